What follows belongs to an exercise in optimizing a design on an open flow for a short achievable clock period and few clock cycles; a production flow would make more cautious choices. At most, simulation tests tie the RTL to the original design; equivalence was not proved. The runs stand in the order in which they began. Some may have run side by side, so a run need not build on the results above it, and the first need not be the original design. The series may have gaps, and a smaller design here may also do less where the tests do not look. Function not checked in runs 4 to 7: the RTL went through the layout flow alone. The clock cells of runs 9 to 15 come from the design's own scripts or RTL, not from TritonCTS. The flow treats the clock pin as an ideal source. Dropping or thinning the clock tree relies on that and would not hold on a real chip. Power is estimated from default activity; no workload was simulated.

File: flow/config.mk
export PLATFORM = sky130hd
export DESIGN_NAME = sha256_msg_padder
export DESIGN_NICKNAME = sha256_msg_padder
export VERILOG_FILES = /design/flow/design.v
export SDC_FILE = /design/flow/constraint.sdc
export NUM_CORES = 4
export LEC_CHECK = 0
export CAP_MARGIN = 20
export CORE_AREA = 5 5 475 475
export DIE_AREA = 0 0 480 480
export SLEW_MARGIN = 20
File: flow/design.v
package sha256_pkg;
   localparam logic [255:0] SHA256_IV = {
      32'h6a09e667, 32'hbb67ae85, 32'h3c6ef372, 32'ha54ff53a,
      32'h510e527f, 32'h9b05688c, 32'h1f83d9ab, 32'h5be0cd19
   };
   localparam logic [7:0] PAD_BYTE = 8'h80;
   localparam logic [1:0] FILL  = 2'd0;
   localparam logic [1:0] PAD   = 2'd1;
   localparam logic [1:0] ISSUE = 2'd2;
   localparam logic [1:0] WAIT  = 2'd3;
endpackage
import sha256_pkg::*;
module sha256_last_word
(
   input  logic [31:0] data,
   input  logic [2:0]  n,
   output logic [31:0] word,
   output logic        pad_pending
);
   logic [2:0] nb;
   always_comb begin
      nb   = (n > 3'd4) ? 3'd4 : n;   
      word = '0;
      for (int unsigned b = 0; b < 4; b++) begin
         if (b < 32'(nb)) begin
            word[31-8*b -: 8] = data[31-8*b -: 8];
         end else if (b == 32'(nb)) begin
            word[31-8*b -: 8] = PAD_BYTE;
         end
      end
      pad_pending = (nb == 3'd4);
   end
endmodule
import sha256_pkg::*;
module sha256_msg_padder
#(
   parameter int unsigned DATA_WIDTH = 32
)
(
   input  logic                  clk,
   input  logic                  rst_n,
   input  logic                  i_valid,
   input  logic [DATA_WIDTH-1:0] i_data,
   input  logic                  i_last,
   input  logic [2:0]            i_last_bytes,
   output logic                  o_ready,
   output logic [511:0]          o_block,
   output logic [255:0]          o_hash_in,
   output logic                  o_load,
   input  logic [255:0]          i_digest,
   input  logic                  i_digest_valid,
   output logic [255:0]          o_digest,
   output logic                  o_done
);
   logic [31:0]  bw [16];
   logic [3:0]   wcnt;
   logic         b_fill;     
   logic         b_fin;      
   logic         b_full;     
   logic         b_first;    
   logic         b_final;    
   logic         mid_msg;    
   logic         f_nb4;      
   logic         f_fits;     
   logic         ovf_pend;   
   logic         ovf_pad;    
   logic [58:0]  wlen;       
   logic [1:0]   lb;         
   logic [63:0]  len_bits;
   logic [255:0] hash_a;
   logic         busy;       
   logic         a_final;
   logic [31:0]  lw_word, in_word;
   logic         lw_pad, accept, nb4, copy, dv;
   sha256_last_word u_last_word (
      .data        (i_data),
      .n           (i_last_bytes),
      .word        (lw_word),
      .pad_pending (lw_pad)
   );
   assign nb4       = lw_pad;
   assign in_word   = i_last ? lw_word : i_data;
   assign accept    = b_fill && i_valid;
   assign dv        = busy && i_digest_valid;
   assign copy      = b_full && (!busy || i_digest_valid);
   assign len_bits  = {wlen, lb, 3'b000};
   assign o_ready   = b_fill;
   assign o_hash_in = hash_a;
   always_ff @(posedge clk) begin
      for (int unsigned i = 0; i < 16; i++) begin
         if (b_fill) begin
            if (wcnt == 4'(i)) bw[i] <= in_word;
         end else if (b_fin) begin
            if (4'(i) >= wcnt) begin
               if (4'(i) == wcnt && f_nb4)         bw[i] <= {PAD_BYTE, 24'h0};
               else if (f_fits && i == 14)         bw[i] <= len_bits[63:32];
               else if (f_fits && i == 15)         bw[i] <= len_bits[31:0];
               else                                bw[i] <= '0;
            end
         end else if (copy && ovf_pend) begin
            if (i == 0)       bw[i] <= ovf_pad ? {PAD_BYTE, 24'h0} : 32'h0;
            else if (i == 14) bw[i] <= len_bits[63:32];
            else if (i == 15) bw[i] <= len_bits[31:0];
            else              bw[i] <= '0;
         end
      end
   end
   always_ff @(posedge clk or negedge rst_n) begin
      if (!rst_n) begin
         wcnt     <= '0;
         b_fill   <= 1'b1;
         b_fin    <= 1'b0;
         b_full   <= 1'b0;
         b_first  <= 1'b0;
         b_final  <= 1'b0;
         mid_msg  <= 1'b0;
         f_nb4    <= 1'b0;
         f_fits   <= 1'b0;
         ovf_pend <= 1'b0;
         ovf_pad  <= 1'b0;
         wlen     <= '0;
         lb       <= '0;
      end else begin
         if (accept) begin
            wcnt <= wcnt + 4'd1;
            if (!i_last) begin
               wlen <= wlen + 59'd1;
               if (wcnt == 4'd15) begin
                  b_fill  <= 1'b0;
                  b_full  <= 1'b1;
                  b_first <= !mid_msg;
                  b_final <= 1'b0;
                  mid_msg <= 1'b1;
               end
            end else begin
               wlen    <= wlen + {58'd0, nb4};
               lb      <= nb4 ? 2'd0 : i_last_bytes[1:0];
               f_nb4   <= nb4;
               f_fits  <= nb4 ? (wcnt <= 4'd12) : (wcnt <= 4'd13);
               b_first <= !mid_msg;
               b_fill  <= 1'b0;
               if (wcnt == 4'd15) begin
                  b_full   <= 1'b1;
                  b_final  <= 1'b0;
                  mid_msg  <= 1'b1;
                  ovf_pend <= 1'b1;
                  ovf_pad  <= nb4;
               end else begin
                  b_fin <= 1'b1;
               end
            end
         end
         if (b_fin) begin
            b_fin   <= 1'b0;
            b_full  <= 1'b1;
            b_final <= f_fits;
            if (f_fits) begin
               wlen    <= '0;
               mid_msg <= 1'b0;
            end else begin
               mid_msg  <= 1'b1;
               ovf_pend <= 1'b1;
               ovf_pad  <= 1'b0;
            end
         end
         if (copy) begin
            if (ovf_pend) begin
               b_first  <= 1'b0;
               b_final  <= 1'b1;
               ovf_pend <= 1'b0;
               wlen     <= '0;
               mid_msg  <= 1'b0;
            end else begin
               b_full <= 1'b0;
               b_fill <= 1'b1;
               wcnt   <= '0;
            end
         end
      end
   end
   always_ff @(posedge clk) begin
      if (copy) begin
         for (int unsigned i = 0; i < 16; i++) o_block[511-32*i -: 32] <= bw[i];
      end
      if (copy && b_first)  hash_a <= SHA256_IV;
      else if (dv)          hash_a <= i_digest;
      if (dv && a_final)    o_digest <= i_digest;
   end
   always_ff @(posedge clk or negedge rst_n) begin
      if (!rst_n) begin
         busy    <= 1'b0;
         a_final <= 1'b0;
         o_load  <= 1'b0;
         o_done  <= 1'b0;
      end else begin
         o_load <= copy;
         o_done <= dv && a_final;
         if (copy) begin
            busy    <= 1'b1;
            a_final <= b_final;
         end else if (dv) begin
            busy <= 1'b0;
         end
      end
   end
endmodule
File: flow/constraint.sdc
create_clock -name core_clock -period 4.0 [get_ports {clk}]
set_input_delay 0.8000 -clock core_clock [delete_from_list [all_inputs] [get_ports {clk}]]
set_output_delay 0.8000 -clock core_clock [all_outputs]
set_load 0.01 [all_outputs]
File: flow/run.sh
#!/bin/bash
# synth_recipe.tcl (not shown) runs the flow's synth.tcl, then flattens the netlist and writes it again
# the make line also repeats each setting of config.mk as NAME=value (left out here)
make -C /OpenROAD-flow-scripts/flow DESIGN_CONFIG=/design/flow/config.mk WORK_HOME=/design/flow/orfs CLKGATE_MAP_FILE= SYNTH_SCRIPT=/design/flow/synth_recipe.tcl finish
==> flow_results.org, run 1 <==
** Run status
- Result of the run :: complete, no violations

** Floorplanning
- Die Span X :: 480 um
- Die footprint :: 230,000 um2
- Starting utilization of the core area :: 0.238
- The floorplan step defined a core boundary enclosing 220,000 um2.
- 1,323 I/O pins were placed.
- Chip height :: 480 um
- Number of standard-cell rows in the floorplan :: 172

** Clock tree
- CTS tree :: done
- In this run the deepest clock path goes through 3 buffers.
- CTS placed an instance of clkbuf_16 at the clock tree root.
- Clock latency on the worst-skew pair :: 800 ps
- Counting the buffers created by CTS gives 168.
- The tree built by TritonCTS fans out to 1,615 sinks.
- The H-tree was split into 4 levels.
- Clock-pin transition on the worst setup and hold timing paths :: 60 ps

** Yosys
- Of the post-synthesis cell area, the dominant cell type holds 0.735.
- Mean Syn Cell Area :: 17.3 um2
- Yosys mapped a number of flops with a built-in enable equal to 1,280.
- Distinct cells, synth :: 50
- Synthesized flop and latch total :: 1,615
- In the post-synthesis netlist, the cell with the most instances is edfxtp_1.
- Biggest area contributors in the synthesized netlist :: edfxtp_1 74%, dfxtp_1 9.8%, nand2_1 4.2%
- In the synthesized netlist the dominant register cell turns out to be edfxtp_1.
- After technology mapping, the gate count stands at 3,030.
- Async S/R FF share, synth :: 0.0489
- The biggest area contributor in the post-synthesis netlist is edfxtp_1.
- Sequential area share after synthesis :: 0.871
- When the netlist entered floorplanning its net count stood at 3,332.
- Most frequent cells after synthesis :: 1,280 x edfxtp_1, 581 x nand2_1, 256 x dfxtp_1
- Combined area of all synthesized cells :: 52,300 um2
- Yosys printed 3 warnings.

** Critical path
- Critical path required time :: 3200 ps
- In this design, the stage delay of the slowest critical-path cell is 670 ps.
- In this run the worst path has a maximum fanout of 22.
- The critical path is of the register to primary output type.
- The worst setup path is captured at a primary output.
- Traced cell by cell, the critical path runs through buf_4, clkdlybuf4s50_1.
- STA classifies the critical path startpoint as a register.
- Critical path data arrival time :: 2360 ps
- Among all stages on the critical path, the largest delay is contributed by clkdlybuf4s50_1.

** Timing
- For this run, the top clock speed supported by timing is 0.316 GHz.
- Measured against its own limit, the worst slew margin works out to 0.348.
- Dividing the final minimum period by the clock period gives 0.791.
- The routed design could run at a clock period as short as 3160 ps.
- Actual transition at the worst max-transition pin :: 977 ps
- Max-slew violations :: 0
- Final number of setup-violating endpoints :: 0
- The number of hold-slack violations in the final timing report was 0.
- The clock arrives with 50.5 ps of skew.
- RSZ-0062 raised after global routing :: no
- Post-Route Hold Slack :: 412 ps

** Global routing
- Number of global-route vias before repair :: 32.2k
- The first global-routing pass estimated 279 mm of wire.
- Remaining global-route overflow :: 0
- In the global route stage, overall resource usage came out at 0.176.
- Entering global routing, the biggest net connects 96 pins.
- The number of antenna violations at the first check in global routing was 69.

** Placement
- The count of buffers added on input and output ports is 1,322.
- HPWL after detailed placement :: 161 mm
- # placed instances :: 7,292
- Routability-driven placement finished with a final weighted congestion of 0.905.

** Drt
- The final route contains 32.6k vias.
- Summed over all layers, the routed wires come to 211 mm.
- Via density :: 4.28
- Detail-routed net length per standard cell :: 27.7 um
- The count of nets left with antenna violations once routing finished came out at 0.
- First-iteration detailed-routing DRC count :: 3,023
- In the routed design, unresolved DRC markers number 0.
- Length of the first detailed-routing pass in iterations :: 5

** Power and ir drop
- Leak pwr :: 27.0 nW
- The worst-case IR drop observed on VDD is 0.448 mV.
- Areal power density over the cells :: 804 nW/um2

** Cells and area
- FILL cells :: 21.1k
- Compared with the post-synthesis result, the final layout area differs by 45.3%.
- Final net count :: 4,808
- After the flow finishes, the layout carries non-filler instances totaling 7,618.
- Of the cells placed in the final design, the portion with a size suffix greater than 1 is 0.0856.

** Job
- Maximum capacitance violations :: 0

** Worst hold path
- Path type of the worst min-delay path :: register to register
-- placed cells by master, fill, tap and decap left out, types with 6 or more instances in the layout --
cell type,n
a21o_1,57
and2_1,26
edfxtp_1,1280
nand2_1,578
nor3_1,13
clkinvlp_4,10
xor2_1,28
clkinv_1,21
inv_6,6
dfxtp_1,256
ha_1,6
buf_12,41
inv_16,6
o21ai_0,26
diode_2,9
a21oi_1,161
nor2_1,73
clkbuf_8,8
clkinv_4,6
inv_1,20
or3_1,14
nand4_1,34
nand3_1,154
xnor2_1,12
clkbuf_16,171
dfrtp_1,78
clkbuf_1,36
or4_1,6
clkinv_2,30
clkdlybuf4s50_1,1321
and3_1,19
buf_4,63
bufinv_16,14
o31ai_1,7
-- through the flow --
step	power [mW]	setup TNS (ps)	area, um2	setup WS, ps	utilization
global route	63.6	0	76000	731	0.346
global placement	45.8	0	70300	203	0.320
finish	61.1	0	76000	837	0.346
floorplan	32.9	-39120	52300	-317	-
CTS	62.1	0	76000	719	0.346
detailed placement	46.1	0	70300	111	0.320
-- routing by layer --
| metal | vias up | global-route usage | routed length (um) |
|---|---|---|---|
| met5 | - | 0 | 518 |
| met4 | 78 | 0.0726 | 9710 |
| met3 | 380 | 0.0604 | 19100 |
| met2 | 1602 | 0.314 | 108000 |
| met1 | 16500 | 0.190 | 74100 |
| li1 | 14100 | - | - |
-- sequential cells by signal, summed over array words and instances (netlist names), 2 cells and up --
register,cells
hash_a,256
o_block,512
wcnt,4
bw,512
wlen,59
o_digest,256
lb,2
-- worst max-delay path, delay by kind of cell (launching register included) --
family	cells	cell delay, ps
buf+inv	2	1000
flops	1	540
-- report_power, final --
group          switching (mW)  internal [mW]  total [mW]
Combinational            10.7           7.29        18.0
Sequential               2.10           25.2        27.3
Clock                    6.83           9.04        15.9
-- cell families after synthesis --
logic type | after synthesis | share of synthesized area
buffers and inverters | 141 | 0.0104
AND/OR/NAND/NOR | 944 | 0.0790
multiplexers | 2 | 0.000407
flip-flops | 1615 | 0.871
AO/OA/AOI/OAI | 282 | 0.0311
adder cells (fa/ha/maj) | 6 | 0.00144
XOR/XNOR | 40 | 0.00670
-- worst paths after layout --
kind	from	endpoint	slack [ps]	cells past startpoint
worst max-delay path	b_fill	o_ready	840	2
worst min-delay path	bw[0][1]	o_block[481]	410	0
worst max register to register	b_fill	wlen[56]	1240	6
worst min register to register	bw[0][1]	o_block[481]	410	0
max in group asynchronous	rst_n	wlen[14]	2650	3
min in group asynchronous	rst_n	o_load	490	2
-- timing repair --
item,in CTS,in global routing
hold buffers,1,0
setup buffers,0,0
gates resized for setup,0,0
endpoints found under the hold margin,27,0
-- layout make-up --
type | count | area (um2) | share of cell area
clock buffers | 215 | 4520 | 0.0595
flip-flops and latches | 1615 | 45500 | 0.599
repair buffers | 1427 | 14500 | 0.191
multi-input cells | 1274 | 6480 | 0.0853
diodes | 9 | 22.5 | 0.000296
clock inverters | 100 | 1110 | 0.0147
well taps | 2958 | 3700 | 0.0487
inverters | 20 | 75.1 | 0.000988
Testbench counts, summed over its fixed seeds: cycles 5,957.
==> run 2: changes to the inputs <==
--- a/flow/config.mk
+++ b/flow/config.mk
@@ -7,5 +7,6 @@
 export LEC_CHECK = 0
 export CAP_MARGIN = 20
-export CORE_AREA = 5 5 475 475
-export DIE_AREA = 0 0 480 480
+export CORE_AREA = 5 5 335 335
+export DIE_AREA = 0 0 340 340
+export SETUP_SLACK_MARGIN = 2.5
 export SLEW_MARGIN = 20
==> run 2 against run 1 <==
  * The flow now stops in I/O pin placement (3_2_place_iop)
  * Synthesized cell count did not move
  * Synthesized area unchanged
==> flow_results.org, run 2 <==
** Yosys
- The number of enable-type register cells in the synthesized netlist was 1,280 (unchanged).
- The number of warnings printed during yosys synthesis came to 3 (unchanged).
- The distinct cell type count after synthesis came to 50 (unchanged).
- Most frequent cells after synthesis :: 1,280 x edfxtp_1, 581 x nand2_1, 256 x dfxtp_1
- The count of state elements after synthesis came to 1,615 (unchanged).
- Complex-gate fraction of the synthesized area :: 0.0311 (unchanged)
- Among all cell types in the netlist, the one instantiated most often is edfxtp_1.
- Combined area of all synthesized cells :: 52,300 um2 (unchanged)
- Most common flop cell mapped by yosys :: edfxtp_1
- By area, the combinational part of the netlist is dominated by simple AND/OR/NAND/NOR gates.
- Mean Syn Cell Area :: 17.3 um2 (unchanged)
- Biggest area contributors in the synthesized netlist :: edfxtp_1 74%, dfxtp_1 9.8%, nand2_1 4.2%
- Gate count of the mapped netlist :: 3,030 (unchanged)
- The proportion of synthesized flip-flops having asynchronous set or reset came to 0.0489 (unchanged).
- Sequential area share after synthesis :: 0.871 (unchanged)
- The simple logic cell fraction of the synthesized area was 0.0790 (unchanged).
- XOR/XNOR share of the synthesized area :: 0.00670 (unchanged)
- The area share of the leading cell type in the synthesized netlist was 0.735 (unchanged).
- The portion of netlist area occupied by mux cells was 0.000407 (unchanged).
- The post-synthesis adder-cell area fraction came to 0.00144 (unchanged).
- The largest total area in the synthesized netlist belongs to edfxtp_1.
- The net count after synthesis came to 3,332 (unchanged).

** Floorplanning
- Chip height :: 340 um (-29%)
- Number of standard-cell rows in the floorplan :: 121 (-30%)
- The initial core utilization came to 0.482 (+0.244).
- The die width came to 340 um (-29%).

** Run status
- The run stopped with a tool error.
- The tool reported: "[ERROR PPL-0024] Number of IO pins (1323) exceeds maximum number of available positions (1228). Increase the die perimeter from 1360.00um to 1799.28um".
- The stage where the run came to a stop is I/O pin placement (3_2_place_iop).
## run 2: cell counts after synthesis
Identical to the previous run, type by type.
## run 2: logic make-up after synthesis
kind of cell / Yosys count
multiplexers: 2
flip-flops: 1615
adder cells (fa/ha/maj): 6
AO/OA/AOI/OAI: 282
AND/OR/NAND/NOR: 944
buffers and inverters: 141
XOR/XNOR: 40
==> run 3: changes to the inputs <==
--- a/flow/config.mk
+++ b/flow/config.mk
@@ -7,6 +7,6 @@
 export LEC_CHECK = 0
 export CAP_MARGIN = 20
-export CORE_AREA = 5 5 335 335
-export DIE_AREA = 0 0 340 340
+export CORE_AREA = 5 5 475 475
+export DIE_AREA = 0 0 480 480
 export SETUP_SLACK_MARGIN = 2.5
 export SLEW_MARGIN = 20
==> run 3 against run 2 <==
  * The run now finishes clean
  * Synthesized area is the same
  * Synthesized cell count did not move
==> flow_results.org, run 3 <==
** Drt
- In the routed layout, each cell is associated on average with a via count of 4.60.
- After detailed routing, the number of remaining DRC violations is 0.
- The routed layout has 39.0k vias.
- Once detail routing completed, the nets flagged for antenna violations numbered 0.
- Total wire length :: 274 mm
- Detail-routed net length per standard cell :: 32.4 um
- After the first detailed-routing iteration, the DRC count stood at 3,546.
- The pre-antenna-repair detailed-routing pass consisted of 8 iterations.

** Timing
- At the pin with the least slew margin, the transition time is 887 ps.
- Setup repair after global routing could not meet its margin everywhere.
- The number of hold-slack violations in the final timing report came to 0.
- Total Negative Setup Slacks :: 0 ps
- Setup violations remaining at the end of the flow were counted as 0.
- The max-slew violation count was 0.
- Max Clk Rate :: 0.370 GHz
- The smallest clock period supported by the final layout is computed as 2700 ps.
- Headroom to the max-slew limit came out at 0.409.
- Post-Route Hold Slack :: 397 ps
- Between clock sinks in the finished design, the worst skew comes to 41.6 ps.
- Tcrit/Tclk final :: 0.676

** Job
- Max-cap violations in this run came to 0.

** Cells and area
- Leading cell types in the layout, fill and taps excluded :: 1,280 x edfxtp_1, 629 x buf_2, 578 x buf_6
- In the final layout, the share of cells above drive strength 1 is 0.603.
- Leading cell type in the layout, fill and taps excluded :: edfxtp_1
- Area growth syn-to-layout :: 78.7%
- Registers with the most flip-flops :: bw x512, o_block x512
- Final net count :: 5,656

** Critical path
- The largest individual stage delay along the critical path comes from the cell dfstp_4.
- Reg-to-reg critical path startpoint :: b_fill
- The number of buffers and inverters on the critical path is 9.
- Critical Path Max Stage Delay :: 630 ps
- The worst setup path is of the register to register kind.
- Critical path data arrival time :: 3220 ps
- STA classifies the critical path startpoint as a register.
- Highest fanout seen on the critical path :: 6
- STA classifies the critical path endpoint as a register.
- Gate family responsible for the most delay along the worst path :: buffers and inverters
- The most critical setup path has its startpoint at b_fill.
- Critical path's most frequent cell :: buf_6
- Critical path required time :: 4520 ps
- Ordered list of cells on the worst path :: buf_4, buf_6, buf_6, clkinvlp_4, nand2_4, nor2_4, buf_6, buf_4, a211oi_4, buf_12, buf_12, clkbuf_16

** Power and ir drop
- Cell internal power was estimated by the tool at 51.6 mW.
- Overall Power :: 78.5 mW
- The share of total power dissipated in combinational logic is 0.440.
- The analysis attributes to net switching a power of 26.9 mW.
- Relative contribution of the clock network to total power :: 0.197
- Leak pwr :: 37.2 nW
- For this design the ratio of total power to cell area is 840 nW/um2.
- Fraction of power consumed by sequential logic :: 0.363
- Peak supply drop :: 0.481 mV
- Net switching share of the total power :: 0.343

** Yosys
- Most common cell in the netlist :: edfxtp_1
- The distinct cell type count after synthesis is 50 (unchanged).
- Combined area of all synthesized cells :: 52,300 um2 (unchanged)
- Top cell type by total area after synthesis :: edfxtp_1
- The net count after synthesis came to 3,332 (unchanged).
- Yosys warning count :: 3 (unchanged)
- Async S/R FF share, synth :: 0.0489 (unchanged)
- Top-area cell type share of the netlist area :: 0.735 (unchanged)
- Mean Syn Cell Area :: 17.3 um2 (unchanged)
- Most common flop cell mapped by yosys :: edfxtp_1
- Synthesized flop and latch total :: 1,615 (unchanged)
- Sequential area share after synthesis :: 0.871 (unchanged)
- The cell count after synthesis was 3,030 (unchanged).
- Biggest area contributors in the synthesized netlist :: edfxtp_1 74%, dfxtp_1 9.8%, nand2_1 4.2%
- Number of enable-type register cells in the synthesized netlist :: 1,280 (unchanged)
- Most frequent cells after synthesis :: 1,280 x edfxtp_1, 581 x nand2_1, 256 x dfxtp_1

** Global routing
- For met1 alone, demand over resource in global routing was 0.228.
- For this run, the total global-route usage over all layers was measured as 0.219.
- Pin count of the biggest net entering global routing :: 65
- For met3 alone, demand over resource in global routing was 0.0645.
- Initial antenna violation count :: 80
- The via count of the first global-routing pass is 38.2k.
- The first global-routing pass estimated 343 mm of wire.
- Global routing finished with a remaining overflow of 0.
- For met2 alone, demand over resource in global routing was 0.389.
- Peak-usage layer in the global routing report :: met2

** Clock tree
- Deepest clock path buffer count :: 3
- The H-tree generated during clock tree synthesis spans 4 levels.
- For the worst-skew pair, the clock arrives at the later sink with an insertion delay of 820 ps.
- After clock tree synthesis, the clock-pin slew on the worst setup and hold paths is 60 ps.
- Clock tree synthesis inserted a total of 166 buffers.
- CTS tree :: done
- Cell at the root of the clock tree :: clkbuf_16
- For this design, the sink count on the clock tree is 1,615.

** Floorplanning
- After floorplanning, the core was sized to cover 220,000 um2.
- Die Span X :: 480 um (+41%)
- Number of standard-cell rows in the floorplan :: 172 (+42%)
- 1,323 I/O pins were placed.
- The die covers 230,000 um2.
- The floorplan die height is 480 um (+41%).
- Starting utilization of the core area :: 0.238 (-0.244)

** Worst hold path
- Hold_sp :: bw[15][13]
- The worst hold path belongs to the class register to register.

** Run status
- Result of the run :: complete, no violations

** Placement
- RD Place Congestion :: 0.902
- HPWL after detailed placement :: 157 mm
- Buffers added on ports :: 1,322
==> run 3: cell counts after synthesis <==
No cell type changed its count.
==> run 3: worst register-to-register path: stages (launching register included) <==
cell	delay (ps)
dfstp_4	630
buf_4	110
buf_6	80
buf_6	100
clkinvlp_4	140
nand2_4	150
nor2_4	60
buf_6	140
buf_4	150
a211oi_4	350
buf_12	190
buf_12	140
clkbuf_16	180
==> run 3: logic make-up after synthesis <==
kind of cell | synth area share
compound gates | 0.0311
xor+xnor | 0.00670
fa+ha+maj | 0.00144
buf+inv | 0.0104
flops | 0.871
mux | 0.000407
simple gates | 0.0790
==> run 3: final timing paths <==
kind	depth (start not counted)	slack [ps]	to
setup / recovery	12	1300	bw[13][28]
max in group asynchronous	3	2590	b_fill
hold / removal	0	400	o_block[13]
hold reg to reg	0	400	o_block[13]
min in group asynchronous	2	550	o_load
setup reg to reg	12	1300	bw[13][28]
==> run 3: power by group through the flow <==
| stage | sequential (mW) | combinational, mW | clock (mW) |
|---|---|---|---|
| 2_1_floorplan | 28.7 | 4.26 | 0 |
| 3_3_place_gp | 27.7 | 17.8 | 0 |
| 3_5_place_dp | 27.8 | 18.0 | 0 |
| 4_1_cts | 28.1 | 30.3 | 15.6 |
| 5_1_grt | 28.9 | 35.5 | 16.5 |
| 6_report | 28.5 | 34.6 | 15.5 |
==> run 3: per-stage QoR <==
step	cells	instance area, um2	setup WS (ps)	util
finish	8469	93500	1300	0.425
CTS	8208	87900	1420	0.400
global route	8453	93400	1300	0.425
detailed placement	7290	70200	172	0.320
floorplan	3030	52400	631	-
global placement	7289	70200	103	0.320
==> run 3: cell type report <==
type / count / area, um2
Antenna cell: 26 / 65.1
Clock buffer: 216 / 4390
Clock inverter: 83 / 950
Fill cell: 19100 / 126000
Inverter: 20 / 87.6
Multi-Input combinational cell: 1289 / 11400
Sequential cell: 1615 / 45900
Tap cell: 2958 / 3700
Timing Repair Buffer: 2262 / 27000
==> run 3: what timing repair did <==
item / in CTS / in global routing
cloned: 215 / 41
hold endpoints to repair: 0 / 3
endpoints found under the setup margin: 3153 / 3153
setup buffers: 404 / 193
hold buffers: 0 / 1
pin swaps: 379 / 281
resized for setup: 6451 / 704
==> run 3: routing by layer <==
layer	vias to the layer above	part of all wire
met5	-	0.0016
met3	770	0.088
li1	16000	-
met4	70	0.081
met2	2413	0.50
met1	19800	0.33
==> run 4: changes to the inputs <==
--- a/flow/design.v
+++ b/flow/design.v
@@ -54,23 +54,28 @@
 );
    logic [31:0]  bw [16];
-   logic [3:0]   wcnt;
+   logic [15:0]  wsel;       
+   logic [15:0]  above;      
+   logic [15:0]  tmask;      
+   logic [15:0]  ptail;      
    logic         b_fill;     
    logic         b_fin;      
+   logic         b_ovf;      
    logic         b_full;     
    logic         b_first;    
    logic         b_final;    
    logic         mid_msg;    
-   logic         f_nb4;      
    logic         f_fits;     
    logic         ovf_pend;   
    logic         ovf_pad;    
    logic [58:0]  wlen;       
+   logic [58:0]  wlen_inc;
    logic [1:0]   lb;         
    logic [63:0]  len_bits;
+   logic         len_wr;
    logic [255:0] hash_a;
    logic         busy;       
    logic         a_final;
    logic [31:0]  lw_word, in_word;
-   logic         lw_pad, accept, nb4, copy, dv;
+   logic         lw_pad, accept, nb4, copy, dv, w15;
    sha256_last_word u_last_word (
       .data        (i_data),
@@ -84,23 +89,19 @@
    assign dv        = busy && i_digest_valid;
    assign copy      = b_full && (!busy || i_digest_valid);
+   assign w15       = wsel[15];
+   assign wlen_inc  = wlen + 59'd1;
    assign len_bits  = {wlen, lb, 3'b000};
+   assign len_wr    = (b_fin && f_fits) || b_ovf;
    assign o_ready   = b_fill;
    assign o_hash_in = hash_a;
    always_ff @(posedge clk) begin
       for (int unsigned i = 0; i < 16; i++) begin
-         if (b_fill) begin
-            if (wcnt == 4'(i)) bw[i] <= in_word;
-         end else if (b_fin) begin
-            if (4'(i) >= wcnt) begin
-               if (4'(i) == wcnt && f_nb4)         bw[i] <= {PAD_BYTE, 24'h0};
-               else if (f_fits && i == 14)         bw[i] <= len_bits[63:32];
-               else if (f_fits && i == 15)         bw[i] <= len_bits[31:0];
-               else                                bw[i] <= '0;
-            end
-         end else if (copy && ovf_pend) begin
-            if (i == 0)       bw[i] <= ovf_pad ? {PAD_BYTE, 24'h0} : 32'h0;
-            else if (i == 14) bw[i] <= len_bits[63:32];
-            else if (i == 15) bw[i] <= len_bits[31:0];
-            else              bw[i] <= '0;
+         if (wsel[i]) begin
+            bw[i] <= in_word;
+         end else if (tmask[i] || b_ovf) begin
+            if (ptail[i] || (i == 0 && b_ovf && ovf_pad)) bw[i] <= {PAD_BYTE, 24'h0};
+            else if (i == 14 && len_wr)                   bw[i] <= len_bits[63:32];
+            else if (i == 15 && len_wr)                   bw[i] <= len_bits[31:0];
+            else                                          bw[i] <= '0;
          end
       end
@@ -108,12 +109,15 @@
    always_ff @(posedge clk or negedge rst_n) begin
       if (!rst_n) begin
-         wcnt     <= '0;
+         wsel     <= 16'd1;
+         above    <= 16'hfffe;
+         tmask    <= '0;
+         ptail    <= '0;
          b_fill   <= 1'b1;
          b_fin    <= 1'b0;
+         b_ovf    <= 1'b0;
          b_full   <= 1'b0;
          b_first  <= 1'b0;
          b_final  <= 1'b0;
          mid_msg  <= 1'b0;
-         f_nb4    <= 1'b0;
          f_fits   <= 1'b0;
          ovf_pend <= 1'b0;
@@ -122,9 +126,14 @@
          lb       <= '0;
       end else begin
+         tmask <= '0;
+         ptail <= '0;
+         b_fin <= 1'b0;
+         b_ovf <= 1'b0;
          if (accept) begin
-            wcnt <= wcnt + 4'd1;
+            wsel  <= {wsel[14:0], 1'b0};
+            above <= {above[14:0], 1'b0};
             if (!i_last) begin
-               wlen <= wlen + 59'd1;
-               if (wcnt == 4'd15) begin
+               wlen <= wlen_inc;
+               if (w15) begin
                   b_fill  <= 1'b0;
                   b_full  <= 1'b1;
@@ -134,11 +143,11 @@
                end
             end else begin
-               wlen    <= wlen + {58'd0, nb4};
+               if (nb4) wlen <= wlen_inc;
                lb      <= nb4 ? 2'd0 : i_last_bytes[1:0];
-               f_nb4   <= nb4;
-               f_fits  <= nb4 ? (wcnt <= 4'd12) : (wcnt <= 4'd13);
+               f_fits  <= nb4 ? above[13] : above[14];
                b_first <= !mid_msg;
                b_fill  <= 1'b0;
-               if (wcnt == 4'd15) begin
+               wsel    <= '0;
+               if (w15) begin
                   b_full   <= 1'b1;
                   b_final  <= 1'b0;
@@ -148,9 +157,10 @@
                end else begin
                   b_fin <= 1'b1;
+                  tmask <= above;
+                  if (nb4) ptail <= {wsel[14:0], 1'b0};
                end
             end
          end
          if (b_fin) begin
-            b_fin   <= 1'b0;
             b_full  <= 1'b1;
             b_final <= f_fits;
@@ -164,15 +174,20 @@
             end
          end
+         if (b_ovf) begin
+            b_full  <= 1'b1;
+            b_first <= 1'b0;
+            b_final <= 1'b1;
+            wlen    <= '0;
+            mid_msg <= 1'b0;
+         end
          if (copy) begin
+            b_full <= 1'b0;
             if (ovf_pend) begin
-               b_first  <= 1'b0;
-               b_final  <= 1'b1;
                ovf_pend <= 1'b0;
-               wlen     <= '0;
-               mid_msg  <= 1'b0;
+               b_ovf    <= 1'b1;
             end else begin
-               b_full <= 1'b0;
                b_fill <= 1'b1;
-               wcnt   <= '0;
+               wsel   <= 16'd1;
+               above  <= 16'hfffe;
             end
          end
==> run 4 against run 3 <==
  * Sequential share of layout area up 1.8 points
  * Final area down 0.48%
  * Clock-buffer cell count up 7
  * Largest cell class unchanged
  * Largest power group is now registers
==> flow_results.org, run 4 <==
** Run status
- The run finished with no timing, DRC or antenna violations.

** Yosys
- The proportion of synthesized flip-flops having asynchronous set or reset was 0.0824 (+0.0335).
- The share of the yosys chip area belonging to registers is 0.820 (-0.0508).
- Top-area cell type share of the netlist area :: 0.670 (-0.0649)
- The net count after synthesis came to 3,979 (+19%).
- Yosys warning count :: 3 (unchanged)
- Most common flop cell mapped by yosys :: edfxtp_1
- Number of enable-type register cells in the synthesized netlist :: 1,280 (unchanged)
- The distinct cell type count after synthesis was 55 (+10%).
- Gate count of the mapped netlist :: 3,682 (+22%)
- The count of state elements after synthesis came to 1,674 (+3.7%).
- Yosys attributes the largest share of cell area to edfxtp_1 67%, dfxtp_1 8.9%, dfrtp_1 5.3%.
- The largest total area in the synthesized netlist belongs to edfxtp_1.
- Combined area of all synthesized cells :: 57,400 um2 (+9.7%)
- Mean Syn Cell Area :: 15.6 um2 (-9.7%)
- Most frequent cells after synthesis :: 1,280 x edfxtp_1, 579 x nand2_1, 256 x dfxtp_1
- Most common cell in the netlist :: edfxtp_1

** Timing
- The maximum frequency from static timing analysis came to 0.430 GHz (+16%).
- Setup repair after global routing could not meet its margin everywhere.
- Crit path time final :: 2330 ps (-378 ps)
- Max-slew violations :: 0 (unchanged)
- The normalized max-slew margin came to 0.350 (-0.0588).
- The worst-case setup margin in the final layout is 1670 ps (+378 ps).
- Tcrit/Tclk final :: 0.581 (-0.0946)
- The setup violation total in the final timing report was 0 (unchanged).
- Actual transition at the worst max-transition pin :: 975 ps (+88.3 ps)
- The number of hold-slack violations in the final timing report came to 0 (unchanged).
- Post-Route Skew :: 57.3 ps (+15.8 ps)

** Cells and area
- Share of final-layout standard cells stronger than drive strength 1 :: 0.504 (-0.0987)
- Leaving out fill and tap cells, the most frequent cells in the layout are 1,280 x edfxtp_1, 625 x buf_2, 508 x buf_6.
- Core Util, Final :: 0.423 (-0.00203)
- The post-layout net count came to 6,000 (+6.1%).
- The final cell count without fillers is 8,828 (+4.2%).
- Registers with the most flip-flops :: bw x512, o_block x512
- Area growth syn-to-layout :: 62.2%
- The library cell used most frequently in the layout, excluding fill and tap cells, is edfxtp_1.

** Floorplanning
- The standard cell core area is 220,000 um2 (unchanged).
- Starting utilization of the core area :: 0.261 (+0.0231)
- Number of standard-cell rows in the floorplan :: 172 (unchanged)
- Die Span X :: 480 um (unchanged)
- The die outline area was 230,000 um2 (unchanged).
- Number of placed I/O pins :: 1,323 (unchanged)
- Chip height :: 480 um (unchanged)

** Global routing
- Remaining global-route overflow :: 0 (unchanged)
- Gr usage total :: 0.228 (+0.00902)
- The met2 usage is 0.388 (-0.00142).
- Fraction of met1 tracks used by global routing :: 0.252 (+0.0245)
- Peak-usage layer in the global routing report :: met2
- Initial antenna violation count :: 60 (-25%)
- First-pass GRT wire length :: 362 mm (+5.4%)
- Number of global-route vias before repair :: 41.5k (+8.9%)
- Pin count of the biggest net entering global routing :: 106 (+63%)
- Met3 track utilization from global routing :: 0.0576 (-0.00692)

** Critical path
- Critical Path Start Type :: register
- Type of the worst setup path :: register to primary output
- Endpoint of the most critical setup path :: o_ready
- Critical path data arrival time :: 1530 ps (-1690 ps)
- Highest fanout seen on the critical path :: 2 (-4)
- Gate family responsible for the most delay along the worst path :: flip-flops
- The endpoint required time on the critical path came to 3200 ps (-1320 ps).
- The worst register-to-register path begins at b_fill.
- Number of cells on the worst reg-to-reg path :: 8 (-4)
- The most critical setup path has its startpoint at b_fill.
- Critical Path Max Stage Delay :: 630 ps (about the same)
- The total number of cells along the worst setup path is 1 (-11).
- The slack of the worst reg-to-reg path came to 1740 ps (+440 ps).
- Ordered list of cells on the worst path :: buf_6
- Among all stages on the critical path, the largest delay is contributed by dfstp_2.
- STA classifies the critical path endpoint as a primary output.
- The sum of buffers and inverters on the critical path came to 1 (-8).
- Endpoint of the worst register-to-register path :: wlen[38]

** Drt
- Detail-routed net length per standard cell :: 31.8 um (-1.7%)
- The number of vias per cell came to 4.79 (+4.1%).
- The via count of the routed design is 42.3k (+8.5%).
- Total wire length :: 281 mm (+2.5%)
- First-iteration detailed-routing DRC count :: 4,336 (+22%)
- Remaining design rule violation count :: 0 (unchanged)
- The number of iterations in the first detailed-routing pass was 5 (-3).
- Antenna Violating Nets Remaining :: 0 (unchanged)

** Placement
- # placed instances :: 7,836 (+7.5%)
- The detailed placer's ending HPWL came to 172 mm (+9.5%).
- DP Worst Slack :: 727 ps (+554 ps)
- Buffers added on ports :: 1,322 (unchanged)
- RD Place Congestion :: 0.896 (-0.69%)

** Clock tree
- Clock latency on the worst-skew pair :: 820 ps (about the same)
- The depth of the CTS H-tree is 4 (unchanged).
- The post-CTS clock slew at the launch and capture registers of the worst setup and hold paths came to 60 ps (about the same).
- Clock tree synthesis selected as its root buffer the cell clkbuf_16.
- The total clock sinks came to 1,674 (+3.7%).
- CTS tree :: done
- The total CTS buffers came to 173 (+4.2%).
- The deepest clock path buffer count was 3 (unchanged).

** Power and ir drop
- Leak pwr :: 37.6 nW (+1.1%)
- The power density over the cells was 771 nW/um2 (-8.2%).
- The worst ir drop on vdd was 0.453 mV (-5.8%).

** Job
- Maximum capacitance violations :: 0 (unchanged)

** Worst hold path
- Path type of the worst min-delay path :: input pin to asynchronous set/reset pin
==> run 4: timing repair <==
action                                 in CTS  in global routing
setup buffers                             298                111
hold buffers                                1                  0
gates cloned                              192                 48
pin swaps                                 145                166
gates resized for setup                  5874                680
setup endpoints to repair                3163               2962
endpoints found under the hold margin       1                  0
==> run 4: logic make-up after synthesis <==
family | synth area share
DFF | 0.820
and+or+nand+nor | 0.128
AOI/OAI and AO/OA | 0.0305
buffers and inverters | 0.0163
xor gates and xnor gates | 0.00382
muxes | 0.000698
adders and majority gates | 0.000218
==> run 4: worst min-delay path by stage <==
stage | startpoint | to | slack (ps)
floorplan | bw[15][0] | o_block[0] | 400
global placement | bw[6][27] | o_block[315] | 400
detailed placement | bw[11][22] | o_block[150] | 400
CTS | rst_n | wlen[3] | 10
global route | rst_n | wlen[3] | 70
finish | rst_n | wlen[3] | 70
==> run 4: stage by stage <==
stage	TNS (ps)	area, um2	total power, mW	hold WS, ps
4_1_cts	0	88300	69.6	9.91
3_5_place_dp	0	74700	45.1	405
5_1_grt	0	93000	74.1	72.5
6_report	0	93000	71.7	67.1
2_1_floorplan	-4359280	57400	32.0	400
3_3_place_gp	0	74600	44.8	400
==> run 4: layout make-up <==
class / instances / area [um2]
inverters: 9 / 37.5
diodes: 21 / 52.6
multi-input cells: 1806 / 12900
fillers: 19500 / 127000
clock inverters: 98 / 1050
clock buffers: 223 / 4660
flip-flops and latches: 1674 / 47400
repair buffers: 2039 / 23200
well taps: 2958 / 3700
==> run 4: power breakdown <==
group,internal [mW],switching [mW]
clock,9.26,7.03
sequential,25.7,2.86
combinational,13.4,13.5
==> run 4: metal layers <==
metal	part of all wire	routed length [um]
met1	0.34	96300
met2	0.49	136000
met3	0.085	23800
met4	0.086	24300
met5	0.00091	257
==> run 5: changes to the inputs <==
--- a/flow/design.v
+++ b/flow/design.v
@@ -69,5 +69,7 @@
    logic         ovf_pad;    
    logic [58:0]  wlen;       
-   logic [58:0]  wlen_inc;
+   logic         inc_q;      
+   logic [58:0]  wlen_sum;
+   logic         init;       
    logic [1:0]   lb;         
    logic [63:0]  len_bits;
@@ -90,6 +92,6 @@
    assign copy      = b_full && (!busy || i_digest_valid);
    assign w15       = wsel[15];
-   assign wlen_inc  = wlen + 59'd1;
-   assign len_bits  = {wlen, lb, 3'b000};
+   assign wlen_sum  = wlen + {58'd0, inc_q};
+   assign len_bits  = {wlen_sum, lb, 3'b000};
    assign len_wr    = (b_fin && f_fits) || b_ovf;
    assign o_ready   = b_fill;
@@ -109,9 +111,10 @@
    always_ff @(posedge clk or negedge rst_n) begin
       if (!rst_n) begin
-         wsel     <= 16'd1;
-         above    <= 16'hfffe;
+         init     <= 1'b1;
+         wsel     <= '0;
+         above    <= '0;
          tmask    <= '0;
          ptail    <= '0;
-         b_fill   <= 1'b1;
+         b_fill   <= 1'b0;
          b_fin    <= 1'b0;
          b_ovf    <= 1'b0;
@@ -124,6 +127,15 @@
          ovf_pad  <= 1'b0;
          wlen     <= '0;
+         inc_q    <= 1'b0;
          lb       <= '0;
       end else begin
+         init  <= 1'b0;
+         if (init) begin
+            b_fill <= 1'b1;
+            wsel   <= 16'd1;
+            above  <= 16'hfffe;
+         end
+         wlen  <= wlen_sum;
+         inc_q <= accept && (!i_last || nb4);
          tmask <= '0;
          ptail <= '0;
@@ -134,5 +146,4 @@
             above <= {above[14:0], 1'b0};
             if (!i_last) begin
-               wlen <= wlen_inc;
                if (w15) begin
                   b_fill  <= 1'b0;
@@ -143,5 +154,4 @@
                end
             end else begin
-               if (nb4) wlen <= wlen_inc;
                lb      <= nb4 ? 2'd0 : i_last_bytes[1:0];
                f_fits  <= nb4 ? above[13] : above[14];
@@ -194,11 +204,19 @@
       end
    end
+   logic [511:0] blk_b;
+   logic [255:0] hash_nxt;
+   logic         hash_iv, hash_dg, dig_ld;
+   always_comb begin
+      for (int unsigned i = 0; i < 16; i++) blk_b[511-32*i -: 32] = bw[i];
+   end
+   assign hash_iv  = copy && b_first;
+   assign hash_dg  = dv && !hash_iv;
+   assign dig_ld   = dv && a_final;
+   assign hash_nxt = ({256{hash_iv}} & SHA256_IV) | ({256{hash_dg}} & i_digest) |
+                     ({256{!hash_iv && !hash_dg}} & hash_a);
    always_ff @(posedge clk) begin
-      if (copy) begin
-         for (int unsigned i = 0; i < 16; i++) o_block[511-32*i -: 32] <= bw[i];
-      end
-      if (copy && b_first)  hash_a <= SHA256_IV;
-      else if (dv)          hash_a <= i_digest;
-      if (dv && a_final)    o_digest <= i_digest;
+      o_block  <= ({512{copy}} & blk_b) | ({512{!copy}} & o_block);
+      hash_a   <= hash_nxt;
+      o_digest <= ({256{dig_ld}} & i_digest) | ({256{!dig_ld}} & o_digest);
    end
    always_ff @(posedge clk or negedge rst_n) begin
==> run 5 against run 4 <==
  * The layout now fails its checks (hold timing)
  * Clock-buffer cell count up 8
  * Total power increased by 3.1%
  * Global-route usage grew 1.2 points
  * Synthesized area fell by 1.2%
  * Die area unchanged
  * Core utilization down 0.68 points
  * Critical endpoint is now bw[14][26]
  * Highest routed layer unchanged
==> flow_results.org, run 5 <==
** Run status
- The flow ran to the end, but the layout failed its checks.
- Layout violations :: hold timing

** Yosys
- The number of warnings printed during yosys synthesis is 3 (unchanged).
- Yosys attributes the largest share of cell area to edfxtp_1 68%, dfxtp_1 9.0%, dfrtp_1 6.1%.
- Mean Syn Cell Area :: 17.4 um2 (+12%)
- By instance count, the leading cell after synthesis is edfxtp_1.
- Post-Synthesis Net Count :: 3,551 (-11%)
- The proportion of synthesized flip-flops having asynchronous set or reset was 0.0835 (+0.00109).
- The count of state elements after synthesis came to 1,676 (+0.12%).
- Distinct cells, synth :: 55 (unchanged)
- Gate count of the mapped netlist :: 3,252 (-12%)
- Top cell type by total area after synthesis :: edfxtp_1
- Most common flop cell mapped by yosys :: edfxtp_1
- Most frequent cells after synthesis :: 1,280 x edfxtp_1, 261 x and2_1, 256 x dfxtp_1
- The number of enable-type register cells in the synthesized netlist was 1,280 (unchanged).
- Sequential area share after synthesis :: 0.831 (+0.0106)
- Top-area cell type share of the netlist area :: 0.678 (+0.00823)
- Combined area of all synthesized cells :: 56,700 um2 (-1.2%)

** Global routing
- The wire length of the first global-routing pass came to 371 mm (+2.6%).
- Number of global-route vias before repair :: 39.9k (-3.9%)
- Met3 track utilization from global routing :: 0.0716 (+0.0140)
- Pin count of the biggest net entering global routing :: 88 (-17%)
- Initial antenna violation count :: 96 (+60%)
- The global routing stage identified its most utilized layer as met2.
- Remaining global-route overflow :: 0 (unchanged)
- The met1 usage in global routing was 0.252 (-0.000940).
- The combined global-route utilization of all metal layers is 0.240 (+0.0117).
- The met2 usage came to 0.421 (+0.0334).

** Floorplanning
- Number of placed I/O pins :: 1,323 (unchanged)
- The initial core utilization was 0.258 (-0.00317).
- The floorplan die height is 480 um (unchanged).
- The standard cell core area is 220,000 um2 (unchanged).
- Die footprint :: 230,000 um2 (unchanged)
- Die Span X :: 480 um (unchanged)
- Number of standard-cell rows in the floorplan :: 172 (unchanged)

** Critical path
- STA classifies the critical path endpoint as a register.
- Number of cells on the worst reg-to-reg path :: 6 (-2)
- The worst register-to-register path begins at wlen[9].
- The endpoint required time on the critical path is 4550 ps (+1350 ps).
- Highest fanout seen on the critical path :: 5 (+3)
- Critical path data arrival time :: 3110 ps (+1580 ps)
- STA classifies the critical path startpoint as a register.
- The worst register-to-register path ends at bw[14][26].
- The slack of the worst reg-to-reg path came to 1440 ps (-300 ps).
- Type of the worst setup path :: register to register

** Drt
- The wire length per cell after detailed routing is 35.0 um (+9.9%).
- First-iteration detailed-routing DRC count :: 4,100 (-5.4%)
- The via count of the routed design is 40.9k (-3.4%).
- Total wire length :: 297 mm (+5.5%)
- Via density :: 4.83 (+0.68%)
- The count of nets left with antenna violations after detail routing was 0 (unchanged).
- Remaining design rule violation count :: 0 (unchanged)
- Length of the first detailed-routing pass in iterations :: 6 (+1)

** Clock tree
- The total CTS buffers is 176 (+1.7%).
- Clock latency on the worst-skew pair :: 820 ps (about the same)
- TritonCTS sink count :: 1,676 (+0.12%)
- CTS H-tree depth :: 4 (unchanged)
- TritonCTS built the clock tree.
- Cell at the root of the clock tree :: clkbuf_16
- The post-CTS clock slew at the launch and capture registers of the worst setup and hold paths came to 60 ps (about the same).
- The deepest clock path buffer count is 3 (unchanged).

** Power and ir drop
- The leakage power of the design is 36.1 nW (-4.0%).
- The overall power of the completed layout came to 74.0 mW (+3.1%).
- Areal power density over the cells :: 808 nW/um2 (+4.8%)
- The worst ir drop on vdd came to 0.522 mV (+15%).

** Timing
- The max-slew violation count is 0 (unchanged).
- The transition at the pin with the smallest max-transition slack was 685 ps (-290 ps).
- Post-Route Hold Slack :: -57.6 ps (-125 ps)
- The clock period minus worst slack was 2560 ps (+235 ps).
- The worst-case clock skew came to 45.9 ps (-11.5 ps).
- Tcrit/Tclk final :: 0.640 (+0.0588)
- Setup repair after global routing could not meet its margin everywhere.
- The setup violation total in the final timing report was 0 (unchanged).
- Max Clk Rate :: 0.391 GHz (-9.2%)
- The number of hold-slack violations in the final timing report is 9 (+9).
- The normalized max-slew margin was 0.543 (+0.194).

** Worst hold path
- Path type of the worst min-delay path :: input pin to asynchronous set/reset pin

** Cells and area
- The filler cell count was 19.5k (+0.067%).
- Combined flip-flop and latch cell area :: 47,400 um2 (about the same)
- Final net count :: 5,635 (-6.1%)
- Combined area of the multi-input logic cells :: 10,700 um2 (-17%)
- Leaving out fill and tap cells, the most frequent cell in the layout is edfxtp_1.
- Area growth syn-to-layout :: 61.5%
- Share of final-layout standard cells stronger than drive strength 1 :: 0.470 (-0.0344)
- Leading cell types in the layout, fill and taps excluded :: 1,280 x edfxtp_1, 597 x buf_2, 515 x buf_6

** Placement
- The number of buffer cells added on primary ports is 1,322 (unchanged).
- The detailed placer's ending HPWL was 181 mm (+5.4%).
- RD Place Congestion :: 0.903 (+0.75%)

** Job
- Maximum capacitance violations :: 0 (unchanged)
[run 5: logic make-up after synthesis]
logic type | after synthesis | share of synthesized area
simple gates | 881 | 0.0886
fa+ha+maj | 3 | 0.000663
buf+inv | 226 | 0.0153
other cells | 1 | 0.0000662
mux | 4 | 0.000707
xor+xnor | 44 | 0.00680
compound gates | 417 | 0.0572
flops | 1676 | 0.831
[run 5: layout make-up]
| type | count | area share |
|---|---|---|
| Sequential cell | 1676 | 0.518 |
| Timing Repair Buffer | 2081 | 0.259 |
| Multi-Input combinational cell | 1391 | 0.117 |
| Clock buffer | 231 | 0.0528 |
| Tap cell | 2958 | 0.0404 |
| Clock inverter | 97 | 0.0119 |
| Antenna cell | 26 | 0.000711 |
| Inverter | 10 | 0.000451 |
[run 5: per-layer routing]
layer	wire, um	up-vias
met5	662	-
met4	24000	102
met3	26400	752
met2	148000	2581
met1	97900	20700
li1	-	16700
[run 5: worst max-delay path by stage]
stage          slack [ps]         end  depth (start not counted)            from
5_1_grt              1420    wlen[43]                          8        wlen[16]
6_report             1440  bw[14][26]                          6         wlen[9]
3_5_place_dp          570   bw[15][7]                          7          i_last
2_1_floorplan       -5140    register                          3  i_digest_valid
4_1_cts              1520  bw[14][29]                          5        wlen[10]
3_3_place_gp          550   bw[14][7]                          7          i_last
[run 5: worst max-delay path, stage by stage, from the launching register on]
cell and delay (ps):
dfrtp_1 390, nand4_1 280, or4_4 560, or4b_4 580, buf_6 160, o211ai_1 220
nand3_1 100
[run 5: power by group]
part	internal [mW]	switching [mW]
Combinational	14.6	14.0
Sequential	25.7	2.75
Clock	9.63	7.25
Total	50.0	24.0
[run 5: timing repair]
action	in CTS	in global routing
endpoints found under the hold margin	53	41
resized for setup	5913	314
pin swaps	227	109
setup buffers	353	120
gates cloned	194	42
endpoints found under the setup margin	3200	2917
[run 5: metrics by stage]
stage                     utilization  setup slack (ps)  setup TNS (ps)  instances  area (um2)
after detailed placement        0.336               570               0       7407       73800
after global routing            0.416              1420               0       8451       91500
after CTS                       0.401              1520               0       8282       88200
after global placement          0.336               550               0       7407       73800
after floorplan                     -             -5140        -2820870       3252       56700
final                           0.416              1440               0       8470       91500
==> run 6: changes to the inputs <==
--- a/flow/design.v
+++ b/flow/design.v
@@ -58,4 +58,5 @@
    logic [15:0]  tmask;      
    logic [15:0]  ptail;      
+   logic         init;       
    logic         b_fill;     
    logic         b_fin;      
@@ -68,14 +69,15 @@
    logic         ovf_pend;   
    logic         ovf_pad;    
-   logic [58:0]  wlen;       
+   logic [1:0]   lb;         
+   logic [58:0]  wlen;
    logic         inc_q;      
-   logic [58:0]  wlen_sum;
-   logic         init;       
-   logic [1:0]   lb;         
+   logic [7:1]   cy;         
+   logic         settled;    
+   logic         wlen_clr;
    logic [63:0]  len_bits;
-   logic         len_wr;
-   logic [255:0] hash_a;
+   logic         fin_go, ovf_go, len_wr;
    logic         busy;       
    logic         a_final;
+   logic         have_dig;   
    logic [31:0]  lw_word, in_word;
    logic         lw_pad, accept, nb4, copy, dv, w15;
@@ -92,18 +94,41 @@
    assign copy      = b_full && (!busy || i_digest_valid);
    assign w15       = wsel[15];
-   assign wlen_sum  = wlen + {58'd0, inc_q};
-   assign len_bits  = {wlen_sum, lb, 3'b000};
-   assign len_wr    = (b_fin && f_fits) || b_ovf;
+   assign settled   = !inc_q && (cy == '0);
+   assign fin_go    = b_fin && settled;
+   assign ovf_go    = b_ovf && settled;
+   assign len_wr    = (fin_go && f_fits) || ovf_go;
+   assign wlen_clr  = len_wr;
+   assign len_bits  = {wlen, lb, 3'b000};
    assign o_ready   = b_fill;
-   assign o_hash_in = hash_a;
+   always_ff @(posedge clk or negedge rst_n) begin
+      if (!rst_n) begin
+         wlen  <= '0;
+         inc_q <= 1'b0;
+         cy    <= '0;
+      end else begin
+         inc_q <= accept && (!i_last || nb4);
+         if (wlen_clr) begin
+            wlen <= '0;
+            cy   <= '0;
+         end else begin
+            wlen[7:0] <= wlen[7:0] + {7'd0, inc_q};
+            cy[1]     <= inc_q && (wlen[7:0] == 8'hff);
+            for (int unsigned c = 1; c < 7; c++) begin
+               wlen[8*c +: 8] <= wlen[8*c +: 8] + {7'd0, cy[c]};
+               cy[c+1]        <= cy[c] && (wlen[8*c +: 8] == 8'hff);
+            end
+            wlen[58:56] <= wlen[58:56] + {2'd0, cy[7]};
+         end
+      end
+   end
    always_ff @(posedge clk) begin
       for (int unsigned i = 0; i < 16; i++) begin
          if (wsel[i]) begin
             bw[i] <= in_word;
-         end else if (tmask[i] || b_ovf) begin
-            if (ptail[i] || (i == 0 && b_ovf && ovf_pad)) bw[i] <= {PAD_BYTE, 24'h0};
-            else if (i == 14 && len_wr)                   bw[i] <= len_bits[63:32];
-            else if (i == 15 && len_wr)                   bw[i] <= len_bits[31:0];
-            else                                          bw[i] <= '0;
+         end else if ((tmask[i] && fin_go) || ovf_go) begin
+            if (ptail[i] || (i == 0 && ovf_pad)) bw[i] <= {PAD_BYTE, 24'h0};
+            else if (i == 14 && len_wr)          bw[i] <= len_bits[63:32];
+            else if (i == 15 && len_wr)          bw[i] <= len_bits[31:0];
+            else                                 bw[i] <= '0;
          end
       end
@@ -126,9 +151,7 @@
          ovf_pend <= 1'b0;
          ovf_pad  <= 1'b0;
-         wlen     <= '0;
-         inc_q    <= 1'b0;
          lb       <= '0;
       end else begin
-         init  <= 1'b0;
+         init <= 1'b0;
          if (init) begin
             b_fill <= 1'b1;
@@ -136,10 +159,4 @@
             above  <= 16'hfffe;
          end
-         wlen  <= wlen_sum;
-         inc_q <= accept && (!i_last || nb4);
-         tmask <= '0;
-         ptail <= '0;
-         b_fin <= 1'b0;
-         b_ovf <= 1'b0;
          if (accept) begin
             wsel  <= {wsel[14:0], 1'b0};
@@ -166,27 +183,29 @@
                   ovf_pad  <= nb4;
                end else begin
-                  b_fin <= 1'b1;
-                  tmask <= above;
-                  if (nb4) ptail <= {wsel[14:0], 1'b0};
+                  b_fin   <= 1'b1;
+                  tmask   <= above;
+                  ptail   <= nb4 ? {wsel[14:0], 1'b0} : 16'd0;
+                  ovf_pad <= 1'b0;
                end
             end
          end
-         if (b_fin) begin
+         if (fin_go) begin
+            b_fin   <= 1'b0;
+            tmask   <= '0;
+            ptail   <= '0;
             b_full  <= 1'b1;
             b_final <= f_fits;
             if (f_fits) begin
-               wlen    <= '0;
                mid_msg <= 1'b0;
             end else begin
                mid_msg  <= 1'b1;
                ovf_pend <= 1'b1;
-               ovf_pad  <= 1'b0;
-            end
-         end
-         if (b_ovf) begin
+            end
+         end
+         if (ovf_go) begin
+            b_ovf   <= 1'b0;
             b_full  <= 1'b1;
             b_first <= 1'b0;
             b_final <= 1'b1;
-            wlen    <= '0;
             mid_msg <= 1'b0;
          end
@@ -210,23 +229,25 @@
       for (int unsigned i = 0; i < 16; i++) blk_b[511-32*i -: 32] = bw[i];
    end
-   assign hash_iv  = copy && b_first;
+   assign hash_iv = copy && b_first;
+   assign dig_ld  = dv && a_final;
    assign hash_dg  = dv && !hash_iv;
-   assign dig_ld   = dv && a_final;
    assign hash_nxt = ({256{hash_iv}} & SHA256_IV) | ({256{hash_dg}} & i_digest) |
-                     ({256{!hash_iv && !hash_dg}} & hash_a);
+                     ({256{!hash_iv && !hash_dg}} & o_hash_in);
    always_ff @(posedge clk) begin
-      o_block  <= ({512{copy}} & blk_b) | ({512{!copy}} & o_block);
-      hash_a   <= hash_nxt;
-      o_digest <= ({256{dig_ld}} & i_digest) | ({256{!dig_ld}} & o_digest);
+      o_block   <= copy ? blk_b : (o_block & {512{busy}});
+      o_hash_in <= hash_nxt;
+      o_digest  <= dig_ld ? i_digest : (o_digest & {256{have_dig}});
    end
    always_ff @(posedge clk or negedge rst_n) begin
       if (!rst_n) begin
-         busy    <= 1'b0;
-         a_final <= 1'b0;
-         o_load  <= 1'b0;
-         o_done  <= 1'b0;
+         busy     <= 1'b0;
+         a_final  <= 1'b0;
+         have_dig <= 1'b0;
+         o_load   <= 1'b0;
+         o_done   <= 1'b0;
       end else begin
          o_load <= copy;
-         o_done <= dv && a_final;
+         o_done <= dig_ld;
+         if (dig_ld) have_dig <= 1'b1;
          if (copy) begin
             busy    <= 1'b1;
==> run 6 against run 5 <==
  * First-iteration DRC count is 71% higher
  * Highest routed layer unchanged
  * The run now finishes clean
  * Combinational power is 86% higher
  * Non-clock buffer count is 377 higher
  * Final area is 22% higher
  * Largest power group unchanged
  * Sequential power is 9.2% higher
==> flow_results.org, run 6 <==
** Placement
- The number of buffer cells added on primary ports came to 1,322 (unchanged).
- The final weighted congestion in routability-driven placement was 1.02 (+13%).
- The detailed placer's ending HPWL was 235 mm (+30%).

** Drt
- The number of vias per cell came to 5.45 (+13%).
- The number of iterations in the first detailed-routing pass came to 8 (+2).
- Antenna Violating Nets Remaining :: 0 (unchanged)
- The via count of the routed design was 60.5k (+48%).
- The total wirelength of the detailed-routed design was 412 mm (+39%).
- First-iteration detailed-routing DRC count :: 7,018 (+71%)
- Detail-routed net length per standard cell :: 37.1 um (+5.9%)
- Remaining design rule violation count :: 0 (unchanged)

** Clock tree
- Deepest clock path buffer count :: 3 (unchanged)
- CTS tree :: done
- The insertion delay of the later-clocked pin in the worst-skew pair was 870 ps (+50 ps).
- TritonCTS sink count :: 1,684 (+0.48%)
- Clock-pin transition on the worst setup and hold timing paths :: 70 ps (about the same)
- The cell sitting at the root of the clock tree is a clkbuf_16.
- The depth of the CTS H-tree came to 4 (unchanged).
- Total clock buffers created by CTS :: 190 (+8.0%)

** Critical path
- Among cell families on the critical path, the largest total delay comes from buffers and inverters.
- Critical Path Start Type :: register
- The sum of buffers and inverters on the critical path came to 7 (+6).
- Ordered list of cells on the worst path :: nor4_4, buf_6, and3_4, buf_12, buf_16, buf_12, buf_6, a211o_4, buf_12, buf_12
- The worst setup path is of the register to register kind.
- Critical Path Sink Type :: register
- The most numerous cell type found on the critical path is buf_12.
- The peak per-stage delay on the critical path came to 480 ps (-100 ps).
- Among all stages on the critical path, the largest delay is contributed by dfrtp_1.
- Critical path data arrival time :: 2840 ps (-270 ps)
- The endpoint required time on the critical path is 4590 ps (+40 ps).
- Highest fanout seen on the critical path :: 5 (unchanged)

** Global routing
- First-pass GRT wire length :: 522 mm (+41%)
- Pin count of the biggest net entering global routing :: 136 (+55%)
- Initial antenna violation count :: 99 (+3.1%)
- The via count of the first global-routing pass came to 56.1k (+41%).
- The total global routing overflow is 0 (unchanged).
- Gr usage total :: 0.332 (+0.0919)

** Yosys
- The complex-gate fraction of the synthesized area came to 0.127 (+0.0699).
- The area share of the leading cell type in the synthesized netlist is 0.340 (-0.338).
- Top cell type by total area after synthesis :: dfxtp_1
- The number of enable-type register cells in the synthesized netlist is 512 (-60%).
- Most common flop cell mapped by yosys :: dfxtp_1
- After synthesis, the largest family of logic cells by area is simple AND/OR/NAND/NOR gates.
- Among all cell types in the netlist, the one instantiated most often is nand2_1.
- Synthesized flop and latch total :: 1,684 (+0.48%)
- Biggest area contributors in the synthesized netlist :: dfxtp_1 34%, edfxtp_1 26%, nand2_1 6.9%
- Most frequent cells after synthesis :: 1,104 x nand2_1, 1,024 x dfxtp_1, 796 x o21ai_0
- XOR/XNOR share of the synthesized area :: 0.00320 (-0.00361)
- The distinct cell type count after synthesis came to 57 (+3.6%).
- Simple-Gate Fraction of Synth Area :: 0.175 (+0.0867)
- Gate count of the mapped netlist :: 5,770 (+77%)
- Post-Synthesis Net Count :: 6,082 (+71%)
- Adder and majority gate portion of the synthesized area :: 0.00332 (+0.00266)
- Yosys warning count :: 3 (unchanged)
- The share of the yosys chip area belonging to registers is 0.657 (-0.174).
- The post-synthesis instance area was 60,300 um2 (+6.4%).
- Mean Syn Cell Area :: 10.4 um2 (-40%)
- Async S/R FF share, synth :: 0.0879 (+0.00435)
- Multiplexer share of the synthesized area :: 0.000519 (-0.000188)

** Floorplanning
- Chip height :: 480 um (unchanged)
- The die outline area was 230,000 um2 (unchanged).
- Number of placed I/O pins :: 1,323 (unchanged)
- The die width was 480 um (unchanged).
- Floorplan core area :: 220,000 um2 (unchanged)
- The number of standard-cell rows in the floorplan was 172 (unchanged).
- Starting utilization of the core area :: 0.274 (+0.0165)

** Power and ir drop
- Relative contribution of the clock network to total power :: 0.181 (-0.047)
- The worst ir drop on vdd was 0.503 mV (-3.5%).
- The overall power of the completed layout came to 103 mW (+39%).
- Net switching share of the total power :: 0.388 (+0.0633)
- The power density over the cells is 921 nW/um2 (+14%).
- The leakage power of the design came to 45.9 nW (+27%).
- The switching power of the nets is 40.0 mW (+66%).
- Cell-internal power :: 63.1 mW (+26%)
- The share of power burned in combinational logic came to 0.517 (+0.130).
- The relative contribution of sequential cells to total power is 0.301 (-0.084).

** Timing
- Final number of setup-violating endpoints :: 0 (unchanged)
- Max Clk Rate :: 0.444 GHz (+14%)
- RSZ-0062 raised after global routing :: yes
- Post-Route Skew :: 86.1 ps (+40.2 ps)
- Max_slew headroom :: 0.275 (-0.269)
- Fin. Hold Viols :: 0 (-9)
- Max-slew violations :: 0 (unchanged)
- Total Negative Setup Slacks :: 0 ps (unchanged)
- The transition at the pin with the smallest max-transition slack is 1090 ps (+403 ps).
- Tcrit/Tclk final :: 0.564 (-0.0764)
- Crit path time final :: 2250 ps (-306 ps)

** Cells and area
- Core Util, Final :: 0.509 (+0.0924)
- In the final layout, the registers with the most flip-flops are bw x512, o_block x512.
- In the layout the commonest cells are 1,069 x buf_6, 879 x dfxtp_2, 870 x nand2_1.
- The filler cell count is 18.5k (-5.2%).
- The post-layout net count came to 8,248 (+46%).
- Share of final-layout standard cells stronger than drive strength 1 :: 0.590 (+0.120)
- Leading cell type in the layout, fill and taps excluded :: buf_6
- Relative to the synthesized area, the layout overhead comes to 85.5%.

** Job
- Maximum capacitance violations :: 0 (unchanged)

** Worst hold path
- The path class of the tightest hold or removal check is input pin to asynchronous set/reset pin.

** Run status
- Result of the run :: complete, no violations
run 6: area by class of cell:
class,instances,area [um2],area share
Timing Repair Buffer,2458,34500,0.308
Sequential cell,1684,41300,0.369
Tap cell,2958,3700,0.0331
Antenna cell,50,125,0.00112
Inverter,16,60.1,0.000537
Clock inverter,92,1170,0.0105
Multi-Input combinational cell,3586,25500,0.228
Clock buffer,269,5490,0.0491
run 6: worst paths after layout:
| kind | start | to | slack (ps) | depth (start not counted) |
|---|---|---|---|---|
| worst max-delay path | cy[2] | bw[5][12] | 1750 | 10 |
| worst min-delay path | rst_n | ptail[14] | 20 | 1 |
| worst max register to register | cy[2] | bw[5][12] | 1750 | 10 |
| worst min register to register | bw[5][18] | o_block[338] | 460 | 2 |
| max in group asynchronous | rst_n | tmask[2] | 2600 | 2 |
| min in group core_clock | i_last_bytes[1] | lb[1] | 290 | 2 |
run 6: metrics by stage:
stage | instance area (um2) | hold WS [ps] | setup slack (ps) | instances
floorplan | 62700 | 444 | 2020 | 5770
global placement | 77200 | 446 | 695 | 9640
detailed placement | 77200 | 448 | 668 | 9641
CTS | 105000 | -34.2 | 1690 | 10800
global route | 112000 | 8.07 | 1690 | 11100
finish | 112000 | 18.9 | 1750 | 11100
run 6: kinds of logic (layout without fill, tap and decap cells):
| family | after synthesis | count (layout) |
|---|---|---|
| and+or+nand+nor | 2256 | 2262 |
| xor gates and xnor gates | 22 | 22 |
| adders and majority gates | 16 | 16 |
| other | 1 | 51 |
| DFF | 1684 | 1684 |
| AOI/OAI and AO/OA | 1254 | 1282 |
| buffers and inverters | 534 | 2835 |
| muxes | 3 | 3 |
run 6: power by group through the flow:
stage	registers [mW]	clock network [mW]	logic, mW
2_1_floorplan	29.3	0	10.9
3_3_place_gp	28.6	0	29.1
3_5_place_dp	28.6	0	29.2
4_1_cts	30.6	18.8	47.3
5_1_grt	31.4	19.5	54.6
6_report	31.0	18.7	53.3
run 6: metal layers:
metal / global-route usage / part of all wire / vias to the layer above
met1: 0.432 / 0.39 / 30500
li1: - / - / 24800
met2: 0.475 / 0.41 / 4171
met4: 0.163 / 0.063 / 38
met5: 0 / 0.00057 / -
met3: 0.134 / 0.13 / 956
run 6: timing repair:
action | in CTS | in global routing
endpoints found under the setup margin | 3212 | 2944
hold endpoints to repair | 7 | 0
gates cloned | 305 | 41
pin swaps | 198 | 171
setup buffers | 522 | 191
hold buffers | 2 | 0
resized for setup | 8495 | 963
==> run 7: changes to the inputs <==
--- a/flow/config.mk
+++ b/flow/config.mk
@@ -6,4 +6,5 @@
 export NUM_CORES = 4
 export LEC_CHECK = 0
+export ABC_CLOCK_PERIOD_IN_PS = 1500
 export CAP_MARGIN = 20
 export CORE_AREA = 5 5 475 475
==> run 7 against run 6 <==
  * Still clean
  * Sequential share of layout area did not move
  * Critical path depth did not move
  * Via count unchanged
  * Hold slack unchanged
  * Clock power hardly changed
  * Sequential cell count unchanged
  * Combinational power is essentially flat
  * Critical path type unchanged
  * Highest routed layer unchanged
==> flow_results.org, run 7 <==
** Clock tree
- TritonCTS built the clock tree.
- The post-CTS clock slew at the launch and capture registers of the worst setup and hold paths came to 70 ps (about the same).
- The insertion delay of the later-clocked pin in the worst-skew pair was 870 ps (about the same).
- Deepest clock path buffer count :: 3 (unchanged)
- CTS H-tree depth :: 4 (unchanged)
- The root buffer cell chosen for the clock tree is clkbuf_16.
- TritonCTS sink count :: 1,684 (unchanged)
- Total clock buffers created by CTS :: 190 (unchanged)

** Timing
- The maximum frequency from static timing analysis is 0.444 GHz (unchanged).
- Post-Route Skew :: 86.1 ps (unchanged)
- Post-Route Hold Slack :: 18.9 ps (unchanged)
- Total Negative Setup Slacks :: 0 ps (unchanged)
- The transition at the pin with the smallest max-transition slack came to 1090 ps (unchanged).
- Max_slew headroom :: 0.275 (unchanged)
- The final period utilization was 0.564 (unchanged).
- The worst-case setup margin in the final layout came to 1750 ps (unchanged).
- Fin. Hold Viols :: 0 (unchanged)
- Setup repair after global routing could not meet its margin everywhere.
- Crit path time final :: 2250 ps (unchanged)
- The setup violation total in the final timing report was 0 (unchanged).
- The max-slew violation count is 0 (unchanged).

** Floorplanning
- The initial core utilization is 0.274 (unchanged).
- The standard cell core area came to 220,000 um2 (unchanged).
- Number of placed I/O pins :: 1,323 (unchanged)
- Number of standard-cell rows in the floorplan :: 172 (unchanged)
- Chip height :: 480 um (unchanged)
- Die footprint :: 230,000 um2 (unchanged)
- The die width was 480 um (unchanged).

** Drt
- Total wire length :: 412 mm (unchanged)
- First-iteration detailed-routing DRC count :: 7,018 (unchanged)
- Remaining design rule violation count :: 0 (unchanged)
- Via density :: 5.45 (unchanged)
- Length of the first detailed-routing pass in iterations :: 8 (unchanged)
- Overall via count from detail_route :: 60.5k (unchanged)
- Antenna Violating Nets Remaining :: 0 (unchanged)
- Detail-routed net length per standard cell :: 37.1 um (unchanged)

** Cells and area
- The end-of-flow core utilization was 0.509 (unchanged).
- The layout cell share with drive strength beyond 1 is 0.590 (unchanged).
- Leaving out fill and tap cells, the most frequent cell in the layout is buf_6.
- Leading cell types in the layout, fill and taps excluded :: 1,069 x buf_6, 879 x dfxtp_2, 870 x nand2_1
- The filler cell count was 18.5k (unchanged).
- The footprint of the multi-input gates came to 25,500 um2 (unchanged).
- The post-layout net count is 8,248 (unchanged).
- Area growth syn-to-layout :: 85.5% (unchanged)
- Final design area excluding fillers :: 112,000 um2 (unchanged)
- The combined flip-flop and latch cell area is 41,300 um2 (unchanged).
- Registers with the most flip-flops :: bw x512, o_block x512
- Non-Filler Instances :: 11.1k (unchanged)

** Job
- The number of max-cap violations was 0 (unchanged).

** Critical path
- The depth of the worst register-to-register path was 10 (unchanged).
- The sum of buffers and inverters on the critical path came to 7 (unchanged).
- Reg-to-reg critical path startpoint :: cy[2]
- Gate family responsible for the most delay along the worst path :: buffers and inverters
- Highest fanout seen on the critical path :: 5 (unchanged)
- STA classifies the critical path endpoint as a register.
- Critical Path Max Stage Delay :: 480 ps (about the same)
- By instance count, the cell type seen most on the critical path is buf_12.
- Critical Path Start Type :: register
- Walking the worst path, the cells encountered are nor4_4, buf_6, and3_4, buf_12, buf_16, buf_12, buf_6, a211o_4, buf_12, buf_12.
- In this run the worst setup path begins at cy[2].
- Library cell contributing the largest single delay on the critical path :: dfrtp_1
- The endpoint required time on the critical path came to 4590 ps (about the same).
- Type of the worst setup path :: register to register
- Critical path data arrival time :: 2840 ps (about the same)
- The slack of the worst reg-to-reg path is 1750 ps (about the same).
- The worst register-to-register path ends at bw[5][12].

** Yosys
- The area share of the leading cell type in the synthesized netlist is 0.340 (unchanged).
- Number of enable-type register cells in the synthesized netlist :: 512 (unchanged)
- The number of warnings printed during yosys synthesis was 3 (unchanged).
- The cell count after synthesis is 5,770 (unchanged).
- dfxtp_1 takes more of the synthesized area than any other cell.
- Yosys attributes the largest share of cell area to dfxtp_1 34%, edfxtp_1 26%, nand2_1 6.9%.
- Post-Synthesis Net Count :: 6,082 (unchanged)
- Combined area of all synthesized cells :: 60,300 um2 (unchanged)
- The mean post-synth cell area came to 10.4 um2 (unchanged).
- Synthesized flop and latch total :: 1,684 (unchanged)
- Sequential area share after synthesis :: 0.657 (unchanged)
- Most common flop cell mapped by yosys :: dfxtp_1
- Most frequent cells after synthesis :: 1,104 x nand2_1, 1,024 x dfxtp_1, 796 x o21ai_0
- Async S/R FF share, synth :: 0.0879 (unchanged)
- Most common cell in the netlist :: nand2_1
- The distinct cell type count after synthesis was 57 (unchanged).

** Placement
- DP Worst Slack :: 668 ps (unchanged)
- Buffers added on ports :: 1,322 (unchanged)
- Post-detailed-placement cell area :: 77,200 um2 (unchanged)
- RD Place Congestion :: 1.02 (unchanged)
- The number of placed cells counting well taps came to 9,641 (unchanged).
- HPWL after detailed placement :: 235 mm (unchanged)

** Global routing
- Pin count of the biggest net entering global routing :: 136 (unchanged)
- The wire length of the first global-routing pass is 522 mm (unchanged).
- The number of antenna violations at the first check in global routing was 99 (unchanged).
- Gr usage total :: 0.332 (unchanged)
- The total global routing overflow came to 0 (unchanged).
- The via count of the first global-routing pass was 56.1k (unchanged).

** Power and ir drop
- The share of power burned in combinational logic came to 0.517 (about the same).
- Areal power density over the cells :: 921 nW/um2 (unchanged)
- The leakage power of the design was 45.9 nW (unchanged).
- Relative contribution of the clock network to total power :: 0.181 (about the same)
- The worst ir drop on vdd is 0.503 mV (unchanged).
- Cell-internal power :: 63.1 mW (unchanged)
- Overall Power :: 103 mW (unchanged)
- The switching portion of total power came to 0.388 (unchanged).
- The relative contribution of sequential cells to total power is 0.301 (about the same).
- The switching power of the nets came to 40.0 mW (unchanged).

** Run status
- Result of the run :: complete, no violations

** Worst hold path
- The tightest min-delay check is of the input pin to asynchronous set/reset pin type.
==> run 7: worst max path at each step <==
stage | end | cells after the start
global placement | bw[15][11] | 6
global route | bw[5][12] | 10
finish | bw[5][12] | 10
detailed placement | bw[3][11] | 6
CTS | o_hash_in[96] | 1
floorplan | bw[0][7] | 6
==> run 7: kinds of logic (layout without fill, tap and decap cells) <==
group | count (synthesis) | after routing | share of synthesized area
simple gates | 2256 | 2262 | 0.175
flops | 1684 | 1684 | 0.657
compound gates | 1254 | 1282 | 0.127
buf+inv | 534 | 2835 | 0.0339
xor+xnor | 22 | 22 | 0.00320
fa+ha+maj | 16 | 16 | 0.00332
mux | 3 | 3 | 0.000519
other cells | 1 | 51 | 0.0000622
==> run 7: layout make-up <==
class,count,share of cell area
Antenna cell,50,0.00112
Clock buffer,269,0.0491
Clock inverter,92,0.0105
Inverter,16,0.000537
Multi-Input combinational cell,3586,0.228
Sequential cell,1684,0.369
Tap cell,2958,0.0331
Timing Repair Buffer,2458,0.308
==> run 7: per-layer routing <==
layer	vias to the layer above	global-route usage	part of all wire
li1	24800	-	-
met1	30500	0.432	0.39
met2	4171	0.475	0.41
met3	956	0.134	0.13
met4	38	0.163	0.063
met5	-	0	0.00057
==> run 7: what timing repair did <==
item / in CTS / in global routing
hold buffers: 2 / 0
setup buffers: 522 / 191
endpoints found under the setup margin: 3212 / 2944
endpoints found under the hold margin: 7 / 0
pin swaps: 198 / 171
gates cloned: 305 / 41
gates resized for setup: 8495 / 963
==> run 7: power groups by stage <==
stage / registers (mW) / clock network [mW] / logic [mW]
3_5_place_dp: 28.6 / 0 / 29.2
3_3_place_gp: 28.6 / 0 / 29.1
6_report: 31.0 / 18.7 / 53.3
5_1_grt: 31.4 / 19.5 / 54.6
4_1_cts: 30.6 / 18.8 / 47.3
2_1_floorplan: 29.3 / 0 / 10.9
==> run 7: worst reg2reg max path: stages (launching register included) <==
cell	delay, ps
dfrtp_1	480
nor4_4	70
buf_6	130
and3_4	190
buf_12	140
buf_16	140
buf_12	120
buf_6	100
a211o_4	360
buf_12	150
buf_12	130
==> run 8: changes to the inputs <==
--- a/flow/design.v
+++ b/flow/design.v
@@ -58,8 +58,12 @@
    logic [15:0]  tmask;      
    logic [15:0]  ptail;      
+   logic [15:0]  jsel;       
+   logic [31:0]  keepm;      
+   logic [31:0]  padm;       
    logic         init;       
    logic         b_fill;     
    logic         b_fin;      
    logic         b_ovf;      
+   logic         b_lw;       
    logic         b_full;     
    logic         b_first;    
@@ -76,9 +80,10 @@
    logic         wlen_clr;
    logic [63:0]  len_bits;
-   logic         fin_go, ovf_go, len_wr;
+   logic         len_go;
    logic         busy;       
    logic         a_final;
    logic         have_dig;   
-   logic [31:0]  lw_word, in_word;
+   logic [31:0]  lw_word, in_word, lw_keep, lw_padb;
+   logic [2:0]   nbc;
    logic         lw_pad, accept, nb4, copy, dv, w15;
    sha256_last_word u_last_word (
@@ -89,5 +94,12 @@
    );
    assign nb4       = lw_pad;
-   assign in_word   = i_last ? lw_word : i_data;
+   assign in_word   = i_data;
+   assign nbc       = (i_last_bytes > 3'd4) ? 3'd4 : i_last_bytes;
+   always_comb begin
+      for (int unsigned b = 0; b < 4; b++) begin
+         lw_keep[31-8*b -: 8] = (32'(nbc) > b)  ? 8'hff : 8'h00;
+         lw_padb[31-8*b -: 8] = (32'(nbc) == b) ? PAD_BYTE : 8'h00;
+      end
+   end
    assign accept    = b_fill && i_valid;
    assign dv        = busy && i_digest_valid;
@@ -95,8 +107,6 @@
    assign w15       = wsel[15];
    assign settled   = !inc_q && (cy == '0);
-   assign fin_go    = b_fin && settled;
-   assign ovf_go    = b_ovf && settled;
-   assign len_wr    = (fin_go && f_fits) || ovf_go;
-   assign wlen_clr  = len_wr;
+   assign len_go    = settled && b_lw;
+   assign wlen_clr  = len_go;
    assign len_bits  = {wlen, lb, 3'b000};
    assign o_ready   = b_fill;
@@ -126,8 +136,10 @@
          if (wsel[i]) begin
             bw[i] <= in_word;
-         end else if ((tmask[i] && fin_go) || ovf_go) begin
+         end else if (jsel[i]) begin
+            bw[i] <= (bw[i] & keepm) | padm;
+         end else if (i >= 14 && len_go) begin
+            bw[i] <= (i == 14) ? len_bits[63:32] : len_bits[31:0];
+         end else if (tmask[i] || b_ovf) begin
             if (ptail[i] || (i == 0 && ovf_pad)) bw[i] <= {PAD_BYTE, 24'h0};
-            else if (i == 14 && len_wr)          bw[i] <= len_bits[63:32];
-            else if (i == 15 && len_wr)          bw[i] <= len_bits[31:0];
             else                                 bw[i] <= '0;
          end
@@ -141,7 +153,11 @@
          tmask    <= '0;
          ptail    <= '0;
+         jsel     <= '0;
+         keepm    <= '0;
+         padm     <= '0;
          b_fill   <= 1'b0;
          b_fin    <= 1'b0;
          b_ovf    <= 1'b0;
+         b_lw     <= 1'b0;
          b_full   <= 1'b0;
          b_first  <= 1'b0;
@@ -153,5 +169,10 @@
          lb       <= '0;
       end else begin
-         init <= 1'b0;
+         init  <= 1'b0;
+         b_fin <= 1'b0;
+         b_ovf <= 1'b0;
+         tmask <= '0;
+         ptail <= '0;
+         jsel  <= '0;
          if (init) begin
             b_fill <= 1'b1;
@@ -176,35 +197,28 @@
                b_fill  <= 1'b0;
                wsel    <= '0;
-               if (w15) begin
-                  b_full   <= 1'b1;
-                  b_final  <= 1'b0;
-                  mid_msg  <= 1'b1;
-                  ovf_pend <= 1'b1;
-                  ovf_pad  <= nb4;
-               end else begin
-                  b_fin   <= 1'b1;
-                  tmask   <= above;
-                  ptail   <= nb4 ? {wsel[14:0], 1'b0} : 16'd0;
-                  ovf_pad <= 1'b0;
-               end
+               b_fin   <= 1'b1;
+               jsel    <= wsel;
+               keepm   <= lw_keep;
+               padm    <= lw_padb;
+               tmask   <= above;
+               ptail   <= nb4 ? {wsel[14:0], 1'b0} : 16'd0;
+               ovf_pad <= nb4 && w15;
             end
          end
-         if (fin_go) begin
-            b_fin   <= 1'b0;
-            tmask   <= '0;
-            ptail   <= '0;
+         if (b_fin && !f_fits) begin
+            b_full   <= 1'b1;
+            b_final  <= 1'b0;
+            mid_msg  <= 1'b1;
+            ovf_pend <= 1'b1;
+         end
+         if (b_ovf) begin
+            b_first <= 1'b0;
+         end
+         if ((b_fin && f_fits) || b_ovf) begin
+            b_lw <= 1'b1;
+         end
+         if (len_go) begin
+            b_lw    <= 1'b0;
             b_full  <= 1'b1;
-            b_final <= f_fits;
-            if (f_fits) begin
-               mid_msg <= 1'b0;
-            end else begin
-               mid_msg  <= 1'b1;
-               ovf_pend <= 1'b1;
-            end
-         end
-         if (ovf_go) begin
-            b_ovf   <= 1'b0;
-            b_full  <= 1'b1;
-            b_first <= 1'b0;
             b_final <= 1'b1;
             mid_msg <= 1'b0;
@@ -224,17 +238,16 @@
    end
    logic [511:0] blk_b;
-   logic [255:0] hash_nxt;
-   logic         hash_iv, hash_dg, dig_ld;
+   logic         blk_hold, nxt_first, iv_now, dig_ld, have_h;
    always_comb begin
       for (int unsigned i = 0; i < 16; i++) blk_b[511-32*i -: 32] = bw[i];
    end
-   assign hash_iv = copy && b_first;
-   assign dig_ld  = dv && a_final;
-   assign hash_dg  = dv && !hash_iv;
-   assign hash_nxt = ({256{hash_iv}} & SHA256_IV) | ({256{hash_dg}} & i_digest) |
-                     ({256{!hash_iv && !hash_dg}} & o_hash_in);
+   assign blk_hold  = busy && !i_digest_valid;
+   assign nxt_first = b_full && b_first;
+   assign iv_now    = nxt_first && !busy;
+   assign dig_ld    = dv && a_final;
    always_ff @(posedge clk) begin
-      o_block   <= copy ? blk_b : (o_block & {512{busy}});
-      o_hash_in <= hash_nxt;
+      o_block   <= blk_hold ? (o_block & {512{busy}}) : blk_b;
+      o_hash_in <= dv ? (nxt_first ? SHA256_IV : i_digest)
+                      : (iv_now ? SHA256_IV : (o_hash_in & {256{have_h}}));
       o_digest  <= dig_ld ? i_digest : (o_digest & {256{have_dig}});
    end
@@ -244,4 +257,5 @@
          a_final  <= 1'b0;
          have_dig <= 1'b0;
+         have_h   <= 1'b0;
          o_load   <= 1'b0;
          o_done   <= 1'b0;
@@ -250,4 +264,5 @@
          o_done <= dig_ld;
          if (dig_ld) have_dig <= 1'b1;
+         if (dv || iv_now) have_h <= 1'b1;
          if (copy) begin
             busy    <= 1'b1;
==> flow/flow/run.sh (new file) <==
#!/bin/bash
# The standard layout with a hand-built clock tree in place of TritonCTS
# (pre_cts.tcl, manual_cts.tcl). Make's output goes to run_make.log; each
# ORFS step also writes its own log under orfs/logs.
set -euo pipefail
export PRE_CTS_TCL="$(pwd)/flow/pre_cts.tcl"
bash standard.sh finish > run_make.log 2>&1
==> flow/flow/manual_cts.tcl (new file) <==

proc mcts_split {items axis depth} {
  # splits items ({x y payload} lists) into 2^depth groups
  if {$depth == 0} { return [list $items] }
  set sorted [lsort -real -index $axis $items]
  set h [expr {[llength $sorted] / 2}]
  set a [lrange $sorted 0 [expr {$h - 1}]]
  set b [lrange $sorted $h end]
  set nax [expr {1 - $axis}]
  return [concat [mcts_split $a $nax [expr {$depth - 1}]] [mcts_split $b $nax [expr {$depth - 1}]]]
}

proc mcts_centroid {items} {
  set sx 0.0; set sy 0.0
  foreach it $items { set sx [expr {$sx + [lindex $it 0]}]; set sy [expr {$sy + [lindex $it 1]}] }
  set n [llength $items]
  return [list [expr {$sx / $n}] [expr {$sy / $n}]]
}

proc mcts_place {inst x y} {
  set m [$inst getMaster]
  set w [$m getWidth]; set h [$m getHeight]
  $inst setLocation [expr {int($x - $w / 2)}] [expr {int($y - $h / 2)}]
  $inst setPlacementStatus PLACED
}

# depths: increasing bisection depths of the buffer levels, e.g. {2 6} for
# four first-level buffers driving 64 last-level buffers; cells: the cell of
# each level (an even number of inverting levels keeps the clock's sense).
proc build_manual_clock_tree {clk_name depths cells} {
  set block [ord::get_db_block]
  set db [ord::get_db]
  set clknet [$block findNet $clk_name]
  set items {}
  foreach it [$clknet getITerms] {
    set bb [[$it getInst] getBBox]
    lappend items [list [expr {([$bb xMin] + [$bb xMax]) / 2.0}] [expr {([$bb yMin] + [$bb yMax]) / 2.0}] $it]
  }
  set dmax [lindex $depths end]
  puts "manual cts: [llength $items] sinks, buffer levels at depths $depths"
  set groups [mcts_split $items 0 $dmax]
  # sinks of each group: the flip-flop pins, as {x y iterm}
  set level [expr {[llength $depths] - 1}]
  set prevd $dmax
  while {$level >= 0} {
    set d [lindex $depths $level]
    # merge groups of the finer split into groups at depth d
    set per [expr {1 << ($prevd - $d)}]
    if {$level == [llength $depths] - 1} { set per 1 }
    set merged {}
    for {set g 0} {$g < [llength $groups]} {incr g $per} {
      set m {}
      foreach gg [lrange $groups $g [expr {$g + $per - 1}]] { set m [concat $m $gg] }
      lappend merged $m
    }
    set next {}
    set bi 0
    set master [$db findMaster [lindex $cells $level]]
    set mterms [$master getMTerms]
    foreach mt $mterms {
      if {[$mt getSigType] ne "SIGNAL"} { continue }
      if {[$mt getIoType] eq "INPUT"} { set in_pin [$mt getName] } else { set out_pin [$mt getName] }
    }
    foreach grp $merged {
      set c [mcts_centroid $grp]
      set inst [odb::dbInst_create $block $master "mcts_l${level}_$bi"]
      set net [odb::dbNet_create $block "mcts_net_l${level}_$bi"]
      $net setSigType CLOCK
      foreach it $grp {
        set iterm [lindex $it 2]
        $iterm disconnect
        $iterm connect $net
      }
      [$inst findITerm $out_pin] connect $net
      mcts_place $inst [lindex $c 0] [lindex $c 1]
      lappend next [list [list [lindex $c 0] [lindex $c 1] [$inst findITerm $in_pin]]]
      incr bi
    }
    set groups $next
    set prevd $d
    incr level -1
  }
  foreach grp $groups { foreach it $grp { [lindex $it 2] connect $clknet } }
  $clknet setSigType CLOCK
}
==> flow/flow/pre_cts.tcl (new file) <==
# Sourced by ORFS's cts.tcl before clock tree synthesis: builds the clock
# tree by hand (manual_cts.tcl) and turns clock_tree_synthesis into a no-op,
# so the rest of the CTS step (legalization, timing repair) runs on it.
# Four levels of inverters (an even number, so the clock keeps its sense):
# 4 driven by the clock port, then 32, 64 and 256, each driving the next
# level's inverters in its region; the last level drives the flip-flops.
source [file join [file dirname [info script]] manual_cts.tcl]
set inv sky130_fd_sc_hd__inv_16
build_manual_clock_tree clk {2 5 6 8} [list $inv $inv $inv $inv]
rename clock_tree_synthesis mcts_tritoncts
proc clock_tree_synthesis {args} {
  puts "manual cts: clock_tree_synthesis $args skipped, the tree is built"
  set_propagated_clock [all_clocks]
}
==> flow/standard.sh (new file) <==
#!/bin/bash
# synth_recipe.tcl (not shown) runs the flow's synth.tcl, then flattens the netlist and writes it again
# the make line also repeats each setting of config.mk as NAME=value (left out here)
make -C /OpenROAD-flow-scripts/flow DESIGN_CONFIG=/design/flow/config.mk WORK_HOME=/design/flow/orfs CLKGATE_MAP_FILE= SYNTH_SCRIPT=/design/flow/synth_recipe.tcl "${@:-finish}"
--- a/flow/config.mk
+++ b/flow/config.mk
@@ -6,8 +6,8 @@
 export NUM_CORES = 4
 export LEC_CHECK = 0
-export ABC_CLOCK_PERIOD_IN_PS = 1500
 export CAP_MARGIN = 20
 export CORE_AREA = 5 5 475 475
 export DIE_AREA = 0 0 480 480
+export HOLD_SLACK_MARGIN = 0.05
 export SETUP_SLACK_MARGIN = 2.5
 export SLEW_MARGIN = 20
removed: flow/run.sh
==> run 8 against run 7 <==
  * The flow now stops in global routing (5_1_grt)
  * Synthesized area increased by 6.1%
  * Synthesized cell count is 23% higher
==> flow_results.org, run 8 <==
** Yosys
- The share of the yosys chip area belonging to registers was 0.629 (-0.0276).
- Post-Synthesis Net Count :: 7,426 (+22%)
- nand2_1 is the most common cell in the netlist.
- Top cell type by total area after synthesis :: dfxtp_1
- Gate count of the mapped netlist :: 7,114 (+23%)
- The mean post-synth cell area was 8.99 um2 (-14%).
- The distinct cell type count after synthesis was 45 (-21%).
- Ranked by total cell area, the synthesized netlist is headed by dfxtp_1 32%, edfxtp_1 24%, nand2_1 18%.
- Most frequent cells after synthesis :: 3,085 x nand2_1, 1,024 x dfxtp_1, 785 x o21ai_0
- Yosys warning count :: 3 (unchanged)
- Synthesized flop and latch total :: 1,710 (+1.5%)
- The proportion of synthesized flip-flops having asynchronous set or reset is 0.102 (+0.0139).
- Top-area cell type share of the netlist area :: 0.321 (-0.0196)
- Combined area of all synthesized cells :: 64,000 um2 (+6.1%)
- Most common flop cell mapped by yosys :: dfxtp_1
- Number of enable-type register cells in the synthesized netlist :: 512 (unchanged)

** Global routing
- Global routing finished with a remaining overflow of 59.
- Entering global routing, the biggest net connects 105 pins.
- For this run, the total global-route usage over all layers was measured as 0.613.

** Placement
- The detailed placer's ending HPWL was 257 mm (+9.3%).
- # placed instances :: 10.9k (+13%)
- The final weighted congestion in routability-driven placement is 1.03 (+0.82%).
- Buffers added on ports :: 1,322 (unchanged)
- DP Worst Slack :: 696 ps (+28.2 ps)
- Post-detailed-placement cell area :: 79,900 um2 (+3.5%)

** Run status
- Result of the run :: did not finish
- The tool reported: "[ERROR GRT-0232] Routing congestion too high. Check the congestion heatmap in the GUI".
- Last stage reached :: global routing (5_1_grt)

** Floorplanning
- The floorplan die height is 480 um (unchanged).
- Number of placed I/O pins :: 1,323 (unchanged)
- The initial core utilization came to 0.291 (+0.0168).
- The number of standard-cell rows in the floorplan is 172 (unchanged).
- Die Span X :: 480 um (unchanged)
run 8: power by group through the flow:
stage	Sequential, mW	Combinational (mW)	Clock [mW]
CTS	29.5	41.7	98.8
floorplan	28.0	8.06	0
detailed placement	27.5	24.6	0
global placement	27.4	24.5	0
run 8: routing by layer:
layer  GRT overflow  GRT usage
met5              1      0.338
met3              0      0.490
met4             24      0.588
met2             34      0.778
met1              0      0.587
run 8: cell families after synthesis:
family / share of synthesized area
compound gates: 0.104
flops: 0.629
buf+inv: 0.0344
xor+xnor: 0.00548
simple gates: 0.223
fa+ha+maj: 0.00313
other cells: 0.0000586
mux: 0.000470
run 8: worst min-delay path by stage:
stage / slack (ps) / to / startpoint
after floorplan: 430 / b_first / mid_msg
after global placement: 430 / o_block[17] / o_block[17]
after detailed placement: 430 / o_block[1] / o_block[1]
after CTS: 440 / o_block[26] / o_block[26]
run 8: metrics by stage:
stage	hold slack (ps)	total power, mW
3_3_place_gp	427	51.8
2_1_floorplan	425	36.1
4_1_cts	442	170
3_5_place_dp	429	52.1
run 8: repair_timing:
action	CTS
setup endpoints to repair	3219
gates cloned	302
hold buffers	0
pin swaps	753
setup buffers	725
resized for setup	8946
Testbench counts for the RTL of run 8, summed over its fixed seeds: cycles 5,962.
==> run 9: changes to the inputs <==
--- a/flow/design.v
+++ b/flow/design.v
@@ -58,7 +58,4 @@
    logic [15:0]  tmask;      
    logic [15:0]  ptail;      
-   logic [15:0]  jsel;       
-   logic [31:0]  keepm;      
-   logic [31:0]  padm;       
    logic         init;       
    logic         b_fill;     
@@ -84,6 +81,5 @@
    logic         a_final;
    logic         have_dig;   
-   logic [31:0]  lw_word, in_word, lw_keep, lw_padb;
-   logic [2:0]   nbc;
+   logic [31:0]  lw_word, in_word;
    logic         lw_pad, accept, nb4, copy, dv, w15;
    sha256_last_word u_last_word (
@@ -94,12 +90,5 @@
    );
    assign nb4       = lw_pad;
-   assign in_word   = i_data;
-   assign nbc       = (i_last_bytes > 3'd4) ? 3'd4 : i_last_bytes;
-   always_comb begin
-      for (int unsigned b = 0; b < 4; b++) begin
-         lw_keep[31-8*b -: 8] = (32'(nbc) > b)  ? 8'hff : 8'h00;
-         lw_padb[31-8*b -: 8] = (32'(nbc) == b) ? PAD_BYTE : 8'h00;
-      end
-   end
+   assign in_word   = i_last ? lw_word : i_data;
    assign accept    = b_fill && i_valid;
    assign dv        = busy && i_digest_valid;
@@ -107,5 +96,5 @@
    assign w15       = wsel[15];
    assign settled   = !inc_q && (cy == '0);
-   assign len_go    = settled && b_lw;
+   assign len_go    = settled && (b_lw || (b_fin && f_fits) || b_ovf);
    assign wlen_clr  = len_go;
    assign len_bits  = {wlen, lb, 3'b000};
@@ -136,6 +125,4 @@
          if (wsel[i]) begin
             bw[i] <= in_word;
-         end else if (jsel[i]) begin
-            bw[i] <= (bw[i] & keepm) | padm;
          end else if (i >= 14 && len_go) begin
             bw[i] <= (i == 14) ? len_bits[63:32] : len_bits[31:0];
@@ -153,7 +140,4 @@
          tmask    <= '0;
          ptail    <= '0;
-         jsel     <= '0;
-         keepm    <= '0;
-         padm     <= '0;
          b_fill   <= 1'b0;
          b_fin    <= 1'b0;
@@ -174,5 +158,4 @@
          tmask <= '0;
          ptail <= '0;
-         jsel  <= '0;
          if (init) begin
             b_fill <= 1'b1;
@@ -197,11 +180,16 @@
                b_fill  <= 1'b0;
                wsel    <= '0;
-               b_fin   <= 1'b1;
-               jsel    <= wsel;
-               keepm   <= lw_keep;
-               padm    <= lw_padb;
-               tmask   <= above;
-               ptail   <= nb4 ? {wsel[14:0], 1'b0} : 16'd0;
-               ovf_pad <= nb4 && w15;
+               if (w15) begin
+                  b_full   <= 1'b1;
+                  b_final  <= 1'b0;
+                  mid_msg  <= 1'b1;
+                  ovf_pend <= 1'b1;
+                  ovf_pad  <= nb4;
+               end else begin
+                  b_fin   <= 1'b1;
+                  tmask   <= above;
+                  ptail   <= nb4 ? {wsel[14:0], 1'b0} : 16'd0;
+                  ovf_pad <= 1'b0;
+               end
             end
          end
==> flow/flow/run.sh (replaced) <==
#!/bin/bash
# The standard layout with a hand-built clock tree in place of TritonCTS
# (pre_cts.tcl, manual_cts.tcl): the clock port drives four buffers, each
# drives 16 leaf buffers, each leaf about 28 flip-flops. Make's output goes
# to run_make.log; each ORFS step also writes its own log under orfs/logs.
set -euo pipefail
export PRE_CTS_TCL="$(pwd)/flow/pre_cts.tcl"
bash standard.sh finish > run_make.log 2>&1
--- a/flow/flow/manual_cts.tcl
+++ b/flow/flow/manual_cts.tcl
@@ -26,9 +26,9 @@
 
 # depths: increasing bisection depths of the buffer levels, e.g. {2 6} for
-# four first-level buffers driving 64 last-level buffers; cells: the cell of
-# each level (an even number of inverting levels keeps the clock's sense).
-proc build_manual_clock_tree {clk_name depths cells} {
+# four first-level buffers driving 64 last-level buffers.
+proc build_manual_clock_tree {clk_name depths buf_cell} {
   set block [ord::get_db_block]
   set db [ord::get_db]
+  set master [$db findMaster $buf_cell]
   set clknet [$block findNet $clk_name]
   set items {}
@@ -56,10 +56,4 @@
     set next {}
     set bi 0
-    set master [$db findMaster [lindex $cells $level]]
-    set mterms [$master getMTerms]
-    foreach mt $mterms {
-      if {[$mt getSigType] ne "SIGNAL"} { continue }
-      if {[$mt getIoType] eq "INPUT"} { set in_pin [$mt getName] } else { set out_pin [$mt getName] }
-    }
     foreach grp $merged {
       set c [mcts_centroid $grp]
@@ -72,7 +66,7 @@
         $iterm connect $net
       }
-      [$inst findITerm $out_pin] connect $net
+      [$inst findITerm X] connect $net
       mcts_place $inst [lindex $c 0] [lindex $c 1]
-      lappend next [list [list [lindex $c 0] [lindex $c 1] [$inst findITerm $in_pin]]]
+      lappend next [list [list [lindex $c 0] [lindex $c 1] [$inst findITerm A]]]
       incr bi
     }
==> flow/flow/pre_cts.tcl (replaced) <==
# Sourced by ORFS's cts.tcl before clock tree synthesis: builds the clock
# tree by hand (manual_cts.tcl) and turns clock_tree_synthesis into a no-op,
# so the rest of the CTS step (legalization, timing repair) runs on it.
source [file join [file dirname [info script]] manual_cts.tcl]
build_manual_clock_tree clk {2 4 7} sky130_fd_sc_hd__clkbuf_16
rename clock_tree_synthesis mcts_tritoncts
proc clock_tree_synthesis {args} {
  puts "manual cts: clock_tree_synthesis $args skipped, the tree is built"
  set_propagated_clock [all_clocks]
}
==> run 9 against run 8 <==
  * Now clean on timing, DRC and antenna
  * Synthesized cell count shrank 18%
  * Synthesized area shrank 7.0%
==> flow_results.org, run 9 <==
** Timing
- Setup violations remaining at the end of the flow were counted as 0.
- Actual transition at the worst max-transition pin :: 1150 ps
- Setup total negative slack on the finished layout was measured at 0 ps.
- Post-Route Skew :: 67.1 ps
- Tcrit/Tclk final :: 0.538
- Fin. Hold Viols :: 0
- Counting I/O delays and the setup requirement, the final critical path takes 2150 ps.
- Post-Route Hold Slack :: 224 ps
- The worst pin sits at a relative slew slack of 0.234.
- Max Clk Rate :: 0.464 GHz
- Max-slew violations :: 0
- Crit path setup slack, layout :: 1850 ps
- Setup repair after global routing could not meet its margin everywhere.

** Placement
- # placed instances :: 9,798 (-10%)
- The pre-CTS setup slack came to 596 ps (-100 ps).
- The detailed placer's ending HPWL was 221 mm (-14%).
- Buffers added on ports :: 1,322 (unchanged)
- The final weighted congestion in routability-driven placement came to 0.973 (-5.2%).

** Drt
- Length of the first detailed-routing pass in iterations :: 6
- Detail-routed net length per standard cell :: 35.0 um
- In this run, the number of DRC markers left after iteration 0 of detailed routing was 6,303.
- The routed layout has 57.9k vias.
- Antenna Violating Nets Remaining :: 0
- For this block, the routed nets add up to 387 mm of wire.
- Remaining design rule violation count :: 0
- Via density :: 5.24

** Power and ir drop
- Total power for the finished layout comes to 91.4 mW.
- The share of total power dissipated in the clock network is 0.141.
- Cell-internal power :: 56.3 mW
- Switching pwr :: 35.1 mW
- For this design the ratio of total power to cell area is 844 nW/um2.
- VDD sags by at most 0.566 mV.
- Proportion of power drawn by combinational gates :: 0.507
- Summed over all cells, the static leakage comes to 47.9 nW.
- Net switching share of the total power :: 0.384
- Fraction of power consumed by sequential logic :: 0.352

** Cells and area
- Final net count :: 8,347
- The library cell used most frequently in the layout, excluding fill and tap cells, is nand2_1.
- Combined area of the multi-input logic cells :: 26,900 um2
- The largest registers in the layout are bw x512, o_block x512.
- Non-Filler Instances :: 11.1k
- Area growth syn-to-layout :: 82.1%
- Share of final-layout standard cells stronger than drive strength 1 :: 0.637
- Leading cell types in the layout, fill and taps excluded :: 1,156 x nand2_1, 1,083 x buf_6, 867 x dfxtp_2
- In the final layout, flip-flops and latches occupy 41,300 um2.
- FILL cells :: 18.6k

** Yosys
- Async S/R FF share, synth :: 0.0890 (-0.0128)
- The area share of the leading cell type in the synthesized netlist came to 0.345 (+0.0242).
- The biggest area contributor in the post-synthesis netlist is dfxtp_1.
- After synthesis, the most frequently instantiated cells are 2,212 x nand2_1, 1,024 x dfxtp_1, 512 x edfxtp_1.
- The count of state elements after synthesis was 1,686 (-1.4%).
- Sequential area share after synthesis :: 0.666 (+0.0374)
- By area the synthesized netlist is led by dfxtp_1 34%, edfxtp_1 26%, nand2_1 14%.
- Distinct cells, synth :: 57 (+27%)
- Number of enable-type register cells in the synthesized netlist :: 512 (unchanged)
- In the synthesized netlist the dominant register cell turns out to be dfxtp_1.
- In the post-synthesis netlist, the cell with the most instances is nand2_1.
- Yosys warning count :: 3 (unchanged)
- The cell count after synthesis is 5,847 (-18%).
- The mean post-synth cell area came to 10.2 um2 (+13%).
- The net count after synthesis came to 6,159 (-17%).
- The post-synthesis instance area was 59,500 um2 (-7.0%).

** Clock tree
- Clock latency on the worst-skew pair, taken at its later pin, is 600 ps.
- Clock-pin slew was measured on the worst setup and hold paths at 70 ps.

** Global routing
- Pin count of the biggest net entering global routing :: 147
- Initial antenna violation count :: 93
- The via count of the first global-routing pass was 54.8k.
- The first global-routing pass estimated 482 mm of wire.
- Gr usage total :: 0.303
- Remaining global-route overflow :: 0

** Floorplanning
- The number of standard-cell rows in the floorplan came to 172 (unchanged).
- Chip height :: 480 um (unchanged)
- The region available for standard cell placement spans 220,000 um2.
- Starting utilization of the core area :: 0.271 (-0.0204)
- Number of placed I/O pins :: 1,323 (unchanged)
- Die footprint :: 230,000 um2
- The die width came to 480 um (unchanged).

** Job
- Maximum capacitance violations :: 0

** Run status
- Result of the run :: complete, no violations

** Worst hold path
- Path type of the worst min-delay path :: input pin to asynchronous set/reset pin

** Critical path
- Reg2Reg Setup Slack :: 1850 ps
- Endpoint of the worst register-to-register path :: bw[15][14]
- Highest fanout seen on the critical path :: 8
- STA puts the critical path data arrival time at 2480 ps.
- Reg-to-reg critical path startpoint :: b_ovf
- Critical Path Sink Type :: register
- Number of cells on the worst reg-to-reg path :: 5
- At the worst endpoint, the required time is 4320 ps.
- Type of the worst setup path :: register to register
- The worst setup path is launched from a register.
[run 9: cell types whose count changed after synthesis, moves of 44 or more]
| cell | change |
|---|---|
| nand2_1 | -873 |
| o21ai_0 | -450 |
| clkbuf_1 | -248 |
| and2_1 | +237 |
| a21oi_1 | -130 |
| nor2_1 | -120 |
| buf_2 | +113 |
| a2bb2oi_1 | +102 |
| nor2b_1 | +62 |
| and3_1 | +54 |
| a221o_1 | -53 |
| a22o_1 | +44 |
[run 9: repair_timing]
action | 4_1_cts | 5_1_grt
endpoints found under the setup margin | 3215 | 3156
endpoints found under the hold margin | 0 | 0
resized for setup | 8571 | 1432
hold buffers | 0 | 0
setup buffers | 516 | 189
pin swaps | 461 | 477
gates cloned | 295 | 45
[run 9: worst max path at each step]
| stage | to | slack (ps) | cells after the start | from |
|---|---|---|---|---|
| after floorplan | bw[10][29] | 2000 | 4 | i_last_bytes[1] |
| after global placement | bw[11][23] | 640 | 5 | i_last |
| after detailed placement | bw[11][23] | 600 | 5 | i_last |
| after CTS | bw[15][0] | 1890 | 5 | b_ovf |
| after global routing | bw[15][0] | 1860 | 5 | b_ovf |
| final | bw[15][14] | 1850 | 5 | b_ovf |
[run 9: layout make-up]
type	instances	share of cell area
Sequential cell	1686	0.382
Timing Repair Buffer	2388	0.300
Multi-Input combinational cell	3795	0.248
Buffer	148	0.0342
Tap cell	2958	0.0342
Antenna cell	65	0.00150
Inverter	16	0.000589
[run 9: worst max-delay path: stages (launching register included)]
cell     delay [ps]
dfrtp_1         420
buf_12          140
a211o_4         310
and3_4          180
or4_4           600
buf_12          210
[run 9: per-stage QoR]
step	instance area, um2	utilization
after floorplan	61400	-
after global placement	76500	0.348
after detailed placement	76500	0.348
after CTS	100000	0.457
after global routing	108000	0.492
final	108000	0.493
[run 9: layer usage]
| layer | global-route usage | share of wire |
|---|---|---|
| met5 | 0 | 0.0011 |
| met4 | 0.289 | 0.13 |
| met3 | 0.0801 | 0.099 |
| met2 | 0.514 | 0.47 |
| met1 | 0.300 | 0.30 |
[run 9: kinds of logic after synthesis]
family                   after synthesis  share of synthesized area
AND/OR/NAND/NOR                     3000                      0.218
flip-flops                          1686                      0.666
AO/OA/AOI/OAI                        688                     0.0776
buffers and inverters                431                     0.0310
XOR/XNOR                              22                    0.00324
adder cells (fa/ha/maj)               16                    0.00337
multiplexers                           3                   0.000589
other                                  1                  0.0000631
[run 9: power by group through the flow]
stage / combinational (mW) / clock, mW / sequential (mW)
after floorplan: 8.33 / 0 / 29.8
after global placement: 26.5 / 0 / 29.0
after detailed placement: 26.7 / 0 / 29.1
after CTS: 40.9 / 12.9 / 31.4
after global routing: 47.3 / 13.6 / 32.6
final: 46.4 / 12.9 / 32.2
Testbench counts for the RTL of run 9, summed over its fixed seeds: cycles 5,957.
==> run 10: changes to the inputs <==
==> flow/design.v: back to that of run 8 <==
==> flow/flow/run.sh (replaced) <==
#!/bin/bash
# The standard layout with a hand-built clock tree in place of TritonCTS
# (pre_cts.tcl, manual_cts.tcl). Make's output goes to run_make.log; each
# ORFS step also writes its own log under orfs/logs.
set -euo pipefail
export PRE_CTS_TCL="$(pwd)/flow/pre_cts.tcl"
bash standard.sh finish > run_make.log 2>&1
--- a/flow/flow/manual_cts.tcl
+++ b/flow/flow/manual_cts.tcl
@@ -26,9 +26,9 @@
 
 # depths: increasing bisection depths of the buffer levels, e.g. {2 6} for
-# four first-level buffers driving 64 last-level buffers.
-proc build_manual_clock_tree {clk_name depths buf_cell} {
+# four first-level buffers driving 64 last-level buffers; cells: the cell of
+# each level (an even number of inverting levels keeps the clock's sense).
+proc build_manual_clock_tree {clk_name depths cells} {
   set block [ord::get_db_block]
   set db [ord::get_db]
-  set master [$db findMaster $buf_cell]
   set clknet [$block findNet $clk_name]
   set items {}
@@ -56,4 +56,10 @@
     set next {}
     set bi 0
+    set master [$db findMaster [lindex $cells $level]]
+    set mterms [$master getMTerms]
+    foreach mt $mterms {
+      if {[$mt getSigType] ne "SIGNAL"} { continue }
+      if {[$mt getIoType] eq "INPUT"} { set in_pin [$mt getName] } else { set out_pin [$mt getName] }
+    }
     foreach grp $merged {
       set c [mcts_centroid $grp]
@@ -66,7 +72,7 @@
         $iterm connect $net
       }
-      [$inst findITerm X] connect $net
+      [$inst findITerm $out_pin] connect $net
       mcts_place $inst [lindex $c 0] [lindex $c 1]
-      lappend next [list [list [lindex $c 0] [lindex $c 1] [$inst findITerm A]]]
+      lappend next [list [list [lindex $c 0] [lindex $c 1] [$inst findITerm $in_pin]]]
       incr bi
     }
==> flow/flow/pre_cts.tcl (replaced) <==
# Sourced by ORFS's cts.tcl before clock tree synthesis. It replaces
# clock_tree_synthesis with a hand-built tree (manual_cts.tcl), built when
# cts.tcl calls clock_tree_synthesis, that is after repair_clock_inverters,
# so the rest of the CTS step (legalization, timing repair) runs on it.
# Four levels of inverters (an even number, so the clock keeps its sense):
# 4 driven by the clock port, then 32, 64 and 256, each driving the next
# level's inverters in its region; the last level drives the flip-flops.
source [file join [file dirname [info script]] manual_cts.tcl]
rename clock_tree_synthesis mcts_tritoncts
proc clock_tree_synthesis {args} {
  puts "manual cts: clock_tree_synthesis $args replaced by the manual tree"
  set inv sky130_fd_sc_hd__inv_16
  build_manual_clock_tree clk {2 5 6 8} [list $inv $inv $inv $inv]
  set_propagated_clock [all_clocks]
}
--- a/flow/config.mk
+++ b/flow/config.mk
@@ -10,4 +10,4 @@
 export DIE_AREA = 0 0 480 480
 export HOLD_SLACK_MARGIN = 0.05
-export SETUP_SLACK_MARGIN = 2.5
+export SETUP_SLACK_MARGIN = 2.2
 export SLEW_MARGIN = 20
==> run 10 against run 9 <==
  * Sequential power is 14% lower
  * Core utilization is 9.6 points lower
  * Clock power up 66%
  * Final area fell by 20%
  * Synthesized area is 7.5% higher
==> flow_results.org, run 10 <==
** Drt
- Routed met1 length :: 121 mm (+3.4%)
- The met2 wirelength from detailed routing is 169 mm (-7.3%).
- The via count of the routed design came to 58.7k (+1.3%).
- The count of nets left with antenna violations after detail routing is 0 (unchanged).
- Detail-routed net length per standard cell :: 31.4 um (-10%)
- Wire length on met3 :: 33.9 mm (-12%)
- Via density :: 5.11 (-2.4%)
- First-iteration detailed-routing DRC count :: 5,932 (-5.9%)
- The residual DRC count is 0 (unchanged).
- Routed signal wires occupy layers up through met5.
- Total wire length :: 360 mm (-6.9%)
- Length of the first detailed-routing pass in iterations :: 6 (unchanged)

** Yosys
- The share of the yosys chip area belonging to registers is 0.629 (-0.0374).
- Async S/R FF share, synth :: 0.102 (+0.0128)
- The cell count after synthesis was 7,114 (+22%).
- Combined area of all synthesized cells :: 64,000 um2 (+7.5%)
- Most common flop cell mapped by yosys :: dfxtp_1
- The number of enable-type register cells in the synthesized netlist came to 512 (unchanged).
- In the synthesized netlist, the cells that appear most often are 3,085 x nand2_1, 1,024 x dfxtp_1, 785 x o21ai_0.
- Synthesized flop and latch total :: 1,710 (+1.4%)
- Most common cell in the netlist :: nand2_1
- Mean Syn Cell Area :: 8.99 um2 (-12%)
- Yosys warning count :: 3 (unchanged)
- The area share of the leading cell type in the synthesized netlist is 0.321 (-0.0242).
- Summed over all instances, the cell type with the most area after synthesis is dfxtp_1.
- The distinct cell type count after synthesis was 45 (-21%).
- Biggest area contributors in the synthesized netlist :: dfxtp_1 32%, edfxtp_1 24%, nand2_1 18%
- The net count after synthesis came to 7,426 (+21%).

** Cells and area
- The library cell used most frequently in the layout, excluding fill and tap cells, is nand2_1.
- In the layout the commonest cells are 3,075 x nand2_1, 783 x o21ai_0, 780 x dfxtp_1.
- The final instance area was 87,100 um2 (-20%).
- The largest registers in the layout are bw x512, o_block x512.
- Area growth syn-to-layout :: 36.2%
- The final cell count without fillers came to 11.5k (+3.8%).
- Core Util, Final :: 0.397 (-0.0963)
- Share of final-layout standard cells stronger than drive strength 1 :: 0.229 (-0.409)
- The post-layout net count is 8,791 (+5.3%).

** Timing
- The worst-case setup margin in the final layout was 1760 ps (-82.0 ps).
- The setup violation total in the final timing report came to 0 (unchanged).
- Setup repair after global routing could not meet its margin everywhere.
- The max-slew violation count is 0 (unchanged).
- The worst hold slack after final layout is 396 ps (+173 ps).
- Max_slew headroom :: 0.210 (-0.0237)
- Crit path time final :: 2240 ps (+82.0 ps)
- Fin. Hold Viols :: 0 (unchanged)
- The final period utilization was 0.559 (+0.0205).
- Actual transition at the worst max-transition pin :: 1180 ps (+35.5 ps)
- Total Negative Setup Slacks :: 0 ps (unchanged)
- Max Clk Rate :: 0.447 GHz (-3.7%)
- The worst-case clock skew is 26.9 ps (-40.1 ps).

** Power and ir drop
- The leakage power of the design was 37.6 nW (-22%).
- Net switching share of the total power :: 0.479 (+0.0953)
- The overall power of the completed layout is 72.7 mW (-20%).
- The power density over the cells is 834 nW/um2 (-1.2%).
- The worst ir drop on vdd was 0.564 mV (-0.43%).
- The share of power burned in combinational logic was 0.324 (-0.183).
- The clock network fraction of design power came to 0.294 (+0.153).
- The relative contribution of sequential cells to total power was 0.382 (+0.030).
- The cell-internal power came to 37.9 mW (-33%).
- The switching power of the nets came to 34.9 mW (-0.73%).

** Critical path
- Critical Path Sink Type :: register
- Critical path required time :: 4150 ps (-170 ps)
- Type of the worst setup path :: register to register
- The worst setup path is launched from a register.
- Critical path data arrival time :: 2380 ps (-100 ps)
- The highest fanout seen on the critical path was 14 (+6).

** Floorplanning
- Chip height :: 480 um (unchanged)
- The die outline area came to 230,000 um2 (unchanged).
- The number of standard-cell rows in the floorplan was 172 (unchanged).
- Number of placed I/O pins :: 1,323 (unchanged)
- The initial core utilization came to 0.291 (+0.0204).
- The die width was 480 um (unchanged).
- Floorplan core area :: 220,000 um2 (unchanged)

** Placement
- DP Worst Slack :: 769 ps (+173 ps)
- RD Place Congestion :: 0.998 (+2.6%)
- Post-detailed-placement cell area :: 79,800 um2 (+4.3%)
- The detailed placer's ending HPWL came to 255 mm (+16%).
- # placed instances :: 10.9k (+12%)
- The number of buffer cells added on primary ports is 1,322 (unchanged).

** Clock tree
- The insertion delay of the later-clocked pin in the worst-skew pair is 410 ps (-190 ps).
- Clock-pin transition on the worst setup and hold timing paths :: 40 ps (-30 ps)
- CTS Hold Buffers Added :: 0 (unchanged)

** Global routing
- Initial antenna violation count :: 87 (-6.5%)
- The total global routing overflow is 0 (unchanged).
- First-pass GRT wire length :: 475 mm (-1.5%)
- The via count of the first global-routing pass was 56.1k (+2.4%).
- Pin count of the biggest net entering global routing :: 105 (-29%)
- Gr usage total :: 0.295 (-0.00790)

** Run status
- The run finished with no timing, DRC or antenna violations.

** Job
- The number of max-cap violations is 0 (unchanged).

** Worst hold path
- The worst hold path belongs to the class input pin to asynchronous set/reset pin.
## run 10: cell count changes in the layout (fill, tap and decap cells not counted), sizes merged, moves of 61 or more
cell	previous run	this run
a2bb2oi	102	0
or3	74	3
and2	342	108
inv	15	368
nand2	2214	3085
nor2b	79	17
clkdlybuf4s15	4	211
and3	138	77
a21oi	36	166
o21ai	335	785
nor2	112	231
buf	2067	896
## run 10: worst max-delay path: stages, from the launching register on
cell and delay [ps]:
dfrtp_2 560, clkinvlp_2 740, and3_1 410, a221o_1 260
## run 10: cell type report
cell class / instances / area [um2]
fillers: 22100 / 133000
flip-flops and latches: 1710 / 40800
multi-input cells: 4847 / 22100
repair buffers: 1550 / 13300
inverters: 369 / 7200
well taps: 2958 / 3700
diodes: 44 / 110
repair inverters: 1 / 5.00
## run 10: kinds of logic after synthesis
logic type	after synthesis	share of synthesized area
AO/OA/AOI/OAI	1164	0.104
adder cells (fa/ha/maj)	16	0.00313
AND/OR/NAND/NOR	3611	0.223
multiplexers	3	0.000470
other	1	0.0000586
buffers and inverters	569	0.0344
flip-flops	1710	0.629
XOR/XNOR	40	0.00548
## run 10: power by group through the flow
stage	combinational, mW	sequential [mW]	clock, mW
final	23.6	27.8	21.4
after global routing	24.8	28.2	22.7
after CTS	24.2	27.7	21.8
after detailed placement	24.0	27.6	0
after global placement	23.9	27.5	0
after floorplan	6.91	28.0	0
## run 10: timing repair
| action | CTS | global route |
|---|---|---|
| resized for setup | 4164 | 498 |
| gates cloned | 39 | 7 |
| setup buffers | 84 | 14 |
| endpoints found under the setup margin | 2986 | 771 |
| pin swaps | 49 | 14 |
## run 10: worst paths after layout
| check | from | slack, ps | cells past startpoint | end |
|---|---|---|---|---|
| setup / recovery | wsel[15] | 1760 | 3 | bw[15][5] |
| hold / removal | rst_n | 400 | 1 | ptail[1] |
| setup reg to reg | wsel[15] | 1760 | 3 | bw[15][5] |
| hold reg to reg | o_block[307] | 430 | 2 | o_block[307] |
| max in group asynchronous | rst_n | 2600 | 2 | wlen[51] |
| min in group core_clock | o_block[307] | 430 | 2 | o_block[307] |
## run 10: metal layers
metal / global-route usage / up-vias
li1: - / 26200
met1: 0.314 / 28300
met2: 0.493 / 3227
met3: 0.0845 / 926
met4: 0.233 / 58
met5: 0 / -
Testbench counts for the RTL of run 10, summed over its fixed seeds: cycles 5,962.
==> run 11: changes to the inputs <==
==> flow/flow/pre_cts.tcl (replaced) <==
# Sourced by ORFS's cts.tcl before clock tree synthesis. It replaces
# clock_tree_synthesis with a hand-built tree (manual_cts.tcl), built when
# cts.tcl calls clock_tree_synthesis, so the rest of the CTS step
# (legalization, timing repair) runs on it. Three levels of clock buffers:
# 4 driven by the clock port, then 16 and 128, each driving the next level's
# buffers in its region; the last level drives the flip-flops.
source [file join [file dirname [info script]] manual_cts.tcl]
rename clock_tree_synthesis mcts_tritoncts
proc clock_tree_synthesis {args} {
  puts "manual cts: clock_tree_synthesis $args replaced by the manual tree"
  set buf sky130_fd_sc_hd__clkbuf_16
  build_manual_clock_tree clk {2 4 7} [list $buf $buf $buf]
  set_propagated_clock [all_clocks]
}
==> run 11 against run 10 <==
  * Sequential cell count unchanged
  * First-iteration DRC count about the same
  * Sequential share of layout area shrank 0.43 points
  * Global-route usage fell by 0.76 points
  * Largest power group unchanged
  * Setup slack improved by 87 ps
  * Sequential power increased by 6%
  * Still clean
  * Synthesized area stayed put
==> flow_results.org, run 11 <==
** Global routing
- Remaining global-route overflow :: 0 (unchanged)
- The number of antenna violations at the first check in global routing is 91 (+4.6%).
- First-pass GRT wire length :: 463 mm (-2.5%)
- The maximum number of pins on one net before global-route repair was 108 (+2.9%).
- Number of global-route vias before repair :: 54.3k (-3.2%)
- Gr usage total :: 0.288 (-0.00760)

** Floorplanning
- Starting utilization of the core area :: 0.291 (unchanged)
- Floorplan core area :: 220,000 um2 (unchanged)
- The die outline area is 230,000 um2 (unchanged).
- Chip height :: 480 um (unchanged)
- Die Span X :: 480 um (unchanged)
- Number of placed I/O pins :: 1,323 (unchanged)
- The number of standard-cell rows in the floorplan came to 172 (unchanged).

** Yosys
- The post-synthesis instance area came to 64,000 um2 (unchanged).
- Of all cell types, the one taking the most synthesized area is dfxtp_1.
- Among all flip-flop cells after synthesis, the most frequent one is dfxtp_1.
- Async S/R FF share, synth :: 0.102 (unchanged)
- The number of warnings printed during yosys synthesis came to 3 (unchanged).
- The area share of the leading cell type in the synthesized netlist is 0.321 (unchanged).
- Biggest area contributors in the synthesized netlist :: dfxtp_1 32%, edfxtp_1 24%, nand2_1 18%
- The distinct cell type count after synthesis was 45 (unchanged).
- The mean post-synth cell area was 8.99 um2 (unchanged).
- Sequential area share after synthesis :: 0.629 (unchanged)
- Post-Synthesis Net Count :: 7,426 (unchanged)
- The cell count after synthesis was 7,114 (unchanged).
- Ranked by instance count, the synthesized netlist is headed by 3,085 x nand2_1, 1,024 x dfxtp_1, 785 x o21ai_0.
- Synthesized flop and latch total :: 1,710 (unchanged)
- By instance count, the leading cell after synthesis is nand2_1.
- The number of enable-type register cells in the synthesized netlist came to 512 (unchanged).

** Cells and area
- Registers with the most flip-flops :: bw x512, o_block x512
- The post-layout net count came to 8,726 (-0.74%).
- The library cell used most frequently in the layout, excluding fill and tap cells, is nand2_1.
- The area growth from synthesis to layout is 41.7%.
- In the layout the commonest cells are 3,079 x nand2_1, 950 x buf_6, 841 x dfxtp_2.
- The layout cell share with drive strength beyond 1 is 0.322 (+0.0927).
- FILL cells :: 21.7k (-1.9%)

** Drt
- Total wire length :: 353 mm (-2.1%)
- The number of vias per cell is 5.03 (-1.6%).
- The first-iteration detailed-routing DRC count came to 5,935 (+0.051%).
- The number of iterations in the first detailed-routing pass is 6 (unchanged).
- Antenna Violating Nets Remaining :: 0 (unchanged)
- Overall via count from detail_route :: 57.5k (-2.1%)
- Remaining design rule violation count :: 0 (unchanged)
- Detail-routed net length per standard cell :: 30.9 um (-1.6%)

** Critical path
- The peak per-stage delay on the critical path was 570 ps (-170 ps).
- The total number of cells along the worst setup path came to 7 (+4).
- Critical path's most frequent cell :: buf_12
- The critical path goes through or3b_4, nor4_4, buf_4, buf_12, buf_12, or4b_4, buf_12.
- Critical path data arrival time :: 2490 ps (+110 ps)
- Reg2Reg Setup Slack :: 1850 ps (+90 ps)
- Critical path required time :: 4340 ps (+190 ps)
- The slowest stage of the critical path belongs to the cell or4b_4.
- Grouping stages by cell kind, the critical path spends the most delay in simple AND/OR/NAND/NOR gates.
- The highest fanout seen on the critical path is 5 (-9).
- Count of buffer and inverter cells on the critical path :: 4 (+3)
- The worst setup path is launched from a register.
- Type of the worst setup path :: register to register
- STA classifies the critical path endpoint as a register.
- Number of cells on the worst reg-to-reg path :: 7 (+4)

** Timing
- Post-Route Hold Slack :: 259 ps (-138 ps)
- Tcrit/Tclk final :: 0.537 (-0.0218)
- The sum of negative setup slack is 0 ps (unchanged).
- The worst-case clock skew was 65.6 ps (+38.6 ps).
- The setup violation total in the final timing report is 0 (unchanged).
- Max_slew headroom :: 0.178 (-0.0323)
- The transition at the pin with the smallest max-transition slack is 1230 ps (+48.4 ps).
- The max-slew violation count was 0 (unchanged).
- The clock period minus worst slack is 2150 ps (-87.2 ps).
- The maximum frequency from static timing analysis came to 0.465 GHz (+4.1%).
- The number of hold-slack violations in the final timing report was 0 (unchanged).
- Setup repair after global routing could not meet its margin everywhere.

** Clock tree
- Clock latency on the worst-skew pair :: 600 ps (+190 ps)
- Clock-pin transition on the worst setup and hold timing paths :: 70 ps (+30 ps)
- CTS Hold Buffers Added :: 0 (unchanged)

** Placement
- The detailed placer's ending HPWL is 255 mm (unchanged).
- The number of buffer cells added on primary ports is 1,322 (unchanged).
- The final weighted congestion in routability-driven placement came to 0.998 (unchanged).

** Power and ir drop
- The leakage power of the design is 38.4 nW (+2.1%).
- Peak supply drop :: 0.484 mV (-14%)
- The power density over the cells came to 777 nW/um2 (-6.9%).

** Worst hold path
- The worst hold path belongs to the class input pin to asynchronous set/reset pin.

** Run status
- Result of the run :: complete, no violations

** Job
- Maximum capacitance violations :: 0 (unchanged)
## run 11: cell families (layout without fill, tap and decap cells)
group	Yosys count	in the layout	synth area share
flops	1710	1710	0.629
mux	3	3	0.000470
xor+xnor	40	40	0.00548
buf+inv	569	1854	0.0344
other cells	1	53	0.0000586
simple gates	3611	3624	0.223
compound gates	1164	1164	0.104
fa+ha+maj	16	16	0.00313
## run 11: stage by stage
step / instance area [um2] / total power, mW / setup slack, ps / utilization / std cells
after detailed placement: 79800 / 51.6 / 769 / 0.363 / 10900
after floorplan: 64500 / 34.9 / 2070 / - / 7114
final: 90600 / 70.4 / 1850 / 0.412 / 11400
after global routing: 90500 / 72.9 / 1820 / 0.412 / 11400
after global placement: 79800 / 51.4 / 757 / 0.363 / 10900
after CTS: 89300 / 69.8 / 1820 / 0.406 / 11300
## run 11: cell type report
class                   count  area, um2  share of cell area
inverters                  13       68.8            0.000760
well taps                2958       3700              0.0408
multi-input cells        4848      21900               0.242
flip-flops and latches   1710      42000               0.464
repair buffers           1692      19100               0.210
repair inverters            1       7.51           0.0000829
diodes                     52        130             0.00144
plain buffers             148       3700              0.0409
## run 11: repair_timing
action | 4_1_cts | 5_1_grt
cloned | 22 | 9
setup endpoints to repair | 2983 | 1466
setup buffers | 157 | 99
pin swaps | 17 | 20
gates resized for setup | 7342 | 70
## run 11: power by group
group,switching (mW),leakage [nW],internal [mW]
clock,6.38,1.82,6.54
combinational,14.9,20.6,13.1
sequential,4.81,16.0,24.6
total,26.1,38.4,44.2
## run 11: path summary, 6_finish.rpt
path / startpoint / to
worst min-delay path: rst_n / ptail[1]
worst max-delay path: b_lw / bw[14][31]
min in group core_clock: o_block[348] / o_block[348]
max in group asynchronous: rst_n / wsel[13]
worst min register to register: o_block[348] / o_block[348]
worst max register to register: b_lw / bw[14][31]
## run 11: metal layers
| layer | up-vias | global-route usage | wire length [um] |
|---|---|---|---|
| met2 | 2863 | 0.481 | 166000 |
| met3 | 726 | 0.0784 | 33100 |
| met4 | 62 | 0.227 | 35100 |
| li1 | 25900 | - | - |
| met5 | - | 0 | 389 |
| met1 | 27900 | 0.307 | 118000 |
==> run 12: changes to the inputs <==
==> flow/flow/pre_cts.tcl (replaced) <==
# Sourced by ORFS's cts.tcl before clock tree synthesis. It replaces
# clock_tree_synthesis with a hand-built tree (manual_cts.tcl), built when
# cts.tcl calls clock_tree_synthesis, that is after repair_clock_inverters,
# so the rest of the CTS step (legalization, timing repair) runs on it.
# Four levels of inverters (an even number, so the clock keeps its sense):
# 4 driven by the clock port, then 32, 64 and 256, each driving the next
# level's inverters in its region; the last level drives the flip-flops.
source [file join [file dirname [info script]] manual_cts.tcl]
rename clock_tree_synthesis mcts_tritoncts
proc clock_tree_synthesis {args} {
  puts "manual cts: clock_tree_synthesis $args replaced by the manual tree"
  set inv sky130_fd_sc_hd__inv_16
  build_manual_clock_tree clk {2 5 6 8} [list $inv $inv $inv $inv]
  set_propagated_clock [all_clocks]
}
--- a/flow/config.mk
+++ b/flow/config.mk
@@ -10,4 +10,4 @@
 export DIE_AREA = 0 0 480 480
 export HOLD_SLACK_MARGIN = 0.05
-export SETUP_SLACK_MARGIN = 2.2
+export SETUP_SLACK_MARGIN = 2.35
 export SLEW_MARGIN = 20
==> run 12 against run 11 <==
  * Sequential share of layout area shrank 6.3 points
  * Still clean
  * Critical endpoint is now bw[14][29]
  * Clock power grew 67%
  * Global-route usage grew 1.6 points
  * Clock skew shrank 20 ps
  * Largest power group is now combinational logic
  * Combinational power grew 34%
  * Sequential power is essentially flat
  * Total power grew 26%
  * Final area grew 16%
  * Highest routed layer unchanged
  * First-iteration DRC count grew 25%
  * Register-to-register slack gained 70 ps
  * Die area is the same
==> flow_results.org, run 12 <==
** Placement
- The detailed placer's ending HPWL was 253 mm (-0.94%).
- RD Place Congestion :: 0.997 (-0.19%)
- The number of buffer cells added on primary ports is 1,322 (unchanged).
- # placed instances :: 10.9k (+0.018%)

** Clock tree
- CTS Hold Buffers Added :: 0 (unchanged)
- The insertion delay of the later-clocked pin in the worst-skew pair came to 420 ps (-180 ps).
- The post-CTS clock slew at the launch and capture registers of the worst setup and hold paths came to 40 ps (-30 ps).

** Drt
- The number of iterations in the first detailed-routing pass came to 6 (unchanged).
- The total wirelength of the detailed-routed design was 406 mm (+15%).
- The wire length per cell after detailed routing was 33.8 um (+9.4%).
- Antenna Violating Nets Remaining :: 0 (unchanged)
- The first-iteration detailed-routing DRC count was 7,425 (+25%).
- Via density :: 5.37 (+6.8%)
- Overall via count from detail_route :: 64.6k (+12%)
- Remaining design rule violation count :: 0 (unchanged)

** Job
- Maximum capacitance violations :: 0 (unchanged)

** Timing
- The maximum frequency from static timing analysis came to 0.482 GHz (+3.5%).
- Total Negative Setup Slacks :: 0 ps (unchanged)
- The final period utilization was 0.519 (-0.0184).
- RSZ-0062 raised after global routing :: yes
- Post-Route Hold Slack :: 424 ps (+165 ps)
- The worst-case clock skew came to 45.9 ps (-19.7 ps).
- The transition at the pin with the smallest max-transition slack came to 1120 ps (-115 ps).
- The clock period minus worst slack came to 2070 ps (-73.6 ps).
- Max_slew headroom :: 0.255 (+0.0769)
- Max-slew violations :: 0 (unchanged)
- Fin. Hold Viols :: 0 (unchanged)
- The setup violation total in the final timing report was 0 (unchanged).

** Yosys
- Top-area cell type share of the netlist area :: 0.321 (unchanged)
- Ranked by instance count, the synthesized netlist is headed by 3,085 x nand2_1, 1,024 x dfxtp_1, 785 x o21ai_0.
- The number of enable-type register cells in the synthesized netlist is 512 (unchanged).
- Yosys warning count :: 3 (unchanged)
- The share of the yosys chip area belonging to registers came to 0.629 (unchanged).
- Most common flop cell mapped by yosys :: dfxtp_1
- The count of state elements after synthesis was 1,710 (unchanged).
- Combined area of all synthesized cells :: 64,000 um2 (unchanged)
- By area the synthesized netlist is led by dfxtp_1 32%, edfxtp_1 24%, nand2_1 18%.
- Multiplexer share of the synthesized area :: 0.000469 (unchanged)
- The simple logic cell fraction of the synthesized area is 0.223 (unchanged).
- The net count after synthesis came to 7,426 (unchanged).
- The post-synthesis adder-cell area fraction came to 0.00313 (unchanged).
- By instance count, the leading cell after synthesis is nand2_1.
- The mean post-synth cell area was 8.99 um2 (unchanged).
- Async S/R FF share, synth :: 0.102 (unchanged)
- Main combinational cell family by area after synthesis :: simple AND/OR/NAND/NOR gates
- Complex-gate fraction of the synthesized area :: 0.104 (unchanged)
- The distinct cell type count after synthesis is 45 (unchanged).
- Top cell type by total area after synthesis :: dfxtp_1
- Gate count of the mapped netlist :: 7,114 (unchanged)
- The xor/xnor cell area share of the yosys netlist was 0.00548 (unchanged).

** Critical path
- By startpoint and endpoint, the worst setup path is classified as register to register.
- Timing startpoint of the critical path :: cy[6]
- Traced cell by cell, the critical path runs through or3b_4, nor4_4, buf_12, and2_4, clkbuf_16, a221o_1.
- Critical Path Sink Type :: register
- Critical Path Start Type :: register
- Highest fanout seen on the critical path :: 7 (+2)
- The peak per-stage delay on the critical path came to 450 ps (-120 ps).
- Reg-to-reg critical path startpoint :: cy[6]
- On the critical path, the stage with the largest delay is an instance of dfrtp_2.
- Critical path required time :: 4260 ps (-80 ps)
- Critical path data arrival time :: 2340 ps (-150 ps)

** Cells and area
- Area growth syn-to-layout :: 64.0%
- The post-layout net count is 9,340 (+7.0%).
- Registers with the most flip-flops :: bw x512, o_block x512
- Combined flip-flop and latch cell area :: 42,100 um2 (about the same)
- Leading cell types in the layout, fill and taps excluded :: 2,659 x nand2_1, 964 x buf_6, 820 x dfxtp_2
- Combined area of the multi-input logic cells :: 25,000 um2 (+14%)
- The filler cell count is 19.9k (-8.3%).
- Leaving out fill and tap cells, the most frequent cell in the layout is nand2_1.
- Non-Filler Instances :: 12.0k (+5.3%)
- Share of final-layout standard cells stronger than drive strength 1 :: 0.444 (+0.122)

** Global routing
- The maximum number of pins on one net before global-route repair was 101 (-6.5%).
- Number of global-route vias before repair :: 58.0k (+6.8%)
- Initial antenna violation count :: 103 (+13%)
- Remaining global-route overflow :: 0 (unchanged)
- The combined global-route utilization of all metal layers is 0.303 (+0.0155).
- The wire length of the first global-routing pass is 487 mm (+5.2%).

** Power and ir drop
- The leakage power of the design came to 45.6 nW (+19%).
- Areal power density over the cells :: 844 nW/um2 (+8.7%)
- The worst ir drop on vdd is 0.563 mV (+16%).
- Overall Power :: 88.5 mW (+26%)

** Floorplanning
- The die outline area was 230,000 um2 (unchanged).
- Floorplan core area :: 220,000 um2 (unchanged)
- Chip height :: 480 um (unchanged)
- The number of standard-cell rows in the floorplan was 172 (unchanged).
- The I/O pin count was 1,323 (unchanged).
- The die width was 480 um (unchanged).
- The initial core utilization came to 0.291 (unchanged).

** Worst hold path
- Path type of the worst min-delay path :: input pin to asynchronous set/reset pin

** Run status
- The run finished with no timing, DRC or antenna violations.
## run 12: cell counts after synthesis
Identical to the previous run, type by type.
## run 12: layout make-up
cell class,instances,area share
tap,2958,0.0353
sequential,1710,0.401
timing repair buffer,2086,0.255
inverter,369,0.0686
timing repair inverter,1,0.0000716
antenna,42,0.00100
multi-input combinational,4860,0.238
## run 12: per-stage QoR
stage	setup WS (ps)	utilization	area, um2
final	1930	0.477	105000
after global routing	1890	0.477	105000
after CTS	1890	0.432	94800
after detailed placement	994	0.363	79800
after global placement	1020	0.363	79800
after floorplan	2070	-	64900
## run 12: worst max-delay path: cells and delay by family (launching register included)
family	cells	cell delay [ps]
buffers and inverters	2	360
AND/OR/NAND/NOR	3	970
flip-flops	1	450
AO/OA/AOI/OAI	1	150
## run 12: cell families after synthesis
logic type               Yosys count
flip-flops                      1710
AO/OA/AOI/OAI                   1164
other                              1
multiplexers                       3
XOR/XNOR                          40
buffers and inverters            569
adder cells (fa/ha/maj)           16
AND/OR/NAND/NOR                 3611
## run 12: final timing paths
check,end,slack (ps),depth (start not counted)
setup / recovery,bw[14][29],1930,6
hold / removal,jsel[0],420,1
setup reg to reg,bw[14][29],1930,6
hold reg to reg,o_block[482],420,2
max in group asynchronous,jsel[5],2600,2
min in group core_clock,o_block[482],420,2
## run 12: routing by layer
layer,vias to the layer above,part of all wire,GRT usage
met2,4302,0.46,0.497
met3,1410,0.10,0.0894
met5,-,0.0013,0
met4,70,0.12,0.265
li1,27400,-,-
met1,31400,0.32,0.318
## run 12: what timing repair did
action	in CTS	in global routing
setup buffers	220	196
resized for setup	7337	1296
endpoints found under the setup margin	3147	2534
pin swaps	40	174
cloned	95	180
## run 12: power by group
group | leakage (nW) | switching (mW) | internal [mW]
clock network | 3.48 | 16.0 | 5.54
registers | 16.0 | 4.82 | 24.7
logic | 26.1 | 19.3 | 18.2
==> run 13: changes to the inputs <==
--- a/flow/config.mk
+++ b/flow/config.mk
@@ -10,4 +10,4 @@
 export DIE_AREA = 0 0 480 480
 export HOLD_SLACK_MARGIN = 0.05
-export SETUP_SLACK_MARGIN = 2.35
+export SETUP_SLACK_MARGIN = 2.5
 export SLEW_MARGIN = 20
==> run 13 against run 12 <==
  * Register-to-register slack worse by 190 ps
  * Synthesized cell count is the same
  * Hold slack got worse by 60 ps
  * Critical endpoint is now bw[14][17]
  * Clock power barely moved
  * First-iteration DRC count rose by 7.2%
  * Final area is 9.9% higher
  * Combinational power up 19%
  * Highest routed layer unchanged
  * Sequential share of layout area is 3.6 points lower
  * Critical path depth unchanged
==> flow_results.org, run 13 <==
** Yosys
- The proportion of synthesized flip-flops having asynchronous set or reset was 0.102 (unchanged).
- The net count after synthesis came to 7,426 (unchanged).
- The number of warnings printed during yosys synthesis was 3 (unchanged).
- Among all flip-flop cells after synthesis, the most frequent one is dfxtp_1.
- The mean post-synth cell area is 8.99 um2 (unchanged).
- Biggest area contributors in the synthesized netlist :: dfxtp_1 32%, edfxtp_1 24%, nand2_1 18%
- Combined area of all synthesized cells :: 64,000 um2 (unchanged)
- By instance count, the leading cell after synthesis is nand2_1.
- Top-area cell type share of the netlist area :: 0.321 (unchanged)
- Gate count of the mapped netlist :: 7,114 (unchanged)
- The commonest cells after synthesis are 3,085 x nand2_1, 1,024 x dfxtp_1, 785 x o21ai_0.
- The distinct cell type count after synthesis came to 45 (unchanged).
- The count of state elements after synthesis was 1,710 (unchanged).
- The largest total area in the synthesized netlist belongs to dfxtp_1.
- Sequential area share after synthesis :: 0.629 (unchanged)
- The number of enable-type register cells in the synthesized netlist was 512 (unchanged).

** Drt
- The number of iterations in the first detailed-routing pass was 8 (+2).
- Overall via count from detail_route :: 67.9k (+5.2%)
- The residual DRC count is 0 (unchanged).
- Total wire length :: 438 mm (+7.8%)
- The number of vias per cell is 5.50 (+2.3%).
- The count of nets left with antenna violations after detail routing is 0 (unchanged).
- First-iteration detailed-routing DRC count :: 7,961 (+7.2%)
- Detail-routed net length per standard cell :: 35.4 um (+4.8%)

** Timing
- The final period utilization is 0.566 (+0.0475).
- The clock period minus worst slack was 2260 ps (+190 ps).
- Max_slew headroom :: 0.411 (+0.156)
- Final number of setup-violating endpoints :: 0 (unchanged)
- Setup repair after global routing could not meet its margin everywhere.
- Max Clk Rate :: 0.442 GHz (-8.4%)
- Actual transition at the worst max-transition pin :: 884 ps (-234 ps)
- Total Negative Setup Slacks :: 0 ps (unchanged)
- The max-slew violation count came to 0 (unchanged).
- The worst-case clock skew came to 36.9 ps (-9.02 ps).
- Fin. Hold Viols :: 0 (unchanged)

** Cells and area
- FILL cells :: 18.5k (-7.1%)
- Combined area of the multi-input logic cells :: 29,600 um2 (+18%)
- Combined flip-flop and latch cell area :: 42,000 um2 (about the same)
- Leading cell types in the layout, fill and taps excluded :: 1,983 x nand2_1, 1,049 x buf_6, 847 x dfxtp_2
- Share of final-layout standard cells stronger than drive strength 1 :: 0.558 (+0.114)
- Leading cell type in the layout, fill and taps excluded :: nand2_1
- Compared with the post-synthesis result, the final layout area differs by 80.2%.
- The post-layout net count is 9,670 (+3.5%).
- The largest registers in the layout are bw x512, o_block x512.

** Floorplanning
- Number of placed I/O pins :: 1,323 (unchanged)
- The initial core utilization is 0.291 (unchanged).
- Chip height :: 480 um (unchanged)
- Die footprint :: 230,000 um2 (unchanged)
- The number of standard-cell rows in the floorplan came to 172 (unchanged).
- Die Span X :: 480 um (unchanged)
- Floorplan core area :: 220,000 um2 (unchanged)

** Critical path
- Count of buffer and inverter cells on the critical path :: 3 (+1)
- Critical path data arrival time :: 2370 ps (+30 ps)
- Library cell contributing the largest single delay on the critical path :: or4_4
- Reg-to-reg critical path startpoint :: cy[1]
- The slack of the worst reg-to-reg path was 1740 ps (-190 ps).
- Critical path required time :: 4110 ps (-150 ps)
- Walking the worst path, the cells encountered are or4_4, nor4_4, buf_6, buf_12, or4b_4, clkbuf_16.
- Gate family responsible for the most delay along the worst path :: simple AND/OR/NAND/NOR gates
- The critical path in this run is classified as register to register.
- Critical Path Start Type :: register
- The worst setup path is captured at a register.
- The depth of the worst register-to-register path is 6 (unchanged).
- The highest fanout seen on the critical path was 9 (+2).
- Endpoint of the worst register-to-register path :: bw[14][17]
- Critical Path Max Stage Delay :: 540 ps (+90 ps)

** Global routing
- The global routing stage identified its most utilized layer as met2.
- Number of global-route vias before repair :: 64.0k (+10%)
- Pin count of the biggest net entering global routing :: 105 (+4.0%)
- The met2 usage is 0.542 (+0.0443).
- First-pass GRT wire length :: 560 mm (+15%)
- The number of antenna violations at the first check in global routing is 68 (-34%).
- Fraction of met1 tracks used by global routing :: 0.394 (+0.0768)
- Met3 track utilization from global routing :: 0.108 (+0.0187)
- Remaining global-route overflow :: 0 (unchanged)
- Gr usage total :: 0.352 (+0.0483)

** Run status
- Result of the run :: complete, no violations

** Placement
- The final weighted congestion in routability-driven placement is 1.03 (+2.9%).
- The number of buffer cells added on primary ports is 1,322 (unchanged).
- The detailed placer's ending HPWL came to 257 mm (+1.8%).

** Power and ir drop
- The power density over the cells was 836 nW/um2 (-0.89%).
- Leak pwr :: 49.7 nW (+9.0%)
- The worst ir drop on vdd was 0.568 mV (+0.91%).
- The overall power of the completed layout came to 96.4 mW (+8.9%).

** Clock tree
- Clock-pin transition on the worst setup and hold timing paths :: 40 ps (about the same)
- The insertion delay of the later-clocked pin in the worst-skew pair is 420 ps (about the same).

** Worst hold path
- The worst hold path belongs to the class input pin to asynchronous set/reset pin.

** Job
- Maximum capacitance violations :: 0 (unchanged)
## run 13: cell count changes in the layout (fill, tap and decap cells not counted), moves of 71 or more
cell,delta
clkbuf_16,-81
nand2_1,-676
nand2_2,+376
buf_6,+85
buf_16,+191
nand2_4,+285
buf_4,+92
o21ai_0,-71
o21ai_2,+84
## run 13: how the worst max path moves through the flow
stage,start,endpoint,slack [ps],depth (start not counted)
floorplan,cy[4],bw[14][0],2080,4
global placement,i_digest_valid,o_digest[42],680,5
detailed placement,i_digest_valid,o_digest[42],700,5
CTS,cy[1],bw[15][22],1890,7
global route,cy[4],bw[15][24],1740,7
finish,cy[1],bw[14][17],1740,6
## run 13: layout make-up
type | instances | share of cell area
Antenna cell | 49 | 0.00106
Multi-Input combinational cell | 4887 | 0.257
Tap cell | 2958 | 0.0321
Inverter | 369 | 0.0625
Timing Repair inverter | 3 | 0.000228
Timing Repair Buffer | 2387 | 0.282
Sequential cell | 1710 | 0.365
## run 13: per-stage QoR
stage	utilization	hold WS, ps	std cells	setup slack, ps	cell area (um2)
after floorplan	-	425	7114	2080	66000
after global placement	0.364	427	10900	681	79900
after detailed placement	0.364	429	10900	696	79900
after CTS	0.489	440	12100	1890	107000
after global routing	0.524	403	12300	1740	115000
final	0.524	364	12400	1740	115000
## run 13: what timing repair did
item	in CTS	in global routing
cloned	312	34
setup buffers	511	175
endpoints found under the hold margin	0	0
setup endpoints to repair	3216	2926
pin swaps	399	368
hold buffers	0	0
gates resized for setup	8731	1533
## run 13: metal layers
layer / vias to the layer above / share of wire
li1: 28300 / -
met2: 4934 / 0.44
met3: 1550 / 0.12
met1: 33200 / 0.33
met4: 36 / 0.11
met5: - / 0.00060
## run 13: power by group
group / switching [mW] / internal [mW]
logic: 22.2 / 22.5
registers: 5.30 / 24.8
clock network: 16.0 / 5.54
total: 43.6 / 52.8
## run 13: cell families after synthesis
group,count (synthesis),synth area share
AOI/OAI and AO/OA,1164,0.104
xor gates and xnor gates,40,0.00548
adders and majority gates,16,0.00313
buffers and inverters,569,0.0344
DFF,1710,0.629
muxes,3,0.000470
other,1,0.0000586
and+or+nand+nor,3611,0.223
==> run 14: changes to the inputs <==
--- a/flow/config.mk
+++ b/flow/config.mk
@@ -10,4 +10,4 @@
 export DIE_AREA = 0 0 480 480
 export HOLD_SLACK_MARGIN = 0.05
-export SETUP_SLACK_MARGIN = 2.5
+export SETUP_SLACK_MARGIN = 2.45
 export SLEW_MARGIN = 20
==> run 14 against run 13 <==
  * Critical path depth rose by 1
  * Wire length fell by 1.0%
  * Largest power group unchanged
  * Hold slack improved by 34 ps
  * Still clean
==> flow_results.org, run 14 <==
** Yosys
- The number of warnings printed during yosys synthesis came to 3 (unchanged).
- The proportion of synthesized flip-flops having asynchronous set or reset is 0.102 (unchanged).
- Synthesized flop and latch total :: 1,710 (unchanged)
- The post-synthesis instance area is 64,000 um2 (unchanged).
- The distinct cell type count after synthesis is 45 (unchanged).
- The net count after synthesis came to 7,426 (unchanged).
- Top cell type by total area after synthesis :: dfxtp_1
- Yosys attributes the largest share of cell area to dfxtp_1 32%, edfxtp_1 24%, nand2_1 18%.
- In the post-synthesis netlist, the cell with the most instances is nand2_1.
- Gate count of the mapped netlist :: 7,114 (unchanged)
- After synthesis, the most frequently instantiated cells are 3,085 x nand2_1, 1,024 x dfxtp_1, 785 x o21ai_0.
- Top-area cell type share of the netlist area :: 0.321 (unchanged)
- The share of the yosys chip area belonging to registers is 0.629 (unchanged).
- The number of enable-type register cells in the synthesized netlist is 512 (unchanged).
- In the synthesized netlist the dominant register cell turns out to be dfxtp_1.
- The mean post-synth cell area was 8.99 um2 (unchanged).

** Timing
- Post-Route Skew :: 51.2 ps (+14.3 ps)
- Final number of setup-violating endpoints :: 0 (unchanged)
- Max_slew headroom :: 0.331 (-0.0797)
- RSZ-0062 raised after global routing :: yes
- The clock period minus worst slack was 2150 ps (-118 ps).
- The transition at the pin with the smallest max-transition slack was 1000 ps (+118 ps).
- The final period utilization is 0.537 (-0.0295).
- Total Negative Setup Slacks :: 0 ps (unchanged)
- The number of hold-slack violations in the final timing report was 0 (unchanged).
- The maximum frequency from static timing analysis came to 0.466 GHz (+5.5%).
- Max-slew violations :: 0 (unchanged)

** Placement
- The number of buffer cells added on primary ports came to 1,322 (unchanged).
- The detailed placer's ending HPWL was 260 mm (+1.0%).
- The total placed instance area is 80,000 um2 (+0.17%).
- RD Place Congestion :: 0.946 (-7.8%)

** Clock tree
- The total of hold buffers inserted after clock tree synthesis was 0 (unchanged).
- Clock latency on the worst-skew pair :: 430 ps (about the same)
- The post-CTS clock slew at the launch and capture registers of the worst setup and hold paths came to 40 ps (about the same).

** Cells and area
- The filler cell count is 18.7k (+1.2%).
- Final design area excluding fillers :: 115,000 um2 (+0.20%)
- The post-layout net count came to 9,687 (+0.18%).
- Share of final-layout standard cells stronger than drive strength 1 :: 0.566 (+0.00795)
- In the layout the commonest cells are 1,912 x nand2_1, 1,089 x buf_6, 852 x dfxtp_2.
- The library cell used most frequently in the layout, excluding fill and tap cells, is nand2_1.
- Relative to the synthesized area, the layout overhead comes to 80.5%.
- Registers with the most flip-flops :: bw x512, o_block x512

** Critical path
- Critical path required time :: 4260 ps (+150 ps)
- Count of buffer and inverter cells on the critical path :: 3 (unchanged)
- The critical path data arrival time is 2410 ps (+40 ps).
- Critical Path Start Type :: register
- Library cell contributing the largest single delay on the critical path :: or4_4
- The kind of cell with the highest combined delay along the critical path is simple AND/OR/NAND/NOR gates.
- Type of the worst setup path :: register to register
- Highest fanout seen on the critical path :: 14 (+5)
- The critical path goes through or4_4, nor4_4, buf_6, buf_8, and2_4, buf_16, a221o_1.
- The worst setup path is captured at a register.
- The slack of the worst reg-to-reg path is 1850 ps (+120 ps).
- The peak per-stage delay on the critical path was 570 ps (+30 ps).

** Drt
- The first-iteration detailed-routing DRC count was 8,318 (+4.5%).
- The number of vias per cell came to 5.45 (-0.83%).
- The total wirelength of the detailed-routed design was 433 mm (-1.0%).
- Remaining design rule violation count :: 0 (unchanged)
- The count of nets left with antenna violations after detail routing is 0 (unchanged).
- Detail-routed net length per standard cell :: 35.0 um (-1.3%)
- The via count of the routed design came to 67.6k (-0.57%).
- The number of iterations in the first detailed-routing pass is 6 (-2).

** Global routing
- Pin count of the biggest net entering global routing :: 123 (+17%)
- Number of global-route vias before repair :: 63.4k (-0.94%)
- The wire length of the first global-routing pass was 551 mm (-1.7%).
- Remaining global-route overflow :: 0 (unchanged)
- Gr usage total :: 0.345 (-0.00615)
- The number of antenna violations at the first check in global routing was 82 (+21%).

** Run status
- Result of the run :: complete, no violations

** Power and ir drop
- Switching pwr :: 42.8 mW (-1.8%)
- Relative contribution of the clock network to total power :: 0.227 (+0.003)
- Proportion of power drawn by combinational gates :: 0.458 (-0.006)
- The worst ir drop on vdd came to 0.568 mV (about the same).
- The switching portion of total power is 0.450 (-0.00228).
- Leak pwr :: 49.7 nW (about the same)
- The relative contribution of sequential cells to total power came to 0.315 (+0.003).
- The power density over the cells was 824 nW/um2 (-1.5%).
- The cell-internal power came to 52.4 mW (-0.85%).

** Floorplanning
- Chip height :: 480 um (unchanged)
- Floorplan core area :: 220,000 um2 (unchanged)
- The number of standard-cell rows in the floorplan is 172 (unchanged).
- Die Span X :: 480 um (unchanged)
- Number of placed I/O pins :: 1,323 (unchanged)
- The die outline area is 230,000 um2 (unchanged).
- Starting utilization of the core area :: 0.291 (unchanged)

** Worst hold path
- In this run the worst hold path is classified as input pin to asynchronous set/reset pin.

** Job
- Maximum capacitance violations :: 0 (unchanged)
## run 14: worst paths after layout
check,startpoint,endpoint,cells after the start
max,cy[2],bw[14][0],7
min,rst_n,jsel[0],1
max reg2reg,cy[2],bw[14][0],7
min reg2reg,o_block[340],o_block[340],2
max in group asynchronous,rst_n,wsel[13],2
min in group core_clock,o_block[340],o_block[340],2
## run 14: power groups by stage
stage | Clock (mW) | Sequential (mW) | Combinational, mW
2_1_floorplan | 0 | 28.0 | 7.90
5_1_grt | 22.8 | 30.3 | 44.7
3_5_place_dp | 0 | 27.5 | 24.3
4_1_cts | 21.8 | 29.4 | 38.0
6_report | 21.6 | 29.9 | 43.6
3_3_place_gp | 0 | 27.4 | 24.2
## run 14: cell type report
type / instances / area (um2) / share of cell area
Tap cell: 2958 / 3700 / 0.0321
Antenna cell: 64 / 160 / 0.00139
Multi-Input combinational cell: 4884 / 30000 / 0.260
Sequential cell: 1710 / 42000 / 0.364
Timing Repair inverter: 1 / 7.51 / 0.0000650
Inverter: 369 / 7200 / 0.0624
Timing Repair Buffer: 2409 / 32300 / 0.280
## run 14: cell families (layout without fill, tap and decap cells)
logic type               after synthesis  after routing  synth area share
XOR/XNOR                              40             40           0.00548
adder cells (fa/ha/maj)               16             16           0.00313
other                                  1             65         0.0000586
buffers and inverters                569           2779            0.0344
multiplexers                           3              3          0.000470
flip-flops                          1710           1710             0.629
AO/OA/AOI/OAI                       1164           1164             0.104
AND/OR/NAND/NOR                     3611           3660             0.223
## run 14: what timing repair did
item / 4_1_cts / 5_1_grt
cloned: 281 / 68
setup buffers: 500 / 176
resized for setup: 8569 / 1775
pin swaps: 389 / 300
setup endpoints to repair: 3234 / 2950
## run 14: metal layers
| layer | part of all wire | wire length (um) | track usage | vias up |
|---|---|---|---|---|
| li1 | - | - | - | 28300 |
| met5 | 0.00084 | 362 | 0 | - |
| met2 | 0.44 | 190000 | 0.534 | 4913 |
| met1 | 0.33 | 145000 | 0.389 | 32700 |
| met3 | 0.11 | 48300 | 0.104 | 1535 |
| met4 | 0.11 | 49700 | 0.299 | 50 |
## run 14: metrics by stage
step | utilization | hold slack, ps | worst slack (ps) | instances | power, mW
after floorplan | - | 425 | 2080 | 7114 | 35.9
after global placement | 0.364 | 428 | 946 | 11000 | 51.6
after detailed placement | 0.364 | 429 | 954 | 11000 | 51.8
after CTS | 0.483 | 412 | 1860 | 12100 | 89.2
after global routing | 0.525 | 454 | 1850 | 12400 | 97.9
final | 0.525 | 399 | 1850 | 12400 | 95.2
==> run 15: changes to the inputs <==
--- a/flow/config.mk
+++ b/flow/config.mk
@@ -10,4 +10,4 @@
 export DIE_AREA = 0 0 480 480
 export HOLD_SLACK_MARGIN = 0.05
-export SETUP_SLACK_MARGIN = 2.45
+export SETUP_SLACK_MARGIN = 2.3
 export SLEW_MARGIN = 20
==> run 15 against run 14 <==
  * First-iteration DRC count decreased by 17%
  * Via count decreased by 6.4%
  * Critical path depth decreased by 1
  * Hold slack improved by 13 ps
  * Sequential power decreased by 2%
  * Synthesized area unchanged
==> flow_results.org, run 15 <==
** Timing
- Setup repair after global routing could not meet its margin everywhere.
- The worst-case clock skew came to 27.4 ps (-23.8 ps).
- The maximum frequency from static timing analysis came to 0.474 GHz (+1.9%).
- Fin. Hold Viols :: 0 (unchanged)
- Post-Route Hold Slack :: 411 ps (+12.8 ps)
- Actual transition at the worst max-transition pin :: 1200 ps (+200 ps)
- Final number of setup-violating endpoints :: 0 (unchanged)
- The clock period minus worst slack was 2110 ps (-39.6 ps).
- The max-slew violation count is 0 (unchanged).
- Tcrit/Tclk final :: 0.527 (-0.00989)
- Total Negative Setup Slacks :: 0 ps (unchanged)
- The normalized max-slew margin is 0.198 (-0.133).

** Placement
- The detailed placer's ending HPWL was 256 mm (-1.5%).
- The final weighted congestion in routability-driven placement is 1.01 (+6.5%).
- The number of buffer cells added on primary ports is 1,322 (unchanged).

** Power and ir drop
- Overall Power :: 85.5 mW (-10%)
- Peak supply drop :: 0.578 mV (+1.7%)
- The power density over the cells was 852 nW/um2 (+3.4%).
- Leak pwr :: 43.8 nW (-12%)

** Job
- Maximum capacitance violations :: 0 (unchanged)

** Global routing
- Initial antenna violation count :: 103 (+26%)
- Pin count of the biggest net entering global routing :: 117 (-4.9%)
- The combined global-route utilization of all metal layers came to 0.302 (-0.0430).
- The total global routing overflow came to 0 (unchanged).
- The via count of the first global-routing pass is 56.5k (-11%).
- First-pass GRT wire length :: 484 mm (-12%)

** Yosys
- Post-Synthesis Net Count :: 7,426 (unchanged)
- Async S/R FF share, synth :: 0.102 (unchanged)
- In the post-synthesis netlist, the cell with the most instances is nand2_1.
- In the synthesized netlist, the cells that appear most often are 3,085 x nand2_1, 1,024 x dfxtp_1, 785 x o21ai_0.
- The post-synthesis instance area is 64,000 um2 (unchanged).
- The largest total area in the synthesized netlist belongs to dfxtp_1.
- The count of state elements after synthesis came to 1,710 (unchanged).
- The number of warnings printed during yosys synthesis was 3 (unchanged).
- The number of enable-type register cells in the synthesized netlist was 512 (unchanged).
- The mean post-synth cell area was 8.99 um2 (unchanged).
- The area share of the leading cell type in the synthesized netlist was 0.321 (unchanged).
- Sorting the synthesized cells by area gives the leading types as dfxtp_1 32%, edfxtp_1 24%, nand2_1 18%.
- The distinct cell type count after synthesis came to 45 (unchanged).
- Among all flip-flop cells after synthesis, the most frequent one is dfxtp_1.
- The share of the yosys chip area belonging to registers was 0.629 (unchanged).
- Gate count of the mapped netlist :: 7,114 (unchanged)

** Critical path
- The slack of the worst reg-to-reg path was 1890 ps (+40 ps).
- Tracing the worst setup path back leads to its startpoint at cy[6].
- Type of the worst setup path :: register to register
- Critical path required time :: 4100 ps (-160 ps)
- Critical path data arrival time :: 2210 ps (-200 ps)
- Critical Path Sink Type :: register
- STA classifies the critical path startpoint as a register.
- Highest fanout seen on the critical path :: 16 (+2)
- Reg-to-reg critical path startpoint :: cy[6]
- The endpoint identified for the worst register-to-register timing path is bw[14][11].
- The depth of the worst register-to-register path came to 6 (-1).

** Drt
- The number of vias per cell came to 5.35 (-1.8%).
- Length of the first detailed-routing pass in iterations :: 6 (unchanged)
- The first-iteration detailed-routing DRC count was 6,901 (-17%).
- Overall via count from detail_route :: 63.2k (-6.4%)
- Total wire length :: 408 mm (-5.8%)
- The wire length per cell after detailed routing came to 34.6 um (-1.2%).
- The residual DRC count is 0 (unchanged).
- The count of nets left with antenna violations after detail routing was 0 (unchanged).

** Cells and area
- The footprint of the multi-input gates was 25,200 um2 (-16%).
- Combined flip-flop and latch cell area :: 41,500 um2 (-1.3%)
- The layout cell share with drive strength beyond 1 was 0.398 (-0.168).
- The post-layout net count was 9,126 (-5.8%).
- Registers with the most flip-flops :: bw x512, o_block x512
- Leading cell types in the layout, fill and taps excluded :: 2,505 x nand2_1, 535 x dfxtp_2, 516 x buf_6
- Area growth syn-to-layout :: 56.9%
- FILL cells :: 20.6k (+10%)
- Leaving out fill and tap cells, the most frequent cell in the layout is nand2_1.

** Run status
- The flow ran to the end and the layout has no timing, DRC or antenna violations.

** Worst hold path
- Path type of the worst min-delay path :: input pin to asynchronous set/reset pin

** Floorplanning
- The number of standard-cell rows in the floorplan came to 172 (unchanged).
- Die Span X :: 480 um (unchanged)
- Floorplan core area :: 220,000 um2 (unchanged)
- The floorplan die height came to 480 um (unchanged).
- The initial core utilization was 0.291 (unchanged).
- The die outline area was 230,000 um2 (unchanged).
- Number of placed I/O pins :: 1,323 (unchanged)

** Clock tree
- The insertion delay of the later-clocked pin in the worst-skew pair is 410 ps (-20 ps).
- The post-CTS clock slew at the launch and capture registers of the worst setup and hold paths was 40 ps (about the same).
- The total of hold buffers inserted after clock tree synthesis came to 0 (unchanged).
run 15: cell types whose count changed in the layout (fill, tap and decap cells not counted), moves of 74 or more:
cell,change
o21ai_1,+92
dfxtp_2,-317
nand2_2,-302
nor2_1,+86
nand2_1,+593
buf_4,-189
buf_2,+373
buf_16,-183
buf_6,-573
nor2_4,-74
clkbuf_16,+84
nand2_4,-270
o21ai_2,-130
dfxtp_1,+351
run 15: how the worst max path moves through the flow:
stage,depth (start not counted),slack [ps],end
6_report,6,1890,bw[14][11]
3_5_place_dp,5,930,o_hash_in[144]
3_3_place_gp,5,940,o_hash_in[144]
2_1_floorplan,2,2070,bw[10][0]
5_1_grt,7,1900,bw[14][31]
4_1_cts,6,1870,bw[14][21]
run 15: where the power goes:
group,internal (mW),total (mW),leakage (nW),switching (mW)
Sequential,24.4,29.2,15.9,4.87
Combinational,15.7,34.7,24.4,19.0
Clock,5.54,21.5,3.48,16.0
Total,45.6,85.5,43.8,39.9
run 15: worst max-delay path, cell delays in order (launching register included):
cell and delay [ps]:
dfrtp_2 460, or3b_4 420, nor4_4 300, buf_12 170, buf_12 130, or4b_4 130
buf_12 160
run 15: what timing repair did:
action | 4_1_cts | 5_1_grt
resized for setup | 6070 | 1787
pin swaps | 30 | 512
endpoints found under the setup margin | 3043 | 1937
cloned | 67 | 197
setup buffers | 133 | 81
run 15: layout make-up:
cell class                 instances  share of cell area
antenna                           42             0.00105
sequential                      1710               0.413
inverter                         369              0.0717
timing repair buffer            1883               0.225
tap                             2958              0.0369
timing repair inverter             1           0.0000748
multi-input combinational       4849               0.252
run 15: logic make-up after synthesis:
kind of cell,count (synthesis),synth area share
AO/OA/AOI/OAI,1164,0.104
buffers and inverters,569,0.0344
other,1,0.0000586
AND/OR/NAND/NOR,3611,0.223
XOR/XNOR,40,0.00548
adder cells (fa/ha/maj),16,0.00313
multiplexers,3,0.000470
flip-flops,1710,0.629
run 15: metal layers:
metal  part of all wire  wire, um  track usage  vias up
met5             0.0011       432            0        -
met4               0.11     44300        0.246       70
met3               0.10     42300       0.0855     1324
met2               0.46    187000        0.501     4210
met1               0.33    134000        0.323    30700
li1                   -         -            -    26900
run 15: per-stage QoR:
stage	util	area, um2	setup WS, ps	instances
6_report	0.457	100000	1890	11800
5_1_grt	0.456	100000	1900	11800
4_1_cts	0.408	89700	1870	11500
3_5_place_dp	0.363	79800	930	10900
3_3_place_gp	0.363	79800	938	10900
2_1_floorplan	-	64700	2070	7114

re-timing with driven ports:
How much do the figures lean on ideal ports? The routed layouts below were timed once more, with nothing changed but the port constraints.
Step 1 (the two cells are an assumption about what drives the block):
set clk [get_ports {clk}]
set_driving_cell -lib_cell sky130_fd_sc_hd__clkbuf_16 $clk
set_driving_cell -lib_cell sky130_fd_sc_hd__buf_2 [delete_from_list [all_inputs] $clk]
Step 2 also shifts input and output timing later by t, the mid clock arrival at the registers, as if the neighbouring blocks saw the same clock.
a / b / c = no drivers / after step 1 / after step 2; a / b = the first two.
run | t (ns) | setup WS [ns] | worst hold slack (ns) | worst slew at a driven data input, ns
run 1 | 0.863 | 0.837 / 0.754 / 0.040 | 0.412 / 0.412 / 0.412 | 0.23
run 3 | 0.887 | 1.297 / 1.297 / 0.589 | 0.397 / 0.397 / 0.397 | 0.25
run 4 | 0.885 | 1.675 / 1.577 / 0.996 | 0.067 / 0.008 / 0.380 | 0.23
run 5 | 0.903 | 1.440 / 1.440 / 1.059 | -0.058 / -0.118 / 0.398 | 0.34
run 6 | 0.933 | 1.746 / 1.673 / 1.171 | 0.019 / -0.021 / 0.458 | 0.27
run 7 | 0.933 | 1.746 / 1.673 / 1.171 | 0.019 / -0.021 / 0.458 | 0.27
run 9 | 0.795 | 1.846 / 1.762 / 1.441 | 0.224 / 0.043 / 0.437 | 0.41
run 10 | 0.718 | 1.764 / 1.764 / 1.659 | 0.396 / 0.193 / 0.430 | 0.32
run 11 | 0.791 | 1.852 / 1.804 / 1.626 | 0.259 / 0.164 / 0.440 | 0.31
run 12 | 0.708 | 1.925 / 1.885 / 1.651 | 0.424 / 0.249 / 0.424 | 0.28
run 13 | 0.742 | 1.735 / 1.735 / 1.477 | 0.364 / 0.102 / 0.441 | 0.37
run 14 | 0.734 | 1.853 / 1.853 / 1.640 | 0.399 / 0.131 / 0.441 | 0.42
run 15 | 0.728 | 1.893 / 1.892 / 1.639 | 0.411 / 0.219 / 0.424 | 0.38
The setup slack of run 1, which loses most, moves by -0.083 ns with the drivers and by -0.797 ns with both steps.
